This design comes from an exercise in tuning for small area, a short achievable clock period and few clock cycles per item on the open sky130 flow, not from production work.
Only simulation tests tie the RTL to the original design; equivalence was not proved.
Runs are listed by start time; runs that overlapped did not see each other's results, and the first one shown may already differ from the original design.
Not every run is shown, and edits may drop behaviour that the tests do not exercise.
Power and IR drop assume default switching activity.

<file path="flow/design.v">
`default_nettype none
package clush_pkg;
   localparam int BLOCK_WORDS_DEFAULT = 128;
   localparam int KEY_DEPTH = 128;
   localparam int KEY_AW = 7;
   localparam int CSR_IW = 3;
   localparam logic [CSR_IW-1:0] CSR_POLY_LO = 3'd0;
   localparam logic [CSR_IW-1:0] CSR_POLY_HI = 3'd1;
   localparam logic [CSR_IW-1:0] CSR_FKEY_LO = 3'd2;
   localparam logic [CSR_IW-1:0] CSR_FKEY_HI = 3'd3;
   localparam logic [CSR_IW-1:0] CSR_LEN_KEY = 3'd4;
   localparam logic [63:0] POLY_HI_MASK = 64'h3fff_ffff_ffff_ffff;
endpackage
`default_nettype wire
`default_nettype none
module clush_ram #(
   parameter int WIDTH = 64,
   parameter int DEPTH = 128
) (
   input  wire logic                       clock,
   input  wire logic                       wr_en,
   input  wire logic [$clog2(DEPTH)-1:0]   wr_addr,
   input  wire logic [WIDTH-1:0]           wr_data,
   input  wire logic [$clog2(DEPTH)-2:0]   rd_pair,
   output logic      [WIDTH-1:0]           rd_even,
   output logic      [WIDTH-1:0]           rd_odd
);
   logic [WIDTH-1:0] mem [DEPTH];
   always_ff @(posedge clock) begin
      if (wr_en) begin
         mem[wr_addr] <= wr_data;
      end
   end
   assign rd_even = mem[{rd_pair, 1'b0}];
   assign rd_odd  = mem[{rd_pair, 1'b1}];
endmodule
`default_nettype wire
`default_nettype none
import clush_pkg::*;
module carryless_universal_string_hash #(
   parameter int BLOCK_WORDS = clush_pkg::BLOCK_WORDS_DEFAULT
) (
   input  wire logic              clock,
   input  wire logic              reset,
   input  wire logic              req_valid,
   output logic                   req_stall,
   input  wire logic              req_cmd,
   input  wire logic [6:0]        req_key_index,
   input  wire logic [63:0]       req_word_data,
   input  wire logic [3:0]        req_valid_bytes,
   input  wire logic              req_last_word,
   output logic                   rsp_valid,
   input  wire logic              rsp_stall,
   output logic      [63:0]       rsp_hash_value,
   input  wire logic              csr_wr_en,
   input  wire logic [clush_pkg::CSR_IW-1:0] csr_index,
   input  wire logic [63:0]       csr_wdata
);
   localparam logic [2:0] J_NONE = 3'd0;   
   localparam logic [2:0] J_WORD = 3'd1;   
   localparam logic [2:0] J_LENU = 3'd2;   
   localparam logic [2:0] J_LENF = 3'd3;   
   localparam logic [2:0] J_FIN  = 3'd4;   
   localparam logic [2:0] J_F0   = 3'd5;   
   localparam logic [2:0] J_F1   = 3'd6;   
   localparam logic [2:0] J_FMIX = 3'd7;   
   function automatic logic [127:0] clmul64(input logic [63:0] a, input logic [63:0] b);
      logic [127:0] pp [64];
      for (int i = 0; i < 64; i++) begin
         pp[i] = ({64'd0, a} << i) & {128{b[i]}};
      end
      for (int s = 1; s < 64; s = s * 2) begin
         for (int i = 0; i < 64; i = i + 2 * s) begin
            pp[i] = pp[i] ^ pp[i + s];
         end
      end
      clmul64 = pp[0];
   endfunction
   function automatic logic [63:0] reduce64(input logic [127:0] a);
      logic [127:0] q;
      logic [63:0] h;
      h = a[127:64];
      q = {64'd0, h} ^ ({64'd0, h} << 1) ^ ({64'd0, h} << 3) ^ ({64'd0, h} << 4);
      reduce64 = q[63:0] ^ a[63:0] ^ {56'd0, 8'(q[67:64]) ^ (8'(q[67:64]) << 1) ^ (8'(q[67:64]) << 3) ^ (8'(q[67:64]) << 4)};
   endfunction
   logic [63:0] poly_lo_ff, poly_hi_ff, fkey_lo_ff, fkey_hi_ff, len_key_ff;
   always_ff @(posedge clock) begin
      if (reset) begin
         poly_lo_ff <= 64'd1;
         poly_hi_ff <= '0;
         fkey_lo_ff <= '0;
         fkey_hi_ff <= '0;
         len_key_ff <= '0;
      end else if (csr_wr_en) begin
         case (csr_index)
            CSR_POLY_LO: poly_lo_ff <= csr_wdata;
            CSR_POLY_HI: poly_hi_ff <= csr_wdata;
            CSR_FKEY_LO: fkey_lo_ff <= csr_wdata;
            CSR_FKEY_HI: fkey_hi_ff <= csr_wdata;
            CSR_LEN_KEY: len_key_ff <= csr_wdata;
            default: ;
         endcase
      end
   end
   logic        req_stall_ff;
   logic [1:0]  icnt_ff, icnt_in;
   logic        h_cmd_ff, h_last_ff, s_cmd_ff, s_last_ff;
   logic [6:0]  h_kidx_ff, s_kidx_ff;
   logic [63:0] h_data_ff, s_data_ff;
   logic [3:0]  h_vb_ff, s_vb_ff;
   logic        take, pop, split;
   assign req_stall = req_stall_ff;
   assign take = req_valid && !req_stall_ff;
   assign icnt_in = icnt_ff + 2'(take) - 2'(pop);
   always_ff @(posedge clock) begin
      if (reset) begin
         icnt_ff <= '0;
         req_stall_ff <= 1'b0;
      end else begin
         icnt_ff <= icnt_in;
         req_stall_ff <= (icnt_in == 2'd2);
      end
   end
   always_ff @(posedge clock) begin
      if (pop && icnt_ff == 2'd2) begin
         h_cmd_ff <= s_cmd_ff;
         h_last_ff <= s_last_ff;
         h_kidx_ff <= s_kidx_ff;
         h_data_ff <= s_data_ff;
         h_vb_ff <= s_vb_ff;
      end else if (take && (icnt_ff == 2'd0 || pop)) begin
         h_cmd_ff <= req_cmd;
         h_last_ff <= req_last_word;
         h_kidx_ff <= req_key_index;
         h_data_ff <= req_word_data;
         h_vb_ff <= req_valid_bytes;
      end else if (split) begin
         h_vb_ff <= '0;
      end
      if (take && icnt_ff == 2'd1 && !pop) begin
         s_cmd_ff <= req_cmd;
         s_last_ff <= req_last_word;
         s_kidx_ff <= req_key_index;
         s_data_ff <= req_word_data;
         s_vb_ff <= req_valid_bytes;
      end
   end
   logic [7:0]   pos_ff;          
   logic         folded_ff;       
   logic         bclr_ff;         
   logic [63:0]  bytes_ff;
   logic [63:0]  even_ff;         
   logic         fpend_ff;        
   logic [1:0]   fcnt_ff;
   logic         lenpend_ff, lenf_ff, finpend_ff;
   logic [1:0]   infl_ff;         
   logic [63:0]  ma_ff, mb_ff;
   logic [2:0]   jb_ff;
   logic         rb_ff, rfold_ff, eb_ff, ebf_ff;
   logic [127:0] bsum_ff, acc_ff, flo_ff, fhi_ff, fu_t_ff, fu_x_ff;
   logic         xv_ff;
   logic [63:0]  k_even, k_odd, wkey, wmask, wp, base;
   logic [3:0]   hn;
   logic         hv, roll, podd, h_word, h_endonly, h_split, h_elast, h_end, h_mul;
   logic         fwait, h_ready, f_ok, f_issue, mul_busy, h_go;
   logic [63:0]  ma_in, mb_in;
   logic [2:0]   jb_in;
   clush_ram #(.WIDTH(64), .DEPTH(KEY_DEPTH)) u_key_ram (
      .clock   (clock),
      .wr_en   (h_go && !h_cmd_ff),
      .wr_addr (h_kidx_ff),
      .wr_data (h_data_ff),
      .rd_pair (pos_ff[6:1]),
      .rd_even (k_even),
      .rd_odd  (k_odd)
   );
   assign hv = (icnt_ff != 2'd0);
   assign hn = (h_vb_ff > 4'd8) ? 4'd8 : h_vb_ff;
   always_comb begin
      for (int b = 0; b < 8; b++) begin
         wmask[8*b +: 8] = {8{hn > 4'(b)}};
      end
   end
   assign roll = pos_ff[7];
   assign podd = pos_ff[0];
   assign wkey = podd ? k_odd : k_even;
   assign wp = (h_data_ff & wmask) ^ wkey;
   assign base = bclr_ff ? 64'd0 : bytes_ff;
   assign h_word = h_cmd_ff && (hn != 4'd0);
   assign h_endonly = h_cmd_ff && (hn == 4'd0) && h_last_ff;
   assign h_split = h_word && h_last_ff && roll;
   assign h_elast = h_word && h_last_ff && !roll;
   assign h_end = h_elast || h_endonly;
   assign h_mul = h_word ? (podd || h_elast) : (h_endonly && podd);
   assign fwait = folded_ff && fpend_ff;
   assign h_ready = hv && !(h_word && roll && fwait)
                    && !(h_end && (lenpend_ff || finpend_ff || infl_ff == 2'd2 || fwait));
   assign f_ok = fpend_ff && !rb_ff;
   assign f_issue = f_ok && !lenpend_ff && !finpend_ff && !(h_ready && h_mul);
   assign mul_busy = lenpend_ff || finpend_ff || f_issue;
   assign h_go = h_ready && !(h_mul && mul_busy);
   assign pop = h_go && !h_split;
   assign split = h_go && h_split;
   always_comb begin
      jb_in = J_NONE;
      ma_in = (h_word && !podd) ? wp : even_ff;
      mb_in = (h_word && podd) ? wp : k_odd;
      if (lenpend_ff) begin
         jb_in = lenf_ff ? J_LENF : J_LENU;
         ma_in = bytes_ff;
         mb_in = len_key_ff;
      end else if (finpend_ff) begin
         jb_in = J_FIN;
         ma_in = fu_t_ff[63:0];
         mb_in = fu_t_ff[127:64];
      end else if (f_issue) begin
         jb_in = (fcnt_ff == 2'd0) ? J_F0 : (fcnt_ff == 2'd1) ? J_F1 : J_FMIX;
         ma_in = fcnt_ff[0] ? (poly_hi_ff & POLY_HI_MASK) : poly_lo_ff;
         mb_in = (fcnt_ff[0] ^ fcnt_ff[1]) ? acc_ff[127:64] : acc_ff[63:0];
      end else if (h_go && h_mul) begin
         jb_in = J_WORD;
      end
   end
   always_ff @(posedge clock) begin
      ma_ff <= ma_in;
      mb_ff <= mb_in;
      rfold_ff <= folded_ff;
      ebf_ff <= folded_ff;
      if (h_go && h_word && !podd && !h_elast) begin
         even_ff <= wp;
      end
      if (h_go && (h_word || h_endonly)) begin
         bytes_ff <= base + 64'(hn);
      end
   end
   always_ff @(posedge clock) begin
      if (reset) begin
         pos_ff <= '0;
         folded_ff <= 1'b0;
         bclr_ff <= 1'b1;
         fpend_ff <= 1'b0;
         fcnt_ff <= '0;
         lenpend_ff <= 1'b0;
         lenf_ff <= 1'b0;
         finpend_ff <= 1'b0;
         infl_ff <= '0;
         jb_ff <= J_NONE;
         rb_ff <= 1'b0;
         eb_ff <= 1'b0;
      end else begin
         jb_ff <= jb_in;
         rb_ff <= h_go && h_word && roll;
         eb_ff <= h_go && h_end;
         if (h_go && h_word) begin
            pos_ff <= h_elast ? 8'd0 : (roll ? 8'd1 : pos_ff + 8'd1);
            bclr_ff <= h_elast;
         end else if (h_go && h_endonly) begin
            pos_ff <= '0;
            bclr_ff <= 1'b1;
         end
         if (lenpend_ff) begin
            lenpend_ff <= 1'b0;
         end else if (finpend_ff) begin
            finpend_ff <= 1'b0;
         end else if (f_issue) begin
            fcnt_ff <= fcnt_ff + 2'd1;
            if (fcnt_ff == 2'd3) begin
               fpend_ff <= 1'b0;
            end
         end
         if (h_go && h_word && roll) begin
            folded_ff <= 1'b1;
            fpend_ff <= 1'b1;
            fcnt_ff <= '0;
         end
         if (h_go && h_end) begin
            lenpend_ff <= 1'b1;
            lenf_ff <= folded_ff;
            folded_ff <= 1'b0;
         end
         if (eb_ff && ebf_ff) begin
            finpend_ff <= 1'b1;
         end
         infl_ff <= infl_ff + 2'(h_go && h_end) - 2'(rsp_valid && !rsp_stall);
      end
   end
   logic [127:0] prod, bsum_new, fres;
   logic [63:0]  hl, hh;
   assign prod = clmul64(ma_ff, mb_ff);
   assign bsum_new = (rb_ff ? 128'd0 : bsum_ff) ^ ((jb_ff == J_WORD) ? prod : 128'd0);
   assign hl = fhi_ff[63:0];
   assign hh = fhi_ff[127:64];
   assign fres = {flo_ff[127:64] ^ (hh << 1) ^ (hl >> 63) ^ (hh << 2) ^ (hl >> 62),
                  flo_ff[63:0] ^ (hl << 1) ^ (hl << 2)};
   always_ff @(posedge clock) begin
      if (reset) begin
         bsum_ff <= '0;
         xv_ff <= 1'b0;
      end else begin
         bsum_ff <= eb_ff ? 128'd0 : bsum_new;
         xv_ff <= (jb_ff == J_LENU) || (jb_ff == J_FIN);
      end
   end
   always_ff @(posedge clock) begin
      if (rb_ff) begin
         acc_ff <= (rfold_ff ? fres : 128'd0) ^ bsum_ff;
      end
      if (eb_ff) begin
         fu_t_ff <= ebf_ff ? (fres ^ bsum_new ^ {fkey_hi_ff, fkey_lo_ff}) : bsum_new;
      end
      case (jb_ff)
         J_F0: flo_ff <= prod;
         J_F1: fhi_ff <= prod;
         J_FMIX: begin
            flo_ff[127:64] <= flo_ff[127:64] ^ prod[63:0];
            fhi_ff[63:0] <= fhi_ff[63:0] ^ prod[127:64];
         end
         J_LENU: fu_x_ff <= fu_t_ff ^ prod;
         J_LENF: fu_x_ff <= prod;
         J_FIN: fu_x_ff <= fu_x_ff ^ prod;
         default: ;
      endcase
   end
   logic        o0v_ff, o1v_ff;
   logic [63:0] o0_ff, o1_ff, hash;
   assign hash = reduce64(fu_x_ff);
   assign rsp_valid = o0v_ff;
   assign rsp_hash_value = o0_ff;
   always_ff @(posedge clock) begin
      if (reset) begin
         o0v_ff <= 1'b0;
         o1v_ff <= 1'b0;
      end else if (!o0v_ff || !rsp_stall) begin
         o0v_ff <= o1v_ff || xv_ff;
         o1v_ff <= o1v_ff && xv_ff;
      end else if (xv_ff) begin
         o1v_ff <= 1'b1;
      end
   end
   always_ff @(posedge clock) begin
      if (!o0v_ff || !rsp_stall) begin
         o0_ff <= o1v_ff ? o1_ff : hash;
         if (xv_ff) begin
            o1_ff <= hash;
         end
      end else if (xv_ff) begin
         o1_ff <= hash;
      end
   end
endmodule
`default_nettype wire
</file>
<file path="flow/run.sh">
#!/bin/bash
# synth_recipe.tcl (not shown) runs the flow's synth.tcl, then flattens the netlist and writes it again
# the make line also repeats each setting of config.mk as NAME=value (left out here)
make -C /OpenROAD-flow-scripts/flow DESIGN_CONFIG=/design/flow/config.mk WORK_HOME=/design/flow/orfs CLKGATE_MAP_FILE= SYNTH_SCRIPT=/design/flow/synth_recipe.tcl finish
</file>
<file path="flow/config.mk">
export PLATFORM = sky130hd
export DESIGN_NAME = carryless_universal_string_hash
export DESIGN_NICKNAME = carryless_universal_string_hash
export VERILOG_FILES = /design/flow/design.v
export SDC_FILE = /design/flow/constraint.sdc
export NUM_CORES = 8
export LEC_CHECK = 0
export CAP_MARGIN = 20
export CORE_MARGIN = 2
export CORE_UTILIZATION = 30
export SLEW_MARGIN = 20
export SYNTH_MEMORY_MAX_BITS = 16384
</file>
<file path="flow/constraint.sdc">
create_clock -name core_clock -period 8.0 [get_ports {clock}]
set_input_delay 1.6000 -clock core_clock [delete_from_list [all_inputs] [get_ports {clock}]]
set_output_delay 1.6000 -clock core_clock [all_outputs]
set_load 0.01 [all_outputs]
</file>
==> flow_metrics.env, run 1 <==
export IMPL_drtIter0Drc=45895
export IMPL_critPathSlowestCell="dfxtp_4"
export IMPL_cp_top_family="compound AO/OA/AOI/OAI gates"
export IMPL_syn_avg_cell_area_um2=15.74
export IMPL_num_fill_cells=138975
export IMPL_min_period_ns=5.546
export IMPL_drt_wl_total_mm=1651
export IMPL_yosysTopAreaCell="edfxtp_1"
export IMPL_grt_pass1_wl_mm=2220
export IMPL_core_mm2=1.475
export IMPL_hold_path_end="rfold_ff"
export IMPL_async_flop_share_pct=0
export IMPL_crit_path_max_fanout=72
export IMPL_worst_setup_path_type="reg -> reg"
export IMPL_cts_tree="done"
export IMPL_drc=0
export IMPL_clk_pin_slew_worst_paths_ns=0.07
export IMPL_cpMostUsedCell="mux4_2"
export IMPL_reg2regPathDepth=10
export IMPL_cts_resized=0
export IMPL_port_buffers=214
export IMPL_worstMarginPinSlew_ns=1.307
export IMPL_critPathLaunchType="flop"
export IMPL_worstSetupEndpointType="flop"
export IMPL_synth_edf_count=9241
export IMPL_synth_cell_types=73
export IMPL_cts_sinks=9850
export IMPL_hp_start="folded_ff"
export IMPL_io_pins=215
export IMPL_dr_pass1_iters=8
export IMPL_synth_warnings=3
export IMPL_synth_seq_area_share_pct=65.26
export IMPL_antenna_found_initial=151
export IMPL_cts_setup_buffers=0
export IMPL_clock_latency_ns=1.21
export IMPL_ctsHoldBuffers=0
export IMPL_synth_seq_cells=9850
export IMPL_finalClockSkew_ns=0.1465
export IMPL_drv_slew=0
export IMPL_relSlewSlack_pct=12.87
export IMPL_status="finished clean"
export IMPL_start_util_pct=30.10
export IMPL_synth_top_area_share_pct=62.52
export IMPL_synth_nets=28366
export IMPL_cts_max_level=6
export IMPL_max_stage_delay_ns=0.97
export IMPL_hold_viol=0
export IMPL_r2r_setup_slack_ns=2.45
export IMPL_root_buffer="clkbuf_16"
export IMPL_nets=28566
export IMPL_synth_top_cells_by_area="edfxtp_1, mux4_2, xnor2_1"
export IMPL_crit_chain="buf_12 > mux4_2 > mux4_2 > a22oi_1 > o211ai_1 > buf_4 > xor2_1 > a21oi_2 > o21ai_0 > nand2_1"
export IMPL_cap_violations=0
export IMPL_numCtsBuffers=947
export IMPL_timing_rr_end="ma_ff[25]"
export IMPL_ant_nets=0
export IMPL_path_buf_inv=2
export IMPL_finalCoreUtilization_pct=34.21
export IMPL_vias=268892
export IMPL_grt_overflow_total=0
export IMPL_area_growth_pct=13.65
export IMPL_finalCritPeriodShare_pct=69.32
export IMPL_dieArea_mm2=1.489
export IMPL_setup_viol=0
export IMPL_worstHoldPathCells=0
export IMPL_gp_congestion=0.8661
export IMPL_rsz0062_at_grt="false"
export IMPL_synthesis_area_mm2=0.4439
export IMPL_grt_util_all_layers_pct=21.37
export IMPL_dp_hpwl_mm=949.7
export IMPL_viasPerCell=5.481
export IMPL_cp_arrival_ns=6.57
export IMPL_hp_class="reg -> reg"
export IMPL_cp_required_ns=9.03
export IMPL_tns_ns=0
export IMPL_dieWidth_mm=1.220
export IMPL_grt_pass1_vias=260416
export IMPL_synth_main_ff_cell="edfxtp_1"
export IMPL_grt_max_degree=155
export IMPL_clockBufferDepth=5
export IMPL_fmax_ghz=0.1803
export IMPL_num_rows=446
export IMPL_wl_per_cell_um=33.66
export IMPL_drive_above_1_share_pct=18.76
export IMPL_syn_inst=28205
export IMPL_dieHeight_mm=1.220
-- state kept, by name (all words and copies together) (netlist names), 128 cells and up, named ones only --
| signal | cells |
|---|---|
| u_key_ram.mem | 8192 |
| acc_ff | 128 |
| flo_ff | 128 |
| fu_t_ff | 128 |
| fu_x_ff | 128 |
| bsum_ff | 128 |
-- kinds of logic after synthesis --
kind of cell | count (synthesis) | share of synthesized area, %
compound gates | 1258 | 1.642
fa+ha+maj | 12 | 0.03552
buf+inv | 2004 | 2.134
xor+xnor | 5320 | 10.87
simple gates | 6722 | 5.996
flops | 9850 | 65.26
mux | 3039 | 14.06
-- cell usage after synthesis (12+ instances only) --
library cell / number
clkbuf_1: 593
nand3_1: 50
buf_6: 55
buf_1: 244
xnor2_1: 3682
edfxtp_1: 9241
a31oi_1: 12
a221oi_1: 60
mux2_2: 185
or3_1: 16
a211oi_1: 27
nand2b_1: 30
o211ai_1: 52
mux2i_1: 317
o21ai_0: 157
o21ai_1: 73
o22ai_1: 12
nand4_1: 22
buf_4: 97
a221o_1: 33
a21oi_1: 706
mux4_2: 2537
nor3_1: 16
nor2_1: 592
a22oi_1: 76
xor2_1: 1515
and2_1: 12
dfxtp_1: 609
buf_2: 938
xnor3_1: 115
nor2b_1: 362
inv_1: 74
nand2_1: 5573
-- per-stage QoR --
stage	setup WS, ns	std cells	cell area (um^2)	hold WS [ns]
2_1_floorplan	0.3922	28205	443900	0.3609
3_3_place_gp	2.314	47134	472200	0.3635
3_5_place_dp	2.266	47165	472900	0.3704
4_1_cts	2.195	48919	504000	0.3817
5_1_grt	2.227	49000	504300	0.4015
6_report	2.454	49060	504500	0.3814
-- layer usage --
| layer | track usage, % | share of wire (%) | vias up |
|---|---|---|---|
| met5 | 0 | 0.024 | - |
| met4 | 10.81 | 6.0 | 62 |
| li1 | - | - | 103964 |
| met1 | 28.02 | 37 | 140722 |
| met2 | 32.21 | 44 | 19697 |
| met3 | 6.359 | 13 | 4447 |
-- worst max-delay path by stage --
stage | startpoint | to | cells after the start
global route | flop | ma_ff[25] | 10
finish | flop | ma_ff[25] | 10
global placement | flop | ma_ff[25] | 10
detailed placement | flop | ma_ff[25] | 10
CTS | flop | ma_ff[25] | 10
floorplan | eb_ff | s_cmd_ff | 6
-- cells in the final DEF (no fill, tap or decap), drive strengths merged, types with 22 or more instances in the layout --
master / synthesis / routed
edfxtp: 9241 / 9241
nand2: 5573 / 5573
xnor2: 3686 / 3686
mux4: 2537 / 2537
xor2: 1515 / 1515
clkbuf: 593 / 1175
buf: 1334 / 965
a21oi: 708 / 708
dfxtp: 609 / 609
nor2: 596 / 596
clkinv: 1 / 413
nor2b: 362 / 362
mux2i: 317 / 317
o21ai: 230 / 230
clkdlybuf4s50: 0 / 212
mux2: 185 / 185
diode: 0 / 138
xnor3: 119 / 119
bufinv: 0 / 103
inv: 76 / 99
a22oi: 77 / 77
a221oi: 60 / 60
o211ai: 52 / 52
nand3: 51 / 51
clkinvlp: 0 / 42
a221o: 33 / 33
nand2b: 30 / 30
a211oi: 28 / 28
nand4: 22 / 22
-- layout make-up --
type	instances	area [um^2]	share of cell area, %
well taps	19712	24660	4.889
multi-input cells	16351	146400	29.01
inverters	77	305.3	0.06052
clock inverters	580	5883	1.166
diodes	138	345.3	0.06845
flip-flops and latches	9850	289900	57.47
repair buffers	1178	11740	2.327
clock buffers	1174	25250	5.005
Testbench counts, summed over its fixed seeds: cycles 12,515, words 12,396.
Power of run 1 is not shown: the default activity estimate is doubtful for this run.
==> run 2: changes to the inputs <==
==> flow/design.v (replaced) <==
`default_nettype none
package clush_pkg;
   localparam int BLOCK_WORDS_DEFAULT = 128;
   localparam int KEY_DEPTH = 128;
   localparam int KEY_AW = 7;
   localparam int CSR_IW = 3;
   localparam logic [CSR_IW-1:0] CSR_POLY_LO = 3'd0;
   localparam logic [CSR_IW-1:0] CSR_POLY_HI = 3'd1;
   localparam logic [CSR_IW-1:0] CSR_FKEY_LO = 3'd2;
   localparam logic [CSR_IW-1:0] CSR_FKEY_HI = 3'd3;
   localparam logic [CSR_IW-1:0] CSR_LEN_KEY = 3'd4;
   localparam logic [63:0] POLY_HI_MASK = 64'h3fff_ffff_ffff_ffff;
endpackage
`default_nettype wire
`default_nettype none
module clush_ram #(
   parameter int WIDTH = 64,
   parameter int DEPTH = 128
) (
   input  wire logic                       clock,
   input  wire logic                       we_lo,
   input  wire logic                       we_hi,
   input  wire logic [WIDTH-1:0]           wr_data,
   input  wire logic [DEPTH/2-1:0]         rd_sel,
   output logic      [WIDTH-1:0]           rd_even,
   output logic      [WIDTH-1:0]           rd_odd
);
   localparam int NP = DEPTH / 2;
   logic [NP-1:0][2*WIDTH-1:0] ring;
   always_ff @(posedge clock) begin
      for (int i = 0; i < NP - 1; i++) begin
         ring[i] <= ring[i + 1];
      end
      ring[NP-1] <= {we_hi ? wr_data : ring[0][2*WIDTH-1:WIDTH],
                     we_lo ? wr_data : ring[0][WIDTH-1:0]};
   end
   logic [NP-1:0][2*WIDTH-1:0] pick;
   for (genvar j = 0; j < NP; j++) begin : g_pick
      assign pick[j] = ring[j] & {2*WIDTH{rd_sel[j]}};
   end
   always_comb begin
      logic [2*WIDTH-1:0] r;
      r = '0;
      for (int j = 0; j < NP; j++) begin
         r = r | pick[j];
      end
      rd_even = r[WIDTH-1:0];
      rd_odd = r[2*WIDTH-1:WIDTH];
   end
endmodule
`default_nettype wire
`default_nettype none
import clush_pkg::*;
module carryless_universal_string_hash #(
   parameter int BLOCK_WORDS = clush_pkg::BLOCK_WORDS_DEFAULT
) (
   input  wire logic              clock,
   input  wire logic              reset,
   input  wire logic              req_valid,
   output logic                   req_stall,
   input  wire logic              req_cmd,
   input  wire logic [6:0]        req_key_index,
   input  wire logic [63:0]       req_word_data,
   input  wire logic [3:0]        req_valid_bytes,
   input  wire logic              req_last_word,
   output logic                   rsp_valid,
   input  wire logic              rsp_stall,
   output logic      [63:0]       rsp_hash_value,
   input  wire logic              csr_wr_en,
   input  wire logic [clush_pkg::CSR_IW-1:0] csr_index,
   input  wire logic [63:0]       csr_wdata
);
   localparam logic [2:0] J_NONE = 3'd0;   
   localparam logic [2:0] J_WORD = 3'd1;   
   localparam logic [2:0] J_LENU = 3'd2;   
   localparam logic [2:0] J_LENF = 3'd3;   
   localparam logic [2:0] J_FIN  = 3'd4;   
   localparam logic [2:0] J_F0   = 3'd5;   
   localparam logic [2:0] J_F1   = 3'd6;   
   localparam logic [2:0] J_FMIX = 3'd7;   
   function automatic logic [30:0] clmul16(input logic [15:0] a, input logic [15:0] b);
      logic [30:0] pp [16];
      for (int i = 0; i < 16; i++) begin
         pp[i] = ({15'd0, a} << i) & {31{b[i]}};
      end
      for (int s = 1; s < 16; s = s * 2) begin
         for (int i = 0; i < 16; i = i + 2 * s) begin
            pp[i] = pp[i] ^ pp[i + s];
         end
      end
      clmul16 = pp[0];
   endfunction
   function automatic logic [62:0] kjoin32(input logic [30:0] q0, input logic [30:0] q2,
                                           input logic [30:0] qm);
      kjoin32 = {32'd0, q0} ^ {16'd0, q0 ^ q2 ^ qm, 16'd0} ^ {q2, 32'd0};
   endfunction
   function automatic logic [127:0] kjoin64(input logic [62:0] q0, input logic [62:0] q2,
                                            input logic [62:0] qm);
      kjoin64 = {65'd0, q0} ^ {33'd0, q0 ^ q2 ^ qm, 32'd0} ^ {1'b0, q2, 64'd0};
   endfunction
   function automatic logic [63:0] reduce64(input logic [127:0] a);
      logic [127:0] q;
      logic [63:0] h;
      h = a[127:64];
      q = {64'd0, h} ^ ({64'd0, h} << 1) ^ ({64'd0, h} << 3) ^ ({64'd0, h} << 4);
      reduce64 = q[63:0] ^ a[63:0] ^ {56'd0, 8'(q[67:64]) ^ (8'(q[67:64]) << 1) ^ (8'(q[67:64]) << 3) ^ (8'(q[67:64]) << 4)};
   endfunction
   function automatic logic [63:0] rotdn(input logic [63:0] x);
      rotdn = {x[0], x[63:1]};
   endfunction
   function automatic logic [127:0] tfold(input logic [127:0] m);
      tfold = {m[63:0], 64'd0} ^ ({64'd0, m[127:64]} << 1) ^ ({64'd0, m[127:64]} << 2);
   endfunction
   logic [63:0] poly_lo_ff, poly_hi_ff, fkey_lo_ff, fkey_hi_ff, len_key_ff;
   always_ff @(posedge clock) begin
      if (reset) begin
         poly_lo_ff <= 64'd1;
         poly_hi_ff <= '0;
         fkey_lo_ff <= '0;
         fkey_hi_ff <= '0;
         len_key_ff <= '0;
      end else if (csr_wr_en) begin
         case (csr_index)
            CSR_POLY_LO: poly_lo_ff <= csr_wdata;
            CSR_POLY_HI: poly_hi_ff <= csr_wdata;
            CSR_FKEY_LO: fkey_lo_ff <= csr_wdata;
            CSR_FKEY_HI: fkey_hi_ff <= csr_wdata;
            CSR_LEN_KEY: len_key_ff <= csr_wdata;
            default: ;
         endcase
      end
   end
   typedef struct packed {
      logic        wr;
      logic        word;
      logic        eo;
      logic        last;
      logic [3:0]  n;
      logic [7:0]  bm;
      logic [6:0]  kidx;
      logic [63:0] data;
   } ent_t;
   logic        req_stall_ff;
   logic [1:0]  icnt_ff, icnt_in;
   ent_t        h_ff, s_ff, r_in;
   logic [3:0]  rn;
   logic        take, pop, split, hv;
   logic [5:0]  ph_ff;            
   logic        kmatch_ff;        
   logic        kmatch_in;
   assign req_stall = req_stall_ff;
   assign take = req_valid && !req_stall_ff;
   assign icnt_in = icnt_ff + 2'(take) - 2'(pop);
   assign hv = (icnt_ff != 2'd0);
   assign rn = (req_valid_bytes > 4'd8) ? 4'd8 : req_valid_bytes;
   logic [7:0] rbm;
   always_comb begin
      for (int b = 0; b < 8; b++) begin
         rbm[b] = (rn > 4'(b));
      end
   end
   always_comb begin
      r_in.wr = !req_cmd;
      r_in.word = req_cmd && (rn != 4'd0);
      r_in.eo = req_cmd && (rn == 4'd0) && req_last_word;
      r_in.last = req_last_word;
      r_in.n = req_cmd ? rn : 4'd0;
      r_in.bm = rbm;
      r_in.kidx = req_key_index;
      r_in.data = req_word_data;
   end
   always_ff @(posedge clock) begin
      if (reset) begin
         icnt_ff <= '0;
         req_stall_ff <= 1'b0;
      end else begin
         icnt_ff <= icnt_in;
         req_stall_ff <= (icnt_in == 2'd2);
      end
   end
   always_comb begin
      if (pop && icnt_ff == 2'd2) begin
         kmatch_in = (s_ff.kidx[6:1] == ph_ff + 6'd1);
      end else if (take && (icnt_ff == 2'd0 || pop)) begin
         kmatch_in = (req_key_index[6:1] == ph_ff + 6'd1);
      end else begin
         kmatch_in = (h_ff.kidx[6:1] == ph_ff + 6'd1);
      end
   end
   always_ff @(posedge clock) begin
      kmatch_ff <= kmatch_in;
      if (pop && icnt_ff == 2'd2) begin
         h_ff <= s_ff;
      end else if (take && (icnt_ff == 2'd0 || pop)) begin
         h_ff <= r_in;
      end else if (split) begin
         h_ff.word <= 1'b0;
         h_ff.eo <= 1'b1;
         h_ff.n <= '0;
      end
      if (take && icnt_ff == 2'd1 && !pop) begin
         s_ff <= r_in;
      end
   end
   logic [7:0]   pos_ff;          
   logic [63:0]  psel_ff;         
   logic         folded_ff;       
   logic         bclr_ff;         
   logic [63:0]  bytes_ff;
   logic [63:0]  even_ff;         
   logic         fpend_ff;        
   logic [1:0]   fcnt_ff;
   logic         lenpend_ff, lenf_ff, finpend_ff;
   logic [1:0]   infl_ff;         
   logic [63:0]  ma_ff, mb_ff;
   logic [2:0]   jb1_ff, jb_ff;
   logic         rb1_ff, rfold1_ff, eb1_ff, ebf1_ff;
   logic         rb_ff, rfold_ff, eb_ff, ebf_ff;
   logic [62:0]  pp_ff [3];
   logic         fin_owed_ff;     
   logic [127:0] bsum_ff, acc_ff, fres_ff, fu_t_ff;
   logic [63:0]  k_even, k_odd, wkey, wmask, wp, base;
   logic         roll, podd, h_split, h_elast, h_end, h_mul, h_urgent;
   logic         fwait, end_ok, h_ready, f_ok, f_issue, h_go, even_en;
   logic         to_zero, adv_pair;
   logic [63:0]  ma_in, mb_in, p1m, p1x;
   logic [2:0]   jb_in;
   assign p1m = poly_hi_ff & POLY_HI_MASK;
   assign p1x = (p1m << 1) ^ (p1m << 2);
   clush_ram #(.WIDTH(64), .DEPTH(KEY_DEPTH)) u_key_ram (
      .clock   (clock),
      .we_lo   (hv && h_ff.wr && kmatch_ff && !h_ff.kidx[0]),
      .we_hi   (hv && h_ff.wr && kmatch_ff && h_ff.kidx[0]),
      .wr_data (h_ff.data),
      .rd_sel  (psel_ff),
      .rd_even (k_even),
      .rd_odd  (k_odd)
   );
   for (genvar b = 0; b < 8; b++) begin : g_wmask
      assign wmask[8*b +: 8] = {8{h_ff.bm[b]}};
   end
   assign roll = pos_ff[7];
   assign podd = pos_ff[0];
   assign wkey = podd ? k_odd : k_even;
   assign wp = (h_ff.data & wmask) ^ wkey;
   assign base = bclr_ff ? 64'd0 : bytes_ff;
   assign h_split = h_ff.word && h_ff.last && roll;
   assign h_elast = h_ff.word && h_ff.last && !roll;
   assign h_end = h_elast || h_ff.eo;
   assign h_mul = h_ff.word ? (podd || h_elast) : (h_ff.eo && podd);
   assign fwait = folded_ff && fpend_ff;
   assign h_urgent = folded_ff && (h_ff.eo || (h_ff.word && (roll || h_ff.last)));
   assign end_ok = !lenpend_ff && !fin_owed_ff && (infl_ff != 2'd2) && !fwait;
   assign h_ready = hv && (!h_ff.wr || kmatch_ff)
                    && !(h_ff.word && roll && fwait)
                    && !(h_end && !end_ok);
   assign f_ok = fpend_ff && !rb1_ff && !rb_ff;
   assign f_issue = f_ok && !lenpend_ff && !finpend_ff && !(hv && h_mul && !h_urgent);
   assign h_go = h_ready && !(h_mul && (lenpend_ff || finpend_ff || f_issue));
   assign pop = h_go && !h_split;
   assign split = h_go && h_split;
   assign even_en = hv && h_ff.word && !podd && !(h_ff.last && !roll) && !(roll && fwait);
   assign to_zero = h_go && (h_end || (h_ff.word && roll));
   assign adv_pair = h_go && h_ff.word && podd;
   always_comb begin
      jb_in = J_NONE;
      ma_in = (h_ff.word && !podd) ? wp : even_ff;
      mb_in = (h_ff.word && podd) ? wp : k_odd;
      if (finpend_ff) begin
         jb_in = J_FIN;
         ma_in = fu_t_ff[63:0];
         mb_in = fu_t_ff[127:64];
      end else if (lenpend_ff) begin
         jb_in = lenf_ff ? J_LENF : J_LENU;
         ma_in = bytes_ff;
         mb_in = len_key_ff;
      end else if (f_issue) begin
         jb_in = (fcnt_ff == 2'd0) ? J_F0 : (fcnt_ff == 2'd1) ? J_F1 : J_FMIX;
         ma_in = (fcnt_ff == 2'd1) ? p1x : (fcnt_ff == 2'd3) ? p1m : poly_lo_ff;
         mb_in = (fcnt_ff[0] ^ fcnt_ff[1]) ? acc_ff[127:64] : acc_ff[63:0];
      end else if (h_go && h_mul) begin
         jb_in = J_WORD;
      end
   end
   always_ff @(posedge clock) begin
      ma_ff <= ma_in;
      mb_ff <= mb_in;
      rfold1_ff <= folded_ff;
      ebf1_ff <= folded_ff;
      rfold_ff <= rfold1_ff;
      ebf_ff <= ebf1_ff;
      if (even_en) begin
         even_ff <= wp;
      end
      if (h_go && (h_ff.word || h_ff.eo)) begin
         bytes_ff <= base + 64'(h_ff.n);
      end
   end
   always_ff @(posedge clock) begin
      if (reset) begin
         pos_ff <= '0;
         ph_ff <= 6'd1;
         psel_ff <= 64'd1 << 63;
         folded_ff <= 1'b0;
         bclr_ff <= 1'b1;
         fpend_ff <= 1'b0;
         fcnt_ff <= '0;
         lenpend_ff <= 1'b0;
         finpend_ff <= 1'b0;
         infl_ff <= '0;
         jb1_ff <= J_NONE;
         rb1_ff <= 1'b0;
         eb1_ff <= 1'b0;
         jb_ff <= J_NONE;
         rb_ff <= 1'b0;
         eb_ff <= 1'b0;
         fin_owed_ff <= 1'b0;
      end else begin
         jb1_ff <= jb_in;
         rb1_ff <= h_go && h_ff.word && roll;
         eb1_ff <= h_go && h_end;
         jb_ff <= jb1_ff;
         rb_ff <= rb1_ff;
         eb_ff <= eb1_ff;
         ph_ff <= ph_ff + 6'd1;
         psel_ff <= to_zero ? (64'd1 << ~ph_ff) : adv_pair ? psel_ff : rotdn(psel_ff);
         if (h_go && h_ff.word) begin
            pos_ff <= h_elast ? 8'd0 : (roll ? 8'd1 : pos_ff + 8'd1);
            bclr_ff <= h_elast;
         end else if (h_go && h_ff.eo) begin
            pos_ff <= '0;
            bclr_ff <= 1'b1;
         end
         if (finpend_ff) begin
            finpend_ff <= 1'b0;
            fin_owed_ff <= 1'b0;
         end else if (lenpend_ff) begin
            lenpend_ff <= 1'b0;
         end else if (f_issue) begin
            fcnt_ff <= fcnt_ff + 2'd1;
            if (fcnt_ff == 2'd3) begin
               fpend_ff <= 1'b0;
            end
         end
         if (h_go && h_ff.word && roll) begin
            folded_ff <= 1'b1;
            fpend_ff <= 1'b1;
            fcnt_ff <= '0;
         end
         if (h_go && h_end) begin
            fin_owed_ff <= folded_ff;
            lenpend_ff <= 1'b1;
            lenf_ff <= folded_ff;
            folded_ff <= 1'b0;
         end
         if (eb_ff && ebf_ff) begin
            finpend_ff <= 1'b1;
         end
         infl_ff <= infl_ff + 2'(h_go && h_end) - 2'(rsp_valid && !rsp_stall);
      end
   end
   always_ff @(posedge clock) begin
      logic [31:0] x [3], y [3];
      x[0] = ma_ff[31:0];
      y[0] = mb_ff[31:0];
      x[1] = ma_ff[63:32];
      y[1] = mb_ff[63:32];
      x[2] = ma_ff[31:0] ^ ma_ff[63:32];
      y[2] = mb_ff[31:0] ^ mb_ff[63:32];
      for (int k = 0; k < 3; k++) begin
         pp_ff[k] <= kjoin32(clmul16(x[k][15:0], y[k][15:0]),
                             clmul16(x[k][31:16], y[k][31:16]),
                             clmul16(x[k][15:0] ^ x[k][31:16], y[k][15:0] ^ y[k][31:16]));
      end
   end
   logic [127:0] prod, bsum_new, fresk;
   assign prod = kjoin64(pp_ff[0], pp_ff[1], pp_ff[2]);
   assign bsum_new = (rb_ff ? 128'd0 : bsum_ff) ^ ((jb_ff == J_WORD) ? prod : 128'd0);
   assign fresk = fres_ff ^ {fkey_hi_ff, fkey_lo_ff};
   always_ff @(posedge clock) begin
      if (reset) begin
         bsum_ff <= '0;
      end else begin
         bsum_ff <= eb_ff ? 128'd0 : bsum_new;
      end
   end
   always_ff @(posedge clock) begin
      if (rb_ff) begin
         acc_ff <= (rfold_ff ? fres_ff : 128'd0) ^ bsum_ff;
      end
      if (eb_ff) begin
         fu_t_ff <= bsum_new ^ (ebf_ff ? fresk : 128'd0);
      end
      if (jb_ff == J_LENF) begin
         fu_t_ff <= prod;
      end
      case (jb_ff)
         J_F0: fres_ff <= prod;
         J_F1: fres_ff <= fres_ff ^ prod;
         J_FMIX: fres_ff <= fres_ff ^ tfold(prod);
         default: ;
      endcase
   end
   logic        o0v_ff, o1v_ff, xv;
   logic [63:0] o0_ff, o1_ff, hash;
   assign xv = (jb_ff == J_LENU) || (jb_ff == J_FIN);
   assign hash = reduce64(fu_t_ff ^ prod);
   assign rsp_valid = o0v_ff;
   assign rsp_hash_value = o0_ff;
   always_ff @(posedge clock) begin
      if (reset) begin
         o0v_ff <= 1'b0;
         o1v_ff <= 1'b0;
      end else if (!o0v_ff || !rsp_stall) begin
         o0v_ff <= o1v_ff || xv;
         o1v_ff <= o1v_ff && xv;
      end else if (xv) begin
         o1v_ff <= 1'b1;
      end
   end
   always_ff @(posedge clock) begin
      if (!o0v_ff || !rsp_stall) begin
         o0_ff <= o1v_ff ? o1_ff : hash;
         if (xv) begin
            o1_ff <= hash;
         end
      end else if (xv) begin
         o1_ff <= hash;
      end
   end
endmodule
`default_nettype wire
--- a/flow/config.mk
+++ b/flow/config.mk
@@ -7,6 +7,7 @@
 export LEC_CHECK = 0
 export CAP_MARGIN = 20
 export CORE_MARGIN = 2
-export CORE_UTILIZATION = 30
+export CORE_UTILIZATION = 50
+export SETUP_SLACK_MARGIN = 4.3
 export SLEW_MARGIN = 20
 export SYNTH_MEMORY_MAX_BITS = 16384
==> run 2 against run 1 <==
  * Still clean on timing, DRC and antenna
  * Die area down 56%
  * Via count down 6.3%
  * Flip-flop and latch count up 26
  * Clock skew down 0.020 ns
  * Clock-buffer cell count up 133
  * Sequential share of layout area down 2.8 points
  * Hold slack worse by 0.090 ns
  * Non-clock buffer count up 259
  * First-iteration DRC count down 2.5%
  * Synthesized cell count down 1.3%
  * Setup slack better by 1.6 ns
  * Global-route usage up 22 points
  * Critical path type unchanged
==> flow_metrics.env, run 2 <==
export IMPL_async_flop_share_pct=0
export IMPL_synth_seq_cells=9876
export IMPL_synth_main_ff_cell="dfxtp_1"
export IMPL_dieArea_mm2=0.6500
export IMPL_combinationalPowerShare_pct=31.7
export IMPL_drt_wl_total_mm=1484
export IMPL_drc=0
export IMPL_r2r_setup_slack_ns=4.01
export IMPL_crit_path_max_fanout=47
export IMPL_cts_tree="done"
export IMPL_hp_class="reg -> reg"
export IMPL_p_int_w=0.09539
export IMPL_p_seq_share_pct=37.5
export IMPL_dieHeight_um=806.2
export IMPL_num_rows=294
export IMPL_syn_avg_cell_area_um2=11.56
export IMPL_cts_max_level=6
export IMPL_antenna_found_initial=173
export IMPL_hold_path_end="u_key_ram.ring[3906]"
export IMPL_worstSetupEndpointType="flop"
export IMPL_synth_warnings=14
export IMPL_ctsHoldBuffers=0
export IMPL_nets=28436
export IMPL_min_period_ns=3.989
export IMPL_vias=251888
export IMPL_wl_per_cell_um=39.28
export IMPL_reg2regPathDepth=8
export IMPL_area_growth_pct=17.17
export IMPL_synthesis_area_mm2=0.3218
export IMPL_grt_max_degree=129
export IMPL_finalCritPeriodShare_pct=49.86
export IMPL_switching_share_pct=36.05
export IMPL_drv_slew=0
export IMPL_p_clk_share_pct=30.8
export IMPL_finalClockSkew_ns=0.1265
export IMPL_yosysMostFrequentCell="dfxtp_1"
export IMPL_numCtsBuffers=904
export IMPL_synth_seq_area_share_pct=63.98
export IMPL_p_leak_nw=139.0
export IMPL_drive_above_1_share_pct=11.88
export IMPL_design_area_mm2=0.3770
export IMPL_cp_required_ns=9.00
export IMPL_critPathSlowestCell="o211ai_1"
export IMPL_max_stage_delay_ns=0.98
export IMPL_dr_pass1_iters=9
export IMPL_core_mm2=0.6412
export IMPL_dp_hpwl_mm=864.6
export IMPL_cts_sinks=9876
export IMPL_num_fill_cells=51733
export IMPL_p_switching_w=0.05377
export IMPL_hold_ws_ns=0.2916
export IMPL_gp_congestion=0.9801
export IMPL_place_area_mm2=0.3361
export IMPL_worstHoldPathCells=0
export IMPL_tns_ns=0
export IMPL_ant_nets=0
export IMPL_dieWidth_um=806.2
export IMPL_synth_top_cells_by_area="dfxtp_1, edfxtp_1, xnor2_1"
export IMPL_dp_cells=35533
export IMPL_setup_viol=0
export IMPL_hold_viol=0
export IMPL_final_cell_mix="dfxtp_1, xnor2_1, nand2_1, nor2_1, a221oi_1"
export IMPL_grt_overflow_total=0
export IMPL_io_pins=215
export IMPL_grt_pass1_vias=234558
export IMPL_synth_common_cells="dfxtp_1, xnor2_1, nand2_1"
export IMPL_p_per_area_mw_per_mm2=395.7
export IMPL_syn_inst=27838
export IMPL_start_util_pct=50.18
export IMPL_clockBufferDepth=4
export IMPL_fmax_ghz=0.2507
export IMPL_synth_edf_count=815
export IMPL_largest_register_ffs=8192
export IMPL_worstMarginPinSlew_ns=1.298
export IMPL_crit_chain="buf_12 > a221oi_2 > nand4_1 > or4_4 > o32ai_4 > xor2_1 > o211ai_1 > a21oi_1"
export IMPL_clock_latency_ns=1.25
export IMPL_root_buffer="clkbuf_16"
export IMPL_relSlewSlack_pct=12.86
export IMPL_regToRegStartpoint="psel_ff[36]"
export IMPL_regMostFlops="u_key_ram.ring"
export IMPL_vdd_drop_max_uv=472.4
export IMPL_rsz0062_at_grt="true"
export IMPL_final_common_cell="dfxtp_1"
export IMPL_timing_rr_end="ma_ff[3]"
export IMPL_cp_arrival_ns=4.99
export IMPL_final_cells=37778
export IMPL_reg_top3="u_key_ram.ring: 8192 flops, pp_ff: 189 flops"
export IMPL_hp_start="u_key_ram.ring[4034]"
export IMPL_synth_cell_types=63
export IMPL_status="finished clean"
export IMPL_synth_nets=28007
export IMPL_worst_setup_path_type="reg -> reg"
export IMPL_viasPerCell=6.668
export IMPL_clk_pin_slew_worst_paths_ns=0.07
export IMPL_synth_top_area_share_pct=56.38
export IMPL_cap_violations=0
export IMPL_critPathLaunchType="flop"
export IMPL_drtIter0Drc=44736
export IMPL_yosysTopAreaCell="dfxtp_1"
export IMPL_port_buffers=214
export IMPL_grt_pass1_wl_mm=1962
export IMPL_grt_util_all_layers_pct=43.36
==> run 2: cell count changes after synthesis, moves of 812 or more <==
cell,before,now
dfxtp_1,609,9061
edfxtp_1,9241,815
nand2_1,5573,2631
mux4_2,2537,0
a221oi_1,60,1601
a22o_1,2,1537
nor2_1,592,1886
xnor2_1,3682,2794
clkbuf_1,593,1405
==> run 2: worst max-delay path: cells and delay by family (launching register included) <==
family                    cells  cell delay [ns]
xor gates and xnor gates      1             0.14
DFF                           1             0.46
and+or+nand+nor               2             0.72
buffers and inverters         1             0.26
AOI/OAI and AO/OA             4             1.90
==> run 2: cells by family after synthesis <==
group	Yosys count	share of synthesized area, %
xor+xnor	3797	10.38
buf+inv	2028	2.436
flops	9876	63.98
mux	376	1.256
compound gates	5878	13.96
simple gates	5863	7.905
fa+ha+maj	20	0.08011
==> run 2: cell type report <==
| cell class | instances | area, um^2 | area share, % |
|---|---|---|---|
| multi-input cells | 15941 | 111100 | 29.48 |
| inverters | 107 | 411.6 | 0.1092 |
| clock inverters | 389 | 4952 | 1.314 |
| flip-flops and latches | 9876 | 206200 | 54.68 |
| repair buffers | 1437 | 16470 | 4.370 |
| well taps | 8584 | 10740 | 2.849 |
| clock buffers | 1307 | 26800 | 7.108 |
| diodes | 137 | 342.8 | 0.09094 |
==> run 2: worst max-delay path by stage <==
stage                            from        end  slack, ns  depth (start not counted)
after floorplan             req_valid    s_ff[0]       3.05                          2
after global placement    psel_ff[27]  mb_ff[22]       3.14                         10
after detailed placement    csr_wr_en    p1m[22]       3.26                          7
after CTS                 psel_ff[13]  ma_ff[19]       4.19                         10
after global routing      psel_ff[36]   ma_ff[9]       4.22                          9
final                     psel_ff[36]   ma_ff[3]       4.01                          8
==> run 2: power groups by stage <==
stage | Combinational, W | Sequential [W] | Clock (W)
after floorplan | 0.0261 | 0.0552 | 0
after global placement | 0.0437 | 0.0569 | 0
after detailed placement | 0.0441 | 0.0568 | 0
after CTS | 0.0450 | 0.0557 | 0.0457
after global routing | 0.0480 | 0.0558 | 0.0478
final | 0.0473 | 0.0559 | 0.0460
==> run 2: per-stage QoR <==
| step | power [W] | worst slack [ns] | utilization, % |
|---|---|---|---|
| after floorplan | 0.08130 | 3.048 | - |
| after global placement | 0.1006 | 3.142 | 52.38 |
| after detailed placement | 0.1009 | 3.265 | 52.42 |
| after CTS | 0.1465 | 4.191 | 58.44 |
| after global routing | 0.1517 | 4.221 | 58.75 |
| final | 0.1492 | 4.011 | 58.80 |
==> run 2: timing repair <==
| action | 4_1_cts | 5_1_grt |
|---|---|---|
| pin swaps | 85 | 72 |
| setup buffers | 290 | 55 |
| gates cloned | 50 | 16 |
| gates resized for setup | 453 | 191 |
| endpoints found under the setup margin | 508 | 376 |
==> run 2: per-layer routing <==
metal,routed length (um),track usage [%],vias up
met2,584900,59.44,22913
met1,542000,56.21,123776
met3,226800,16.00,5651
li1,-,-,99418
met5,1745,0,-
met4,128600,30.77,130
Testbench counts for the RTL of run 2, summed over its fixed seeds: cycles 12,488, words 12,396.
==> run 3: changes to the inputs <==
--- a/flow/design.v
+++ b/flow/design.v
@@ -218,7 +218,8 @@
    logic         rb_ff, rfold_ff, eb_ff, ebf_ff;
    logic [62:0]  pp_ff [3];
    logic         fin_owed_ff;     
-   logic [127:0] bsum_ff, acc_ff, fres_ff, fu_t_ff;
+   logic [127:0] bsum_ff, fres_ff;
+   logic [127:0] acc_ff;          
    logic [63:0]  k_even, k_odd, wkey, wmask, wp, base;
    logic         roll, podd, h_split, h_elast, h_end, h_mul, h_urgent;
    logic         fwait, end_ok, h_ready, f_ok, f_issue, h_go, even_en;
@@ -268,8 +269,8 @@
       mb_in = (h_ff.word && podd) ? wp : k_odd;
       if (finpend_ff) begin
          jb_in = J_FIN;
-         ma_in = fu_t_ff[63:0];
-         mb_in = fu_t_ff[127:64];
+         ma_in = acc_ff[63:0];
+         mb_in = acc_ff[127:64];
       end else if (lenpend_ff) begin
          jb_in = lenf_ff ? J_LENF : J_LENU;
          ma_in = bytes_ff;
@@ -389,10 +390,10 @@
          acc_ff <= (rfold_ff ? fres_ff : 128'd0) ^ bsum_ff;
       end
       if (eb_ff) begin
-         fu_t_ff <= bsum_new ^ (ebf_ff ? fresk : 128'd0);
+         acc_ff <= bsum_new ^ (ebf_ff ? fresk : 128'd0);
       end
       if (jb_ff == J_LENF) begin
-         fu_t_ff <= prod;
+         acc_ff <= prod;
       end
       case (jb_ff)
          J_F0: fres_ff <= prod;
@@ -404,7 +405,7 @@
    logic        o0v_ff, o1v_ff, xv;
    logic [63:0] o0_ff, o1_ff, hash;
    assign xv = (jb_ff == J_LENU) || (jb_ff == J_FIN);
-   assign hash = reduce64(fu_t_ff ^ prod);
+   assign hash = reduce64(acc_ff ^ prod);
    assign rsp_valid = o0v_ff;
    assign rsp_hash_value = o0_ff;
    always_ff @(posedge clock) begin
--- a/flow/config.mk
+++ b/flow/config.mk
@@ -7,7 +7,7 @@
 export LEC_CHECK = 0
 export CAP_MARGIN = 20
 export CORE_MARGIN = 2
-export CORE_UTILIZATION = 50
+export CORE_UTILIZATION = 40
 export SETUP_SLACK_MARGIN = 4.3
 export SLEW_MARGIN = 20
 export SYNTH_MEMORY_MAX_BITS = 16384
==> run 3 against run 2 <==
  * Flip-flop and latch count shrank 128
  * First-iteration DRC count shrank 0.87%
  * Combinational power grew 4%
  * Critical endpoint is now mb_ff[30]
  * Sequential power shrank 1%
  * Still clean
  * Highest routed layer unchanged
==> flow_metrics.env, run 3 <==
export IMPL_status="finished clean"
export IMPL_ant_nets=0
export IMPL_regMostFlops="u_key_ram.ring"
export IMPL_timing_rr_end="mb_ff[30]"
export IMPL_io_pins=215
export IMPL_critPathLaunchType="flop"
export IMPL_num_rows=327
export IMPL_dp_hpwl_mm=916.4
export IMPL_nets=28407
export IMPL_worst_setup_path_type="reg -> reg"
export IMPL_dp_cells=37274
export IMPL_num_fill_cells=70071
export IMPL_hold_viol=0
export IMPL_port_buffers=214
export IMPL_hold_path_end="u_key_ram.ring[863]"
export IMPL_antenna_found_initial=184
export IMPL_dieArea_mm2=0.7996
export IMPL_synth_top_cells_by_area="dfxtp_1, xnor2_1, edfxtp_1"
export IMPL_syn_inst=27532
export IMPL_drt_wl_total_mm=1533
export IMPL_p_leak_nw=140.2
export IMPL_root_buffer="clkbuf_16"
export IMPL_min_period_ns=4.091
export IMPL_worstHoldPathCells=0
export IMPL_finalCoreUtilization_pct=47.71
export IMPL_worstMarginPinSlew_ns=1.361
export IMPL_drc=0
export IMPL_grt_pass1_wl_mm=1992
export IMPL_wl_per_cell_um=38.64
export IMPL_crit_path_max_fanout=45
export IMPL_cap_violations=0
export IMPL_drive_above_1_share_pct=12.92
export IMPL_dieHeight_um=894.2
export IMPL_finalCritPeriodShare_pct=51.14
export IMPL_yosysTopAreaCell="dfxtp_1"
export IMPL_drtIter0Drc=44346
export IMPL_yosysMostFrequentCell="dfxtp_1"
export IMPL_setup_viol=0
export IMPL_grt_overflow_total=0
export IMPL_synth_nets=27701
export IMPL_hp_start="u_key_ram.ring[991]"
export IMPL_dr_pass1_iters=28
export IMPL_dieWidth_um=894.2
export IMPL_cts_tree="done"
export IMPL_synth_main_ff_cell="dfxtp_1"
export IMPL_start_util_pct=40.06
export IMPL_vdd_drop_max_uv=686.2
export IMPL_rsz0062_at_grt="true"
export IMPL_reg_top3="u_key_ram.ring: 8192 flops, pp_ff: 189 flops"
export IMPL_cts_sinks=9748
export IMPL_synth_seq_area_share_pct=63.73
export IMPL_drv_slew=0
export IMPL_grt_util_all_layers_pct=35.52
export IMPL_synth_top_area_share_pct=57.22
export IMPL_synth_cell_types=69
export IMPL_synth_seq_cells=9748
export IMPL_fmax_ghz=0.2444
export IMPL_async_flop_share_pct=0
export IMPL_clk_pin_slew_worst_paths_ns=0.07
export IMPL_clockBufferDepth=4
export IMPL_final_common_cell="dfxtp_1"
export IMPL_clock_latency_ns=1.29
export IMPL_viasPerCell=6.342
export IMPL_final_cells=39687
export IMPL_synth_common_cells="dfxtp_1, nand2_1, xnor2_1"
export IMPL_tns_ns=0
export IMPL_largest_register_ffs=8192
export IMPL_grt_pass1_vias=233190
export IMPL_synth_edf_count=687
export IMPL_r2r_setup_slack_ns=3.91
export IMPL_cp_required_ns=9.08
export IMPL_cp_arrival_ns=5.17
export IMPL_finalClockSkew_ns=0.1194
export IMPL_p_per_area_mw_per_mm2=396.8
export IMPL_numCtsBuffers=881
export IMPL_syn_avg_cell_area_um2=11.51
export IMPL_synth_warnings=14
export IMPL_grt_max_degree=188
export IMPL_worstSetupEndpointType="flop"
export IMPL_synthesis_area_mm2=0.3170
export IMPL_final_cell_mix="dfxtp_1, nand2_1, xnor2_1, nor2_1, a221oi_1"
export IMPL_gp_congestion=0.9935
export IMPL_core_mm2=0.7913
export IMPL_reg2regPathDepth=8
export IMPL_area_growth_pct=19.08
export IMPL_cts_max_level=6
export IMPL_relSlewSlack_pct=9.276
export IMPL_vias=251713
export IMPL_regToRegStartpoint="psel_ff[57]"
export IMPL_hp_class="reg -> reg"
run 3: changes by cell type after synthesis, moves of 101 or more:
| cell | delta |
|---|---|
| nor2b_1 | +101 |
| xnor2_1 | -256 |
| o211ai_1 | -149 |
| nand2b_1 | -104 |
| o21ai_0 | +158 |
| edfxtp_1 | -128 |
| clkbuf_1 | -112 |
| xor2_1 | +118 |
| a21oi_1 | -335 |
run 3: what timing repair did:
item,4_1_cts,5_1_grt
pin swaps,70,79
setup endpoints to repair,571,197
hold endpoints to repair,0,0
setup buffers,280,248
resized for setup,475,379
hold buffers,0,0
gates cloned,32,46
run 3: routing by layer:
layer / GRT usage [%] / wire [um] / vias to the layer above
met5: 0 / 795 / -
met4: 24.30 / 136500 / 98
met3: 11.88 / 225700 / 5603
met2: 50.67 / 615100 / 22635
met1: 45.40 / 555100 / 124178
li1: - / - / 99199
run 3: worst max path at each step:
stage                      from  slack [ns]  depth (start not counted)        end
floorplan             req_valid        3.03                          2    s_ff[0]
global placement     psel_ff[5]        1.64                         10  mb_ff[48]
detailed placement  psel_ff[47]        2.66                         11  mb_ff[48]
CTS                  psel_ff[5]        4.07                         10  mb_ff[48]
global route         psel_ff[2]        4.08                          8  mb_ff[48]
finish              psel_ff[57]        3.91                          8  mb_ff[30]
run 3: logic make-up after synthesis:
family	after synthesis	share of synthesized area, %
flip-flops	9748	63.73
AO/OA/AOI/OAI	5889	14.30
AND/OR/NAND/NOR	5862	8.105
XOR/XNOR	3663	10.17
buffers and inverters	2012	2.468
multiplexers	338	1.149
adder cells (fa/ha/maj)	20	0.08131
run 3: worst max-delay path, cell delays in order (launching register included):
cell and delay (ns):
dfxtp_4 0.48, buf_12 0.25, a221oi_2 0.47, nand4_1 0.14
or4_4 0.57, o32ai_4 0.66, xor2_4 0.17, mux2i_4 0.62
a211oi_2 0.20
run 3: through the flow:
| step | hold WS [ns] | setup slack [ns] | power, W | area (um^2) |
|---|---|---|---|---|
| after CTS | 0.2919 | 4.065 | 0.1470 | 371800 |
| after floorplan | 0.3096 | 3.026 | 0.08079 | 317000 |
| after global placement | 0.3162 | 1.635 | 0.1019 | 334000 |
| after detailed placement | 0.3224 | 2.661 | 0.1021 | 334500 |
| after global routing | 0.3085 | 4.084 | 0.1519 | 377200 |
| final | 0.3136 | 3.909 | 0.1498 | 377500 |
run 3: layout make-up:
class                   instances  area, um^2  area share (%)
inverters                      97       381.6          0.1011
clock inverters               411        5431           1.439
clock buffers                1245       25860           6.851
repair buffers               1737       19430           5.148
flip-flops and latches       9748      202300           53.59
diodes                        148       370.4         0.09811
well taps                   10528       13170           3.489
multi-input cells           15773      110500           29.28
run 3: where the power goes:
group,leakage (nW),switching (W),internal [W],total [W]
logic,45.3,0.0326,0.0166,0.0492
registers,79.5,0.00268,0.0524,0.0551
clock network,15.3,0.0200,0.0255,0.0455
total,140,0.0553,0.0945,0.150
Testbench counts for the RTL of run 3, summed over its fixed seeds: cycles 12,488, words 12,396.
==> run 4: changes to the inputs <==
--- a/flow/design.v
+++ b/flow/design.v
@@ -21,7 +21,7 @@
    input  wire logic                       we_lo,
    input  wire logic                       we_hi,
    input  wire logic [WIDTH-1:0]           wr_data,
-   input  wire logic [DEPTH/2-1:0]         rd_sel,
+   input  wire logic [DEPTH/4-1:0]         rd_sel,
    output logic      [WIDTH-1:0]           rd_even,
    output logic      [WIDTH-1:0]           rd_odd
 );
@@ -34,14 +34,14 @@
       ring[NP-1] <= {we_hi ? wr_data : ring[0][2*WIDTH-1:WIDTH],
                      we_lo ? wr_data : ring[0][WIDTH-1:0]};
    end
-   logic [NP-1:0][2*WIDTH-1:0] pick;
-   for (genvar j = 0; j < NP; j++) begin : g_pick
-      assign pick[j] = ring[j] & {2*WIDTH{rd_sel[j]}};
+   logic [NP/2-1:0][2*WIDTH-1:0] pick;
+   for (genvar j = 0; j < NP / 2; j++) begin : g_pick
+      assign pick[j] = ring[2*j] & {2*WIDTH{rd_sel[j]}};
    end
    always_comb begin
       logic [2*WIDTH-1:0] r;
       r = '0;
-      for (int j = 0; j < NP; j++) begin
+      for (int j = 0; j < NP / 2; j++) begin
          r = r | pick[j];
       end
       rd_even = r[WIDTH-1:0];
@@ -203,7 +203,11 @@
       end
    end
    logic [7:0]   pos_ff;          
-   logic [63:0]  psel_ff;         
+   logic [31:0]  esel_ff;         
+   logic         cpar_ff;         
+   logic         p0_ff;           
+   logic [127:0] kp_ff, k0_ff, kpair;
+   logic [5:0]   s0_in;
    logic         folded_ff;       
    logic         bclr_ff;         
    logic [63:0]  bytes_ff;
@@ -228,12 +232,15 @@
    logic [2:0]   jb_in;
    assign p1m = poly_hi_ff & POLY_HI_MASK;
    assign p1x = (p1m << 1) ^ (p1m << 2);
+   logic we_lo, we_hi;
+   assign we_lo = hv && h_ff.wr && kmatch_ff && !h_ff.kidx[0];
+   assign we_hi = hv && h_ff.wr && kmatch_ff && h_ff.kidx[0];
    clush_ram #(.WIDTH(64), .DEPTH(KEY_DEPTH)) u_key_ram (
       .clock   (clock),
-      .we_lo   (hv && h_ff.wr && kmatch_ff && !h_ff.kidx[0]),
-      .we_hi   (hv && h_ff.wr && kmatch_ff && h_ff.kidx[0]),
+      .we_lo   (we_lo),
+      .we_hi   (we_hi),
       .wr_data (h_ff.data),
-      .rd_sel  (psel_ff),
+      .rd_sel  (esel_ff),
       .rd_even (k_even),
       .rd_odd  (k_odd)
    );
@@ -242,7 +249,8 @@
    end
    assign roll = pos_ff[7];
    assign podd = pos_ff[0];
-   assign wkey = podd ? k_odd : k_even;
+   assign kpair = (!p0_ff && !cpar_ff) ? {k_odd, k_even} : p0_ff ? k0_ff : kp_ff;
+   assign wkey = podd ? kpair[127:64] : kpair[63:0];
    assign wp = (h_ff.data & wmask) ^ wkey;
    assign base = bclr_ff ? 64'd0 : bytes_ff;
    assign h_split = h_ff.word && h_ff.last && roll;
@@ -262,11 +270,12 @@
    assign split = h_go && h_split;
    assign even_en = hv && h_ff.word && !podd && !(h_ff.last && !roll) && !(roll && fwait);
    assign to_zero = h_go && (h_end || (h_ff.word && roll));
+   assign s0_in = ~ph_ff + 6'(!ph_ff[0]);
    assign adv_pair = h_go && h_ff.word && podd;
    always_comb begin
       jb_in = J_NONE;
       ma_in = (h_ff.word && !podd) ? wp : even_ff;
-      mb_in = (h_ff.word && podd) ? wp : k_odd;
+      mb_in = (h_ff.word && podd) ? wp : kpair[127:64];
       if (finpend_ff) begin
          jb_in = J_FIN;
          ma_in = acc_ff[63:0];
@@ -284,6 +293,14 @@
       end
    end
    always_ff @(posedge clock) begin
+      kp_ff[63:0] <= (we_lo && esel_ff[0]) ? h_ff.data : k_even;
+      kp_ff[127:64] <= (we_hi && esel_ff[0]) ? h_ff.data : k_odd;
+      if (we_lo && h_ff.kidx[6:1] == 6'd0) begin
+         k0_ff[63:0] <= h_ff.data;
+      end
+      if (we_hi && h_ff.kidx[6:1] == 6'd0) begin
+         k0_ff[127:64] <= h_ff.data;
+      end
       ma_ff <= ma_in;
       mb_ff <= mb_in;
       rfold1_ff <= folded_ff;
@@ -301,7 +318,9 @@
       if (reset) begin
          pos_ff <= '0;
          ph_ff <= 6'd1;
-         psel_ff <= 64'd1 << 63;
+         esel_ff <= 32'd1;
+         cpar_ff <= 1'b1;
+         p0_ff <= 1'b1;
          folded_ff <= 1'b0;
          bclr_ff <= 1'b1;
          fpend_ff <= 1'b0;
@@ -324,7 +343,16 @@
          rb_ff <= rb1_ff;
          eb_ff <= eb1_ff;
          ph_ff <= ph_ff + 6'd1;
-         psel_ff <= to_zero ? (64'd1 << ~ph_ff) : adv_pair ? psel_ff : rotdn(psel_ff);
+         if (to_zero) begin
+            esel_ff <= 32'd1 << s0_in[5:1];
+            cpar_ff <= !ph_ff[0];
+         end else if (!adv_pair) begin
+            cpar_ff <= !cpar_ff;
+            if (cpar_ff) begin
+               esel_ff <= {esel_ff[0], esel_ff[31:1]};
+            end
+         end
+         p0_ff <= to_zero || (p0_ff && !adv_pair);
          if (h_go && h_ff.word) begin
             pos_ff <= h_elast ? 8'd0 : (roll ? 8'd1 : pos_ff + 8'd1);
             bclr_ff <= h_elast;
--- a/flow/config.mk
+++ b/flow/config.mk
@@ -7,7 +7,9 @@
 export LEC_CHECK = 0
 export CAP_MARGIN = 20
 export CORE_MARGIN = 2
-export CORE_UTILIZATION = 40
-export SETUP_SLACK_MARGIN = 4.3
+export CORE_UTILIZATION = 50
+export CTS_CLUSTER_DIAMETER = 60
+export CTS_CLUSTER_SIZE = 26
+export SETUP_SLACK_MARGIN = 4.5
 export SLEW_MARGIN = 20
 export SYNTH_MEMORY_MAX_BITS = 16384
==> run 4 against run 3 <==
  * Area after synthesis down 2.9%
  * Fmax increased by 14%
  * Cell count down 12%
  * Final area down 9.6%
  * Non-clock buffer count decreased by 840
  * Critical path depth did not move
  * Core utilization increased by 7.9 points
  * Die area fell by 22%
  * Sequential share of layout area increased by 7.3 points
  * Critical path type unchanged
  * Critical endpoint is now pp_ff[0][30]
==> flow_metrics.env, run 4 <==
export IMPL_tns_ns=0
export IMPL_rsz0062_at_grt="true"
export IMPL_wl_per_cell_um=30.52
export IMPL_final_common_cell="dfxtp_1"
export IMPL_ant_nets=0
export IMPL_synthesis_area_mm2=0.3080
export IMPL_grt_pass1_wl_mm=1465
export IMPL_multiInputGateArea_mm2=0.09444
export IMPL_synth_main_ff_cell="dfxtp_1"
export IMPL_finalCritPeriodShare_pct=44.76
export IMPL_ctsHoldBuffers=0
export IMPL_root_buffer="clkbuf_16"
export IMPL_crit_chain="buf_4 > nand2_1 > xnor2_1 > xnor2_1 > xnor2_1 > xnor2_1 > xnor2_1 > xnor2_1"
export IMPL_min_period_ns=3.581
export IMPL_num_rows=288
export IMPL_antenna_found_initial=85
export IMPL_finalCoreUtilization_pct=55.57
export IMPL_reg_top3="u_key_ram.ring: 8192 flops, pp_ff: 189 flops"
export IMPL_synth_seq_cells=9974
export IMPL_syn_inst=26373
export IMPL_dieWidth_um=788.8
export IMPL_grt_pass1_vias=190906
export IMPL_clk_pin_slew_worst_paths_ns=0.09
export IMPL_grt_overflow_total=0
export IMPL_critPathSlowestCell="dfxtp_1"
export IMPL_dieHeight_um=788.8
export IMPL_cts_tree="done"
export IMPL_synth_nets=26538
export IMPL_drtIter0Drc=24415
export IMPL_core_mm2=0.6144
export IMPL_synth_warnings=14
export IMPL_worstSetupEndpointType="flop"
export IMPL_fmax_ghz=0.2793
export IMPL_dp_hpwl_mm=644.3
export IMPL_synth_seq_area_share_pct=67.49
export IMPL_nets=26466
export IMPL_yosysMostFrequentCell="dfxtp_1"
export IMPL_dr_pass1_iters=6
export IMPL_drv_slew=0
export IMPL_io_pins=215
export IMPL_port_buffers=214
export IMPL_drive_above_1_share_pct=7.865
export IMPL_num_fill_cells=51283
export IMPL_cap_violations=0
export IMPL_drt_wl_total_mm=1063
export IMPL_cp_arrival_ns=4.56
export IMPL_drc=0
export IMPL_synth_top_cells_by_area="dfxtp_1, edfxtp_1, xnor2_1"
export IMPL_viasPerCell=5.764
export IMPL_yosysTopAreaCell="dfxtp_1"
export IMPL_max_stage_delay_ns=0.93
export IMPL_clock_latency_ns=1.17
export IMPL_final_cell_mix="dfxtp_1, nand2_1, xnor2_1, nor2_1, a22oi_1"
export IMPL_hp_class="reg -> reg"
export IMPL_cts_max_level=6
export IMPL_synth_cell_types=81
export IMPL_syn_avg_cell_area_um2=11.68
export IMPL_gp_congestion=0.9293
export IMPL_synth_top_area_share_pct=59.54
export IMPL_start_util_pct=50.12
export IMPL_worstMarginPinSlew_ns=1.178
export IMPL_regMostFlops="u_key_ram.ring"
export IMPL_crit_path_max_fanout=18
export IMPL_largest_register_ffs=8192
export IMPL_synth_common_cells="dfxtp_1, nand2_1, xnor2_1"
export IMPL_grt_max_degree=170
export IMPL_vias=200775
export IMPL_cp_required_ns=8.98
export IMPL_numCtsBuffers=575
export IMPL_hold_viol=0
export IMPL_worst_setup_path_type="reg -> reg"
export IMPL_relSlewSlack_pct=20.88
export IMPL_cpMostUsedCell="xnor2_1"
export IMPL_setup_viol=0
export IMPL_async_flop_share_pct=0
export IMPL_grt_util_all_layers_pct=32.74
export IMPL_synth_edf_count=815
export IMPL_cts_sinks=9974
export IMPL_clockBufferDepth=4
export IMPL_critPathLaunchType="flop"
export IMPL_status="finished clean"
export IMPL_area_sequential_mm2=0.2080
export IMPL_area_growth_pct=10.86
export IMPL_finalClockSkew_ns=0.1043
export IMPL_dieArea_mm2=0.6222
## run 4: changes by cell type after synthesis, sizes merged, moves of 233 or more
cell	before	now
nor2	1794	2027
a22oi	864	1977
a22o	1537	69
nand4	534	270
nand2	2590	2980
a221oi	1602	95
## run 4: worst max-delay path: cells and delay by family, from the launching register on
kind                      cells  cell delay (ns)
and+or+nand+nor               1             0.11
buffers and inverters         1             0.46
xor gates and xnor gates      6             1.85
DFF                           1             0.93
## run 4: through the flow
stage,hold slack [ns],cells,area [um^2],setup WS [ns]
6_report,0.2601,34833,341400,4.419
5_1_grt,0.2778,34811,341400,4.426
2_1_floorplan,0.3096,26373,308000,3.022
3_5_place_dp,0.3121,33766,320100,3.433
4_1_cts,0.2907,34778,340800,4.344
3_3_place_gp,0.3095,33765,320000,3.565
## run 4: cell type report
type                            instances  area share, %
Sequential cell                      9974          60.92
Antenna cell                           38        0.02785
Inverter                              174         0.1972
Clock inverter                        275          1.121
Tap cell                             8120          2.976
Multi-Input combinational cell      14679          27.66
Clock buffer                          676          4.507
Timing Repair Buffer                  897          2.586
## run 4: routing by layer
| layer | GRT usage, % | vias up | wire (um) |
|---|---|---|---|
| li1 | - | 88178 | - |
| met4 | 16.39 | 20 | 64140 |
| met2 | 49.61 | 10255 | 456800 |
| met5 | 0 | - | 137 |
| met1 | 44.82 | 99941 | 442700 |
| met3 | 6.506 | 2381 | 99350 |
## run 4: timing repair
item                                    4_1_cts  5_1_grt
setup buffers                                53       13
gates cloned                                  8        4
endpoints found under the setup margin      634      245
resized for setup                           249       56
pin swaps                                     5        3
## run 4: path summary, 6_finish.rpt
path                              from                    to  depth (start not counted)  slack, ns
hold reg to reg   u_key_ram.ring[7655]  u_key_ram.ring[7527]                          0       0.26
hold / removal    u_key_ram.ring[7655]  u_key_ram.ring[7527]                          0       0.26
setup reg to reg             ma_ff[16]          pp_ff[0][30]                          8       4.42
setup / recovery             ma_ff[16]          pp_ff[0][30]                          8       4.42
## run 4: cells by family after synthesis
group | count (synthesis) | share of synthesized area [%]
flops | 9974 | 67.49
simple gates | 6279 | 8.594
compound gates | 4208 | 9.272
xor+xnor | 3792 | 11.07
buf+inv | 1724 | 2.204
mux | 380 | 1.309
fa+ha+maj | 16 | 0.06745
Testbench counts for the RTL of run 4, summed over its fixed seeds: cycles 12,488, words 12,396.
Power of run 4 is not shown: the default activity estimate is doubtful for this run.
==> run 5: changes to the inputs <==
--- a/flow/config.mk
+++ b/flow/config.mk
@@ -7,9 +7,9 @@
 export LEC_CHECK = 0
 export CAP_MARGIN = 20
 export CORE_MARGIN = 2
-export CORE_UTILIZATION = 50
+export CORE_UTILIZATION = 58
 export CTS_CLUSTER_DIAMETER = 60
 export CTS_CLUSTER_SIZE = 26
-export SETUP_SLACK_MARGIN = 4.5
+export SETUP_SLACK_MARGIN = 4.7
 export SLEW_MARGIN = 20
 export SYNTH_MEMORY_MAX_BITS = 16384
==> run 5 against run 4 <==
  * Final area down 0.12%
  * First-iteration DRC count up 2.6%
  * Hold slack better by 0.040 ns
==> flow_metrics.env, run 5 <==
export IMPL_status="finished clean"
export IMPL_ctsHoldBuffers=0
export IMPL_hold_path_end="u_key_ram.ring[7451]"
export IMPL_num_fill_cells=41232
export IMPL_ant_nets=0
export IMPL_yosysTopAreaCell="dfxtp_1"
export IMPL_grt_pass1_wl_mm=1470
export IMPL_final_common_cell="dfxtp_1"
export IMPL_start_util_pct=58.23
export IMPL_drc=0
export IMPL_reg_top3="u_key_ram.ring: 8192 flops, pp_ff: 189 flops"
export IMPL_synth_seq_cells=9974
export IMPL_dieHeight_um=732.7
export IMPL_worstHoldPathCells=0
export IMPL_final_cell_mix="dfxtp_1, nand2_1, xnor2_1, nor2_1, a22oi_1"
export IMPL_grt_max_degree=209
export IMPL_synth_cell_types=81
export IMPL_regToRegStartpoint="pp_ff[0][48]"
export IMPL_grt_pass1_vias=189516
export IMPL_grt_overflow_total=0
export IMPL_worst_setup_path_type="reg -> reg"
export IMPL_regMostFlops="u_key_ram.ring"
export IMPL_relSlewSlack_pct=18.22
export IMPL_r2r_setup_slack_ns=4.53
export IMPL_synthesis_area_mm2=0.3080
export IMPL_port_buffers=214
export IMPL_nets=26575
export IMPL_drtIter0Drc=25052
export IMPL_wl_per_cell_um=31.62
export IMPL_dieWidth_um=732.7
export IMPL_cp_arrival_ns=4.46
export IMPL_root_buffer="clkbuf_16"
export IMPL_hp_class="reg -> reg"
export IMPL_hp_start="u_key_ram.ring[7579]"
export IMPL_drv_slew=0
export IMPL_synth_nets=26538
export IMPL_numCtsBuffers=570
export IMPL_gp_congestion=0.9624
export IMPL_vias=201344
export IMPL_finalCritPeriodShare_pct=43.42
export IMPL_dp_hpwl_mm=635.5
export IMPL_cap_violations=0
export IMPL_critPathLaunchType="flop"
export IMPL_timing_rr_end="o0_ff[19]"
export IMPL_drive_above_1_share_pct=8.653
export IMPL_synth_top_cells_by_area="dfxtp_1, edfxtp_1, xnor2_1"
export IMPL_multiInputGateArea_mm2=0.09477
export IMPL_worstMarginPinSlew_ns=1.227
export IMPL_yosysMostFrequentCell="dfxtp_1"
export IMPL_cts_tree="done"
export IMPL_syn_avg_cell_area_um2=11.68
export IMPL_finalClockSkew_ns=0.06844
export IMPL_clockBufferDepth=4
export IMPL_core_mm2=0.5288
export IMPL_cts_sinks=9974
export IMPL_dr_pass1_iters=6
export IMPL_area_sequential_mm2=0.2080
export IMPL_grt_util_all_layers_pct=38.37
export IMPL_synth_top_area_share_pct=59.54
export IMPL_cts_max_level=6
export IMPL_reg2regPathDepth=8
export IMPL_synth_warnings=14
export IMPL_largest_register_ffs=8192
export IMPL_hold_viol=0
export IMPL_dieArea_mm2=0.5368
export IMPL_fmax_ghz=0.2879
export IMPL_synth_edf_count=815
export IMPL_io_pins=215
export IMPL_crit_path_max_fanout=7
export IMPL_tns_ns=0
export IMPL_clk_pin_slew_worst_paths_ns=0.10
export IMPL_worstSetupEndpointType="flop"
export IMPL_synth_main_ff_cell="dfxtp_1"
export IMPL_min_period_ns=3.474
export IMPL_synth_seq_area_share_pct=67.49
export IMPL_rsz0062_at_grt="true"
export IMPL_viasPerCell=5.959
export IMPL_async_flop_share_pct=0
export IMPL_setup_viol=0
export IMPL_syn_inst=26373
export IMPL_cp_required_ns=8.99
export IMPL_num_rows=267
export IMPL_area_growth_pct=10.73
export IMPL_drt_wl_total_mm=1069
export IMPL_clock_latency_ns=1.17
export IMPL_antenna_found_initial=92
export IMPL_synth_common_cells="dfxtp_1, nand2_1, xnor2_1"
[run 5: cell counts after synthesis]
No cell type changed its count.
[run 5: worst max path at each step]
stage	from	end	slack, ns
final	pp_ff[0][48]	o0_ff[19]	4.53
after global routing	h_ff[83]	kmatch_ff	4.49
after floorplan	req_valid	s_ff[0]	3.02
after CTS	o0_ff[63]	rsp_hash_value[63]	4.56
after detailed placement	csr_wr_en	p1m[42]	3.51
after global placement	csr_index[2]	p1m[55]	3.54
[run 5: per-layer routing]
layer	GRT usage, %	up-vias	part of all wire [%]
met2	56.89	10641	42
met3	7.307	2328	9.5
li1	-	88319	-
met4	20.31	44	6.4
met5	0	-	0.028
met1	53.48	100012	42
[run 5: stage by stage]
| stage | hold slack [ns] | area, um^2 | worst slack [ns] | util [%] | instances |
|---|---|---|---|---|---|
| 2_1_floorplan | 0.3096 | 308100 | 3.022 | - | 26373 |
| 3_3_place_gp | 0.3095 | 318700 | 3.541 | 60.26 | 32656 |
| 3_5_place_dp | 0.3121 | 318700 | 3.506 | 60.27 | 32658 |
| 4_1_cts | 0.2890 | 339900 | 4.557 | 64.28 | 33713 |
| 5_1_grt | 0.2974 | 340900 | 4.489 | 64.46 | 33753 |
| 6_report | 0.3005 | 341000 | 4.526 | 64.48 | 33789 |
[run 5: worst max-delay path, cell delays in order, from the launching register on]
cell and delay (ns):
dfxtp_1 0.56, xor2_1 0.35, xnor2_2 0.16, buf_4 0.31, xor2_1 0.49, xor2_1 0.50
xnor2_1 0.17, xnor2_1 0.51, mux2_2 0.26
[run 5: kinds of logic after synthesis]
kind of cell	count (synthesis)	share of synthesized area (%)
fa+ha+maj	16	0.06745
xor+xnor	3792	11.07
simple gates	6279	8.594
flops	9974	67.49
mux	380	1.309
buf+inv	1724	2.204
compound gates	4208	9.272
[run 5: layout make-up]
class	instances	area share, %
sequential	9974	61.01
multi-input combinational	14678	27.79
clock buffer	682	4.553
timing repair buffer	1011	3.026
tap	6994	2.566
clock inverter	233	0.8216
inverter	174	0.1989
antenna	42	0.03082
timing repair inverter	1	0.001468
[run 5: timing repair]
| item | in CTS | in global routing |
|---|---|---|
| pin swaps | 11 | 12 |
| gates cloned | 20 | 6 |
| setup endpoints to repair | 876 | 394 |
| gates resized for setup | 521 | 120 |
| setup buffers | 120 | 27 |
Power of run 5 is not shown: the default activity estimate is doubtful for this run.
==> run 6: changes to the inputs <==
--- a/flow/design.v
+++ b/flow/design.v
@@ -206,7 +206,9 @@
    logic [31:0]  esel_ff;         
    logic         cpar_ff;         
    logic         p0_ff;           
-   logic [127:0] kp_ff, k0_ff, kpair;
+   logic         use_rd_ff;       
+   logic [127:0] kalt_ff, k0_ff, k0_in, kp_in;
+   logic [63:0]  klo, khi, dm, dm_odd;
    logic [5:0]   s0_in;
    logic         folded_ff;       
    logic         bclr_ff;         
@@ -224,7 +226,7 @@
    logic         fin_owed_ff;     
    logic [127:0] bsum_ff, fres_ff;
    logic [127:0] acc_ff;          
-   logic [63:0]  k_even, k_odd, wkey, wmask, wp, base;
+   logic [63:0]  k_even, k_odd, wmask, base;
    logic         roll, podd, h_split, h_elast, h_end, h_mul, h_urgent;
    logic         fwait, end_ok, h_ready, f_ok, f_issue, h_go, even_en;
    logic         to_zero, adv_pair;
@@ -235,6 +237,10 @@
    logic we_lo, we_hi;
    assign we_lo = hv && h_ff.wr && kmatch_ff && !h_ff.kidx[0];
    assign we_hi = hv && h_ff.wr && kmatch_ff && h_ff.kidx[0];
+   assign k0_in = {(we_hi && h_ff.kidx[6:1] == 6'd0) ? h_ff.data : k0_ff[127:64],
+                   (we_lo && h_ff.kidx[6:1] == 6'd0) ? h_ff.data : k0_ff[63:0]};
+   assign kp_in = {(we_hi && esel_ff[0]) ? h_ff.data : k_odd,
+                   (we_lo && esel_ff[0]) ? h_ff.data : k_even};
    clush_ram #(.WIDTH(64), .DEPTH(KEY_DEPTH)) u_key_ram (
       .clock   (clock),
       .we_lo   (we_lo),
@@ -249,9 +255,10 @@
    end
    assign roll = pos_ff[7];
    assign podd = pos_ff[0];
-   assign kpair = (!p0_ff && !cpar_ff) ? {k_odd, k_even} : p0_ff ? k0_ff : kp_ff;
-   assign wkey = podd ? kpair[127:64] : kpair[63:0];
-   assign wp = (h_ff.data & wmask) ^ wkey;
+   assign klo = use_rd_ff ? k_even : kalt_ff[63:0];
+   assign khi = use_rd_ff ? k_odd : kalt_ff[127:64];
+   assign dm = h_ff.data & wmask;
+   assign dm_odd = dm & {64{h_ff.word && podd}};
    assign base = bclr_ff ? 64'd0 : bytes_ff;
    assign h_split = h_ff.word && h_ff.last && roll;
    assign h_elast = h_ff.word && h_ff.last && !roll;
@@ -273,34 +280,31 @@
    assign s0_in = ~ph_ff + 6'(!ph_ff[0]);
    assign adv_pair = h_go && h_ff.word && podd;
    always_comb begin
+      logic [63:0] ma_o, mb_o;
       jb_in = J_NONE;
-      ma_in = (h_ff.word && !podd) ? wp : even_ff;
-      mb_in = (h_ff.word && podd) ? wp : kpair[127:64];
+      ma_o = even_ff;
+      mb_o = acc_ff[127:64];
       if (finpend_ff) begin
          jb_in = J_FIN;
-         ma_in = acc_ff[63:0];
-         mb_in = acc_ff[127:64];
+         ma_o = acc_ff[63:0];
+         mb_o = acc_ff[127:64];
       end else if (lenpend_ff) begin
          jb_in = lenf_ff ? J_LENF : J_LENU;
-         ma_in = bytes_ff;
-         mb_in = len_key_ff;
+         ma_o = bytes_ff;
+         mb_o = len_key_ff;
       end else if (f_issue) begin
          jb_in = (fcnt_ff == 2'd0) ? J_F0 : (fcnt_ff == 2'd1) ? J_F1 : J_FMIX;
-         ma_in = (fcnt_ff == 2'd1) ? p1x : (fcnt_ff == 2'd3) ? p1m : poly_lo_ff;
-         mb_in = (fcnt_ff[0] ^ fcnt_ff[1]) ? acc_ff[127:64] : acc_ff[63:0];
+         ma_o = (fcnt_ff == 2'd1) ? p1x : (fcnt_ff == 2'd3) ? p1m : poly_lo_ff;
+         mb_o = (fcnt_ff[0] ^ fcnt_ff[1]) ? acc_ff[127:64] : acc_ff[63:0];
       end else if (h_go && h_mul) begin
          jb_in = J_WORD;
       end
+      ma_in = (!finpend_ff && !lenpend_ff && !f_issue && h_ff.word && !podd) ? (dm ^ klo) : ma_o;
+      mb_in = (!finpend_ff && !lenpend_ff && !f_issue) ? (khi ^ dm_odd) : mb_o;
    end
    always_ff @(posedge clock) begin
-      kp_ff[63:0] <= (we_lo && esel_ff[0]) ? h_ff.data : k_even;
-      kp_ff[127:64] <= (we_hi && esel_ff[0]) ? h_ff.data : k_odd;
-      if (we_lo && h_ff.kidx[6:1] == 6'd0) begin
-         k0_ff[63:0] <= h_ff.data;
-      end
-      if (we_hi && h_ff.kidx[6:1] == 6'd0) begin
-         k0_ff[127:64] <= h_ff.data;
-      end
+      k0_ff <= k0_in;
+      kalt_ff <= (to_zero || (p0_ff && !adv_pair)) ? k0_in : kp_in;
       ma_ff <= ma_in;
       mb_ff <= mb_in;
       rfold1_ff <= folded_ff;
@@ -308,7 +312,7 @@
       rfold_ff <= rfold1_ff;
       ebf_ff <= ebf1_ff;
       if (even_en) begin
-         even_ff <= wp;
+         even_ff <= dm ^ klo;
       end
       if (h_go && (h_ff.word || h_ff.eo)) begin
          bytes_ff <= base + 64'(h_ff.n);
@@ -321,6 +325,7 @@
          esel_ff <= 32'd1;
          cpar_ff <= 1'b1;
          p0_ff <= 1'b1;
+         use_rd_ff <= 1'b0;
          folded_ff <= 1'b0;
          bclr_ff <= 1'b1;
          fpend_ff <= 1'b0;
@@ -353,6 +358,8 @@
             end
          end
          p0_ff <= to_zero || (p0_ff && !adv_pair);
+         use_rd_ff <= !(to_zero || (p0_ff && !adv_pair))
+                      && !(to_zero ? !ph_ff[0] : (adv_pair ? cpar_ff : !cpar_ff));
          if (h_go && h_ff.word) begin
             pos_ff <= h_elast ? 8'd0 : (roll ? 8'd1 : pos_ff + 8'd1);
             bclr_ff <= h_elast;
@@ -432,10 +439,11 @@
    end
    logic        o0v_ff, o1v_ff, xv;
    logic [63:0] o0_ff, o1_ff, hash;
+   logic [63:0] oq_ff;            
    assign xv = (jb_ff == J_LENU) || (jb_ff == J_FIN);
    assign hash = reduce64(acc_ff ^ prod);
    assign rsp_valid = o0v_ff;
-   assign rsp_hash_value = o0_ff;
+   assign rsp_hash_value = oq_ff;
    always_ff @(posedge clock) begin
       if (reset) begin
          o0v_ff <= 1'b0;
@@ -448,6 +456,7 @@
       end
    end
    always_ff @(posedge clock) begin
+      oq_ff <= (!o0v_ff || !rsp_stall) ? (o1v_ff ? o1_ff : hash) : o0_ff;
       if (!o0v_ff || !rsp_stall) begin
          o0_ff <= o1v_ff ? o1_ff : hash;
          if (xv) begin
--- a/flow/config.mk
+++ b/flow/config.mk
@@ -7,9 +7,9 @@
 export LEC_CHECK = 0
 export CAP_MARGIN = 20
 export CORE_MARGIN = 2
-export CORE_UTILIZATION = 58
+export CORE_UTILIZATION = 50
 export CTS_CLUSTER_DIAMETER = 60
 export CTS_CLUSTER_SIZE = 26
-export SETUP_SLACK_MARGIN = 4.7
+export SETUP_SLACK_MARGIN = 4.8
 export SLEW_MARGIN = 20
 export SYNTH_MEMORY_MAX_BITS = 16384
==> run 6 against run 5 <==
  * Cell count rose by 1.7%
  * Final area rose by 1.1%
  * Setup slack improved by 0.15 ns
  * Routed wire length fell by 2.1%
  * Global-route usage fell by 6.1 points
  * Register-to-register slack improved by 0.15 ns
  * Clock-buffer cell count fell by 5
  * Critical path type unchanged
  * Largest cell class unchanged
  * Highest routed layer unchanged
==> flow_metrics.env, run 6 <==
export IMPL_synth_warnings=14
export IMPL_rsz0062_at_grt="true"
export IMPL_final_cell_mix="dfxtp_1, xnor2_1, nand2_1, nor2_1, a22oi_1"
export IMPL_p_leak_nw=127.8
export IMPL_grt_util_all_layers_pct=32.29
export IMPL_numCtsBuffers=585
export IMPL_worst_setup_path_type="reg -> reg"
export IMPL_worstSetupEndpointType="flop"
export IMPL_hp_start="u_key_ram.ring[7412]"
export IMPL_cts_tree="done"
export IMPL_ant_nets=0
export IMPL_crit_path_max_fanout=34
export IMPL_ctsHoldBuffers=0
export IMPL_yosysTopAreaCell="dfxtp_1"
export IMPL_worstMarginPinSlew_ns=1.222
export IMPL_core_mm2=0.6140
export IMPL_critPathLaunchType="flop"
export IMPL_hp_class="reg -> reg"
export IMPL_dieHeight_um=788.4
export IMPL_syn_avg_cell_area_um2=11.95
export IMPL_finalCritPeriodShare_pct=41.60
export IMPL_vdd_drop_max_uv=685.5
export IMPL_tns_ns=0
export IMPL_syn_inst=25741
export IMPL_min_period_ns=3.328
export IMPL_hold_viol=0
export IMPL_wl_per_cell_um=30.46
export IMPL_grt_max_degree=194
export IMPL_regToRegStartpoint="h_ff[83]"
export IMPL_nets=25975
export IMPL_fmax_ghz=0.3005
export IMPL_drv_slew=0
export IMPL_synth_edf_count=687
export IMPL_synth_cell_types=75
export IMPL_grt_overflow_total=0
export IMPL_largest_register_ffs=8192
export IMPL_final_common_cell="dfxtp_1"
export IMPL_cts_sinks=9975
export IMPL_dp_hpwl_mm=629.0
export IMPL_synth_seq_cells=9975
export IMPL_drtIter0Drc=23177
export IMPL_cts_max_level=6
export IMPL_area_growth_pct=12.03
export IMPL_cp_required_ns=8.95
export IMPL_finalClockSkew_ns=0.08119
export IMPL_clock_latency_ns=1.15
export IMPL_reg2regPathDepth=10
export IMPL_relSlewSlack_pct=18.52
export IMPL_port_buffers=214
export IMPL_regMostFlops="u_key_ram.ring"
export IMPL_clk_pin_slew_worst_paths_ns=0.10
export IMPL_num_rows=288
export IMPL_io_pins=215
export IMPL_cp_arrival_ns=4.27
export IMPL_viasPerCell=5.714
export IMPL_drive_above_1_share_pct=10.32
export IMPL_start_util_pct=50.11
export IMPL_dp_cells=33125
export IMPL_synth_nets=25906
export IMPL_grt_pass1_wl_mm=1442
export IMPL_synth_seq_area_share_pct=67.14
export IMPL_synthesis_area_mm2=0.3077
export IMPL_dieWidth_um=788.4
export IMPL_reg_top3="u_key_ram.ring: 8192 flops, pp_ff: 189 flops"
export IMPL_p_per_area_mw_per_mm2=466.7
export IMPL_cap_violations=0
export IMPL_gp_congestion=0.9617
export IMPL_status="finished clean"
export IMPL_synth_top_area_share_pct=60.43
export IMPL_timing_rr_end="ma_ff[4]"
export IMPL_antenna_found_initial=96
export IMPL_setup_viol=0
export IMPL_vias=196305
export IMPL_grt_pass1_vias=185846
export IMPL_r2r_setup_slack_ns=4.67
export IMPL_clockBufferDepth=4
export IMPL_drc=0
export IMPL_synth_top_cells_by_area="dfxtp_1, xnor2_1, edfxtp_1"
export IMPL_yosysMostFrequentCell="dfxtp_1"
export IMPL_async_flop_share_pct=0
export IMPL_drt_wl_total_mm=1047
export IMPL_dieArea_mm2=0.6216
export IMPL_synth_main_ff_cell="dfxtp_1"
export IMPL_crit_end="ma_ff[4]"
export IMPL_final_cells=34354
export IMPL_dr_pass1_iters=9
export IMPL_root_buffer="clkbuf_16"
export IMPL_crit_start="h_ff[83]"
export IMPL_num_fill_cells=51145
export IMPL_synth_common_cells="dfxtp_1, xnor2_1, nand2_1"
==> run 6: changes by cell type in the layout (fill, tap and decap cells not counted), moves of 180 or more <==
cell | before | now
a221oi_1 | 91 | 338
nand2_1 | 2970 | 2359
mux2_2 | 174 | 361
nor3_1 | 221 | 41
a22o_1 | 69 | 256
a22oi_1 | 1977 | 1602
==> run 6: cells by family after synthesis <==
family	share of synthesized area, %
compound gates	8.901
xor+xnor	11.15
fa+ha+maj	0.06751
buf+inv	2.271
flops	67.14
mux	2.507
simple gates	7.965
==> run 6: how the worst min path moves through the flow <==
stage	cells past startpoint	end
floorplan	0	rfold_ff
global placement	0	u_key_ram.ring[4923]
detailed placement	0	u_key_ram.ring[1117]
CTS	0	u_key_ram.ring[7284]
global route	0	u_key_ram.ring[7284]
finish	0	u_key_ram.ring[7284]
==> run 6: layer usage <==
metal  track usage, %  part of all wire [%]
met1            45.12                    43
met2            48.41                    43
met3            6.426                   9.3
met4            14.94                   5.4
met5                0                 0.027
==> run 6: area by class of cell <==
class / instances / area [um^2] / share of cell area (%)
Multi-Input combinational cell: 14091 / 96820 / 28.09
Clock buffer: 677 / 15720 / 4.561
Timing Repair Buffer: 1006 / 10610 / 3.078
Inverter: 151 / 570.5 / 0.1655
Sequential cell: 9975 / 206800 / 59.99
Clock inverter: 294 / 3916 / 1.136
Antenna cell: 40 / 100.1 / 0.02904
Tap cell: 8120 / 10160 / 2.948
==> run 6: worst max-delay path: stages, from the launching register on <==
cell and delay, ns:
edfxtp_1 0.51, a211oi_2 0.40, o21ai_4 0.24, o21ai_4 0.19
buf_6 0.34, buf_8 0.33, a211oi_1 0.17, a211oi_1 0.29
nor3_1 0.10, a21oi_2 0.40, a21oi_1 0.14
==> run 6: power by group <==
part           internal (W)  switching, W  leakage (nW)
registers            0.0543       0.00320          81.3
logic                0.0250        0.0450          36.9
clock network        0.0158        0.0176          9.53
total                0.0951        0.0658           128
==> run 6: metrics by stage <==
stage | area (um^2) | total power, W | utilization (%) | worst slack, ns | hold WS [ns]
2_1_floorplan | 307800 | 0.09689 | - | 3.029 | 0.3096
3_3_place_gp | 319200 | 0.1235 | 51.99 | 3.424 | 0.3095
3_5_place_dp | 319300 | 0.1240 | 51.99 | 3.419 | 0.3121
4_1_cts | 343300 | 0.1589 | 55.91 | 4.631 | 0.2543
5_1_grt | 344600 | 0.1648 | 56.12 | 4.666 | 0.2913
6_report | 344700 | 0.1609 | 56.13 | 4.672 | 0.2959
==> run 6: repair_timing <==
item,4_1_cts,5_1_grt
endpoints found under the setup margin,1223,602
pin swaps,46,29
gates cloned,30,5
setup buffers,132,51
gates resized for setup,689,141
Testbench counts for the RTL of run 6, summed over its fixed seeds: cycles 12,488, words 12,396.
==> run 7: changes to the inputs <==
--- a/flow/design.v
+++ b/flow/design.v
@@ -141,6 +141,7 @@
       logic [63:0] data;
    } ent_t;
    logic        req_stall_ff;
+   logic        can_take_ff;      
    logic [1:0]  icnt_ff, icnt_in;
    ent_t        h_ff, s_ff, r_in;
    logic [3:0]  rn;
@@ -149,7 +150,7 @@
    logic        kmatch_ff;        
    logic        kmatch_in;
    assign req_stall = req_stall_ff;
-   assign take = req_valid && !req_stall_ff;
+   assign take = req_valid && can_take_ff;
    assign icnt_in = icnt_ff + 2'(take) - 2'(pop);
    assign hv = (icnt_ff != 2'd0);
    assign rn = (req_valid_bytes > 4'd8) ? 4'd8 : req_valid_bytes;
@@ -173,9 +174,11 @@
       if (reset) begin
          icnt_ff <= '0;
          req_stall_ff <= 1'b0;
+         can_take_ff <= 1'b1;
       end else begin
          icnt_ff <= icnt_in;
          req_stall_ff <= (icnt_in == 2'd2);
+         can_take_ff <= (icnt_in != 2'd2);
       end
    end
    always_comb begin
@@ -218,13 +221,14 @@
    logic [1:0]   fcnt_ff;
    logic         lenpend_ff, lenf_ff, finpend_ff;
    logic [1:0]   infl_ff;         
+   logic         ov_ff, xv, opop, orp_ff, owp_ff, orp_in;   
    logic [63:0]  ma_ff, mb_ff;
    logic [2:0]   jb1_ff, jb_ff;
-   logic         rb1_ff, rfold1_ff, eb1_ff, ebf1_ff;
-   logic         rb_ff, rfold_ff, eb_ff, ebf_ff;
+   logic         rb1_ff, eb1_ff, ebf1_ff;
+   logic         rb_ff, eb_ff, ebf_ff;
    logic [62:0]  pp_ff [3];
    logic         fin_owed_ff;     
-   logic [127:0] bsum_ff, fres_ff;
+   logic [127:0] bsum_ff;         
    logic [127:0] acc_ff;          
    logic [63:0]  k_even, k_odd, wmask, base;
    logic         roll, podd, h_split, h_elast, h_end, h_mul, h_urgent;
@@ -307,9 +311,7 @@
       kalt_ff <= (to_zero || (p0_ff && !adv_pair)) ? k0_in : kp_in;
       ma_ff <= ma_in;
       mb_ff <= mb_in;
-      rfold1_ff <= folded_ff;
       ebf1_ff <= folded_ff;
-      rfold_ff <= rfold1_ff;
       ebf_ff <= ebf1_ff;
       if (even_en) begin
          even_ff <= dm ^ klo;
@@ -392,7 +394,7 @@
          if (eb_ff && ebf_ff) begin
             finpend_ff <= 1'b1;
          end
-         infl_ff <= infl_ff + 2'(h_go && h_end) - 2'(rsp_valid && !rsp_stall);
+         infl_ff <= infl_ff + 2'(h_go && h_end) - 2'(opop);
       end
    end
    always_ff @(posedge clock) begin
@@ -409,10 +411,11 @@
                              clmul16(x[k][15:0] ^ x[k][31:16], y[k][15:0] ^ y[k][31:16]));
       end
    end
-   logic [127:0] prod, bsum_new, fresk;
+   logic [127:0] prod, bsum_new;
    assign prod = kjoin64(pp_ff[0], pp_ff[1], pp_ff[2]);
-   assign bsum_new = (rb_ff ? 128'd0 : bsum_ff) ^ ((jb_ff == J_WORD) ? prod : 128'd0);
-   assign fresk = fres_ff ^ {fkey_hi_ff, fkey_lo_ff};
+   assign bsum_new = (rb_ff ? 128'd0 : bsum_ff)
+                     ^ ((jb_ff == J_WORD || jb_ff == J_F0 || jb_ff == J_F1) ? prod : 128'd0)
+                     ^ ((jb_ff == J_FMIX) ? tfold(prod) : 128'd0);
    always_ff @(posedge clock) begin
       if (reset) begin
          bsum_ff <= '0;
@@ -422,48 +425,45 @@
    end
    always_ff @(posedge clock) begin
       if (rb_ff) begin
-         acc_ff <= (rfold_ff ? fres_ff : 128'd0) ^ bsum_ff;
+         acc_ff <= bsum_ff;
       end
       if (eb_ff) begin
-         acc_ff <= bsum_new ^ (ebf_ff ? fresk : 128'd0);
+         acc_ff <= bsum_new ^ (ebf_ff ? {fkey_hi_ff, fkey_lo_ff} : 128'd0);
       end
       if (jb_ff == J_LENF) begin
          acc_ff <= prod;
       end
-      case (jb_ff)
-         J_F0: fres_ff <= prod;
-         J_F1: fres_ff <= fres_ff ^ prod;
-         J_FMIX: fres_ff <= fres_ff ^ tfold(prod);
-         default: ;
-      endcase
-   end
-   logic        o0v_ff, o1v_ff, xv;
-   logic [63:0] o0_ff, o1_ff, hash;
-   logic [63:0] oq_ff;            
+   end
+   logic [1:0]  ocnt_ff, ocnt_in;
+   logic [63:0] e0_ff, e1_ff, oq_ff, hash, ohead;
    assign xv = (jb_ff == J_LENU) || (jb_ff == J_FIN);
    assign hash = reduce64(acc_ff ^ prod);
-   assign rsp_valid = o0v_ff;
+   assign rsp_valid = ov_ff;
    assign rsp_hash_value = oq_ff;
+   assign opop = ov_ff && !rsp_stall;
+   assign orp_in = orp_ff ^ opop;
+   assign ocnt_in = ocnt_ff + 2'(xv) - 2'(opop);
+   assign ohead = (xv && owp_ff == orp_in) ? hash : (orp_in ? e1_ff : e0_ff);
    always_ff @(posedge clock) begin
       if (reset) begin
-         o0v_ff <= 1'b0;
-         o1v_ff <= 1'b0;
-      end else if (!o0v_ff || !rsp_stall) begin
-         o0v_ff <= o1v_ff || xv;
-         o1v_ff <= o1v_ff && xv;
-      end else if (xv) begin
-         o1v_ff <= 1'b1;
+         ov_ff <= 1'b0;
+         ocnt_ff <= '0;
+         orp_ff <= 1'b0;
+         owp_ff <= 1'b0;
+      end else begin
+         ov_ff <= (ocnt_in != 2'd0);
+         ocnt_ff <= ocnt_in;
+         orp_ff <= orp_in;
+         owp_ff <= owp_ff ^ xv;
       end
    end
    always_ff @(posedge clock) begin
-      oq_ff <= (!o0v_ff || !rsp_stall) ? (o1v_ff ? o1_ff : hash) : o0_ff;
-      if (!o0v_ff || !rsp_stall) begin
-         o0_ff <= o1v_ff ? o1_ff : hash;
-         if (xv) begin
-            o1_ff <= hash;
-         end
-      end else if (xv) begin
-         o1_ff <= hash;
+      oq_ff <= ohead;
+      if (xv && !owp_ff) begin
+         e0_ff <= hash;
+      end
+      if (xv && owp_ff) begin
+         e1_ff <= hash;
       end
    end
 endmodule
--- a/flow/config.mk
+++ b/flow/config.mk
@@ -10,6 +10,6 @@
 export CORE_UTILIZATION = 50
 export CTS_CLUSTER_DIAMETER = 60
 export CTS_CLUSTER_SIZE = 26
-export SETUP_SLACK_MARGIN = 4.8
+export SETUP_SLACK_MARGIN = 4.9
 export SLEW_MARGIN = 20
 export SYNTH_MEMORY_MAX_BITS = 16384
==> run 7 against run 6 <==
  * Register-to-register slack better by 0.09 ns
  * Cell count is 3.3% lower
  * Via count is 4.5% lower
  * Flip-flop and latch count is 60 lower
  * Clock-buffer cell count is 34 lower
  * Final area is 2.3% lower
  * Clock skew is 0.028 ns higher
  * Die area is 2.8% lower
  * Sequential power is 2% lower
  * Highest routed layer unchanged
  * Hold slack worse by 0.016 ns
  * Core utilization is 0.49 points higher
  * Non-clock buffer count is 66 higher
==> flow_metrics.env, run 7 <==
export IMPL_final_cell_mix="dfxtp_1, xnor2_1, nand2_1, nor2_1, a22oi_1"
export IMPL_regMostFlops="u_key_ram.ring"
export IMPL_dieWidth_um=777.2
export IMPL_p_per_area_mw_per_mm2=430.1
export IMPL_synth_top_area_share_pct=62.66
export IMPL_wl_per_cell_um=30.42
export IMPL_setup_viol=0
export IMPL_grt_pass1_vias=177873
export IMPL_synth_common_cells="dfxtp_1, xnor2_1, nand2_1"
export IMPL_grt_max_degree=130
export IMPL_dieArea_mm2=0.6040
export IMPL_synth_main_ff_cell="dfxtp_1"
export IMPL_synth_cell_types=87
export IMPL_dp_hpwl_mm=608.2
export IMPL_relSlewSlack_pct=18.34
export IMPL_timing_rr_end="pp_ff[1][32]"
export IMPL_drc=0
export IMPL_cp_required_ns=8.93
export IMPL_synth_seq_area_share_pct=68.28
export IMPL_r2r_setup_slack_ns=4.77
export IMPL_yosysMostFrequentCell="dfxtp_1"
export IMPL_nets=25180
export IMPL_grt_pass1_wl_mm=1377
export IMPL_critPathLaunchType="flop"
export IMPL_status="finished clean"
export IMPL_synthesis_area_mm2=0.2989
export IMPL_final_common_cell="dfxtp_1"
export IMPL_finalClockSkew_ns=0.1089
export IMPL_reg2regPathDepth=8
export IMPL_regToRegStartpoint="ma_ff[35]"
export IMPL_grt_overflow_total=0
export IMPL_multiInputGateArea_mm2=0.09196
export IMPL_finalPower_w=0.1449
export IMPL_num_fill_cells=49012
export IMPL_ant_nets=0
export IMPL_critPathSlowestCell="xnor2_1"
export IMPL_finalCritPeriodShare_pct=40.42
export IMPL_synth_top_cells_by_area="dfxtp_1, xnor2_1, edfxtp_1"
export IMPL_wl_met2_mm=434.3
export IMPL_viasPerCell=5.646
export IMPL_dieHeight_um=777.2
export IMPL_largest_register_ffs=8192
export IMPL_synth_nets=24959
export IMPL_vias=187552
export IMPL_drt_wl_total_mm=1011
export IMPL_worst_setup_path_type="reg -> reg"
export IMPL_start_util_pct=50.25
export IMPL_dr_pass1_iters=8
export IMPL_min_period_ns=3.234
export IMPL_clock_latency_ns=1.16
export IMPL_drtIter0Drc=21588
export IMPL_syn_avg_cell_area_um2=12.06
export IMPL_crit_path_max_fanout=18
export IMPL_hp_start="u_key_ram.ring[7357]"
export IMPL_worstMarginPinSlew_ns=1.216
export IMPL_hp_class="reg -> reg"
export IMPL_hold_path_end="u_key_ram.ring[7229]"
export IMPL_tns_ns=0
export IMPL_hold_ws_ns=0.2799
export IMPL_top_layer_used="met5"
export IMPL_gp_congestion=0.9542
export IMPL_clk_pin_slew_worst_paths_ns=0.10
export IMPL_root_buffer="clkbuf_16"
export IMPL_syn_inst=24790
export IMPL_design_area_mm2=0.3368
export IMPL_p_leak_nw=124.4
export IMPL_yosysTopAreaCell="dfxtp_1"
export IMPL_synth_edf_count=559
export IMPL_synth_warnings=14
export IMPL_cpMostUsedCell="xnor2_1"
export IMPL_port_buffers=214
export IMPL_core_mm2=0.5949
export IMPL_io_pins=215
export IMPL_cts_max_level=6
export IMPL_max_stage_delay_ns=0.85
export IMPL_crit_chain="buf_4 > nand2_1 > xnor2_1 > xnor2_1 > xnor2_1 > xnor2_1 > xnor2_1 > xnor2_1"
export IMPL_cp_arrival_ns=4.16
export IMPL_rsz0062_at_grt="true"
export IMPL_hold_viol=0
export IMPL_cts_sinks=9915
export IMPL_area_growth_pct=12.69
export IMPL_area_sequential_mm2=0.2043
export IMPL_synth_seq_cells=9915
export IMPL_async_flop_share_pct=0
export IMPL_numCtsBuffers=561
export IMPL_vdd_drop_max_uv=540.7
export IMPL_num_rows=283
export IMPL_antenna_found_initial=89
export IMPL_fmax_ghz=0.3092
export IMPL_worstHoldPathCells=0
export IMPL_cts_tree="done"
export IMPL_dp_cells=31929
export IMPL_final_cells=33220
export IMPL_clockBufferDepth=4
export IMPL_grt_util_all_layers_pct=31.85
export IMPL_reg_top3="u_key_ram.ring: 8192 flops, pp_ff: 189 flops"
export IMPL_wl_met3_mm=86.07
export IMPL_cap_violations=0
export IMPL_place_area_mm2=0.3101
export IMPL_drive_above_1_share_pct=10.71
export IMPL_worstSetupEndpointType="flop"
export IMPL_drv_slew=0
export IMPL_m1WireLength_mm=431.3
-- run 7: cell types whose count changed after synthesis, sizes merged, moves of 94 or more --
| cell | previous run | this run |
|---|---|---|
| a21oi | 869 | 676 |
| edfxtp | 687 | 559 |
| xor2 | 1061 | 780 |
| nor3b | 102 | 8 |
| o221ai | 106 | 2 |
| nand2 | 2369 | 2547 |
| a211oi | 106 | 223 |
| mux2 | 364 | 266 |
| o21a | 102 | 5 |
| buf | 648 | 547 |
| xnor2 | 2656 | 2826 |
| o21ai | 535 | 302 |
| inv | 151 | 40 |
| mux2i | 361 | 487 |
-- run 7: worst max path at each step --
| stage | from | endpoint | slack (ns) | cells past startpoint |
|---|---|---|---|---|
| after floorplan | req_valid | s_ff[0] | 3.68 | 3 |
| after global placement | csr_wr_en | fkey_lo_ff[54] | 3.43 | 7 |
| after detailed placement | csr_wr_en | fkey_lo_ff[40] | 3.39 | 7 |
| after CTS | oq_ff[55] | rsp_hash_value[55] | 4.73 | 1 |
| after global routing | oq_ff[53] | rsp_hash_value[53] | 4.76 | 1 |
| final | ma_ff[35] | pp_ff[1][32] | 4.77 | 8 |
-- run 7: stage by stage --
step	util (%)	setup slack, ns
after floorplan	-	3.684
after global placement	52.12	3.434
after detailed placement	52.13	3.385
after CTS	56.20	4.725
after global routing	56.61	4.758
final	56.62	4.766
-- run 7: repair_timing --
action                                  4_1_cts  5_1_grt
setup buffers                               234       72
pin swaps                                    68       46
gates resized for setup                     816      285
cloned                                       29       20
endpoints found under the setup margin     1068      678
hold buffers                                  0        0
-- run 7: routing by layer --
metal  GRT usage (%)  vias up
met4           15.53       18
met2           48.00     8747
met3           5.157     1759
li1                -    83127
met5               0        -
met1           44.75    93901
-- run 7: layout make-up --
| cell class | count | share of cell area, % |
|---|---|---|
| Sequential cell | 9915 | 60.65 |
| Multi-Input combinational cell | 13419 | 27.30 |
| Clock buffer | 643 | 4.440 |
| Timing Repair Buffer | 1072 | 3.555 |
| Tap cell | 7837 | 2.911 |
| Clock inverter | 262 | 1.063 |
| Inverter | 41 | 0.05275 |
| Antenna cell | 30 | 0.02229 |
| Timing Repair inverter | 1 | 0.001857 |
-- run 7: logic make-up after synthesis --
| kind of cell | after synthesis | synth area share [%] |
|---|---|---|
| flops | 9915 | 68.28 |
| simple gates | 5617 | 8.006 |
| xor+xnor | 3612 | 11.02 |
| compound gates | 3406 | 7.955 |
| buf+inv | 1467 | 2.021 |
| mux | 753 | 2.634 |
| fa+ha+maj | 20 | 0.08623 |
-- run 7: power by group --
group	leakage (nW)	internal, W	switching (W)	total [W]
registers	80.6	0.0532	0.00297	0.0562
logic	34.7	0.0188	0.0378	0.0566
clock network	8.99	0.0149	0.0172	0.0321
total	124	0.0870	0.0579	0.145
-- run 7: critical path, delay by kind of cell, from the launching register on --
kind / cells / cell delay [ns]
XOR/XNOR: 6 / 2.20
buffers and inverters: 1 / 0.38
flip-flops: 1 / 0.31
AND/OR/NAND/NOR: 1 / 0.13
Testbench counts for the RTL of run 7, summed over its fixed seeds: cycles 12,488, words 12,396.
==> run 8: changes to the inputs <==
--- a/flow/design.v
+++ b/flow/design.v
@@ -78,17 +78,24 @@
    localparam logic [2:0] J_F0   = 3'd5;   
    localparam logic [2:0] J_F1   = 3'd6;   
    localparam logic [2:0] J_FMIX = 3'd7;   
-   function automatic logic [30:0] clmul16(input logic [15:0] a, input logic [15:0] b);
-      logic [30:0] pp [16];
-      for (int i = 0; i < 16; i++) begin
-         pp[i] = ({15'd0, a} << i) & {31{b[i]}};
+   function automatic logic [14:0] clmul8(input logic [7:0] a, input logic [7:0] b);
+      logic [14:0] pp [8];
+      for (int i = 0; i < 8; i++) begin
+         pp[i] = ({7'd0, a} << i) & {15{b[i]}};
       end
-      for (int s = 1; s < 16; s = s * 2) begin
-         for (int i = 0; i < 16; i = i + 2 * s) begin
+      for (int s = 1; s < 8; s = s * 2) begin
+         for (int i = 0; i < 8; i = i + 2 * s) begin
             pp[i] = pp[i] ^ pp[i + s];
          end
       end
-      clmul16 = pp[0];
+      clmul8 = pp[0];
+   endfunction
+   function automatic logic [30:0] clmul16(input logic [15:0] a, input logic [15:0] b);
+      logic [14:0] q0, q2, qm;
+      q0 = clmul8(a[7:0], b[7:0]);
+      q2 = clmul8(a[15:8], b[15:8]);
+      qm = clmul8(a[7:0] ^ a[15:8], b[7:0] ^ b[15:8]);
+      clmul16 = {16'd0, q0} ^ {8'd0, q0 ^ q2 ^ qm, 8'd0} ^ {q2, 16'd0};
    endfunction
    function automatic logic [62:0] kjoin32(input logic [30:0] q0, input logic [30:0] q2,
                                            input logic [30:0] qm);
==> run 8 against run 7 <==
  * Still clean
  * Clock skew shrank 0.0058 ns
  * First-iteration DRC count is 0.26% higher
  * Register-to-register slack is essentially flat
  * Area after synthesis shrank 2.1%
  * Core utilization is 0.72 points higher
  * Critical path type is now reg -> out
  * Highest routed layer unchanged
==> flow_metrics.env, run 8 <==
export IMPL_grt_met1_usage_pct=45.31
export IMPL_viasPerCell=5.640
export IMPL_cp_arrival_ns=1.72
export IMPL_grt_pass1_wl_mm=1349
export IMPL_finalCritPeriodShare_pct=41.49
export IMPL_io_pins=215
export IMPL_grt_use_met2_pct=48.41
export IMPL_cp_top_family="flip-flops"
export IMPL_grt_busiest_layer="met2"
export IMPL_dp_hpwl_mm=591.2
export IMPL_clk_pin_slew_worst_paths_ns=0.10
export IMPL_yosysTopAreaCell="dfxtp_1"
export IMPL_ctsHoldBuffers=0
export IMPL_vias=183328
export IMPL_start_util_pct=50.10
export IMPL_antenna_found_initial=82
export IMPL_crit_path_max_fanout=1
export IMPL_min_period_ns=3.319
export IMPL_clock_latency_ns=1.16
export IMPL_synth_top_cells_by_area="dfxtp_1, xnor2_1, edfxtp_1"
export IMPL_multiInputGateArea_mm2=0.08941
export IMPL_synth_edf_count=559
export IMPL_cts_max_level=6
export IMPL_rsz0062_at_grt="true"
export IMPL_grtUsageMet3_pct=5.082
export IMPL_hp_class="reg -> reg"
export IMPL_grt_pass1_vias=173277
export IMPL_gp_congestion=0.9610
export IMPL_status="finished clean"
export IMPL_clockBufferDepth=4
export IMPL_cap_violations=0
export IMPL_max_stage_delay_ns=0.44
export IMPL_dieHeight_um=769.2
export IMPL_crit_chain="buf_6"
export IMPL_synth_common_cells="dfxtp_1, xnor2_1, nand2_1"
export IMPL_tns_ns=0
export IMPL_synth_main_ff_cell="dfxtp_1"
export IMPL_finalCoreUtilization_pct=57.35
export IMPL_fmax_ghz=0.3013
export IMPL_reg2regPathDepth=9
export IMPL_synth_warnings=32
export IMPL_synth_cell_types=67
export IMPL_worstHoldPathCells=0
export IMPL_grt_util_all_layers_pct=31.97
export IMPL_async_flop_share_pct=0
export IMPL_r2r_setup_slack_ns=4.77
export IMPL_nets=24501
export IMPL_relSlewSlack_pct=13.73
export IMPL_finalClockSkew_ns=0.1031
export IMPL_syn_avg_cell_area_um2=12.25
export IMPL_cp_required_ns=6.40
export IMPL_drc=0
export IMPL_cts_sinks=9915
export IMPL_grt_overflow_total=0
export IMPL_hp_start="u_key_ram.ring[448]"
export IMPL_critPathSlowestCell="dfxtp_4"
export IMPL_synth_nets=24060
export IMPL_drtIter0Drc=21644
export IMPL_synth_seq_cells=9915
export IMPL_numCtsBuffers=571
export IMPL_dieArea_mm2=0.5916
export IMPL_regToRegStartpoint="esel_ff[19]"
export IMPL_timing_rr_end="mb_ff[2]"
export IMPL_drt_wl_total_mm=993.3
export IMPL_final_common_cell="dfxtp_1"
export IMPL_dr_pass1_iters=8
export IMPL_worstMarginPinSlew_ns=1.294
export IMPL_largest_register_ffs=8192
export IMPL_cts_tree="done"
export IMPL_dieWidth_um=769.2
export IMPL_path_buf_inv=1
export IMPL_synthesis_area_mm2=0.2927
export IMPL_synth_seq_area_share_pct=69.71
export IMPL_setup_viol=0
export IMPL_root_buffer="clkbuf_16"
export IMPL_ant_nets=0
export IMPL_reg_top3="u_key_ram.ring: 8192 flops, pp_ff: 189 flops"
export IMPL_area_sequential_mm2=0.2043
export IMPL_worstSetupEndpointType="output port"
export IMPL_area_growth_pct=14.47
export IMPL_regMostFlops="u_key_ram.ring"
export IMPL_drive_above_1_share_pct=11.97
export IMPL_yosysMostFrequentCell="dfxtp_1"
export IMPL_core_mm2=0.5843
export IMPL_wl_per_cell_um=30.56
export IMPL_final_cell_mix="dfxtp_1, xnor2_1, nand2_1, nor2_1, a22oi_1"
export IMPL_syn_inst=23891
export IMPL_num_rows=281
export IMPL_worst_setup_path_type="reg -> out"
export IMPL_grt_max_degree=185
export IMPL_hold_path_end="u_key_ram.ring[320]"
export IMPL_critPathLaunchType="flop"
export IMPL_drv_slew=0
export IMPL_hold_viol=0
export IMPL_num_fill_cells=47727
export IMPL_port_buffers=214
export IMPL_synth_top_area_share_pct=63.98
run 8: layout make-up:
type,count,share of cell area (%)
inverter,55,0.06795
clock buffer,643,4.498
antenna,28,0.02091
tap,7782,2.906
multi-input combinational,12728,26.68
timing repair buffer,1061,3.630
clock inverter,293,1.217
sequential,9915,60.98
run 8: worst max path at each step:
stage,startpoint,cells past startpoint,endpoint,slack [ns]
6_report,oq_ff[14],1,rsp_hash_value[14],4.68
5_1_grt,oq_ff[14],1,rsp_hash_value[14],4.66
4_1_cts,oq_ff[14],1,rsp_hash_value[14],4.60
3_5_place_dp,csr_wr_en,6,poly_lo_ff[8],3.32
3_3_place_gp,csr_wr_en,6,poly_lo_ff[10],3.37
2_1_floorplan,req_valid,5,s_ff[0],4.85
run 8: repair_timing:
| action | CTS | global route |
|---|---|---|
| pin swaps | 95 | 140 |
| setup buffers | 202 | 103 |
| resized for setup | 1063 | 368 |
| cloned | 34 | 19 |
| endpoints found under the setup margin | 1178 | 717 |
run 8: metrics by stage:
step	hold WS, ns	cell area (um^2)	worst slack [ns]	std cells
floorplan	0.3096	292900	4.853	23891
global placement	0.3095	304900	3.375	31180
detailed placement	0.3121	304900	3.319	31183
CTS	0.2766	331400	4.601	32355
global route	0.2863	335000	4.656	32482
finish	0.2620	335100	4.681	32505
run 8: cell families after synthesis:
| kind of cell | synth area share (%) |
|---|---|
| buf+inv | 1.632 |
| simple gates | 7.655 |
| compound gates | 8.373 |
| xor+xnor | 10.24 |
| flops | 69.71 |
| mux | 2.298 |
| fa+ha+maj | 0.08804 |
run 8: metal layers:
metal	vias up	part of all wire, %
met3	1798	8.4
li1	81214	-
met5	-	0.011
met2	8624	43
met4	16	5.4
met1	91676	43
Testbench counts for the RTL of run 8, summed over its fixed seeds: cycles 12,488, words 12,396.
Power of run 8 is not shown: the default activity estimate is doubtful for this run.
==> run 9: changes to the inputs <==
--- a/flow/design.v
+++ b/flow/design.v
@@ -78,24 +78,17 @@
    localparam logic [2:0] J_F0   = 3'd5;   
    localparam logic [2:0] J_F1   = 3'd6;   
    localparam logic [2:0] J_FMIX = 3'd7;   
-   function automatic logic [14:0] clmul8(input logic [7:0] a, input logic [7:0] b);
-      logic [14:0] pp [8];
-      for (int i = 0; i < 8; i++) begin
-         pp[i] = ({7'd0, a} << i) & {15{b[i]}};
+   function automatic logic [30:0] clmul16(input logic [15:0] a, input logic [15:0] b);
+      logic [30:0] pp [16];
+      for (int i = 0; i < 16; i++) begin
+         pp[i] = ({15'd0, a} << i) & {31{b[i]}};
       end
-      for (int s = 1; s < 8; s = s * 2) begin
-         for (int i = 0; i < 8; i = i + 2 * s) begin
+      for (int s = 1; s < 16; s = s * 2) begin
+         for (int i = 0; i < 16; i = i + 2 * s) begin
             pp[i] = pp[i] ^ pp[i + s];
          end
       end
-      clmul8 = pp[0];
-   endfunction
-   function automatic logic [30:0] clmul16(input logic [15:0] a, input logic [15:0] b);
-      logic [14:0] q0, q2, qm;
-      q0 = clmul8(a[7:0], b[7:0]);
-      q2 = clmul8(a[15:8], b[15:8]);
-      qm = clmul8(a[7:0] ^ a[15:8], b[7:0] ^ b[15:8]);
-      clmul16 = {16'd0, q0} ^ {8'd0, q0 ^ q2 ^ qm, 8'd0} ^ {q2, 16'd0};
+      clmul16 = pp[0];
    endfunction
    function automatic logic [62:0] kjoin32(input logic [30:0] q0, input logic [30:0] q2,
                                            input logic [30:0] qm);
--- a/flow/config.mk
+++ b/flow/config.mk
@@ -8,8 +8,8 @@
 export CAP_MARGIN = 20
 export CORE_MARGIN = 2
 export CORE_UTILIZATION = 50
-export CTS_CLUSTER_DIAMETER = 60
-export CTS_CLUSTER_SIZE = 26
+export CTS_CLUSTER_DIAMETER = 80
+export CTS_CLUSTER_SIZE = 28
 export SETUP_SLACK_MARGIN = 4.9
 export SLEW_MARGIN = 20
 export SYNTH_MEMORY_MAX_BITS = 16384
==> run 9 against run 8 <==
  * Fmax is 1.8% higher
  * Critical endpoint is now ma_ff[56]
  * Core utilization is 1.7 points lower
  * First-iteration DRC count is 2.9% lower
  * Register-to-register slack worse by 0.03 ns
  * Via count is 1.9% higher
  * Non-clock buffer count is 23 lower
  * Hold slack worse by 0.0018 ns
  * Global-route usage is 0.31 points lower
  * Setup slack better by 0.058 ns
  * Clock-buffer cell count is 172 lower
  * Cell count is 1.2% higher
==> flow_metrics.env, run 9 <==
export IMPL_status="finished clean"
export IMPL_min_period_ns=3.261
export IMPL_yosysMostFrequentCell="dfxtp_1"
export IMPL_reg_top3="u_key_ram.ring: 8192 flops, pp_ff: 189 flops"
export IMPL_synth_main_ff_cell="dfxtp_1"
export IMPL_root_buffer="clkbuf_16"
export IMPL_critPathLaunchType="flop"
export IMPL_syn_avg_cell_area_um2=12.06
export IMPL_p_leak_nw=121.5
export IMPL_setup_viol=0
export IMPL_cp_arrival_ns=4.33
export IMPL_drc=0
export IMPL_num_fill_cells=49466
export IMPL_cts_max_level=5
export IMPL_final_cell_mix="dfxtp_1, xnor2_1, nand2_1, nor2_1, a22oi_1"
export IMPL_worst_setup_path_type="reg -> reg"
export IMPL_rsz0062_at_grt="true"
export IMPL_grt_pass1_wl_mm=1368
export IMPL_dieHeight_um=777.2
export IMPL_vias=186782
export IMPL_syn_inst=24790
export IMPL_timing_rr_end="ma_ff[56]"
export IMPL_drt_wl_total_mm=999.5
export IMPL_synthesis_area_mm2=0.2989
export IMPL_viasPerCell=5.680
export IMPL_io_pins=215
export IMPL_clock_latency_ns=1.14
export IMPL_port_buffers=214
export IMPL_cap_violations=0
export IMPL_drtIter0Drc=21022
export IMPL_synth_nets=24959
export IMPL_hp_start="u_key_ram.ring[6056]"
export IMPL_synth_top_cells_by_area="dfxtp_1, xnor2_1, edfxtp_1"
export IMPL_tns_ns=0
export IMPL_finalCritPeriodShare_pct=40.76
export IMPL_yosysTopAreaCell="dfxtp_1"
export IMPL_cts_sinks=9915
export IMPL_dieWidth_um=777.2
export IMPL_dr_pass1_iters=6
export IMPL_area_sequential_mm2=0.2043
export IMPL_cts_tree="done"
export IMPL_ant_nets=0
export IMPL_cp_required_ns=9.07
export IMPL_fmax_ghz=0.3067
export IMPL_largest_register_ffs=8192
export IMPL_finalClockSkew_ns=0.1085
export IMPL_grt_pass1_vias=176530
export IMPL_area_growth_pct=10.75
export IMPL_antenna_found_initial=92
export IMPL_drive_above_1_share_pct=9.440
export IMPL_wl_per_cell_um=30.39
export IMPL_synth_seq_cells=9915
export IMPL_p_per_area_mw_per_mm2=420.3
export IMPL_design_area_mm2=0.3310
export IMPL_grt_overflow_total=0
export IMPL_r2r_setup_slack_ns=4.74
export IMPL_multiInputGateArea_mm2=0.09172
export IMPL_place_area_mm2=0.3101
export IMPL_nets=25020
export IMPL_dp_hpwl_mm=608.2
export IMPL_crit_path_max_fanout=52
export IMPL_num_rows=283
export IMPL_dieArea_mm2=0.6040
export IMPL_reg2regPathDepth=10
export IMPL_synth_warnings=14
export IMPL_worstHoldPathCells=0
export IMPL_clk_pin_slew_worst_paths_ns=0.12
export IMPL_synth_top_area_share_pct=62.66
export IMPL_worstSetupEndpointType="flop"
export IMPL_relSlewSlack_pct=19.96
export IMPL_synth_cell_types=87
export IMPL_async_flop_share_pct=0
export IMPL_regToRegStartpoint="esel_ff[23]"
export IMPL_synth_edf_count=559
export IMPL_hold_viol=0
export IMPL_setup_slack_ns=4.739
export IMPL_pre_cts_ws_ns=3.385
export IMPL_hold_path_end="u_key_ram.ring[5928]"
export IMPL_final_common_cell="dfxtp_1"
export IMPL_synth_seq_area_share_pct=68.28
export IMPL_clockBufferDepth=4
export IMPL_finalCoreUtilization_pct=55.65
export IMPL_gp_congestion=0.9542
export IMPL_grt_util_all_layers_pct=31.66
export IMPL_worstMarginPinSlew_ns=1.195
export IMPL_regMostFlops="u_key_ram.ring"
export IMPL_numCtsBuffers=436
export IMPL_start_util_pct=50.25
export IMPL_hp_class="reg -> reg"
export IMPL_drv_slew=0
export IMPL_vdd_drop_max_uv=569.3
export IMPL_grt_max_degree=107
export IMPL_core_mm2=0.5949
export IMPL_synth_common_cells="dfxtp_1, xnor2_1, nand2_1"
-- run 9: worst max path at each step --
| stage | from | end | slack, ns | cells after the start |
|---|---|---|---|---|
| 6_report | esel_ff[23] | ma_ff[56] | 4.74 | 10 |
| 5_1_grt | req_stall_ff | req_stall | 4.78 | 1 |
| 3_3_place_gp | csr_wr_en | fkey_lo_ff[54] | 3.43 | 7 |
| 2_1_floorplan | req_valid | s_ff[0] | 3.68 | 3 |
| 3_5_place_dp | csr_wr_en | fkey_lo_ff[40] | 3.39 | 7 |
| 4_1_cts | csr_index[0] | len_key_ff[49] | 4.73 | 6 |
-- run 9: where the power goes --
group	switching [W]	internal (W)
clock	0.0160	0.0107
combinational	0.0376	0.0187
sequential	0.00293	0.0532
total	0.0565	0.0827
-- run 9: through the flow --
stage,power [W],hold WS (ns),instances
2_1_floorplan,0.08507,0.3096,24790
3_3_place_gp,0.1078,0.3095,31925
3_5_place_dp,0.1081,0.3118,31929
4_1_cts,0.1371,0.2642,32769
5_1_grt,0.1421,0.2622,32843
6_report,0.1391,0.2601,32885
-- run 9: critical path, stage by stage (launching register included) --
cell and delay [ns]:
dfxtp_4 0.41, buf_12 0.19, a22o_1 0.45, a221oi_2 0.22
nand3_1 0.12, or4_4 0.61, mux2i_2 0.22, xor2_1 0.22
buf_6 0.20, nor2_1 0.07, a21oi_1 0.16
-- run 9: metal layers --
layer / global-route usage [%] / up-vias / part of all wire, %
met5: 0 / - / 0.014
met4: 14.91 / 20 / 5.7
met3: 5.404 / 1721 / 8.5
met2: 47.80 / 8669 / 43
met1: 44.42 / 93808 / 43
li1: - / 82564 / -
-- run 9: cell families (layout without fill, tap and decap cells) --
logic type	after synthesis	count (layout)	share of synthesized area, %
AO/OA/AOI/OAI	3406	3407	7.955
XOR/XNOR	3612	3612	11.02
adder cells (fa/ha/maj)	20	20	0.08623
buffers and inverters	1467	1667	2.021
flip-flops	9915	9915	68.28
multiplexers	753	753	2.634
other	0	48	0
AND/OR/NAND/NOR	5617	5626	8.006
-- run 9: final cells by class --
class | instances | area share, %
timing repair inverter | 1 | 0.001890
sequential | 9915 | 61.71
inverter | 41 | 0.05367
clock inverter | 116 | 0.6471
multi-input combinational | 13418 | 27.71
clock buffer | 471 | 3.383
timing repair buffer | 1038 | 3.494
tap | 7837 | 2.962
antenna | 48 | 0.03628
-- run 9: what timing repair did --
| action | in CTS | in global routing |
|---|---|---|
| pin swaps | 63 | 31 |
| cloned | 26 | 12 |
| setup buffers | 227 | 56 |
| hold buffers | 0 | 0 |
| resized for setup | 819 | 251 |
| setup endpoints to repair | 1179 | 723 |
Testbench counts for the RTL of run 9, summed over its fixed seeds: cycles 12,488, words 12,396.
==> run 10: changes to the inputs <==
--- a/flow/design.v
+++ b/flow/design.v
@@ -136,7 +136,6 @@
       logic        eo;
       logic        last;
       logic [3:0]  n;
-      logic [7:0]  bm;
       logic [6:0]  kidx;
       logic [63:0] data;
    } ent_t;
@@ -154,11 +153,9 @@
    assign icnt_in = icnt_ff + 2'(take) - 2'(pop);
    assign hv = (icnt_ff != 2'd0);
    assign rn = (req_valid_bytes > 4'd8) ? 4'd8 : req_valid_bytes;
-   logic [7:0] rbm;
-   always_comb begin
-      for (int b = 0; b < 8; b++) begin
-         rbm[b] = (rn > 4'(b));
-      end
+   logic [63:0] rmask;
+   for (genvar b = 0; b < 8; b++) begin : g_rmask
+      assign rmask[8*b +: 8] = {8{rn > 4'(b)}};
    end
    always_comb begin
       r_in.wr = !req_cmd;
@@ -166,9 +163,8 @@
       r_in.eo = req_cmd && (rn == 4'd0) && req_last_word;
       r_in.last = req_last_word;
       r_in.n = req_cmd ? rn : 4'd0;
-      r_in.bm = rbm;
       r_in.kidx = req_key_index;
-      r_in.data = req_word_data;
+      r_in.data = req_word_data & (req_cmd ? rmask : '1);
    end
    always_ff @(posedge clock) begin
       if (reset) begin
@@ -230,7 +226,7 @@
    logic         fin_owed_ff;     
    logic [127:0] bsum_ff;         
    logic [127:0] acc_ff;          
-   logic [63:0]  k_even, k_odd, wmask, base;
+   logic [63:0]  k_even, k_odd, base;
    logic         roll, podd, h_split, h_elast, h_end, h_mul, h_urgent;
    logic         fwait, end_ok, h_ready, f_ok, f_issue, h_go, even_en;
    logic         to_zero, adv_pair;
@@ -254,14 +250,11 @@
       .rd_even (k_even),
       .rd_odd  (k_odd)
    );
-   for (genvar b = 0; b < 8; b++) begin : g_wmask
-      assign wmask[8*b +: 8] = {8{h_ff.bm[b]}};
-   end
    assign roll = pos_ff[7];
    assign podd = pos_ff[0];
    assign klo = use_rd_ff ? k_even : kalt_ff[63:0];
    assign khi = use_rd_ff ? k_odd : kalt_ff[127:64];
-   assign dm = h_ff.data & wmask;
+   assign dm = h_ff.data;
    assign dm_odd = dm & {64{h_ff.word && podd}};
    assign base = bclr_ff ? 64'd0 : bytes_ff;
    assign h_split = h_ff.word && h_ff.last && roll;
==> run 10 against run 9 <==
  * Still clean on timing, DRC and antenna
  * Register-to-register slack worse by 0.09 ns
  * Final area down 0.16%
  * Clock power down 1%
  * First-iteration DRC count up 2.0%
  * Die area down 0.28%
  * Via count up 0.32%
  * Routed wire length up 2.5%
  * Synthesized cell count about the same
  * Sequential share of layout area about the same
  * Critical path depth down 1
  * Area after synthesis down 0.28%
  * Largest cell class unchanged
  * Largest power group unchanged
==> flow_metrics.env, run 10 <==
export IMPL_antenna_found_initial=74
export IMPL_switching_share_pct=41.04
export IMPL_p_int_w=0.08269
export IMPL_cp_required_ns=8.86
export IMPL_cts_tree="done"
export IMPL_synth_seq_area_share_pct=68.31
export IMPL_cts_sinks=9899
export IMPL_drtIter0Drc=21444
export IMPL_r2r_setup_slack_ns=4.65
export IMPL_synth_edf_count=543
export IMPL_syn_avg_cell_area_um2=12.02
export IMPL_cp_arrival_ns=4.22
export IMPL_cts_max_level=5
export IMPL_core_mm2=0.5938
export IMPL_hp_start="u_key_ram.ring[5518]"
export IMPL_largest_register_ffs=8192
export IMPL_clockBufferDepth=4
export IMPL_grt_busiest_layer="met2"
export IMPL_p_leak_nw=121.1
export IMPL_relSlewSlack_pct=19.65
export IMPL_area_growth_pct=10.89
export IMPL_port_buffers=214
export IMPL_drv_slew=0
export IMPL_synth_top_cells_by_area="dfxtp_1, xnor2_1, edfxtp_1"
export IMPL_tns_ns=0
export IMPL_dieArea_mm2=0.6023
export IMPL_grt_overflow_total=0
export IMPL_critPathSlowestCell="or4_4"
export IMPL_synth_nets=24973
export IMPL_yosysTopAreaCell="dfxtp_1"
export IMPL_crit_path_max_fanout=45
export IMPL_worst_setup_path_type="reg -> reg"
export IMPL_io_pins=215
export IMPL_final_cell_mix="dfxtp_1, xnor2_1, nand2_1, nor2_1, a22oi_1"
export IMPL_yosysMostFrequentCell="dfxtp_1"
export IMPL_drive_above_1_share_pct=9.906
export IMPL_synth_top_area_share_pct=62.84
export IMPL_fmax_ghz=0.2981
export IMPL_critPathLaunchType="flop"
export IMPL_p_switching_w=0.05756
export IMPL_drt_wl_total_mm=1025
export IMPL_ctsHoldBuffers=0
export IMPL_ant_nets=0
export IMPL_async_flop_share_pct=0
export IMPL_numCtsBuffers=431
export IMPL_drc=0
export IMPL_grt_util_all_layers_pct=32.61
export IMPL_rsz0062_at_grt="true"
export IMPL_vdd_drop_max_uv=417.4
export IMPL_regToRegStartpoint="esel_ff[13]"
export IMPL_viasPerCell=5.706
export IMPL_synth_warnings=14
export IMPL_finalClockSkew_ns=0.1342
export IMPL_max_stage_delay_ns=0.58
export IMPL_synth_main_ff_cell="dfxtp_1"
export IMPL_nets=24982
export IMPL_finalCritPeriodShare_pct=41.93
export IMPL_gp_congestion=0.9641
export IMPL_vias=187386
export IMPL_start_util_pct=50.19
export IMPL_reg2regPathDepth=9
export IMPL_multiInputGateArea_mm2=0.09187
export IMPL_p_seq_share_pct=39.9
export IMPL_grtUsageMet3_pct=4.803
export IMPL_hold_path_end="u_key_ram.ring[5390]"
export IMPL_wl_per_cell_um=31.20
export IMPL_grt_max_degree=152
export IMPL_crit_chain="buf_12 > buf_16 > a221oi_2 > nand3_1 > or4_4 > mux2i_4 > xnor2_4 > nor2_4 > a21oi_4"
export IMPL_cap_violations=0
export IMPL_grt_use_met2_pct=49.59
export IMPL_timing_rr_end="ma_ff[49]"
export IMPL_worstHoldPathCells=0
export IMPL_num_rows=283
export IMPL_synth_cell_types=80
export IMPL_p_clk_share_pct=18.7
export IMPL_synth_seq_cells=9899
export IMPL_grt_pass1_wl_mm=1398
export IMPL_syn_inst=24804
export IMPL_grt_met1_usage_pct=44.86
export IMPL_dieWidth_um=776.1
export IMPL_dr_pass1_iters=8
export IMPL_setup_viol=0
export IMPL_dieHeight_um=776.1
export IMPL_grt_pass1_vias=176729
export IMPL_clock_latency_ns=1.11
export IMPL_p_per_area_mw_per_mm2=424.4
export IMPL_area_sequential_mm2=0.2038
export IMPL_num_fill_cells=49417
export IMPL_status="finished clean"
export IMPL_dp_hpwl_mm=615.3
export IMPL_reg_top3="u_key_ram.ring: 8192 flops, pp_ff: 189 flops"
export IMPL_worstMarginPinSlew_ns=1.197
export IMPL_clk_pin_slew_worst_paths_ns=0.11
export IMPL_root_buffer="clkbuf_16"
export IMPL_synthesis_area_mm2=0.2981
export IMPL_hold_viol=0
export IMPL_worstSetupEndpointType="flop"
export IMPL_regMostFlops="u_key_ram.ring"
export IMPL_combinationalPowerShare_pct=41.4
export IMPL_final_common_cell="dfxtp_1"
export IMPL_min_period_ns=3.354
export IMPL_synth_common_cells="dfxtp_1, xnor2_1, nand2_1"
export IMPL_hp_class="reg -> reg"
export IMPL_hold_ws_ns=0.2612
==> run 10: cell types whose count changed in the layout (fill, tap and decap cells not counted), moves of 49 or more <==
cell / delta
a211oi_1: -104
nand2_1: -89
xor2_1: -67
mux2_2: +79
mux2i_1: -90
xnor2_1: +72
and2_1: +62
nor2b_1: -49
==> run 10: layer usage <==
metal	routed length (um)	vias to the layer above
met5	440	-
met4	69670	22
met3	82500	2003
met2	441700	8957
met1	430500	93931
li1	-	82473
==> run 10: how the worst max path moves through the flow <==
stage	slack, ns	from	depth (start not counted)	end
floorplan	4.03	req_valid	2	s_ff[0]
global placement	3.24	esel_ff[4]	10	ma_ff[49]
detailed placement	3.45	csr_wr_en	7	fkey_lo_ff[50]
CTS	4.69	esel_ff[4]	10	ma_ff[49]
global route	4.69	esel_ff[4]	10	ma_ff[49]
finish	4.65	esel_ff[13]	9	ma_ff[49]
==> run 10: repair_timing <==
item | in CTS | in global routing
resized for setup | 874 | 324
setup endpoints to repair | 1063 | 787
setup buffers | 159 | 67
endpoints found under the hold margin | 0 | 0
pin swaps | 49 | 65
gates cloned | 38 | 9
==> run 10: per-stage QoR <==
| stage | instance area, um^2 | util (%) | setup slack (ns) | power (W) | cells |
|---|---|---|---|---|---|
| 2_1_floorplan | 298200 | - | 4.025 | 0.08571 | 24804 |
| 3_3_place_gp | 309500 | 52.13 | 3.240 | 0.1093 | 31943 |
| 3_5_place_dp | 309500 | 52.13 | 3.447 | 0.1095 | 31944 |
| 4_1_cts | 328000 | 55.24 | 4.693 | 0.1383 | 32716 |
| 5_1_grt | 330400 | 55.64 | 4.689 | 0.1430 | 32810 |
| 6_report | 330500 | 55.66 | 4.646 | 0.1403 | 32841 |
==> run 10: cell type report <==
cell class	count	share of cell area (%)
Sequential cell	9899	61.68
Multi-Input combinational cell	13390	27.80
Timing Repair Buffer	1057	3.584
Clock buffer	470	3.363
Tap cell	7837	2.967
Clock inverter	105	0.5368
Inverter	34	0.04051
Antenna cell	49	0.03710
==> run 10: worst max-delay path, delay by kind of cell, from the launching register on <==
kind,cells,cell delay (ns)
buffers and inverters,2,0.47
AO/OA/AOI/OAI,2,0.85
AND/OR/NAND/NOR,3,0.75
flip-flops,1,0.42
multiplexers,1,0.24
XOR/XNOR,1,0.25
==> run 10: cell families (layout without fill, tap and decap cells) <==
group,count (synthesis),after routing,share of synthesized area (%)
flip-flops,9899,9899,68.31
adder cells (fa/ha/maj),20,20,0.08648
other,0,49,0
XOR/XNOR,3614,3614,10.91
AO/OA/AOI/OAI,3438,3438,8.006
buffers and inverters,1521,1666,2.056
AND/OR/NAND/NOR,5565,5571,7.970
multiplexers,747,747,2.657
==> run 10: power groups by stage <==
| stage | Combinational, W | Sequential (W) | Clock [W] |
|---|---|---|---|
| after floorplan | 0.0309 | 0.0548 | 0 |
| after global placement | 0.0518 | 0.0575 | 0 |
| after detailed placement | 0.0520 | 0.0575 | 0 |
| after CTS | 0.0560 | 0.0559 | 0.0265 |
| after global routing | 0.0590 | 0.0559 | 0.0282 |
| final | 0.0581 | 0.0559 | 0.0263 |
Testbench counts for the RTL of run 10, summed over its fixed seeds: cycles 12,488, words 12,396.
==> run 11: changes to the inputs <==
--- a/flow/config.mk
+++ b/flow/config.mk
@@ -7,9 +7,9 @@
 export LEC_CHECK = 0
 export CAP_MARGIN = 20
 export CORE_MARGIN = 2
-export CORE_UTILIZATION = 50
+export CORE_UTILIZATION = 55
 export CTS_CLUSTER_DIAMETER = 80
-export CTS_CLUSTER_SIZE = 28
+export CTS_CLUSTER_SIZE = 26
 export SETUP_SLACK_MARGIN = 4.9
 export SLEW_MARGIN = 20
 export SYNTH_MEMORY_MAX_BITS = 16384
==> run 11 against run 10 <==
  * Setup slack improved by 0.11 ns
  * Via count rose by 0.30%
  * Largest power group unchanged
  * Flip-flop and latch count did not move
  * Synthesized cell count did not move
  * Register-to-register slack improved by 0.11 ns
  * Largest cell class unchanged
==> flow_metrics.env, run 11 <==
export IMPL_synth_edf_count=543
export IMPL_reg_top3="u_key_ram.ring: 8192 flops, pp_ff: 189 flops"
export IMPL_dieWidth_um=740.2
export IMPL_regMostFlops="u_key_ram.ring"
export IMPL_area_growth_pct=11.17
export IMPL_worstSetupEndpointType="flop"
export IMPL_clockBufferDepth=4
export IMPL_cp_required_ns=8.88
export IMPL_dp_hpwl_mm=609.3
export IMPL_combinationalPowerShare_pct=42.8
export IMPL_drv_slew=0
export IMPL_synth_common_cells="dfxtp_1, xnor2_1, nand2_1"
export IMPL_numCtsBuffers=452
export IMPL_grt_pass1_vias=176523
export IMPL_p_leak_nw=121.7
export IMPL_synthesis_area_mm2=0.2981
export IMPL_antenna_found_initial=78
export IMPL_vias=187947
export IMPL_core_mm2=0.5402
export IMPL_ant_nets=0
export IMPL_relSlewSlack_pct=9.211
export IMPL_io_pins=215
export IMPL_finalCritPeriodShare_pct=40.50
export IMPL_start_util_pct=55.18
export IMPL_p_int_w=0.08443
export IMPL_cts_max_level=5
export IMPL_status="finished clean"
export IMPL_num_rows=270
export IMPL_final_cell_mix="dfxtp_1, xnor2_1, nand2_1, nor2_1, a22oi_1"
export IMPL_yosysMostFrequentCell="dfxtp_1"
export IMPL_p_clk_share_pct=18.4
export IMPL_dr_pass1_iters=9
export IMPL_cp_arrival_ns=4.12
export IMPL_synth_seq_area_share_pct=68.31
export IMPL_cts_sinks=9899
export IMPL_syn_avg_cell_area_um2=12.02
export IMPL_p_switching_w=0.06070
export IMPL_fmax_ghz=0.3086
export IMPL_hold_viol=0
export IMPL_setup_viol=0
export IMPL_nets=24984
export IMPL_r2r_setup_slack_ns=4.76
export IMPL_drtIter0Drc=23710
export IMPL_worst_setup_path_type="reg -> reg"
export IMPL_p_per_area_mw_per_mm2=438.0
export IMPL_clock_latency_ns=1.13
export IMPL_dieArea_mm2=0.5478
export IMPL_hold_ws_ns=0.2500
export IMPL_switching_share_pct=41.83
export IMPL_synth_top_area_share_pct=62.84
export IMPL_grt_max_degree=140
export IMPL_dieHeight_um=740.2
export IMPL_p_seq_share_pct=38.8
export IMPL_tns_ns=0
export IMPL_async_flop_share_pct=0
export IMPL_synth_cell_types=80
export IMPL_cap_violations=0
export IMPL_drt_wl_total_mm=1035
export IMPL_drc=0
export IMPL_cts_tree="done"
export IMPL_drive_above_1_share_pct=10.33
export IMPL_finalClockSkew_ns=0.1139
export IMPL_hp_class="reg -> reg"
export IMPL_crit_path_max_fanout=57
export IMPL_syn_inst=24804
export IMPL_rsz0062_at_grt="true"
export IMPL_critPathLaunchType="flop"
export IMPL_synth_main_ff_cell="dfxtp_1"
export IMPL_port_buffers=214
export IMPL_root_buffer="clkbuf_16"
export IMPL_gp_congestion=0.9910
export IMPL_place_area_mm2=0.3085
export IMPL_grt_util_all_layers_pct=36.30
export IMPL_synth_seq_cells=9899
export IMPL_yosysTopAreaCell="dfxtp_1"
export IMPL_synth_top_cells_by_area="dfxtp_1, xnor2_1, edfxtp_1"
export IMPL_wl_per_cell_um=31.99
export IMPL_synth_warnings=14
export IMPL_synth_nets=24973
export IMPL_design_area_mm2=0.3313
export IMPL_min_period_ns=3.240
export IMPL_largest_register_ffs=8192
export IMPL_clk_pin_slew_worst_paths_ns=0.10
export IMPL_worstMarginPinSlew_ns=1.362
export IMPL_final_common_cell="dfxtp_1"
export IMPL_vdd_drop_max_uv=528.8
export IMPL_grt_overflow_total=0
export IMPL_viasPerCell=5.809
export IMPL_grt_pass1_wl_mm=1409
## run 11: cell types whose count changed in the layout (fill, tap and decap cells not counted), sizes merged, moves of 2 or more
cell / change
diode: +140
clkbuf: +20
clkinv: +15
buf: -28
and4: +3
inv: -17
bufinv: +2
nand2: +2
bufbuf: +5
## run 11: per-layer routing
metal / up-vias / part of all wire, % / track usage (%)
li1: 82618 / - / -
met3: 1997 / 8.9 / 6.400
met4: 34 / 6.5 / 19.91
met2: 9089 / 43 / 53.67
met1: 94209 / 42 / 50.73
met5: - / 0.037 / 0
## run 11: timing repair
action | in CTS | in global routing
endpoints found under the setup margin | 1107 | 702
resized for setup | 1076 | 342
setup buffers | 179 | 28
hold buffers | 0 | 0
pin swaps | 54 | 57
gates cloned | 47 | 10
## run 11: kinds of logic after synthesis
group	after synthesis	share of synthesized area, %
DFF	9899	68.31
adders and majority gates	20	0.08648
xor gates and xnor gates	3614	10.91
muxes	747	2.657
buffers and inverters	1521	2.056
and+or+nand+nor	5565	7.970
AOI/OAI and AO/OA	3438	8.006
## run 11: cell type report
type	instances	area, um^2
repair buffers	1034	12150
diodes	189	473.0
flip-flops and latches	9899	203900
fillers	43064	208800
clock buffers	490	11620
well taps	7208	9019
inverters	34	133.9
clock inverters	105	1693
multi-input cells	13394	92360
## run 11: stage by stage
stage	utilization, %	std cells	setup slack, ns	total power, W
after floorplan	-	24804	4.025	0.08571
after global placement	57.11	31303	3.599	0.1124
after detailed placement	57.12	31303	3.528	0.1125
after CTS	60.83	32124	4.760	0.1428
after global routing	61.33	32333	4.745	0.1477
final	61.34	32353	4.760	0.1451
## run 11: power groups by stage
stage | logic (W) | clock network, W | registers (W)
2_1_floorplan | 0.0309 | 0 | 0.0548
5_1_grt | 0.0628 | 0.0286 | 0.0562
4_1_cts | 0.0598 | 0.0269 | 0.0561
3_3_place_gp | 0.0545 | 0 | 0.0578
6_report | 0.0622 | 0.0267 | 0.0563
3_5_place_dp | 0.0547 | 0 | 0.0578
## run 11: path summary, 6_finish.rpt
kind	depth (start not counted)	start	end
worst min register to register	0	u_key_ram.ring[2795]	u_key_ram.ring[2667]
worst max register to register	11	h_ff[75]	ma_ff[29]
worst max-delay path	11	h_ff[75]	ma_ff[29]
worst min-delay path	0	u_key_ram.ring[2795]	u_key_ram.ring[2667]
## run 11: critical path, stage by stage (launching register included)
cell      delay, ns
edfxtp_1       0.50
buf_4          0.19
o211ai_1       0.18
nand3_2        0.19
o21ai_4        0.19
or2_4          0.32
buf_12         0.32
a211oi_1       0.10
a21oi_1        0.13
o21ai_0        0.09
mux2i_1        0.63
a21oi_1        0.15
==> run 12: changes to the inputs <==
--- a/flow/design.v
+++ b/flow/design.v
@@ -105,9 +105,6 @@
       q = {64'd0, h} ^ ({64'd0, h} << 1) ^ ({64'd0, h} << 3) ^ ({64'd0, h} << 4);
       reduce64 = q[63:0] ^ a[63:0] ^ {56'd0, 8'(q[67:64]) ^ (8'(q[67:64]) << 1) ^ (8'(q[67:64]) << 3) ^ (8'(q[67:64]) << 4)};
    endfunction
-   function automatic logic [63:0] rotdn(input logic [63:0] x);
-      rotdn = {x[0], x[63:1]};
-   endfunction
    function automatic logic [127:0] tfold(input logic [127:0] m);
       tfold = {m[63:0], 64'd0} ^ ({64'd0, m[127:64]} << 1) ^ ({64'd0, m[127:64]} << 2);
    endfunction
==> run 12 against run 11 <==
  * Sequential share of layout area unchanged
  * Largest cell class unchanged
  * Via count stayed put
  * Still clean
  * Die area stayed put
  * Global-route usage unchanged
  * Critical path type unchanged
  * Total power unchanged
==> flow_metrics.env, run 12 <==
export IMPL_area_growth_pct=11.17
export IMPL_synth_seq_area_share_pct=68.31
export IMPL_dieArea_mm2=0.5478
export IMPL_final_common_cell="dfxtp_1"
export IMPL_min_period_ns=3.240
export IMPL_cap_violations=0
export IMPL_synth_comb_area_leader="XOR/XNOR gates"
export IMPL_tns_ns=0
export IMPL_async_flop_share_pct=0
export IMPL_setup_viol=0
export IMPL_status="finished clean"
export IMPL_wl_per_cell_um=31.99
export IMPL_grt_pass1_wl_mm=1409
export IMPL_synth_cell_types=80
export IMPL_worstSetupEndpointType="flop"
export IMPL_finalClockSkew_ns=0.1139
export IMPL_drc=0
export IMPL_p_seq_share_pct=38.8
export IMPL_core_mm2=0.5402
export IMPL_ctsHoldBuffers=0
export IMPL_finalCritPeriodShare_pct=40.50
export IMPL_dieWidth_um=740.2
export IMPL_critPathLaunchType="flop"
export IMPL_grt_overflow_total=0
export IMPL_synth_top_area_share_pct=62.84
export IMPL_fmax_ghz=0.3086
export IMPL_root_buffer="clkbuf_16"
export IMPL_synth_compound_area_share_pct=8.006
export IMPL_dr_pass1_iters=9
export IMPL_synth_edf_count=543
export IMPL_synth_nets=24973
export IMPL_clockBufferDepth=4
export IMPL_worstMarginPinSlew_ns=1.362
export IMPL_p_per_area_mw_per_mm2=438.0
export IMPL_final_cell_mix="dfxtp_1, xnor2_1, nand2_1, nor2_1, a22oi_1"
export IMPL_cts_tree="done"
export IMPL_synth_seq_cells=9899
export IMPL_numCtsBuffers=452
export IMPL_p_switching_w=0.06070
export IMPL_reg_top3="u_key_ram.ring: 8192 flops, pp_ff: 189 flops"
export IMPL_num_rows=270
export IMPL_drive_above_1_share_pct=10.33
export IMPL_hp_class="reg -> reg"
export IMPL_r2r_setup_slack_ns=4.76
export IMPL_synth_common_cells="dfxtp_1, xnor2_1, nand2_1"
export IMPL_syn_inst=24804
export IMPL_drtIter0Drc=23710
export IMPL_synth_top_cells_by_area="dfxtp_1, xnor2_1, edfxtp_1"
export IMPL_clk_pin_slew_worst_paths_ns=0.10
export IMPL_synth_warnings=14
export IMPL_relSlewSlack_pct=9.211
export IMPL_ant_nets=0
export IMPL_dieHeight_um=740.2
export IMPL_switching_share_pct=41.83
export IMPL_syn_avg_cell_area_um2=12.02
export IMPL_worst_setup_path_type="reg -> reg"
export IMPL_vdd_drop_max_uv=528.8
export IMPL_dp_hpwl_mm=609.3
export IMPL_rsz0062_at_grt="true"
export IMPL_p_leak_nw=121.7
export IMPL_combinationalPowerShare_pct=42.8
export IMPL_yosysMostFrequentCell="dfxtp_1"
export IMPL_port_buffers=214
export IMPL_grt_max_degree=140
export IMPL_clock_latency_ns=1.13
export IMPL_gp_congestion=0.9910
export IMPL_antenna_found_initial=78
export IMPL_yosysTopAreaCell="dfxtp_1"
export IMPL_drv_slew=0
export IMPL_synthesis_area_mm2=0.2981
export IMPL_synth_main_ff_cell="dfxtp_1"
export IMPL_synth_fa_ha_area_share_pct=0.08648
export IMPL_finalCoreUtilization_pct=61.34
export IMPL_cp_arrival_ns=4.12
export IMPL_largest_register_ffs=8192
export IMPL_vias=187947
export IMPL_regMostFlops="u_key_ram.ring"
export IMPL_p_clk_share_pct=18.4
export IMPL_synth_xor_area_share_pct=10.91
export IMPL_p_int_w=0.08443
export IMPL_grt_pass1_vias=176523
export IMPL_synth_mux_area_share_pct=2.657
export IMPL_viasPerCell=5.809
export IMPL_cp_required_ns=8.88
export IMPL_drt_wl_total_mm=1035
export IMPL_crit_path_max_fanout=57
export IMPL_yosys_area_share_simple_pct=7.970
export IMPL_start_util_pct=55.18
export IMPL_cts_max_level=5
export IMPL_cts_sinks=9899
export IMPL_io_pins=215
export IMPL_hold_viol=0
export IMPL_nets=24984
export IMPL_grt_util_all_layers_pct=36.30
==> run 12: cell counts in the layout (fill, tap and decap cells not counted) <==
Identical to the previous run, type by type.
==> run 12: cells by family after synthesis <==
family                   count (synthesis)
flip-flops                            9899
AND/OR/NAND/NOR                       5565
XOR/XNOR                              3614
AO/OA/AOI/OAI                         3438
buffers and inverters                 1521
multiplexers                           747
adder cells (fa/ha/maj)                 20
==> run 12: final cells by class <==
cell class	instances	area (um^2)
Fill cell	43064	208800
Sequential cell	9899	203900
Multi-Input combinational cell	13394	92360
Timing Repair Buffer	1034	12150
Clock buffer	490	11620
Tap cell	7208	9019
Clock inverter	105	1693
Antenna cell	189	473.0
Inverter	34	133.9
==> run 12: worst paths after layout <==
| path | startpoint | endpoint | cells past startpoint |
|---|---|---|---|
| worst max-delay path | h_ff[75] | ma_ff[29] | 11 |
| worst min-delay path | u_key_ram.ring[2795] | u_key_ram.ring[2667] | 0 |
| worst max register to register | h_ff[75] | ma_ff[29] | 11 |
| worst min register to register | u_key_ram.ring[2795] | u_key_ram.ring[2667] | 0 |
==> run 12: power by group through the flow <==
stage	clock network, W	logic, W	registers [W]
after floorplan	0	0.0309	0.0548
after CTS	0.0269	0.0598	0.0561
final	0.0267	0.0622	0.0563
after global routing	0.0286	0.0628	0.0562
after detailed placement	0	0.0547	0.0578
after global placement	0	0.0545	0.0578
==> run 12: what timing repair did <==
item	CTS	global route
gates resized for setup	1076	342
setup endpoints to repair	1107	702
pin swaps	54	57
gates cloned	47	10
setup buffers	179	28
==> run 12: through the flow <==
step	total power, W	hold slack, ns	setup slack, ns	instances	cell area, um^2
floorplan	0.08571	0.3096	4.025	24804	298200
global placement	0.1124	0.3095	3.599	31303	308500
detailed placement	0.1125	0.3118	3.528	31303	308500
CTS	0.1428	0.2088	4.760	32124	328600
global route	0.1477	0.2131	4.745	32333	331300
finish	0.1451	0.2500	4.760	32353	331300
==> run 12: critical path: stages, from the launching register on <==
cell and delay [ns]:
edfxtp_1 0.50, buf_4 0.19, o211ai_1 0.18, nand3_2 0.19
o21ai_4 0.19, or2_4 0.32, buf_12 0.32, a211oi_1 0.10
a21oi_1 0.13, o21ai_0 0.09, mux2i_1 0.63, a21oi_1 0.15
==> run 12: metal layers <==
metal | global-route usage (%) | wire length [um]
met5 | 0 | 378
met4 | 19.91 | 67720
met3 | 6.400 | 91730
met2 | 53.67 | 440400
met1 | 50.73 | 434600
Testbench counts for the RTL of run 12, summed over its fixed seeds: cycles 12,488, words 12,396.
==> run 13: changes to the inputs <==
--- a/flow/config.mk
+++ b/flow/config.mk
@@ -7,7 +7,7 @@
 export LEC_CHECK = 0
 export CAP_MARGIN = 20
 export CORE_MARGIN = 2
-export CORE_UTILIZATION = 55
+export CORE_UTILIZATION = 62
 export CTS_CLUSTER_DIAMETER = 80
 export CTS_CLUSTER_SIZE = 26
 export SETUP_SLACK_MARGIN = 4.9
==> run 13 against run 12 <==
  * Still clean
  * Global-route usage increased by 2.8 points
  * Clock skew decreased by 0.016 ns
  * Sequential share of layout area up 0.65 points
  * Routed wire length is 4.5% lower
  * Synthesized cell count unchanged
  * Combinational power fell by 6.3%
  * Area after synthesis stayed put
  * Critical endpoint is now len_key_ff[55]
  * Highest routed layer unchanged
==> flow_metrics.env, run 13 <==
export IMPL_synth_cell_types=80
export IMPL_num_rows=254
export IMPL_cts_max_level=5
export IMPL_synth_nets=24973
export IMPL_dieWidth_um=697.3
export IMPL_dp_hpwl_mm=588.2
export IMPL_synth_seq_area_share_pct=68.31
export IMPL_hold_ws_ns=0.2695
export IMPL_synth_edf_count=543
export IMPL_drc=0
export IMPL_area_growth_pct=9.976
export IMPL_grt_pass1_vias=177044
export IMPL_synth_comb_area_leader="XOR/XNOR gates"
export IMPL_port_buffers=214
export IMPL_async_flop_share_pct=0
export IMPL_rsz0062_at_grt="true"
export IMPL_design_area_mm2=0.3278
export IMPL_root_buffer="clkbuf_16"
export IMPL_worstMarginPinSlew_ns=1.382
export IMPL_status="finished clean"
export IMPL_hp_class="reg -> reg"
export IMPL_grt_util_all_layers_pct=39.09
export IMPL_finalClockSkew_ns=0.09766
export IMPL_ctsHoldBuffers=0
export IMPL_crit_path_max_fanout=64
export IMPL_synth_xor_area_share_pct=10.91
export IMPL_final_cells=31326
export IMPL_yosysMostFrequentCell="dfxtp_1"
export IMPL_final_cell_mix="dfxtp_1, xnor2_1, nand2_1, nor2_1, a22oi_1"
export IMPL_drt_wl_total_mm=988.8
export IMPL_synth_fa_ha_area_share_pct=0.08648
export IMPL_p_leak_nw=120.8
export IMPL_cts_sinks=9899
export IMPL_synthesis_area_mm2=0.2981
export IMPL_io_pins=215
export IMPL_yosysTopAreaCell="dfxtp_1"
export IMPL_setup_viol=0
export IMPL_largest_register_ffs=8192
export IMPL_vias=188363
export IMPL_drtIter0Drc=24385
export IMPL_fmax_ghz=0.3096
export IMPL_final_common_cell="dfxtp_1"
export IMPL_synth_common_cells="dfxtp_1, xnor2_1, nand2_1"
export IMPL_clk_pin_slew_worst_paths_ns=0.10
export IMPL_finalCoreUtilization_pct=68.49
export IMPL_finalCritPeriodShare_pct=40.37
export IMPL_drv_slew=0
export IMPL_critPathSlowestCell="nand3_4"
export IMPL_drive_above_1_share_pct=9.704
export IMPL_hold_viol=0
export IMPL_synth_compound_area_share_pct=8.006
export IMPL_syn_inst=24804
export IMPL_tns_ns=0
export IMPL_critPathLaunchType="input port"
export IMPL_yosys_area_share_simple_pct=7.970
export IMPL_grt_max_degree=190
export IMPL_place_area_mm2=0.3074
export IMPL_synth_mux_area_share_pct=2.657
export IMPL_gp_congestion=0.9944
export IMPL_worstSetupEndpointType="flop"
export IMPL_synth_top_area_share_pct=62.84
export IMPL_dieHeight_um=697.3
export IMPL_viasPerCell=6.013
export IMPL_wl_per_cell_um=31.56
export IMPL_clock_latency_ns=1.10
export IMPL_ant_nets=0
export IMPL_numCtsBuffers=442
export IMPL_regMostFlops="u_key_ram.ring"
export IMPL_relSlewSlack_pct=7.227
export IMPL_dp_cells=30474
export IMPL_cts_tree="done"
export IMPL_syn_avg_cell_area_um2=12.02
export IMPL_clockBufferDepth=4
export IMPL_cap_violations=0
export IMPL_dr_pass1_iters=6
export IMPL_antenna_found_initial=55
export IMPL_cp_arrival_ns=4.08
export IMPL_dieArea_mm2=0.4863
export IMPL_max_stage_delay_ns=0.83
export IMPL_min_period_ns=3.230
export IMPL_synth_seq_cells=9899
export IMPL_core_mm2=0.4786
export IMPL_grt_overflow_total=0
export IMPL_reg_top3="u_key_ram.ring: 8192 flops, pp_ff: 189 flops"
export IMPL_crit_chain="clkdlybuf4s50_1 > nor2_1 > nand3_4 > nand2_1 > a21oi_1"
export IMPL_cp_required_ns=8.85
export IMPL_synth_main_ff_cell="dfxtp_1"
export IMPL_synth_top_cells_by_area="dfxtp_1, xnor2_1, edfxtp_1"
export IMPL_p_per_area_mw_per_mm2=427.1
export IMPL_nets=24953
export IMPL_worst_setup_path_type="in -> reg"
export IMPL_vdd_drop_max_uv=647.6
export IMPL_start_util_pct=62.27
export IMPL_grt_pass1_wl_mm=1361
export IMPL_synth_warnings=14
## run 13: cell counts after synthesis
No cell type changed its count.
## run 13: metrics by stage
stage / total power, W / worst slack [ns]
final: 0.1400 / 4.770
after global placement: 0.1085 / 3.399
after global routing: 0.1424 / 4.730
after detailed placement: 0.1087 / 3.350
after CTS: 0.1370 / 4.820
after floorplan: 0.08571 / 4.025
## run 13: repair_timing
action / in CTS / in global routing
resized for setup: 826 / 354
setup buffers: 155 / 62
endpoints found under the setup margin: 1207 / 644
gates cloned: 38 / 9
pin swaps: 31 / 45
## run 13: final cells by class
cell class                      instances  area [um^2]
Sequential cell                      9899       203800
Fill cell                           35132       150800
Multi-Input combinational cell      13392        91430
Timing Repair Buffer                 1015        11660
Clock buffer                          479        11340
Tap cell                             6400         8008
Clock inverter                         79         1314
Inverter                               34        133.9
Antenna cell                           28        70.07
## run 13: final timing paths
path,start,to,slack (ns),cells after the start
setup reg to reg,esel_ff[18],mb_ff[63],4.81,9
hold / removal,u_key_ram.ring[5119],u_key_ram.ring[4991],0.27,0
setup / recovery,csr_index[0],len_key_ff[55],4.77,5
hold reg to reg,u_key_ram.ring[5119],u_key_ram.ring[4991],0.27,0
## run 13: critical path, delay by kind of cell
| kind | cells | cell delay [ns] |
|---|---|---|
| AO/OA/AOI/OAI | 1 | 0.09 |
| buffers and inverters | 1 | 0.73 |
| AND/OR/NAND/NOR | 3 | 1.60 |
## run 13: where the power goes
group          internal (W)  switching, W  total (W)
logic                0.0192        0.0391     0.0583
registers            0.0532       0.00265     0.0558
clock network        0.0105        0.0154     0.0259
total                0.0829        0.0571      0.140
## run 13: cell families (layout without fill, tap and decap cells)
kind of cell             after synthesis  in the layout
AND/OR/NAND/NOR                     5565           5571
AO/OA/AOI/OAI                       3438           3439
adder cells (fa/ha/maj)               20             20
XOR/XNOR                            3614           3614
buffers and inverters               1521           1607
multiplexers                         747            748
flip-flops                          9899           9899
other                                  0             28
## run 13: routing by layer
| layer | wire length (um) | up-vias | global-route usage, % |
|---|---|---|---|
| met5 | 198 | - | 0 |
| met4 | 68080 | 32 | 22.03 |
| met3 | 101600 | 2301 | 8.145 |
| met2 | 416200 | 10223 | 57.24 |
| met1 | 402700 | 93405 | 54.23 |
| li1 | - | 82402 | - |

## afterwards: timing with drivers on the ports
The flow's constraints put no driver on any port. The routed layouts listed below were extracted and timed again, unchanged, in two steps. Step 1: set_driving_cell puts a clkbuf_16 on clock and a buf_2 on each other input, an assumption about the parent block. Step 2 also shifts input and output timing later by t, the mid clock arrival at the registers, as if the neighbouring blocks saw the same clock. a / b / c = no drivers / after step 1 / after step 2; a / b = the first two.
run	t, ns	setup WS [ns]	cell pins on the clock port's net
run 1	1.288	2.454 / 2.454 / 2.454	1
run 2	1.340	4.011 / 4.011 / 3.180	1
run 3	1.375	3.909 / 3.909 / 3.302	1
run 4	1.256	4.419 / 4.332 / 3.311	1
run 5	1.258	4.526 / 4.494 / 3.428	1
run 6	1.236	4.672 / 4.557 / 3.739	1
run 7	1.237	4.766 / 4.657 / 3.730	1
run 8	1.220	4.681 / 4.557 / 3.721	1
run 9	1.196	4.739 / 4.693 / 3.794	1
run 10	1.186	4.646 / 4.646 / 3.736	1
run 11	1.214	4.760 / 4.672 / 3.834	1
run 12	1.214	4.760 / 4.672 / 3.834	1
run 13	1.181	4.770 / 4.717 / 3.692	1
After both steps every run listed still meets setup and hold. The setup slack of run 4, which loses most, moves by -0.087 ns with the drivers and by -1.108 ns with both steps.
